Source: an optimization exercise on an open RTL-to-GDS flow (aim: small area, a short achievable clock period and few clock cycles per item). Production flows keep margins and buffers that such runs may drop. RTL that was checked went through simulation tests only; none was proved equivalent to the original. Runs are listed by start time; runs that overlapped did not see each other's results, and the first one shown may already differ from the original design. Not every run is shown, and edits may drop behaviour that the tests do not exercise. No functional check of the RTL was part of runs 14, 18, 23, 25 and 28.

===== design/flow/run.sh =====
#!/bin/bash
# synth_recipe.tcl (not shown) runs the flow's synth.tcl, then flattens the netlist and writes it again
# the make line also repeats each setting of config.mk as NAME=value (left out here)
make -C /OpenROAD-flow-scripts/flow DESIGN_CONFIG=/design/flow/config.mk WORK_HOME=/design/flow/orfs CLKGATE_MAP_FILE= SYNTH_SCRIPT=/design/flow/synth_recipe.tcl finish

===== design/flow/config.mk =====
export PLATFORM = sky130hd
export DESIGN_NAME = loeffler_dct_8
export DESIGN_NICKNAME = loeffler_dct_8
export VERILOG_FILES = /design/flow/design.v
export SDC_FILE = /design/flow/constraint.sdc
export NUM_CORES = 4
export LEC_CHECK = 0
export CAP_MARGIN = 20
export CORE_MARGIN = 2
export CORE_UTILIZATION = 40
export SLEW_MARGIN = 20

===== design/flow/constraint.sdc =====
create_clock -name core_clock -period 8.5 [get_ports {clock}]
set_input_delay 1.7000 -clock core_clock [delete_from_list [all_inputs] [get_ports {clock}]]
set_output_delay 1.7000 -clock core_clock [all_outputs]
set_load 0.01 [all_outputs]

===== design/flow/design.v =====
`default_nettype none
package dct_pkg;
    typedef logic signed [7:0]  sample_t;     
    typedef logic signed [15:0] word_t;       
    typedef logic        [8:0]  coeff_t;      
    typedef logic        [2:0]  coeff_sel_t;
    typedef logic        [4:0]  spad_addr_t;  
    typedef logic        [5:0]  step_t;
    typedef logic        [2:0]  bin_t;        
    typedef struct packed {
        logic       wr_from_mul;   
        logic       wr_en;
        logic       wr_out;        
        spad_addr_t wr_addr;
        coeff_sel_t coeff_sel;
        logic       op2_from_mul;
        logic       op1_from_mul;
        logic       neg_op2;
        logic       neg_op1;
        logic       latch_op1;
        logic       rd_spad;       
        spad_addr_t rd_addr;
    } ucode_t;
    typedef struct packed {
        logic  valid;
        bin_t  index;
        word_t data;
    } result_t;
endpackage
`default_nettype wire
`default_nettype none
module dct_sequencer (
    input  wire logic clock,
    input  wire logic nreset,
    output dct_pkg::ucode_t    ucode,
    output logic      frame_done
);
    localparam dct_pkg::step_t LAST_WRITE_STEP = 6'd56;   
    dct_pkg::step_t step;
    always_ff @(posedge clock) begin
        if (nreset) begin
            step <= '0;
        end else if (step == dct_pkg::step_t'(57)) begin
            step <= '0;
        end else begin
            step <= step + 6'd1;
        end
    end
    assign frame_done = (step == LAST_WRITE_STEP);
    always_comb begin
        case (step)
            6'd0:  ucode = {3'b000, 5'd0,  3'd0, 5'b00001, 1'b0, 5'd0};
            6'd1:  ucode = {3'b000, 5'd0,  3'd0, 5'b00001, 1'b0, 5'd7};   
            6'd2:  ucode = {3'b010, 5'd0,  3'd0, 5'b00000, 1'b0, 5'd1};   
            6'd3:  ucode = {3'b000, 5'd0,  3'd0, 5'b00001, 1'b0, 5'd6};
            6'd4:  ucode = {3'b010, 5'd1,  3'd0, 5'b00000, 1'b0, 5'd2};   
            6'd5:  ucode = {3'b000, 5'd0,  3'd0, 5'b00001, 1'b0, 5'd5};
            6'd6:  ucode = {3'b010, 5'd2,  3'd0, 5'b00000, 1'b0, 5'd3};   
            6'd7:  ucode = {3'b000, 5'd0,  3'd0, 5'b00001, 1'b0, 5'd4};
            6'd8:  ucode = {3'b010, 5'd3,  3'd0, 5'b00000, 1'b0, 5'd3};   
            6'd9:  ucode = {3'b000, 5'd0,  3'd0, 5'b00001, 1'b0, 5'd4};
            6'd10: ucode = {3'b010, 5'd4,  3'd0, 5'b00100, 1'b0, 5'd2};   
            6'd11: ucode = {3'b000, 5'd0,  3'd0, 5'b00001, 1'b0, 5'd5};
            6'd12: ucode = {3'b010, 5'd5,  3'd0, 5'b00100, 1'b0, 5'd1};   
            6'd13: ucode = {3'b000, 5'd0,  3'd0, 5'b00001, 1'b0, 5'd6};
            6'd14: ucode = {3'b010, 5'd6,  3'd0, 5'b00100, 1'b0, 5'd0};   
            6'd15: ucode = {3'b000, 5'd0,  3'd0, 5'b00001, 1'b0, 5'd7};
            6'd16: ucode = {3'b010, 5'd7,  3'd0, 5'b00100, 1'b1, 5'd0};   
            6'd17: ucode = {3'b000, 5'd0,  3'd0, 5'b00001, 1'b1, 5'd3};
            6'd18: ucode = {3'b010, 5'd8,  3'd0, 5'b00000, 1'b1, 5'd1};   
            6'd19: ucode = {3'b000, 5'd0,  3'd0, 5'b00001, 1'b1, 5'd2};
            6'd20: ucode = {3'b010, 5'd9,  3'd0, 5'b00000, 1'b1, 5'd1};   
            6'd21: ucode = {3'b000, 5'd0,  3'd0, 5'b00001, 1'b1, 5'd2};
            6'd22: ucode = {3'b010, 5'd10, 3'd0, 5'b00100, 1'b1, 5'd0};   
            6'd23: ucode = {3'b000, 5'd0,  3'd0, 5'b00001, 1'b1, 5'd3};
            6'd24: ucode = {3'b010, 5'd11, 3'd0, 5'b00100, 1'b1, 5'd4};   
            6'd25: ucode = {3'b000, 5'd0,  3'd0, 5'b00000, 1'b1, 5'd7};
            6'd26: ucode = {3'b000, 5'd0,  3'd1, 5'b00000, 1'b1, 5'd4};
            6'd27: ucode = {3'b000, 5'd0,  3'd1, 5'b01001, 1'b1, 5'd7};
            6'd28: ucode = {3'b010, 5'd12, 3'd0, 5'b10000, 1'b1, 5'd5};
            6'd29: ucode = {3'b000, 5'd0,  3'd2, 5'b01001, 1'b1, 5'd6};
            6'd30: ucode = {3'b010, 5'd15, 3'd3, 5'b10010, 1'b1, 5'd5};
            6'd31: ucode = {3'b000, 5'd0,  3'd3, 5'b01001, 1'b1, 5'd6};
            6'd32: ucode = {3'b010, 5'd13, 3'd2, 5'b10000, 1'b1, 5'd8};
            6'd33: ucode = {3'b000, 5'd0,  3'd7, 5'b01001, 1'b1, 5'd9};
            6'd34: ucode = {3'b010, 5'd14, 3'd7, 5'b10010, 1'b1, 5'd8};
            6'd35: ucode = {3'b000, 5'd0,  3'd7, 5'b01001, 1'b1, 5'd9};
            6'd36: ucode = {3'b011, 5'd0,  3'd7, 5'b10000, 1'b1, 5'd10};  
            6'd37: ucode = {3'b000, 5'd0,  3'd4, 5'b01001, 1'b1, 5'd11};
            6'd38: ucode = {3'b011, 5'd4,  3'd5, 5'b10100, 1'b1, 5'd10};  
            6'd39: ucode = {3'b000, 5'd0,  3'd5, 5'b01001, 1'b1, 5'd11};
            6'd40: ucode = {3'b011, 5'd2,  3'd4, 5'b10000, 1'b1, 5'd0};   
            6'd41: ucode = {3'b000, 5'd0,  3'd0, 5'b01001, 1'b1, 5'd12};  
            6'd42: ucode = {3'b011, 5'd6,  3'd0, 5'b10011, 1'b1, 5'd14};  
            6'd43: ucode = {3'b010, 5'd20, 3'd0, 5'b00000, 1'b1, 5'd13};  
            6'd44: ucode = {3'b000, 5'd0,  3'd0, 5'b00001, 1'b1, 5'd15};
            6'd45: ucode = {3'b010, 5'd21, 3'd0, 5'b00010, 1'b1, 5'd12};  
            6'd46: ucode = {3'b000, 5'd0,  3'd0, 5'b00001, 1'b1, 5'd14};
            6'd47: ucode = {3'b010, 5'd22, 3'd0, 5'b00100, 1'b1, 5'd13};  
            6'd48: ucode = {3'b000, 5'd0,  3'd0, 5'b00001, 1'b1, 5'd15};
            6'd49: ucode = {3'b010, 5'd23, 3'd0, 5'b00000, 1'b1, 5'd20};  
            6'd50: ucode = {3'b000, 5'd0,  3'd0, 5'b00001, 1'b1, 5'd23};
            6'd51: ucode = {3'b011, 5'd7,  3'd0, 5'b00010, 1'b1, 5'd23};  
            6'd52: ucode = {3'b011, 5'd1,  3'd0, 5'b00000, 1'b1, 5'd21};  
            6'd53: ucode = {3'b000, 5'd0,  3'd6, 5'b00000, 1'b1, 5'd22};
            6'd54: ucode = {3'b000, 5'd0,  3'd6, 5'b00000, 1'b1, 5'd0};
            6'd55: ucode = {3'b111, 5'd3,  3'd0, 5'b00000, 1'b1, 5'd0};   
            6'd56: ucode = {3'b111, 5'd5,  3'd0, 5'b00000, 1'b1, 5'd0};   
            default: ucode = '0;                                           
        endcase
    end
endmodule
`default_nettype wire
`default_nettype none
module dct_coeff_multiplier (
    input  wire logic       clock,
    input  wire dct_pkg::word_t      operand,
    input  wire dct_pkg::coeff_sel_t coeff_sel,
    output dct_pkg::word_t           product
);
    dct_pkg::coeff_t            coeff;
    dct_pkg::word_t             operand_q;
    dct_pkg::coeff_t            coeff_q;
    logic signed [31:0] product_q;
    always_comb begin
        case (coeff_sel)
            3'd0: coeff = 9'd213;
            3'd1: coeff = 9'd142;
            3'd2: coeff = 9'd251;
            3'd3: coeff = 9'd50;
            3'd4: coeff = 9'd139;
            3'd5: coeff = 9'd334;
            3'd6: coeff = 9'd362;
            default: coeff = 9'd91;
        endcase
    end
    always_ff @(posedge clock) begin
        operand_q <= operand;    
        coeff_q   <= coeff;
        product_q <= operand_q * $signed({7'b0, coeff_q});   
    end
    assign product = product_q[23:8];
endmodule
`default_nettype wire
`default_nettype none
module dct_scratchpad (
    input  wire logic       clock,
    input  wire logic       wr_en,
    input  wire dct_pkg::spad_addr_t wr_addr,
    input  wire dct_pkg::word_t      wr_data,
    input  wire dct_pkg::spad_addr_t rd_addr,
    output dct_pkg::word_t           rd_data
);
    dct_pkg::word_t mem [32];
    always_ff @(posedge clock) begin
        if (wr_en) begin
            mem[wr_addr] <= wr_data;
        end
        rd_data <= mem[rd_addr];   
    end
endmodule
`default_nettype wire
`default_nettype none
module dct_datapath (
    input  wire logic    clock,
    input  wire logic    nreset,
    input  wire dct_pkg::ucode_t  ucode,
    input  wire dct_pkg::sample_t fetch_data,
    input  wire dct_pkg::word_t   spad_rd_data,
    input  wire dct_pkg::word_t   product,
    output dct_pkg::word_t        operand_bus,
    output logic         spad_wr_en,
    output dct_pkg::word_t        spad_wr_data,
    output dct_pkg::result_t      result
);
    logic  rd_spad_q;      
    dct_pkg::word_t op_latch;
    dct_pkg::word_t op1;
    dct_pkg::word_t op2;
    dct_pkg::word_t sum;
    dct_pkg::word_t wb_data;
    always_ff @(posedge clock) begin
        if (nreset) begin
            rd_spad_q <= 1'b0;
        end else begin
            rd_spad_q <= ucode.rd_spad;
        end
    end
    assign operand_bus = rd_spad_q ? spad_rd_data : {{8{fetch_data[7]}}, fetch_data};
    always_ff @(posedge clock) begin
        if (nreset) begin
            op_latch <= '0;
        end else if (ucode.latch_op1) begin
            op_latch <= ucode.op1_from_mul ? product : operand_bus;
        end
    end
    assign op1 = ucode.neg_op1 ? -op_latch : op_latch;
    assign op2 = ucode.op2_from_mul ? product : operand_bus;
    assign sum = op1 + (ucode.neg_op2 ? -op2 : op2);
    assign wb_data = ucode.wr_from_mul ? product : sum;
    assign spad_wr_en   = ucode.wr_en && !ucode.wr_out;
    assign spad_wr_data = wb_data;
    assign result.valid = ucode.wr_en && ucode.wr_out;
    assign result.index = ucode.wr_addr[2:0];
    assign result.data  = wb_data;
endmodule
`default_nettype wire
`default_nettype none
module loeffler_dct_8 (
    input  wire logic    clock,
    input  wire logic    nreset,
    input  wire dct_pkg::sample_t fetch_data,
    output dct_pkg::bin_t         fetch_addr,
    output dct_pkg::result_t      result,
    output logic         frame_done
);
    dct_pkg::ucode_t ucode;
    dct_pkg::word_t  operand_bus;
    dct_pkg::word_t  product;
    dct_pkg::word_t  spad_rd_data;
    dct_pkg::word_t  spad_wr_data;
    logic   spad_wr_en;
    dct_sequencer u_sequencer (
        .clock      (clock),
        .nreset     (nreset),
        .ucode      (ucode),
        .frame_done (frame_done)
    );
    dct_datapath u_datapath (
        .clock        (clock),
        .nreset       (nreset),
        .ucode        (ucode),
        .fetch_data   (fetch_data),
        .spad_rd_data (spad_rd_data),
        .product      (product),
        .operand_bus  (operand_bus),
        .spad_wr_en   (spad_wr_en),
        .spad_wr_data (spad_wr_data),
        .result       (result)
    );
    dct_scratchpad u_scratchpad (
        .clock   (clock),
        .wr_en   (spad_wr_en),
        .wr_addr (ucode.wr_addr),
        .wr_data (spad_wr_data),
        .rd_addr (ucode.rd_addr),
        .rd_data (spad_rd_data)
    );
    dct_coeff_multiplier u_multiplier (
        .clock     (clock),
        .operand   (operand_bus),
        .coeff_sel (ucode.coeff_sel),
        .product   (product)
    );
    assign fetch_addr = ucode.rd_addr[2:0];   
endmodule
`default_nettype wire

==> results.py, run 1 <==
metrics = {
    "routing": {
        "totalWireLength_um": 71990,
        "drt_first_pass_iters": 6,
        "drt_iter0_drc": 1167,
        "num_vias": 16420,
        "route.detailed.drc": 0,
        "vias_per_cell": 5.419,
        "drt-wirelength-per-cell_um": 23.75,
        "ant_nets": 0,
        "maxUsedRoutingLayer": "met5",
        "wl_met1_um": 31630,
        "wl_met3_um": 3263,
        "route.met2.wl_um": 35820,
    },
    "layout": {
        "nets": 2218,
        "post-route-util_pct": 45.24,
        "synthToLayoutAreaGrowth_pct": 12.48,
        "drive_gt1_share_pct": 19.80,
    },
    "placement": {
        "numPortBuffers": 33,
        "dpl.hpwl_um": 46070,
        "gp_congestion": 0.8540,
    },
    "clock_tree": {
        "cts_tree": "done",
        "cts_hold_buffers": 0,
        "htreeDepth": 2,
        "clk_latency_ns": 0.63,
        "cts.reportedPaths.clkPinSlew_ns": 0.06,
        "clock_sinks": 614,
        "root_buffer": "clkbuf_16",
        "clockBufferDepth": 3,
        "cts_buffers": 57,
    },
    "grt": {
        "antenna_found_initial": 2,
        "first_global_vias": 17300,
        "grt_max_degree": 99,
        "overflow": 0,
        "grt_usage_pct": 19.16,
        "grt_pass1_wl_um": 110500,
    },
    "timing": {
        "max_freq_ghz": 0.1239,
        "slew_violations": 0,
        "rsz0062_at_grt": "false",
        "worst_slew_margin_rel_pct": 33.74,
        "fin_crit_sh_pct": 94.99,
        "hold_viol_final": 0,
        "fin_crit_ns": 8.074,
        "setup_viol": 0,
        "worstMarginPinSlew_ns": 0.9926,
        "final.setup.tns_ns": 0,
        "final.setup_skew_ns": 0.02602,
    },
    "die": {
        "die_w_um": 276.9,
        "start_util_pct": 40.22,
        "dieArea_um2": 76690,
        "io_pins": 34,
        "core_um2": 74070,
        "die_h_um": 276.9,
        "rows": 100,
    },
    "worst_setup_path": {
        "cp_data_arrival_time_ns": 6.37,
        "r2r-start": "u_multiplier.coeff_q[1]",
        "crit_required_ns": 6.80,
        "crit_path_start": "fetch_data[1]",
        "end_kind": "primary output",
        "critPathLaunchType": "input pin",
        "cp_max_fo": 6,
        "worst-setup-path-type": "input pin to primary output",
    },
    "synthesis": {
        "synth_area_leaders": "edfxtp_1 52%, mux4_2 12%, fa_1 7.7%",
        "synth_common_cells": "512 x edfxtp_1, 168 x nand2_1, 160 x mux4_2",
        "yosysMostFrequentCell": "edfxtp_1",
        "synth_top_area_share_pct": 51.60,
        "synth_cells": 1960,
        "ys.flop_type": "edfxtp_1",
        "syn_area_per_cell_um2": 15.20,
        "synth-async-reset-ratio_pct": 0,
        "yosys_warnings": 4,
        "synth_seq_cells": 614,
        "synth-edff-count": 512,
        "synth_seq_area_share_pct": 58.46,
        "synth_area_um2": 29790,
        "synth_cell_types": 65,
        "synth.largest_area_cell": "edfxtp_1",
    },
    "run_status": {
        "status": "no timing/DRC/antenna violations",
    },
    "run": {
        "max_cap_viol_count": 0,
    },
    "hold_path": {
        "worstHoldPathType": "flop to flop",
        "hold_start": "u_datapath.ucode[5]",
    },
}
[cell type report]
type	count	area (um^2)
fill	6524	40560
sequential	614	17430
multi-input combinational	1101	11640
clock buffer	79	1602
tap	969	1212
timing repair buffer	90	770.7
inverter	151	566.8
clock inverter	26	286.5
antenna	1	2.502
[per-layer routing]
| layer | track usage (%) | up-vias |
|---|---|---|
| li1 | - | 7354 |
| met1 | 26.18 | 8559 |
| met2 | 32.47 | 413 |
| met3 | 2.911 | 94 |
| met4 | 4.348 | 4 |
| met5 | 0 | - |
[layout by cell type, fill, tap and decap left out, types with 6 or more instances in the layout]
cell,n
a21o_1,7
xnor2_1,43
o21a_1,8
o31ai_1,9
nor2_1,67
mux2i_1,29
a211oi_1,12
mux4_2,160
xor2_1,23
a21oi_1,34
edfxtp_1,512
clkbuf_1,15
nor3_1,17
and3_1,7
o21ai_2,9
nand3_1,19
a31oi_1,14
nand2b_1,7
nor2_2,28
mux2_2,41
buf_4,56
o21ai_0,41
nand2_1,168
and2_1,75
dfxtp_1,97
clkdlybuf4s50_1,33
clkinv_2,9
ha_1,78
inv_1,148
inv_6,6
or3_1,8
fa_1,115
clkbuf_16,59
[worst paths after layout]
path | end | slack (ns) | cells past startpoint
max | result[14] | 0.43 | 16
min | u_datapath.rd_spad_q | 0.45 | 1
max reg2reg | u_multiplier.product_q[23] | 2.18 | 18
min reg2reg | u_datapath.rd_spad_q | 0.45 | 1
[cells by family (layout without fill, tap and decap cells)]
| logic type | count (synthesis) | count (layout) | synth area share [%] |
|---|---|---|---|
| AOI/OAI and AO/OA | 177 | 177 | 3.889 |
| xor gates and xnor gates | 69 | 69 | 2.028 |
| adders and majority gates | 193 | 193 | 11.00 |
| buffers and inverters | 245 | 346 | 3.162 |
| DFF | 614 | 614 | 58.46 |
| muxes | 231 | 231 | 14.65 |
| other | 0 | 1 | 0 |
| and+or+nand+nor | 431 | 431 | 6.811 |
[registers in the layout, indices dropped and copies added (netlist names)]
register / cells
u_multiplier.operand_q: 16
u_datapath.op_latch: 16
u_multiplier.coeff_q: 9
u_scratchpad.mem: 512
u_scratchpad.rd_data: 16
u_multiplier.product_q: 16
u_sequencer.step: 6
u_datapath.ucode: 22
u_datapath.rd_spad_q: 1
[through the flow]
step | instances | worst slack, ns | hold WS, ns | area, um^2
after floorplan | 1960 | 0.9959 | 0.4138 | 29790
final | 3031 | 0.4262 | 0.4533 | 33510
after CTS | 3030 | 0.3380 | 0.4551 | 33500
after global placement | 2925 | 0.3792 | 0.4294 | 31600
after detailed placement | 2925 | 0.3545 | 0.4335 | 31610
after global routing | 3030 | 0.02802 | 0.4731 | 33510
[critical path, stage by stage]
cell             delay, ns
clkdlybuf4s50_1       0.49
mux2_2                0.34
mux2i_2               0.33
ha_1                  0.30
nor2_1                0.08
xnor2_1               0.13
ha_1                  0.35
nor2b_1               0.14
o21ai_0               0.11
a21boi_0              0.40
o21ai_0               0.22
a2111o_1              0.45
a311oi_1              0.36
or4_1                 0.18
nand3_1               0.22
clkdlybuf4s50_1       0.56
[what timing repair did]
item / in CTS / in global routing
setup buffers: 0 / 0
endpoints found under the setup margin: 0 / 2
gates resized for setup: 0 / 1
Testbench counts, summed over its fixed seeds: cycles 22,264, frames 384.
Power of run 1 is not shown: the default activity estimate is doubtful for this run.
==> run 2, diff against run 1 <==
==> design/flow/design.v (replaced) <==
`default_nettype none
package dct_pkg;
    typedef logic signed [7:0]  sample_t;     
    typedef logic signed [15:0] word_t;       
    typedef logic        [8:0]  coeff_t;      
    typedef logic        [2:0]  coeff_sel_t;
    typedef logic        [4:0]  spad_addr_t;  
    typedef logic        [5:0]  step_t;
    typedef logic        [2:0]  bin_t;        
    typedef struct packed {
        logic       wr_from_mul;   
        logic       wr_en;
        logic       wr_out;        
        spad_addr_t wr_addr;
        coeff_sel_t coeff_sel;
        logic       op2_from_mul;
        logic       op1_from_mul;
        logic       neg_op2;
        logic       neg_op1;
        logic       latch_op1;
        logic       rd_spad;       
        spad_addr_t rd_addr;
    } ucode_t;
    typedef struct packed {
        logic  valid;
        bin_t  index;
        word_t data;
    } result_t;
endpackage
`default_nettype wire
`default_nettype none
module loeffler_dct_8 (
    input  wire logic    clock,
    input  wire logic    nreset,
    input  wire dct_pkg::sample_t fetch_data,
    output dct_pkg::bin_t         fetch_addr,
    output dct_pkg::result_t      result,
    output logic         frame_done
);
    localparam int T = 11;           
    localparam int OFF1 = 1;
    localparam int OFF2 = 3;
    localparam int OFF3 = 6;
    localparam int OFF4 = 11;
    localparam int OFFO = 14;        
    logic [3:0] ph;                  
    logic       run;                 
    always_ff @(posedge clock) begin
        if (nreset) begin
            ph  <= '0;
            run <= 1'b0;
        end else begin
            ph  <= (ph == 4'(T - 1)) ? 4'd0 : ph + 4'd1;
            if (ph == 4'(T - 1)) run <= 1'b1;
        end
    end
    assign frame_done = (ph == 4'(T - 1));
    always_comb begin
        case (ph)
            4'd0:    fetch_addr = 3'd0;
            4'd1:    fetch_addr = 3'd7;
            4'd2:    fetch_addr = 3'd3;
            4'd3:    fetch_addr = 3'd4;
            4'd4:    fetch_addr = 3'd1;
            4'd5:    fetch_addr = 3'd6;
            4'd6:    fetch_addr = 3'd2;
            default: fetch_addr = 3'd5;
        endcase
    end
    localparam logic [3:0] O1 = 4'(OFF1 % T);
    localparam logic [3:0] O2 = 4'(OFF2 % T);
    localparam logic [3:0] O3 = 4'(OFF3 % T);
    localparam logic [3:0] O4 = 4'(OFF4 % T);
    localparam logic [3:0] OO = 4'(OFFO % T);
    localparam logic [3:0] TT = 4'(T);
    wire [3:0] q1 = (ph >= O1) ? ph - O1 : ph + (TT - O1);
    wire [3:0] q2 = (ph >= O2) ? ph - O2 : ph + (TT - O2);
    wire [3:0] q3 = (ph >= O3) ? ph - O3 : ph + (TT - O3);
    wire [3:0] q4 = (ph >= O4) ? ph - O4 : ph + (TT - O4);
    wire [3:0] qo = (ph >= OO) ? ph - OO : ph + (TT - OO);
    wire signed [7:0] x = fetch_data;
    logic signed [8:0] f1;
    logic signed [8:0] r1;
    wire sec1 = !q1[3] && q1[0];
    wire signed [8:0] a1 = f1 + x;
    wire signed [8:0] b1 = f1 - x;
    always_ff @(posedge clock) begin
        f1 <= sec1 ? b1 : 9'(x);
        r1 <= sec1 ? a1 : f1;
    end
    wire signed [8:0] v2 = r1;
    wire sec2  = !q2[3] && q2[1];
    wire rota2 = !q2[3] && !q2[2] && q2[0];
    wire rotb2 = !q2[3] &&  q2[2] && q2[0];
    wire swp2  = (q2 == 4'd3);
    wire signed [17:0] m71  = (18'(v2) <<< 6) + (18'(v2) <<< 3) - 18'(v2);
    wire signed [17:0] m213 = m71 + (m71 <<< 1);
    wire signed [17:0] m142 = m71 <<< 1;
    wire signed [17:0] m5   = (18'(v2) <<< 2) + 18'(v2);
    wire signed [17:0] m251 = (18'(v2) <<< 8) - m5;
    wire signed [17:0] m50  = (m5 <<< 3) + (m5 <<< 1);
    logic signed [8:0] pa2, pb2;
    always_comb begin
        if (rota2) begin
            pa2 = m213[16:8];
            pb2 = m142[16:8];
        end else if (rotb2) begin
            pa2 = m251[16:8];
            pb2 = m50[16:8];
        end else begin
            pa2 = v2;
            pb2 = v2;
        end
    end
    logic signed [9:0] f2 [2];
    logic signed [8:0] w2;
    logic signed [9:0] r2;
    wire signed [9:0] fa2 = f2[1];
    wire signed [9:0] pb2f = (sec2 && q2[0]) ? 10'(w2) : fa2;
    wire signed [9:0] a2 = pa2 + pb2f;
    wire signed [9:0] b2 = fa2 - pb2;
    always_ff @(posedge clock) begin
        f2[1] <= f2[0];
        f2[0] <= sec2 ? (swp2 ? a2 : b2) : 10'(pa2);
        if (!sec2 && q2[0]) w2 <= pb2;
        r2 <= sec2 ? (swp2 ? b2 : a2) : fa2;
    end
    wire signed [9:0] v3 = r2;
    wire sec3 = !q3[3] && q3[2];
    wire m91s = !q3[3] && (q3[1:0] == 2'd0);
    wire rot3 = !q3[3] && (q3[1:0] == 2'd2);
    wire signed [19:0] n3   = (20'(v3) <<< 1) + 20'(v3);
    wire signed [19:0] n11  = (20'(v3) <<< 3) + n3;
    wire signed [19:0] n139 = (20'(v3) <<< 7) + n11;
    wire signed [19:0] n91  = (n11 <<< 3) + n3;
    wire signed [19:0] n334 = (n139 <<< 1) + (20'(v3) <<< 6) - (20'(v3) <<< 3);
    logic signed [9:0]  pa3;
    logic signed [10:0] pb3;
    always_comb begin
        if (m91s) begin
            pa3 = 10'($signed(n91[16:8]));
            pb3 = 11'($signed(n91[16:8]));
        end else if (rot3) begin
            pa3 = n139[17:8];
            pb3 = n334[18:8];
        end else begin
            pa3 = v3;
            pb3 = 11'(v3);
        end
    end
    logic signed [10:0] f3 [4];
    logic signed [10:0] w3;
    logic signed [10:0] r3;
    wire signed [10:0] fa3 = f3[3];
    wire signed [10:0] pb3f = (q3 == 4'd6) ? w3 : fa3;
    wire signed [10:0] a3 = pa3 + pb3f;
    wire signed [10:0] b3 = fa3 - pb3;
    always_ff @(posedge clock) begin
        f3[3] <= f3[2];
        f3[2] <= f3[1];
        f3[1] <= f3[0];
        f3[0] <= sec3 ? b3 : 11'(pa3);
        if (q3 == 4'd2) w3 <= pb3;
        r3 <= sec3 ? a3 : fa3;
    end
    wire signed [10:0] v4 = r3;
    wire sec4 = !q4[3] && q4[1];
    wire id4  = !q4[3] && !q4[2] && q4[0];
    wire m362 = !q4[3] &&  q4[2] && q4[0];
    wire signed [20:0] k5   = (21'(v4) <<< 2) + 21'(v4);
    wire signed [20:0] k181 = (k5 <<< 5) + (k5 <<< 2) + 21'(v4);
    wire signed [10:0] pa4 = m362 ? k181[17:7] : v4;
    wire signed [10:0] pb4 = id4 ? v4 : 11'sd0;
    logic signed [11:0] f4 [2];
    logic signed [11:0] r4;
    wire signed [11:0] fa4 = f4[1];
    wire signed [11:0] pb4f = (q4 == 4'd3) ? fa4 : 12'sd0;
    wire signed [11:0] a4 = pa4 + pb4f;
    wire signed [11:0] b4 = fa4 - pb4;
    always_ff @(posedge clock) begin
        f4[1] <= f4[0];
        f4[0] <= sec4 ? b4 : 12'(pa4);
        r4 <= sec4 ? a4 : fa4;
    end
    logic [2:0] oidx;
    always_comb begin
        case (qo[2:0])
            3'd0:    oidx = 3'd2;
            3'd1:    oidx = 3'd1;
            3'd2:    oidx = 3'd0;
            3'd3:    oidx = 3'd7;
            3'd4:    oidx = 3'd6;
            3'd5:    oidx = 3'd5;
            3'd6:    oidx = 3'd4;
            default: oidx = 3'd3;
        endcase
    end
    assign result.valid = run && !qo[3];
    assign result.index = oidx;
    assign result.data  = 16'(r4);
endmodule
`default_nettype wire
==> results.py, run 2 <==
metrics = {
    "die": {
        "core_um2": 37670,
        "io_pins": 34,
        "dieArea_um2": 39850,
        "die_h_um": 199.6,
        "rows": 71,
        "die_w_um": 199.6,
        "start_util_pct": 40.64,
    },
    "routing": {
        "ant_nets": 0,
        "drt_iter0_drc": 502,
        "route.detailed.drc": 0,
        "num_vias": 12500,
        "drt_first_pass_iters": 5,
        "vias_per_cell": 5.315,
        "drt-wirelength-per-cell_um": 15.07,
        "totalWireLength_um": 35450,
    },
    "synthesis": {
        "synth.largest_area_cell": "dfxtp_1",
        "synth_xor_area_share_pct": 8.754,
        "synthAdderAreaFrac_pct": 23.56,
        "synth_cell_types": 91,
        "synth-async-reset-ratio_pct": 0,
        "yosys_warnings": 4,
        "synth_area_leaders": "dfxtp_1 19%, ha_1 19%, xnor2_1 5.8%",
        "yosysMostFrequentCell": "ha_1",
        "ys.flop_type": "dfxtp_1",
        "synth_comb_area_leader": "adder cells",
        "synth-edff-count": 20,
        "synth_seq_area_share_pct": 22.75,
        "synth_compound_area_share_pct": 21.33,
        "synth_common_cells": "229 x ha_1, 156 x inv_1, 144 x dfxtp_1, 144 x nand2_1, 134 x nor2_1",
        "synth_mux_area_share_pct": 3.752,
        "synth_seq_cells": 164,
        "syn_area_per_cell_um2": 8.448,
        "synth_area_um2": 15310,
        "synth_top_area_share_pct": 18.83,
        "yosys.area_share.simple_pct": 14.56,
        "synth_cells": 1812,
    },
    "placement": {
        "dp.cells": 2318,
        "dpl.hpwl_um": 28020,
        "gp_congestion": 0.8778,
        "numPortBuffers": 33,
    },
    "worst_setup_path": {
        "cp_slowest_stage_delay_ns": 0.45,
        "crit_required_ns": 8.89,
        "ff2ff_path_depth": 39,
        "worst-setup-path-type": "flop to flop",
        "r2r-start": "r2[1]",
        "r2r-end": "f3[0][10]",
        "cp_max_fo": 11,
        "critPathSlowestCell": "fa_1",
        "cp_data_arrival_time_ns": 8.36,
        "reg2reg_slack_ns": 0.53,
        "critPathMostFrequentCell": "ha_1",
        "end_kind": "flop",
        "critPathLaunchType": "flop",
    },
    "timing": {
        "setup_viol": 0,
        "final.setup_skew_ns": 0.01738,
        "worstMarginPinSlew_ns": 1.026,
        "final.setup.tns_ns": 0,
        "worst_slew_margin_rel_pct": 31.35,
        "max_freq_ghz": 0.1255,
        "hold_viol_final": 0,
        "fin_crit_ns": 7.968,
        "slew_violations": 0,
        "hold_ws_ns": 0.3181,
        "fin_crit_sh_pct": 93.74,
    },
    "clock_tree": {
        "clk_latency_ns": 0.46,
        "root_buffer": "clkbuf_16",
        "cts_tree": "done",
        "cts_buffers": 17,
        "clockBufferDepth": 2,
        "cts.reportedPaths.clkPinSlew_ns": 0.08,
        "htreeDepth": 4,
        "clock_sinks": 164,
        "cts_hold_buffers": 0,
    },
    "layout": {
        "largest_reg_flops": 44,
        "nets": 2104,
        "multiInputGateArea_um2": 11040,
        "final-instance-count-excl-fill": 2352,
        "drive_gt1_share_pct": 6.681,
        "n_antenna_cell": 0,
        "synthToLayoutAreaGrowth_pct": 9.816,
        "layout_commonest_cell": "ha_1",
        "fill_cells": 3765,
        "regArea_um2": 3488,
        "final_cell_mix": "229 x ha_1, 156 x inv_1, 144 x nand2_1, 142 x dfxtp_1, 133 x nor2_1",
        "regMostFlops": "f3",
    },
    "grt": {
        "overflow": 0,
        "first_global_vias": 12080,
        "grt_max_degree": 32,
        "grt_pass1_wl_um": 59570,
        "grt_usage_pct": 18.52,
        "antenna_found_initial": 0,
    },
    "run": {
        "max_cap_viol_count": 0,
    },
    "hold_path": {
        "hold_start": "f3[1][4]",
        "min_to": "f3[2][4]",
        "worstHoldPathType": "flop to flop",
        "whs_path_depth": 0,
    },
    "run_status": {
        "status": "no timing/DRC/antenna violations",
    },
}
## run 2: cell type report
type | instances | share of cell area [%]
inverters | 157 | 3.506
multi-input cells | 1441 | 65.70
well taps | 511 | 3.803
clock inverters | 13 | 1.020
flip-flops and latches | 164 | 20.75
repair buffers | 47 | 2.590
clock buffers | 19 | 2.635
## run 2: cell families (layout without fill, tap and decap cells)
kind of cell | count (synthesis) | in the layout
AOI/OAI and AO/OA | 504 | 504
xor gates and xnor gates | 153 | 153
adders and majority gates | 266 | 266
buffers and inverters | 207 | 236
DFF | 164 | 164
muxes | 53 | 53
and+or+nand+nor | 465 | 465
## run 2: routing by layer
metal / track usage [%] / vias up / share of wire [%]
li1: - / 6430 / -
met1: 23.85 / 5838 / 48
met2: 31.62 / 182 / 47
met3: 2.245 / 50 / 2.3
met4: 6.968 / 0 / 2.9
met5: 0 / - / 0
## run 2: critical path, delay by kind of cell, from the launching register on
kind | cells | cell delay [ns]
compound gates | 15 | 2.37
xor+xnor | 4 | 0.69
fa+ha+maj | 7 | 2.31
buf+inv | 3 | 0.31
flops | 1 | 0.40
mux | 1 | 0.13
simple gates | 9 | 1.70
## run 2: how the worst max path moves through the flow
stage,endpoint,startpoint,slack (ns)
final,f3[0][10],r2[1],0.53
after global routing,f3[0][10],r2[1],-0.003
after CTS,f3[0][10],r2[1],0.08
after detailed placement,f3[0][10],r2[1],0.13
after global placement,f3[0][10],r2[1],0.45
after floorplan,f3[0][10],r2[1],1.11
## run 2: timing repair
| action | 4_1_cts | 5_1_grt |
|---|---|---|
| setup buffers | 0 | 2 |
| resized for setup | 0 | 9 |
| setup endpoints to repair | 0 | 1 |
## run 2: per-stage QoR
stage	cell area, um^2	utilization (%)	setup slack, ns
2_1_floorplan	15310	-	1.106
3_3_place_gp	16150	42.89	0.4465
3_5_place_dp	16150	42.89	0.1315
4_1_cts	16770	44.52	0.07989
5_1_grt	16810	44.63	-0.003007
6_report	16810	44.63	0.5318
Testbench counts for the RTL of run 2, summed over its fixed seeds: cycles 4,312, frames 384.
Power of run 2 is left out: the tool's default activity adds up to more than one toggle a clock period on the data nets, which glitch-free logic cannot reach.
==> run 3, diff against run 2 <==
==> design/flow/design.v (replaced) <==
`default_nettype none
package dct_pkg;
    typedef logic signed [7:0]  sample_t;     
    typedef logic signed [15:0] word_t;       
    typedef logic        [8:0]  coeff_t;      
    typedef logic        [2:0]  coeff_sel_t;
    typedef logic        [4:0]  spad_addr_t;  
    typedef logic        [5:0]  step_t;
    typedef logic        [2:0]  bin_t;        
    typedef struct packed {
        logic       wr_from_mul;   
        logic       wr_en;
        logic       wr_out;        
        spad_addr_t wr_addr;
        coeff_sel_t coeff_sel;
        logic       op2_from_mul;
        logic       op1_from_mul;
        logic       neg_op2;
        logic       neg_op1;
        logic       latch_op1;
        logic       rd_spad;       
        spad_addr_t rd_addr;
    } ucode_t;
    typedef struct packed {
        logic  valid;
        bin_t  index;
        word_t data;
    } result_t;
endpackage
`default_nettype wire
`default_nettype none
module loeffler_dct_8 (
    input  wire logic    clock,
    input  wire logic    nreset,
    input  wire dct_pkg::sample_t fetch_data,
    output dct_pkg::bin_t         fetch_addr,
    output dct_pkg::result_t      result,
    output logic         frame_done
);
    localparam int T = 12;           
    localparam int OFF1  = 2;        
    localparam int OFF2M = 7;        
    localparam int OFF2  = 8;        
    localparam int OFF3M = 10;       
    localparam int OFF3  = 11;       
    localparam int OFF4  = 14;       
    localparam int OFFO  = 15;       
    logic [3:0] ph;                  
    logic       run;                 
    wire  [3:0] nph = (nreset || ph == 4'(T - 1)) ? 4'd0 : ph + 4'd1;
    always_ff @(posedge clock) begin
        ph <= nph;
        if (nreset)
            run <= 1'b0;
        else if (ph == 4'(T - 1))
            run <= 1'b1;
    end
    assign frame_done = (ph == 4'(T - 1));
    always_comb begin
        case (ph)
            4'd0:    fetch_addr = 3'd0;
            4'd1:    fetch_addr = 3'd3;
            4'd2:    fetch_addr = 3'd1;
            4'd3:    fetch_addr = 3'd2;
            4'd4:    fetch_addr = 3'd7;
            4'd5:    fetch_addr = 3'd4;
            4'd6:    fetch_addr = 3'd6;
            default: fetch_addr = 3'd5;
        endcase
    end
    localparam logic [3:0] TT  = 4'(T);
    localparam logic [3:0] O1  = 4'(OFF1 % T);
    localparam logic [3:0] O2M = 4'(OFF2M % T);
    localparam logic [3:0] O2  = 4'(OFF2 % T);
    localparam logic [3:0] O3M = 4'(OFF3M % T);
    localparam logic [3:0] O3  = 4'(OFF3 % T);
    localparam logic [3:0] O4  = 4'(OFF4 % T);
    localparam logic [3:0] OO  = 4'(OFFO % T);
    wire [3:0] q1  = (nph >= O1)  ? nph - O1  : nph + (TT - O1);
    wire [3:0] q2m = (nph >= O2M) ? nph - O2M : nph + (TT - O2M);
    wire [3:0] q2  = (nph >= O2)  ? nph - O2  : nph + (TT - O2);
    wire [3:0] q3m = (nph >= O3M) ? nph - O3M : nph + (TT - O3M);
    wire [3:0] q3  = (nph >= O3)  ? nph - O3  : nph + (TT - O3);
    wire [3:0] q4  = (nph >= O4)  ? nph - O4  : nph + (TT - O4);
    wire [3:0] qo  = (ph >= OO)  ? ph - OO  : ph + (TT - OO);
    logic sec1, ga2, gb2, sec2, rsec2, swp2, g91, gr3, sec3, w3ld, w3rd, sec4, id4, m4;
    always_ff @(posedge clock) begin
        sec1  <= (q1[3:2] == 2'b01);             
        ga2   <= (q2m[3:1] == 3'b010);           
        gb2   <= (q2m[3:1] == 3'b011);           
        sec2  <= !q2[3] && q2[0];
        rsec2 <= !q2[3] && q2[2] && q2[0];       
        swp2  <= (q2 == 4'd5);
        g91   <= (q3m == 4'd0) || (q3m == 4'd2);
        gr3   <= (q3m == 4'd1) || (q3m == 4'd3);
        sec3  <= !q3[3] && q3[1];
        w3ld  <= (q3 == 4'd1);
        w3rd  <= (q3 == 4'd3);
        sec4  <= !q4[3] && q4[0];
        id4   <= (q4 == 4'd4) || (q4 == 4'd5);
        m4    <= (q4 == 4'd6) || (q4 == 4'd7);
    end
    logic signed [7:0] xr;
    logic signed [8:0] f1 [4];
    logic signed [8:0] r1;
    wire signed [8:0] fa1 = f1[3];
    wire signed [8:0] a1 = fa1 + xr;
    wire signed [8:0] b1 = fa1 - xr;
    always_ff @(posedge clock) begin
        xr    <= fetch_data;
        f1[3] <= f1[2];
        f1[2] <= f1[1];
        f1[1] <= f1[0];
        f1[0] <= sec1 ? b1 : 9'(xr);
        r1    <= sec1 ? a1 : fa1;
    end
    wire signed [8:0] v2 = r1;
    wire gi2 = !(ga2 || gb2);
    wire signed [17:0] w2v = 18'(v2);
    wire signed [17:0] pa2_full =
          (w2v <<< 8)
        - ((ga2 || gb2) ? w2v : 18'sd0)
        - (ga2 ? (w2v <<< 1) : gb2 ? (w2v <<< 2) : 18'sd0)
        - (ga2 ? (w2v <<< 3) : 18'sd0)
        - (ga2 ? (w2v <<< 5) : 18'sd0);
    wire signed [17:0] pb2_full =
          (gi2 ? (w2v <<< 8) : 18'sd0)
        + (ga2 ? (w2v <<< 7) : 18'sd0)
        + (gb2 ? (w2v <<< 5) : 18'sd0)
        + ((ga2 || gb2) ? (w2v <<< 4) : 18'sd0)
        + (ga2 ? -(w2v <<< 1) : gb2 ? (w2v <<< 1) : 18'sd0);
    logic signed [8:0] pa2, pb2;
    always_ff @(posedge clock) begin
        pa2 <= pa2_full[16:8];
        pb2 <= pb2_full[16:8];
    end
    logic signed [9:0] f2;
    logic signed [8:0] w2;
    logic signed [9:0] r2;
    wire signed [9:0] pb2f = rsec2 ? 10'(w2) : f2;
    wire signed [9:0] a2 = pa2 + pb2f;
    wire signed [9:0] b2 = f2 - pb2;
    always_ff @(posedge clock) begin
        f2 <= sec2 ? (swp2 ? a2 : b2) : 10'(pa2);
        if (!sec2) w2 <= pb2;
        r2 <= sec2 ? (swp2 ? b2 : a2) : f2;
    end
    wire signed [9:0] v3 = r2;
    wire gi3 = !(g91 || gr3);
    wire signed [19:0] w3v = 20'(v3);
    wire signed [19:0] pa3_full =
          (gi3 ? (w3v <<< 8) : (w3v <<< 7))
        + (g91 ? -(w3v <<< 5) : gr3 ? (w3v <<< 4) : 20'sd0)
        - (gi3 ? 20'sd0 : (w3v <<< 2))
        - (gi3 ? 20'sd0 : w3v);
    wire signed [19:0] pb3_full =
          (g91 ? (w3v <<< 7) : (w3v <<< 8))
        + (gr3 ? (w3v <<< 6) : g91 ? -(w3v <<< 5) : 20'sd0)
        + (gr3 ? (w3v <<< 4) : g91 ? -(w3v <<< 2) : 20'sd0)
        - (gr3 ? (w3v <<< 1) : g91 ? w3v : 20'sd0);
    logic signed [9:0]  pa3;
    logic signed [10:0] pb3;
    always_ff @(posedge clock) begin
        pa3 <= pa3_full[17:8];
        pb3 <= pb3_full[18:8];
    end
    logic signed [10:0] f3 [2];
    logic signed [10:0] w3;
    logic signed [10:0] r3;
    wire signed [10:0] fa3 = f3[1];
    wire signed [10:0] pb3f = w3rd ? w3 : fa3;
    wire signed [10:0] a3 = pa3 + pb3f;
    wire signed [10:0] b3 = fa3 - pb3;
    always_ff @(posedge clock) begin
        f3[1] <= f3[0];
        f3[0] <= sec3 ? b3 : 11'(pa3);
        if (w3ld) w3 <= pb3;
        r3 <= sec3 ? a3 : fa3;
    end
    wire signed [10:0] v4 = r3;
    wire signed [19:0] w4v = 20'(v4);
    wire signed [19:0] k362 = (w4v <<< 8) + (w4v <<< 6) + (w4v <<< 5) + (w4v <<< 3) + (w4v <<< 1);
    wire signed [11:0] pa4 = m4 ? 12'(k362[19:8]) : 12'(v4);
    logic signed [11:0] f4;
    logic signed [11:0] r4;
    wire signed [11:0] a4 = f4 + v4;
    wire signed [11:0] b4 = f4 - v4;
    always_ff @(posedge clock) begin
        if (!sec4)
            f4 <= pa4;
        else if (id4)
            f4 <= b4;
        if (!sec4)
            r4 <= f4;
        else if (id4)
            r4 <= a4;
        else
            r4 <= pa4;
    end
    logic       rvalid;
    logic [2:0] ridx;
    always_ff @(posedge clock) begin
        rvalid <= run && !qo[3] && !nreset;
        case (qo[2:0])
            3'd0:    ridx <= 3'd2;
            3'd1:    ridx <= 3'd0;
            3'd2:    ridx <= 3'd6;
            3'd3:    ridx <= 3'd4;
            3'd4:    ridx <= 3'd1;
            3'd5:    ridx <= 3'd7;
            3'd6:    ridx <= 3'd5;
            default: ridx <= 3'd3;
        endcase
    end
    assign result.valid = rvalid;
    assign result.index = ridx;
    assign result.data  = 16'(r4);
endmodule
`default_nettype wire
==> results.py, run 3 <==
metrics = {
    "routing": {
        "vias_per_cell": 5.090,
        "ant_nets": 0,
        "drt_iter0_drc": 681,
        "num_vias": 12960,
        "drt-wirelength-per-cell_um": 14.11,
        "route.detailed.drc": 0,
        "totalWireLength_um": 35930,
        "drt_first_pass_iters": 5,
    },
    "grt": {
        "grt_pass1_wl_um": 61330,
        "overflow": 0,
        "first_global_vias": 12830,
        "antenna_found_initial": 0,
        "grt_usage_pct": 16.37,
        "grt_max_degree": 44,
    },
    "layout": {
        "layout_commonest_cell": "inv_1",
        "final_cell_mix": "271 x inv_1, 199 x ha_1, 180 x dfxtp_1, 146 x nand2_1, 133 x nor2_1",
        "largest_reg_flops": 36,
        "drive_gt1_share_pct": 5.252,
        "regMostFlops": "f1",
        "synthToLayoutAreaGrowth_pct": 10.16,
        "fill_cells": 4134,
        "n_antenna_cell": 0,
        "nets": 2278,
    },
    "timing": {
        "final.setup_skew_ns": 0.01015,
        "max_freq_ghz": 0.1911,
        "final.setup.tns_ns": 0,
        "hold_viol_final": 0,
        "setup_viol": 0,
        "rsz0062_at_grt": "false",
        "hold_ws_ns": 0.3238,
        "fin_crit_sh_pct": 61.57,
        "worst_slew_margin_rel_pct": 31.49,
        "worstMarginPinSlew_ns": 1.026,
        "fin_crit_ns": 5.234,
        "setup_slack_ns": 3.266,
        "slew_violations": 0,
    },
    "synthesis": {
        "synth_area_um2": 17460,
        "synth_seq_cells": 212,
        "yosysMostFrequentCell": "inv_1",
        "synth_common_cells": "271 x inv_1, 199 x ha_1, 180 x dfxtp_1",
        "yosys_warnings": 3,
        "synth-async-reset-ratio_pct": 0,
        "synth_cell_types": 78,
        "synth-edff-count": 32,
        "syn_area_per_cell_um2": 8.994,
        "yosys.area_share.simple_pct": 12.91,
        "synth_xor_area_share_pct": 5.519,
        "synth_compound_area_share_pct": 14.86,
        "synth_seq_area_share_pct": 26.15,
        "ys.flop_type": "dfxtp_1",
        "synth_cells": 1941,
        "synth_comb_area_leader": "adder cells",
        "synthAdderAreaFrac_pct": 28.71,
        "synth_area_leaders": "dfxtp_1 21%, fa_1 14%, ha_1 14%",
        "synth.largest_area_cell": "dfxtp_1",
        "synth_mux_area_share_pct": 4.408,
        "synth_top_area_share_pct": 20.64,
    },
    "run": {
        "max_cap_viol_count": 0,
    },
    "hold_path": {
        "worstHoldPathType": "flop to flop",
    },
    "die": {
        "core_um2": 43080,
        "rows": 76,
        "start_util_pct": 40.53,
        "die_h_um": 212.9,
        "die_w_um": 212.9,
        "io_pins": 34,
        "dieArea_um2": 45330,
    },
    "clock_tree": {
        "ctsResizeCount": 0,
        "htreeDepth": 1,
        "cts_hold_buffers": 0,
        "cts_tree": "done",
        "cts_buffers": 26,
        "clock_sinks": 212,
        "clockBufferDepth": 3,
        "cts.reportedPaths.clkPinSlew_ns": 0.06,
        "root_buffer": "clkbuf_16",
        "clk_latency_ns": 0.54,
        "cts_setup_buffers": 0,
    },
    "placement": {
        "post-place-ws_ns": 3.280,
        "numPortBuffers": 33,
        "dpl.hpwl_um": 28220,
        "gp_congestion": 0.8796,
    },
    "worst_setup_path": {
        "worst-setup-path-type": "flop to flop",
        "critPathLaunchType": "flop",
        "cp_max_fo": 34,
        "cp_data_arrival_time_ns": 5.65,
        "crit_required_ns": 8.91,
        "end_kind": "flop",
    },
    "run_status": {
        "status": "no timing/DRC/antenna violations",
    },
}
==> run 3: metal layers <==
metal	track usage, %	share of wire, %
met1	21.67	46
met2	28.72	49
met3	2.133	3.5
met4	3.038	1.4
met5	0	0
==> run 3: kinds of logic (layout without fill, tap and decap cells) <==
logic type      after synthesis  count (layout)
compound gates              408             408
xor+xnor                    110             110
flops                       212             212
mux                          73              73
simple gates                475             475
buf+inv                     338             358
fa+ha+maj                   325             325
==> run 3: critical path: stages (launching register included) <==
cell and delay (ns):
dfxtp_1 1.00, nand2_1 0.48, inv_1 0.38, a21oi_1 0.11
fa_1 0.53, inv_1 0.05, fa_1 0.47, fa_1 0.52
inv_1 0.04, ha_1 0.34, a21o_1 0.17, a31o_2 0.22
a211oi_1 0.25, nor2_1 0.11, o41ai_1 0.31, xnor2_1 0.13
==> run 3: per-stage QoR <==
step | util (%) | instances | cell area (um^2)
2_1_floorplan | - | 1941 | 17460
3_3_place_gp | 42.48 | 2500 | 18300
3_5_place_dp | 42.48 | 2500 | 18300
4_1_cts | 44.63 | 2546 | 19220
5_1_grt | 44.64 | 2546 | 19230
6_report | 44.64 | 2546 | 19230
==> run 3: final timing paths <==
path / slack (ns) / from / to / depth (start not counted)
min: 0.32 / f3[0][5] / f3[1][5] / 0
max: 3.27 / ga2 / pb2[8] / 15
min reg2reg: 0.32 / f3[0][5] / f3[1][5] / 0
max reg2reg: 3.27 / ga2 / pb2[8] / 15
==> run 3: layout make-up <==
| type | count | area [um^2] | area share (%) |
|---|---|---|---|
| Sequential cell | 212 | 4564 | 23.73 |
| Inverter | 272 | 1021 | 5.309 |
| Clock inverter | 15 | 246.5 | 1.282 |
| Clock buffer | 31 | 679.4 | 3.533 |
| Tap cell | 585 | 732.0 | 3.806 |
| Timing Repair Buffer | 40 | 382.9 | 1.991 |
| Multi-Input combinational cell | 1391 | 11600 | 60.35 |
Testbench counts for the RTL of run 3, summed over its fixed seeds: cycles 4,704, frames 384.
Power of run 3 is left out for the same reason.
==> run 4, diff against run 3 <==
--- a/design/flow/config.mk
+++ b/design/flow/config.mk
@@ -5,7 +5,9 @@
 export SDC_FILE = /design/flow/constraint.sdc
 export NUM_CORES = 4
 export LEC_CHECK = 0
+export ABC_CLOCK_PERIOD_IN_PS = 4000
 export CAP_MARGIN = 20
 export CORE_MARGIN = 2
 export CORE_UTILIZATION = 40
+export SETUP_SLACK_MARGIN = 4.5
 export SLEW_MARGIN = 20
==> results.py, run 4 <==
metrics = {
    "worst_setup_path": {
        "cp_slowest_stage_delay_ns": 0.49,
        "cp_data_arrival_time_ns": 4.77,
        "r2r-start": "r1[2]",
        "crit_required_ns": 8.97,
        "crit_buf_inv": 4,
        "cp_top_family": "adder cells",
        "reg2reg_slack_ns": 4.20,
        "r2r-end": "pb2[8]",
        "end_kind": "flop",
        "cp_max_fo": 4,
        "critPathLaunchType": "flop",
        "critPathSlowestCell": "fa_1",
        "critPathMostFrequentCell": "fa_1",
        "worst-setup-path-type": "flop to flop",
        "critical_path.cell_chain": "nor4_4, nand2b_1, buf_6, o41ai_4, buf_4, a21oi_2, fa_1, inv_1, fa_1, fa_1, inv_1, ha_4, a21o_1, a31o_2, a211oi_2, nor2_2, o41ai_2, xnor2_1",
        "ff2ff_path_depth": 18,
    },
    "run_status": {
        "status": "no timing/DRC/antenna violations",
    },
    "die": {
        "start_util_pct": 40.53,
        "die_w_um": 212.9,
        "core_um2": 43080,
        "io_pins": 34,
        "rows": 76,
        "die_h_um": 212.9,
        "dieArea_um2": 45330,
    },
    "hold_path": {
        "whs_path_depth": 0,
        "worstHoldPathType": "flop to flop",
        "hold_start": "f1[1][7]",
        "min_to": "f1[2][7]",
    },
    "placement": {
        "numPortBuffers": 33,
        "gp_congestion": 0.8949,
        "dpl.hpwl_um": 29170,
    },
    "synthesis": {
        "synth_top_area_share_pct": 20.64,
        "synth.largest_area_cell": "dfxtp_1",
        "synth-edff-count": 32,
        "synth_common_cells": "271 x inv_1, 199 x ha_1, 180 x dfxtp_1",
        "synth_cell_types": 78,
        "synth_seq_area_share_pct": 26.15,
        "yosys_warnings": 3,
        "ys.flop_type": "dfxtp_1",
        "synth_seq_cells": 212,
        "yosysMostFrequentCell": "inv_1",
        "synth_area_um2": 17460,
        "synth_area_leaders": "dfxtp_1 21%, fa_1 14%, ha_1 14%",
        "synth_cells": 1941,
        "syn_area_per_cell_um2": 8.994,
        "synth-async-reset-ratio_pct": 0,
    },
    "timing": {
        "final.setup_skew_ns": 0.01072,
        "max_freq_ghz": 0.2325,
        "fin_crit_ns": 4.300,
        "fin_crit_sh_pct": 50.59,
        "hold_ws_ns": 0.3200,
        "final.setup.tns_ns": 0,
        "worstMarginPinSlew_ns": 0.8596,
        "rsz0062_at_grt": "true",
        "slew_violations": 0,
        "worst_slew_margin_rel_pct": 42.09,
        "hold_viol_final": 0,
        "setup_viol": 0,
    },
    "routing": {
        "totalWireLength_um": 40230,
        "drt_iter0_drc": 594,
        "drt-wirelength-per-cell_um": 15.15,
        "vias_per_cell": 5.118,
        "num_vias": 13590,
        "drt_first_pass_iters": 5,
        "route.detailed.drc": 0,
        "ant_nets": 0,
    },
    "clock_tree": {
        "cts_hold_buffers": 0,
        "root_buffer": "clkbuf_16",
        "clock_sinks": 212,
        "clockBufferDepth": 3,
        "cts_buffers": 25,
        "clk_latency_ns": 0.54,
        "cts_tree": "done",
        "htreeDepth": 1,
        "cts.reportedPaths.clkPinSlew_ns": 0.06,
    },
    "layout": {
        "drive_gt1_share_pct": 19.18,
        "regArea_um2": 4651,
        "layout_commonest_cell": "inv_1",
        "n_antenna_cell": 0,
        "final_cell_mix": "243 x inv_1, 172 x ha_1, 151 x dfxtp_1, 135 x nand2_1, 125 x nor2_1",
        "regMostFlops": "f1",
        "synthToLayoutAreaGrowth_pct": 20.77,
        "largest_reg_flops": 36,
        "fill_cells": 3954,
        "nets": 2387,
        "multiInputGateArea_um2": 12550,
    },
    "run": {
        "max_cap_viol_count": 0,
    },
    "grt": {
        "grt_pass1_wl_um": 66360,
        "antenna_found_initial": 0,
        "grt_max_degree": 44,
        "overflow": 0,
        "first_global_vias": 13800,
        "grt_usage_pct": 17.86,
    },
}
## run 4: cell counts after synthesis
Identical to the previous run, type by type.
## run 4: what timing repair did
item	CTS	global route
gates cloned	0	0
setup endpoints to repair	48	51
gates resized for setup	168	90
setup buffers	82	28
pin swaps	79	66
## run 4: how the worst max path moves through the flow
stage,startpoint,to,depth (start not counted)
global placement,r1[0],pb2[8],17
finish,r1[2],pb2[8],18
global route,r1[2],pb2[8],18
detailed placement,r1[0],pb2[8],17
floorplan,r1[3],pb2[8],17
CTS,r1[2],pb2[8],18
## run 4: through the flow
| stage | utilization (%) | setup slack (ns) | instances | instance area, um^2 |
|---|---|---|---|---|
| after floorplan | - | 4.204 | 1941 | 17640 |
| after global placement | 42.87 | 3.913 | 2500 | 18470 |
| after detailed placement | 42.87 | 3.853 | 2500 | 18470 |
| after CTS | 47.68 | 4.241 | 2627 | 20540 |
| after global routing | 48.94 | 3.968 | 2655 | 21080 |
| final | 48.94 | 4.200 | 2655 | 21080 |
## run 4: final cells by class
type,count,share of cell area (%)
multi-input combinational,1391,59.51
timing repair buffer,150,6.083
sequential,212,22.06
inverter,272,4.991
tap,585,3.472
clock buffer,33,3.258
clock inverter,12,0.6291
## run 4: logic make-up after synthesis
kind of cell / Yosys count / share of synthesized area, %
AOI/OAI and AO/OA: 408 / 14.86
xor gates and xnor gates: 110 / 5.519
adders and majority gates: 325 / 28.71
buffers and inverters: 338 / 7.447
DFF: 212 / 26.15
muxes: 73 / 4.408
and+or+nand+nor: 475 / 12.91
## run 4: routing by layer
layer  global-route usage (%)  up-vias  share of wire, %
li1                         -     6763                 -
met1                    22.25     6482                43
met2                    31.70      270                50
met3                    2.618       72               3.7
met4                    5.619        0               2.8
met5                        0        -                 0
Power of run 4 is left out for the same reason.
==> run 5, diff against run 4 <==
--- a/design/flow/design.v
+++ b/design/flow/design.v
@@ -119,16 +119,15 @@
     wire signed [17:0] w2v = 18'(v2);
     wire signed [17:0] pa2_full =
           (w2v <<< 8)
-        - ((ga2 || gb2) ? w2v : 18'sd0)
-        - (ga2 ? (w2v <<< 1) : gb2 ? (w2v <<< 2) : 18'sd0)
-        - (ga2 ? (w2v <<< 3) : 18'sd0)
-        - (ga2 ? (w2v <<< 5) : 18'sd0);
+        - (ga2 ? (w2v <<< 5) : 18'sd0)
+        - (ga2 ? (w2v <<< 3) : gb2 ? (w2v <<< 2) : 18'sd0)
+        - (ga2 ? (w2v <<< 1) : 18'sd0)
+        - (gi2 ? 18'sd0 : w2v);
     wire signed [17:0] pb2_full =
-          (gi2 ? (w2v <<< 8) : 18'sd0)
-        + (ga2 ? (w2v <<< 7) : 18'sd0)
-        + (gb2 ? (w2v <<< 5) : 18'sd0)
-        + ((ga2 || gb2) ? (w2v <<< 4) : 18'sd0)
-        + (ga2 ? -(w2v <<< 1) : gb2 ? (w2v <<< 1) : 18'sd0);
+          (gi2 ? (w2v <<< 8) : ga2 ? (w2v <<< 7) : (w2v <<< 5))
+        + (ga2 ? (w2v <<< 3) : gb2 ? (w2v <<< 4) : 18'sd0)
+        + (ga2 ? (w2v <<< 2) : 18'sd0)
+        + (gi2 ? 18'sd0 : (w2v <<< 1));
     logic signed [8:0] pa2, pb2;
     always_ff @(posedge clock) begin
         pa2 <= pa2_full[16:8];
@@ -148,16 +147,19 @@
     wire signed [9:0] v3 = r2;
     wire gi3 = !(g91 || gr3);
     wire signed [19:0] w3v = 20'(v3);
+    wire signed [19:0] c91 = g91 ? 20'sd2 : 20'sd0;
     wire signed [19:0] pa3_full =
           (gi3 ? (w3v <<< 8) : (w3v <<< 7))
-        + (g91 ? -(w3v <<< 5) : gr3 ? (w3v <<< 4) : 20'sd0)
+        + (g91 ? ~(w3v <<< 5) : gr3 ? (w3v <<< 4) : 20'sd0)
         - (gi3 ? 20'sd0 : (w3v <<< 2))
-        - (gi3 ? 20'sd0 : w3v);
+        - (gi3 ? 20'sd0 : w3v)
+        + (g91 ? 20'sd1 : 20'sd0);
     wire signed [19:0] pb3_full =
           (g91 ? (w3v <<< 7) : (w3v <<< 8))
-        + (gr3 ? (w3v <<< 6) : g91 ? -(w3v <<< 5) : 20'sd0)
-        + (gr3 ? (w3v <<< 4) : g91 ? -(w3v <<< 2) : 20'sd0)
-        - (gr3 ? (w3v <<< 1) : g91 ? w3v : 20'sd0);
+        + (gr3 ? (w3v <<< 6) : g91 ? ~(w3v <<< 5) : 20'sd0)
+        + (gr3 ? (w3v <<< 4) : g91 ? ~(w3v <<< 2) : 20'sd0)
+        - (gr3 ? (w3v <<< 1) : g91 ? w3v : 20'sd0)
+        + c91;
     logic signed [9:0]  pa3;
     logic signed [10:0] pb3;
     always_ff @(posedge clock) begin
==> results.py, run 5 <==
metrics = {
    "hold_path": {
        "min_to": "f1[2][6]",
        "worstHoldPathType": "flop to flop",
        "whs_path_depth": 0,
        "hold_start": "f1[1][6]",
    },
    "run": {
        "max_cap_viol_count": 0,
    },
    "routing": {
        "route.detailed.drc": 0,
        "ant_nets": 0,
        "num_vias": 13200,
        "drt-wirelength-per-cell_um": 15.15,
        "drt_iter0_drc": 777,
        "totalWireLength_um": 39010,
        "drt_first_pass_iters": 5,
        "vias_per_cell": 5.123,
    },
    "grt": {
        "grt_max_degree": 40,
        "antenna_found_initial": 0,
        "first_global_vias": 13350,
        "overflow": 0,
        "grt_pass1_wl_um": 64540,
        "grt_usage_pct": 17.32,
    },
    "worst_setup_path": {
        "critical_path.cell_chain": "inv_6, fa_1, inv_1, fa_1, fa_1, ha_4, a21o_1, a21oi_4, a31o_2, and2_4, o31ai_4, mux2_4, or4_1",
        "critPathMostFrequentCell": "fa_1",
        "cp_slowest_stage_delay_ns": 0.54,
        "ff2ff_path_depth": 13,
        "cp_data_arrival_time_ns": 4.52,
        "critPathSlowestCell": "fa_1",
        "reg2reg_slack_ns": 4.25,
        "critPathLaunchType": "flop",
        "worst-setup-path-type": "flop to flop",
        "r2r-start": "r3[2]",
        "cp_max_fo": 4,
        "crit_required_ns": 8.76,
        "end_kind": "flop",
        "r2r-end": "f4[11]",
    },
    "layout": {
        "n_antenna_cell": 0,
        "fill_cells": 3986,
        "synthToLayoutAreaGrowth_pct": 17.31,
        "post-route-util_pct": 47.35,
        "final-instance-count-excl-fill": 2576,
        "layout_commonest_cell": "inv_1",
        "largest_reg_flops": 36,
        "final_cell_mix": "234 x inv_1, 196 x ha_1, 157 x dfxtp_1, 142 x nand2_1, 139 x nor2_1",
        "nets": 2310,
        "drive_gt1_share_pct": 16.32,
        "regMostFlops": "f1",
    },
    "die": {
        "start_util_pct": 40.36,
        "die_h_um": 212.0,
        "dieArea_um2": 44950,
        "die_w_um": 212.0,
        "io_pins": 34,
        "rows": 76,
        "core_um2": 42890,
    },
    "timing": {
        "worstMarginPinSlew_ns": 0.9892,
        "setup_viol": 0,
        "worst_slew_margin_rel_pct": 34.05,
        "final.setup.tns_ns": 0,
        "rsz0062_at_grt": "true",
        "max_freq_ghz": 0.2351,
        "fin_crit_ns": 4.254,
        "hold_viol_final": 0,
        "fin_crit_sh_pct": 50.04,
        "slew_violations": 0,
        "final.setup_skew_ns": 0.01436,
    },
    "synthesis": {
        "synth_seq_cells": 212,
        "syn_area_per_cell_um2": 9.105,
        "yosysMostFrequentCell": "inv_1",
        "synth-edff-count": 32,
        "ys.flop_type": "dfxtp_1",
        "synth_top_area_share_pct": 20.82,
        "synth_common_cells": "258 x inv_1, 212 x ha_1, 180 x dfxtp_1",
        "synth-async-reset-ratio_pct": 0,
        "yosys_warnings": 3,
        "synth_area_um2": 17310,
        "synth.largest_area_cell": "dfxtp_1",
        "synth_cell_types": 87,
        "synth_area_leaders": "dfxtp_1 21%, ha_1 15%, fa_1 13%",
        "synth_cells": 1901,
        "synth_seq_area_share_pct": 26.37,
    },
    "clock_tree": {
        "clk_latency_ns": 0.54,
        "root_buffer": "clkbuf_16",
        "clockBufferDepth": 3,
        "cts.reportedPaths.clkPinSlew_ns": 0.06,
        "cts_hold_buffers": 0,
        "htreeDepth": 1,
        "clock_sinks": 212,
        "cts_tree": "done",
        "cts_buffers": 25,
    },
    "placement": {
        "dpl.hpwl_um": 29000,
        "dp.cells": 2461,
        "numPortBuffers": 33,
        "gp_congestion": 0.9187,
    },
    "run_status": {
        "status": "no timing/DRC/antenna violations",
    },
}
## run 5: cell types whose count changed after synthesis, moves of 12 or more
| cell | before | now |
|---|---|---|
| ha_1 | 199 | 212 |
| o21ai_0 | 111 | 79 |
| nor3_1 | 37 | 20 |
| and2_1 | 25 | 7 |
| inv_1 | 271 | 258 |
| xnor2_1 | 80 | 68 |
## run 5: per-layer routing
layer	routed length [um]	up-vias	global-route usage, %
li1	-	6563	-
met4	860	0	5.027
met1	17260	6359	21.79
met2	19610	212	30.88
met5	0	-	0
met3	1287	63	2.290
## run 5: per-stage QoR
step,worst slack [ns],hold WS (ns),cell area [um^2]
after floorplan,4.405,0.3096,17390
after global placement,3.638,0.3096,18230
after CTS,4.242,0.3195,19440
after global routing,4.120,0.3223,20300
after detailed placement,3.535,0.3121,18230
final,4.247,0.3168,20300
## run 5: worst max path at each step
stage	cells after the start	to	start
finish	13	f4[11]	r3[2]
global route	15	f4[11]	r3[7]
CTS	14	f4[11]	r3[3]
detailed placement	14	pb2[8]	gb2
global placement	14	pb2[8]	gb2
floorplan	15	f4[11]	r3[2]
## run 5: critical path, delay by kind of cell, from the launching register on
kind            cells  cell delay (ns)
fa+ha+maj           4             1.84
compound gates      4             0.74
simple gates        2             0.58
flops               1             0.39
mux                 1             0.32
buf+inv             2             0.11
## run 5: logic make-up (layout without fill, tap and decap cells)
logic type / after synthesis / in the layout / synth area share (%)
muxes: 80 / 80 / 4.901
and+or+nand+nor: 472 / 473 / 12.97
xor gates and xnor gates: 101 / 101 / 5.111
DFF: 212 / 212 / 26.37
buffers and inverters: 325 / 413 / 7.214
other: 1 / 2 / 0.02166
adders and majority gates: 327 / 327 / 28.63
AOI/OAI and AO/OA: 383 / 383 / 14.79
## run 5: area by class of cell
class,instances,area (um^2),area share (%)
Timing Repair Buffer,109,1006,4.954
Clock inverter,7,42.54,0.2095
Tap cell,585,732.0,3.605
Multi-Input combinational cell,1366,12150,59.82
Inverter,259,1008,4.967
Clock buffer,38,737.0,3.630
Sequential cell,212,4633,22.82
## run 5: what timing repair did
| action | CTS | global route |
|---|---|---|
| cloned | 1 | 2 |
| pin swaps | 7 | 51 |
| setup buffers | 20 | 47 |
| resized for setup | 70 | 116 |
| endpoints found under the setup margin | 50 | 45 |
Testbench counts for the RTL of run 5, summed over its fixed seeds: cycles 4,704, frames 384.
Power of run 5 is left out for the same reason.
==> run 6, diff against run 5 <==
==> design/flow/config.mk (replaced) <==
export PLATFORM = sky130hd
export DESIGN_NAME = loeffler_dct_8
export DESIGN_NICKNAME = loeffler_dct_8
export VERILOG_FILES = /design/flow/design.v
export SDC_FILE = /design/flow/constraint.sdc
export NUM_CORES = 4
export LEC_CHECK = 0
export ABC_CLOCK_PERIOD_IN_PS = 3000
export CAP_MARGIN = 20
export CORE_MARGIN = 2
export CORE_UTILIZATION = 40
export SETUP_SLACK_MARGIN = 5.0
export SLEW_MARGIN = 20
==> results.py, run 6 <==
metrics = {
    "run_status": {
        "status": "no timing/DRC/antenna violations",
    },
    "grt": {
        "grt_usage_pct": 18.27,
        "first_global_vias": 13600,
        "antenna_found_initial": 0,
        "overflow": 0,
        "grt_max_degree": 40,
        "grt_pass1_wl_um": 67170,
    },
    "die": {
        "die_h_um": 212.0,
        "die_w_um": 212.0,
        "start_util_pct": 40.36,
        "dieArea_um2": 44950,
        "rows": 76,
        "io_pins": 34,
        "core_um2": 42890,
    },
    "synthesis": {
        "ys.flop_type": "dfxtp_1",
        "synth_xor_area_share_pct": 5.111,
        "synthAdderAreaFrac_pct": 28.63,
        "synth_mux_area_share_pct": 4.901,
        "synth_top_area_share_pct": 20.82,
        "synth_compound_area_share_pct": 14.79,
        "synth_cell_types": 87,
        "synth-async-reset-ratio_pct": 0,
        "syn_area_per_cell_um2": 9.105,
        "yosys_warnings": 3,
        "synth_cells": 1901,
        "synth_seq_cells": 212,
        "synth_seq_area_share_pct": 26.37,
        "synth_area_um2": 17310,
        "synth.largest_area_cell": "dfxtp_1",
        "synth_common_cells": "258 x inv_1, 212 x ha_1, 180 x dfxtp_1",
        "yosysMostFrequentCell": "inv_1",
        "synth-edff-count": 32,
        "synth_area_leaders": "dfxtp_1 21%, ha_1 15%, fa_1 13%",
        "yosys.area_share.simple_pct": 12.97,
        "synth_comb_area_leader": "adder cells",
    },
    "layout": {
        "multiInputGateArea_um2": 12820,
        "drive_gt1_share_pct": 24.35,
        "layout_commonest_cell": "inv_1",
        "largest_reg_flops": 36,
        "regArea_um2": 4639,
        "synthToLayoutAreaGrowth_pct": 24.30,
        "n_antenna_cell": 0,
        "fill_cells": 3832,
        "final_cell_mix": "217 x inv_1, 176 x ha_1, 152 x dfxtp_1, 134 x nand2_1, 129 x nor2_1",
        "nets": 2369,
        "fin_area_um2": 21510,
        "regMostFlops": "f1",
    },
    "hold_path": {
        "hold_start": "f3[0][9]",
        "worstHoldPathType": "flop to flop",
        "whs_path_depth": 0,
        "min_to": "f3[1][9]",
    },
    "placement": {
        "placement.cell_area_um2": 18650,
        "dpl.hpwl_um": 29290,
        "gp_congestion": 0.9030,
        "numPortBuffers": 33,
    },
    "routing": {
        "drt_iter0_drc": 719,
        "totalWireLength_um": 40720,
        "vias_per_cell": 5.089,
        "ant_nets": 0,
        "drt_first_pass_iters": 5,
        "route.detailed.drc": 0,
        "num_vias": 13400,
        "drt-wirelength-per-cell_um": 15.46,
    },
    "worst_setup_path": {
        "r2r-end": "f4[11]",
        "crit_required_ns": 8.78,
        "cp_max_fo": 4,
        "reg2reg_slack_ns": 4.32,
        "worst-setup-path-type": "flop to flop",
        "r2r-start": "r3[2]",
        "critPathLaunchType": "flop",
        "cp_data_arrival_time_ns": 4.46,
        "ff2ff_path_depth": 15,
        "end_kind": "flop",
    },
    "clock_tree": {
        "cts.reportedPaths.clkPinSlew_ns": 0.06,
        "cts_hold_buffers": 0,
        "htreeDepth": 1,
        "root_buffer": "clkbuf_16",
        "cts_buffers": 24,
        "cts_tree": "done",
        "clockBufferDepth": 3,
        "clock_sinks": 212,
        "clk_latency_ns": 0.55,
    },
    "timing": {
        "setup_viol": 0,
        "worst_slew_margin_rel_pct": 31.78,
        "max_freq_ghz": 0.2392,
        "fin_crit_ns": 4.180,
        "worstMarginPinSlew_ns": 1.022,
        "fin_crit_sh_pct": 49.18,
        "final.setup.tns_ns": 0,
        "final.setup_skew_ns": 0.01912,
        "rsz0062_at_grt": "true",
        "hold_viol_final": 0,
        "slew_violations": 0,
    },
    "run": {
        "max_cap_viol_count": 0,
    },
}
-- run 6: worst max-delay path: stages, from the launching register on --
cell	delay [ns]
dfxtp_4	0.37
inv_6	0.04
fa_1	0.55
inv_2	0.04
fa_1	0.52
inv_2	0.04
fa_1	0.49
inv_2	0.05
ha_4	0.25
o21a_1	0.14
o211ai_1	0.09
a31o_2	0.23
and2_4	0.17
o31ai_4	0.23
mux2_4	0.32
or4_1	0.38
-- run 6: stage by stage --
stage	hold slack (ns)	std cells	utilization, %	worst slack (ns)
after floorplan	0.3096	1902	-	4.405
after global placement	0.3097	2461	43.48	4.127
after detailed placement	0.3121	2461	43.48	4.060
after CTS	0.3211	2602	48.82	4.325
after global routing	0.3260	2634	50.17	4.170
final	0.3180	2634	50.17	4.320
-- run 6: cell type report --
| class | instances | area share (%) |
|---|---|---|
| well taps | 585 | 3.402 |
| flip-flops and latches | 212 | 21.56 |
| inverters | 259 | 4.751 |
| multi-input cells | 1368 | 59.59 |
| clock buffers | 38 | 3.268 |
| clock inverters | 5 | 0.1745 |
| repair buffers | 167 | 7.252 |
-- run 6: how the worst max path moves through the flow --
stage               startpoint      to  slack [ns]  depth (start not counted)
finish                   r3[2]  f4[11]        4.32                         15
global route             r3[5]  f4[11]        4.17                         15
CTS                      r3[2]  f4[11]        4.32                         15
detailed placement      nreset    w3rd        4.06                         12
global placement        nreset    w3ld        4.13                         12
floorplan                r3[2]  f4[11]        4.41                         15
-- run 6: routing by layer --
layer / part of all wire (%) / vias to the layer above / track usage (%)
met5: 0 / - / 0
met4: 2.9 / 0 / 5.440
met3: 3.6 / 78 / 2.570
met2: 49 / 224 / 32.69
met1: 44 / 6412 / 22.76
li1: - / 6690 / -
-- run 6: kinds of logic (layout without fill, tap and decap cells) --
kind of cell | count (synthesis) | in the layout
other | 1 | 2
DFF | 212 | 212
xor gates and xnor gates | 101 | 101
AOI/OAI and AO/OA | 383 | 383
muxes | 80 | 80
and+or+nand+nor | 472 | 475
buffers and inverters | 325 | 469
adders and majority gates | 327 | 327
-- run 6: repair_timing --
action | CTS | global route
setup endpoints to repair | 72 | 63
setup buffers | 93 | 32
gates resized for setup | 202 | 96
gates cloned | 5 | 0
pin swaps | 100 | 86
Power of run 6 is left out for the same reason.
==> run 7, diff against run 6 <==
--- a/design/flow/design.v
+++ b/design/flow/design.v
@@ -37,14 +37,13 @@
     output dct_pkg::result_t      result,
     output logic         frame_done
 );
-    localparam int T = 12;           
-    localparam int OFF1  = 2;        
-    localparam int OFF2M = 7;        
-    localparam int OFF2  = 8;        
-    localparam int OFF3M = 10;       
-    localparam int OFF3  = 11;       
-    localparam int OFF4  = 14;       
-    localparam int OFFO  = 15;       
+    localparam int T = 11;           
+    localparam int OFF1  = 1;        
+    localparam int OFF2  = 6;        
+    localparam int OFF3M = 8;        
+    localparam int OFF3  = 9;        
+    localparam int OFF4  = 12;       
+    localparam int OFFO  = 13;       
     logic [3:0] ph;                  
     logic       run;                 
     wire  [3:0] nph = (nreset || ph == 4'(T - 1)) ? 4'd0 : ph + 4'd1;
@@ -70,26 +69,23 @@
     end
     localparam logic [3:0] TT  = 4'(T);
     localparam logic [3:0] O1  = 4'(OFF1 % T);
-    localparam logic [3:0] O2M = 4'(OFF2M % T);
     localparam logic [3:0] O2  = 4'(OFF2 % T);
     localparam logic [3:0] O3M = 4'(OFF3M % T);
     localparam logic [3:0] O3  = 4'(OFF3 % T);
     localparam logic [3:0] O4  = 4'(OFF4 % T);
     localparam logic [3:0] OO  = 4'(OFFO % T);
     wire [3:0] q1  = (nph >= O1)  ? nph - O1  : nph + (TT - O1);
-    wire [3:0] q2m = (nph >= O2M) ? nph - O2M : nph + (TT - O2M);
     wire [3:0] q2  = (nph >= O2)  ? nph - O2  : nph + (TT - O2);
     wire [3:0] q3m = (nph >= O3M) ? nph - O3M : nph + (TT - O3M);
     wire [3:0] q3  = (nph >= O3)  ? nph - O3  : nph + (TT - O3);
     wire [3:0] q4  = (nph >= O4)  ? nph - O4  : nph + (TT - O4);
     wire [3:0] qo  = (ph >= OO)  ? ph - OO  : ph + (TT - OO);
-    logic sec1, ga2, gb2, sec2, rsec2, swp2, g91, gr3, sec3, w3ld, w3rd, sec4, id4, m4;
+    logic sec1, ga2, gb2, sec2, swp2, g91, gr3, sec3, w3ld, w3rd, sec4, id4, m4;
     always_ff @(posedge clock) begin
         sec1  <= (q1[3:2] == 2'b01);             
-        ga2   <= (q2m[3:1] == 3'b010);           
-        gb2   <= (q2m[3:1] == 3'b011);           
+        ga2   <= (q2[3:1] == 3'b010);            
+        gb2   <= (q2[3:1] == 3'b011);            
         sec2  <= !q2[3] && q2[0];
-        rsec2 <= !q2[3] && q2[2] && q2[0];       
         swp2  <= (q2 == 4'd5);
         g91   <= (q3m == 4'd0) || (q3m == 4'd2);
         gr3   <= (q3m == 4'd1) || (q3m == 4'd3);
@@ -100,14 +96,13 @@
         id4   <= (q4 == 4'd4) || (q4 == 4'd5);
         m4    <= (q4 == 4'd6) || (q4 == 4'd7);
     end
-    logic signed [7:0] xr;
+    wire  signed [7:0] xr = fetch_data;
     logic signed [8:0] f1 [4];
     logic signed [8:0] r1;
     wire signed [8:0] fa1 = f1[3];
     wire signed [8:0] a1 = fa1 + xr;
     wire signed [8:0] b1 = fa1 - xr;
     always_ff @(posedge clock) begin
-        xr    <= fetch_data;
         f1[3] <= f1[2];
         f1[2] <= f1[1];
         f1[1] <= f1[0];
@@ -116,32 +111,29 @@
     end
     wire signed [8:0] v2 = r1;
     wire gi2 = !(ga2 || gb2);
-    wire signed [17:0] w2v = 18'(v2);
-    wire signed [17:0] pa2_full =
+    logic signed [9:0] f2;
+    logic signed [9:0] w2;
+    logic signed [9:0] r2;
+    wire signed [18:0] w2v = 19'(v2);
+    wire signed [18:0] a2_full =
           (w2v <<< 8)
-        - (ga2 ? (w2v <<< 5) : 18'sd0)
-        - (ga2 ? (w2v <<< 3) : gb2 ? (w2v <<< 2) : 18'sd0)
-        - (ga2 ? (w2v <<< 1) : 18'sd0)
-        - (gi2 ? 18'sd0 : w2v);
-    wire signed [17:0] pb2_full =
-          (gi2 ? (w2v <<< 8) : ga2 ? (w2v <<< 7) : (w2v <<< 5))
-        + (ga2 ? (w2v <<< 3) : gb2 ? (w2v <<< 4) : 18'sd0)
-        + (ga2 ? (w2v <<< 2) : 18'sd0)
-        + (gi2 ? 18'sd0 : (w2v <<< 1));
-    logic signed [8:0] pa2, pb2;
-    always_ff @(posedge clock) begin
-        pa2 <= pa2_full[16:8];
-        pb2 <= pb2_full[16:8];
-    end
-    logic signed [9:0] f2;
-    logic signed [8:0] w2;
-    logic signed [9:0] r2;
-    wire signed [9:0] pb2f = rsec2 ? 10'(w2) : f2;
-    wire signed [9:0] a2 = pa2 + pb2f;
-    wire signed [9:0] b2 = f2 - pb2;
-    always_ff @(posedge clock) begin
-        f2 <= sec2 ? (swp2 ? a2 : b2) : 10'(pa2);
-        if (!sec2) w2 <= pb2;
+        - (ga2 ? (w2v <<< 5) : 19'sd0)
+        - (ga2 ? (w2v <<< 3) : gb2 ? (w2v <<< 2) : 19'sd0)
+        - (ga2 ? (w2v <<< 1) : 19'sd0)
+        - (gi2 ? 19'sd0 : w2v)
+        - (sec2 ? (19'(w2) <<< 8) : 19'sd0);
+    wire signed [18:0] b2_full =
+          (sec2 ? (19'(f2) <<< 8) : 19'sd0)
+        - (gi2 ? (w2v <<< 8) : ga2 ? (w2v <<< 7) : (w2v <<< 5))
+        - (ga2 ? (w2v <<< 3) : gb2 ? (w2v <<< 4) : 19'sd0)
+        - (ga2 ? (w2v <<< 2) : 19'sd0)
+        - (gi2 ? 19'sd0 : (w2v <<< 1))
+        + 19'sd255;
+    wire signed [9:0] a2 = a2_full[17:8];
+    wire signed [9:0] b2 = b2_full[17:8];
+    always_ff @(posedge clock) begin
+        f2 <= (sec2 && !swp2) ? b2 : a2;
+        if (!sec2) w2 <= b2;
         r2 <= sec2 ? (swp2 ? b2 : a2) : f2;
     end
     wire signed [9:0] v3 = r2;
==> results.py, run 7 <==
metrics = {
    "run": {
        "max_cap_viol_count": 0,
    },
    "timing": {
        "rsz0062_at_grt": "true",
        "slew_violations": 0,
        "setup_viol": 0,
        "hold_viol_final": 0,
        "final.setup.tns_ns": 0,
        "final.setup_skew_ns": 0.01803,
        "max_freq_ghz": 0.2223,
        "fin_crit_sh_pct": 52.93,
        "worst_slew_margin_rel_pct": 42.50,
        "fin_crit_ns": 4.499,
        "setup_slack_ns": 4.001,
        "worstMarginPinSlew_ns": 0.8612,
    },
    "layout": {
        "multiInputGateArea_um2": 12460,
        "regMostFlops": "f1",
        "synthToLayoutAreaGrowth_pct": 21.73,
        "post-route-util_pct": 49.33,
        "n_antenna_cell": 0,
        "nets": 2261,
        "fill_cells": 3702,
        "largest_reg_flops": 36,
        "final_cell_mix": "261 x inv_1, 169 x ha_1, 142 x fa_1, 126 x dfxtp_1, 119 x nand2_1",
        "drive_gt1_share_pct": 23.23,
        "regArea_um2": 4130,
        "layout_commonest_cell": "inv_1",
    },
    "synthesis": {
        "synth_seq_cells": 186,
        "synth-edff-count": 33,
        "synth-async-reset-ratio_pct": 0,
        "synth_cell_types": 81,
        "yosys_warnings": 3,
        "synth_area_um2": 16550,
        "syn_area_per_cell_um2": 9.167,
        "synth_top_area_share_pct": 18.51,
        "ys.flop_type": "dfxtp_1",
        "synth_area_leaders": "dfxtp_1 19%, fa_1 17%, ha_1 15%",
        "synth.largest_area_cell": "dfxtp_1",
        "yosysMostFrequentCell": "inv_1",
        "synth_seq_area_share_pct": 24.50,
        "synth_common_cells": "296 x inv_1, 204 x ha_1, 153 x dfxtp_1",
        "synth_cells": 1805,
    },
    "die": {
        "rows": 74,
        "core_um2": 40830,
        "io_pins": 34,
        "die_h_um": 207.4,
        "die_w_um": 207.4,
        "dieArea_um2": 43010,
        "start_util_pct": 40.53,
    },
    "clock_tree": {
        "cts_buffers": 17,
        "cts_hold_buffers": 0,
        "clk_latency_ns": 0.49,
        "cts_tree": "done",
        "htreeDepth": 4,
        "cts.reportedPaths.clkPinSlew_ns": 0.08,
        "clock_sinks": 186,
        "clockBufferDepth": 2,
        "root_buffer": "clkbuf_16",
    },
    "hold_path": {
        "hold_start": "f3[0][7]",
        "worstHoldPathType": "flop to flop",
        "min_to": "f3[1][7]",
        "whs_path_depth": 0,
    },
    "routing": {
        "route.detailed.drc": 0,
        "vias_per_cell": 4.992,
        "drt_iter0_drc": 543,
        "drt-wirelength-per-cell_um": 15.39,
        "num_vias": 12220,
        "ant_nets": 0,
        "totalWireLength_um": 37670,
        "drt_first_pass_iters": 5,
    },
    "placement": {
        "numPortBuffers": 33,
        "gp_congestion": 0.8581,
        "dpl.hpwl_um": 28120,
        "post-place-ws_ns": 3.570,
    },
    "worst_setup_path": {
        "cp_max_fo": 6,
        "ff2ff_path_depth": 19,
        "r2r-end": "r2[9]",
        "crit_path_start": "ga2",
        "crit_required_ns": 8.90,
        "r2r-start": "ga2",
        "cp_data_arrival_time_ns": 4.90,
        "critPathLaunchType": "flop",
        "end_kind": "flop",
        "reg2reg_slack_ns": 4.00,
        "worst-setup-path-type": "flop to flop",
    },
    "grt": {
        "grt_pass1_wl_um": 61680,
        "overflow": 0,
        "grt_max_degree": 40,
        "antenna_found_initial": 0,
        "first_global_vias": 12410,
        "grt_usage_pct": 17.80,
    },
    "run_status": {
        "status": "no timing/DRC/antenna violations",
    },
}
[run 7: worst max path at each step]
stage                        to
after floorplan           r2[8]
after global placement    r2[8]
after detailed placement  r2[8]
after CTS                 r2[8]
after global routing      r2[9]
final                     r2[9]
[run 7: cell type report]
cell class | count | area share, %
tap | 532 | 3.305
clock buffer | 18 | 2.131
sequential | 186 | 20.50
timing repair buffer | 130 | 5.739
multi-input combinational | 1268 | 61.85
clock inverter | 14 | 0.6212
inverter | 300 | 5.845
[run 7: worst max-delay path, cell delays in order, from the launching register on]
cell and delay (ns):
dfxtp_4 0.40, buf_8 0.14, nor2b_4 0.06, and2_4 0.16, or2_4 0.24, fa_1 0.50, inv_1 0.05, fa_1 0.49
inv_2 0.04, fa_1 0.55, inv_2 0.05, ha_4 0.21, and2_4 0.14, o21ai_4 0.16, a31oi_4 0.13, o21a_4 0.26
o41ai_4 0.29, xnor2_1 0.14, or2_1 0.24, a31oi_1 0.15
[run 7: through the flow]
| step | area [um^2] | hold WS (ns) | cells |
|---|---|---|---|
| CTS | 19330 | 0.3278 | 2412 |
| detailed placement | 17770 | 0.3132 | 2322 |
| global route | 20140 | 0.3279 | 2448 |
| finish | 20140 | 0.3183 | 2448 |
| floorplan | 17030 | 0.3096 | 1805 |
| global placement | 17770 | 0.3097 | 2322 |
[run 7: routing by layer]
metal,part of all wire [%],vias up,global-route usage [%]
met5,0,-,0
met4,1.9,0,5.394
met3,3.3,46,3.056
met2,48,179,29.43
met1,47,5880,23.82
li1,-,6115,-
[run 7: timing repair]
item / CTS / global route
setup buffers: 57 / 35
gates resized for setup: 169 / 127
pin swaps: 81 / 69
cloned: 1 / 1
endpoints found under the setup margin: 87 / 78
[run 7: logic make-up (layout without fill, tap and decap cells)]
kind of cell    count (synthesis)  after routing  synth area share, %
simple gates                  424            426                12.05
buf+inv                       353            462                8.227
fa+ha+maj                     348            348                32.85
compound gates                312            312                11.88
flops                         186            186                24.50
xor+xnor                      102            102                5.444
mux                            79             79                5.036
other cells                     1              1              0.02266
Testbench counts for the RTL of run 7, summed over its fixed seeds: cycles 4,312, frames 384.
Power of run 7 is left out for the same reason.
==> run 8, diff against run 7 <==
==> design/flow/config.mk (replaced) <==
export PLATFORM = sky130hd
export DESIGN_NAME = loeffler_dct_8
export DESIGN_NICKNAME = loeffler_dct_8
export VERILOG_FILES = /design/flow/design.v
export SDC_FILE = /design/flow/constraint.sdc
export NUM_CORES = 4
export LEC_CHECK = 0
export ABC_CLOCK_PERIOD_IN_PS = 4000
export CAP_MARGIN = 20
export CORE_MARGIN = 2
export CORE_UTILIZATION = 40
export SETUP_SLACK_MARGIN = 4.5
export SLEW_MARGIN = 20
==> results.py, run 8 <==
metrics = {
    "die": {
        "die_w_um": 207.4,
        "io_pins": 34,
        "die_h_um": 207.4,
        "start_util_pct": 40.53,
        "rows": 74,
        "dieArea_um2": 43010,
        "core_um2": 40830,
    },
    "synthesis": {
        "synth-edff-count": 33,
        "synth_cell_types": 81,
        "yosys.area_share.simple_pct": 12.05,
        "synth_comb_area_leader": "adder cells",
        "synth_mux_area_share_pct": 5.036,
        "yosysMostFrequentCell": "inv_1",
        "synth_compound_area_share_pct": 11.88,
        "ys.flop_type": "dfxtp_1",
        "synth-async-reset-ratio_pct": 0,
        "synth_xor_area_share_pct": 5.444,
        "synthAdderAreaFrac_pct": 32.85,
        "synth_seq_area_share_pct": 24.50,
        "synth_seq_cells": 186,
        "synth.largest_area_cell": "dfxtp_1",
        "synth_common_cells": "296 x inv_1, 204 x ha_1, 153 x dfxtp_1",
        "synth_area_leaders": "dfxtp_1 19%, fa_1 17%, ha_1 15%",
        "yosys_warnings": 3,
        "synth_cells": 1805,
        "synth_area_um2": 16550,
        "syn_area_per_cell_um2": 9.167,
        "synth_top_area_share_pct": 18.51,
    },
    "grt": {
        "grt_pass1_wl_um": 60770,
        "grt_max_degree": 39,
        "grt.busiest_layer": "met2",
        "overflow": 0,
        "first_global_vias": 12460,
        "grt_usage_pct": 17.24,
        "met1_usage_pct": 22.59,
        "met2_usage_pct": 28.89,
        "grt_util_met3_pct": 2.693,
        "antenna_found_initial": 0,
    },
    "clock_tree": {
        "clk_latency_ns": 0.45,
        "cts_buffers": 17,
        "clock_sinks": 186,
        "cts_tree": "done",
        "root_buffer": "clkbuf_16",
        "cts.reportedPaths.clkPinSlew_ns": 0.08,
        "htreeDepth": 4,
        "clockBufferDepth": 2,
    },
    "timing": {
        "rsz0062_at_grt": "true",
        "worst_slew_margin_rel_pct": 24.19,
        "fin_crit_ns": 4.487,
        "worstMarginPinSlew_ns": 1.133,
        "hold_viol_final": 0,
        "final.setup.tns_ns": 0,
        "max_freq_ghz": 0.2229,
        "fin_crit_sh_pct": 52.79,
        "final.setup_skew_ns": 0.01355,
        "setup_viol": 0,
        "slew_violations": 0,
    },
    "hold_path": {
        "hold_start": "f3[0][9]",
        "worstHoldPathType": "flop to flop",
        "whs_path_depth": 0,
    },
    "routing": {
        "route.detailed.drc": 0,
        "drt-wirelength-per-cell_um": 14.93,
        "vias_per_cell": 5.011,
        "totalWireLength_um": 36110,
        "ant_nets": 0,
        "drt_first_pass_iters": 5,
        "drt_iter0_drc": 489,
        "num_vias": 12120,
    },
    "layout": {
        "final_cell_mix": "268 x inv_1, 179 x ha_1, 143 x fa_1, 138 x dfxtp_1, 129 x nand2_1",
        "n_antenna_cell": 0,
        "regMostFlops": "f1",
        "layout_commonest_cell": "inv_1",
        "largest_reg_flops": 36,
        "drive_gt1_share_pct": 17.02,
        "nets": 2231,
        "fill_cells": 3814,
        "synthToLayoutAreaGrowth_pct": 17.44,
    },
    "run": {
        "max_cap_viol_count": 0,
    },
    "worst_setup_path": {
        "cp_max_fo": 7,
        "end_kind": "flop",
        "cp_data_arrival_time_ns": 4.87,
        "ff2ff_path_depth": 19,
        "crit_path_start": "ga2",
        "r2r-start": "ga2",
        "critPathLaunchType": "flop",
        "crit_required_ns": 8.88,
        "worst-setup-path-type": "flop to flop",
    },
    "placement": {
        "gp_congestion": 0.8946,
        "numPortBuffers": 33,
        "dpl.hpwl_um": 27560,
    },
    "run_status": {
        "status": "no timing/DRC/antenna violations",
    },
}
run 8: layout make-up:
type | count | area (um^2) | area share (%)
clock inverter | 11 | 105.1 | 0.5408
clock buffer | 21 | 493.0 | 2.537
timing repair buffer | 101 | 929.6 | 4.784
multi-input combinational | 1267 | 11980 | 61.65
tap | 532 | 665.6 | 3.425
sequential | 186 | 4098 | 21.09
inverter | 300 | 1162 | 5.981
run 8: critical path, cell delays in order, from the launching register on:
cell and delay [ns]:
dfxtp_4 0.38, buf_8 0.15, nand2_2 0.11, inv_2 0.09, fa_1 0.52, inv_2 0.04
fa_1 0.52, inv_1 0.05, fa_1 0.53, inv_1 0.06, ha_2 0.19, or2_4 0.25
o22a_1 0.20, o211ai_2 0.11, a31oi_4 0.13, o21a_2 0.23, o41ai_2 0.32, xnor2_1 0.14
or2_0 0.23, a31oi_1 0.15
run 8: what timing repair did:
action | 4_1_cts | 5_1_grt
setup buffers | 46 | 15
resized for setup | 89 | 97
hold buffers | 0 | 0
cloned | 1 | 1
pin swaps | 68 | 63
endpoints found under the setup margin | 61 | 57
run 8: worst paths after layout:
check	endpoint	slack, ns
worst min register to register	f3[1][9]	0.32
worst min-delay path	f3[1][9]	0.32
worst max-delay path	r2[9]	4.01
worst max register to register	r2[9]	4.01
run 8: cell families after synthesis:
| family | Yosys count |
|---|---|
| compound gates | 312 |
| xor+xnor | 102 |
| fa+ha+maj | 348 |
| buf+inv | 353 |
| flops | 186 |
| mux | 79 |
| other cells | 1 |
| simple gates | 424 |
run 8: layer usage:
layer	share of wire, %	vias to the layer above
met5	0	-
met4	2.4	0
met3	2.9	44
met2	48	193
met1	47	5840
li1	-	6039
run 8: through the flow:
stage	hold WS, ns	setup WS (ns)	instances	instance area, um^2	utilization [%]
finish	0.3201	4.013	2418	19430	47.59
detailed placement	0.3121	3.538	2323	17670	43.28
global route	0.3327	3.874	2418	19430	47.59
CTS	0.3236	4.109	2402	18970	46.46
floorplan	0.3096	4.107	1805	16910	-
global placement	0.3098	3.617	2323	17670	43.28
Power of run 8 is left out for the same reason.
==> run 9, diff against run 8 <==
--- a/design/flow/config.mk
+++ b/design/flow/config.mk
@@ -8,6 +8,6 @@
 export ABC_CLOCK_PERIOD_IN_PS = 4000
 export CAP_MARGIN = 20
 export CORE_MARGIN = 2
-export CORE_UTILIZATION = 40
+export CORE_UTILIZATION = 55
 export SETUP_SLACK_MARGIN = 4.5
 export SLEW_MARGIN = 20
==> results.py, run 9 <==
metrics = {
    "synthesis": {
        "synth_top_area_share_pct": 18.51,
        "synth_area_um2": 16550,
        "synthAdderAreaFrac_pct": 32.85,
        "yosys.area_share.simple_pct": 12.05,
        "synth_compound_area_share_pct": 11.88,
        "synth.largest_area_cell": "dfxtp_1",
        "synth_seq_cells": 186,
        "synth_common_cells": "296 x inv_1, 204 x ha_1, 153 x dfxtp_1",
        "synth_seq_area_share_pct": 24.50,
        "synth-async-reset-ratio_pct": 0,
        "synth_area_leaders": "dfxtp_1 19%, fa_1 17%, ha_1 15%",
        "synth_xor_area_share_pct": 5.444,
        "synth-edff-count": 33,
        "synth_comb_area_leader": "adder cells",
        "yosysMostFrequentCell": "inv_1",
        "syn_area_per_cell_um2": 9.167,
        "synth_cell_types": 81,
        "synth_mux_area_share_pct": 5.036,
        "yosys_warnings": 3,
        "synth_cells": 1805,
        "ys.flop_type": "dfxtp_1",
    },
    "layout": {
        "fill_cells": 2522,
        "regArea_um2": 4101,
        "synthToLayoutAreaGrowth_pct": 15.47,
        "final_cell_mix": "273 x inv_1, 179 x ha_1, 143 x fa_1, 137 x dfxtp_1, 133 x nand2_1",
        "drive_gt1_share_pct": 15.93,
        "layout_commonest_cell": "inv_1",
        "nets": 2222,
        "regMostFlops": "f1",
        "n_antenna_cell": 0,
        "multiInputGateArea_um2": 11940,
        "largest_reg_flops": 36,
    },
    "placement": {
        "numPortBuffers": 33,
        "dpl.hpwl_um": 28400,
        "gp_congestion": 0.8523,
    },
    "worst_setup_path": {
        "cp_max_fo": 6,
        "crit_required_ns": 8.89,
        "cp_data_arrival_time_ns": 4.83,
        "worst-setup-path-type": "flop to flop",
        "end_kind": "flop",
        "critPathLaunchType": "flop",
    },
    "timing": {
        "worstMarginPinSlew_ns": 0.9509,
        "hold_viol_final": 0,
        "setup_viol": 0,
        "worst_slew_margin_rel_pct": 36.52,
        "fin_crit_sh_pct": 52.20,
        "fin_crit_ns": 4.437,
        "final.setup_skew_ns": 0.01106,
        "rsz0062_at_grt": "true",
        "final.setup.tns_ns": 0,
        "slew_violations": 0,
        "max_freq_ghz": 0.2254,
    },
    "die": {
        "die_h_um": 177.5,
        "core_um2": 29640,
        "die_w_um": 177.5,
        "rows": 63,
        "dieArea_um2": 31490,
        "start_util_pct": 55.83,
        "io_pins": 34,
    },
    "clock_tree": {
        "root_buffer": "clkbuf_16",
        "htreeDepth": 4,
        "cts_tree": "done",
        "cts_hold_buffers": 0,
        "cts.reportedPaths.clkPinSlew_ns": 0.08,
        "cts_buffers": 17,
        "clk_latency_ns": 0.45,
        "clock_sinks": 186,
        "clockBufferDepth": 2,
    },
    "routing": {
        "num_vias": 12090,
        "totalWireLength_um": 37080,
        "drt-wirelength-per-cell_um": 16.35,
        "wl_met3_um": 1208,
        "wl_met1_um": 17450,
        "route.detailed.drc": 0,
        "vias_per_cell": 5.334,
        "drt_first_pass_iters": 5,
        "route.met2.wl_um": 17650,
        "maxUsedRoutingLayer": "met5",
        "drt_iter0_drc": 622,
        "ant_nets": 0,
    },
    "grt": {
        "first_global_vias": 12070,
        "overflow": 0,
        "antenna_found_initial": 1,
        "grt_pass1_wl_um": 60740,
        "grt_usage_pct": 24.57,
        "grt_max_degree": 40,
    },
    "hold_path": {
        "worstHoldPathType": "flop to flop",
    },
    "run": {
        "max_cap_viol_count": 0,
    },
    "run_status": {
        "status": "no timing/DRC/antenna violations",
    },
}
==> run 9: cell counts after synthesis <==
Identical to the previous run, type by type.
==> run 9: kinds of logic after synthesis <==
| group | Yosys count |
|---|---|
| simple gates | 424 |
| buf+inv | 353 |
| fa+ha+maj | 348 |
| compound gates | 312 |
| flops | 186 |
| xor+xnor | 102 |
| mux | 79 |
| other cells | 1 |
==> run 9: repair_timing <==
item                       4_1_cts  5_1_grt
setup buffers                   35       20
setup endpoints to repair       58       56
gates cloned                     1        0
pin swaps                       66       36
resized for setup              100       64
==> run 9: final cells by class <==
type	instances	share of cell area [%]
Inverter	300	6.064
Clock buffer	21	2.357
Multi-Input combinational cell	1267	62.46
Clock inverter	11	0.6941
Sequential cell	186	21.47
Timing Repair Buffer	92	4.400
Tap cell	390	2.554
==> run 9: per-layer routing <==
layer | global-route usage, % | up-vias
li1 | - | 6013
met1 | 33.42 | 5826
met2 | 40.21 | 216
met3 | 3.663 | 36
met4 | 8.026 | 2
met5 | 0 | -
==> run 9: per-stage QoR <==
step                      setup slack, ns  cells  util (%)  area, um^2  hold slack (ns)
after floorplan                     4.107   1805         -       16910           0.3096
after global routing                3.874   2267     64.47       19110           0.3314
after global placement              3.630   2179     58.98       17480           0.3100
final                               4.063   2267     64.47       19110           0.3265
after CTS                           4.114   2247     63.04       18680           0.3245
after detailed placement            3.540   2179     58.98       17480           0.3121
==> run 9: path summary, 6_finish.rpt <==
path	startpoint	to	slack [ns]	cells past startpoint
worst min register to register	f1[1][2]	f1[2][2]	0.33	0
worst min-delay path	f1[1][2]	f1[2][2]	0.33	0
worst max register to register	ga2	r2[8]	4.06	19
worst max-delay path	ga2	r2[8]	4.06	19
==> run 9: worst max-delay path, cell delays in order, from the launching register on <==
cell     delay [ns]
dfxtp_4        0.39
buf_8          0.14
nor2b_4        0.07
and2_4         0.16
or2_4          0.25
fa_1           0.48
inv_1          0.05
fa_1           0.47
inv_1          0.05
fa_1           0.50
inv_2          0.05
ha_4           0.22
and2_1         0.14
o21ai_2        0.15
a31oi_2        0.12
o21a_2         0.25
o21a_1         0.19
o21a_1         0.19
or3_1          0.36
a21oi_2        0.13
Power of run 9 is left out for the same reason.
==> run 10, diff against run 9 <==
==> design/flow/flow/run.sh (new file) <==
#!/bin/bash
# The standard layout (standard.sh), with ORFS's adder cell mapping
# (ADDER_MAP_FILE, the extract_fa step) switched off, so that abc maps the
# adders together with the rest of the logic. Everything else, synthesis
# included, is the standard flow. The whole output goes to standard.log.
set -o pipefail
export ADDER_MAP_FILE=
bash standard.sh > standard.log 2>&1
==> design/flow/standard.sh (new file) <==
#!/bin/bash
# synth_recipe.tcl (not shown) runs the flow's synth.tcl, then flattens the netlist and writes it again
# the make line also repeats each setting of config.mk as NAME=value (left out here)
make -C /OpenROAD-flow-scripts/flow DESIGN_CONFIG=/design/flow/config.mk WORK_HOME=/design/flow/orfs CLKGATE_MAP_FILE= SYNTH_SCRIPT=/design/flow/synth_recipe.tcl "${@:-finish}"
--- a/design/flow/config.mk
+++ b/design/flow/config.mk
@@ -5,7 +5,6 @@
 export SDC_FILE = /design/flow/constraint.sdc
 export NUM_CORES = 4
 export LEC_CHECK = 0
-export ABC_CLOCK_PERIOD_IN_PS = 4000
 export CAP_MARGIN = 20
 export CORE_MARGIN = 2
 export CORE_UTILIZATION = 55
removed: design/flow/run.sh
==> results.py, run 10 <==
metrics = {
    "run_status": {
        "status": "no timing/DRC/antenna violations",
    },
    "synthesis": {
        "synth_area_um2": 16810,
        "synth_seq_area_share_pct": 24.11,
        "synth_top_area_share_pct": 18.22,
        "synth_cells": 2221,
        "synth-edff-count": 33,
        "synth_seq_cells": 186,
        "synth_cell_types": 83,
        "synth-async-reset-ratio_pct": 0,
        "yosysMostFrequentCell": "xnor2_1",
        "synth.largest_area_cell": "dfxtp_1",
        "synth_common_cells": "246 x xnor2_1, 234 x nand2_1, 189 x nor2_1",
        "synth_area_leaders": "dfxtp_1 18%, xnor2_1 13%, edfxtp_1 5.9%",
        "syn_area_per_cell_um2": 7.569,
        "ys.flop_type": "dfxtp_1",
        "yosys_warnings": 3,
    },
    "worst_setup_path": {
        "critPathLaunchType": "flop",
        "ff2ff_path_depth": 15,
        "end_kind": "flop",
        "cp_top_family": "adder cells",
        "cp_max_fo": 5,
        "crit_required_ns": 8.86,
        "reg2reg_slack_ns": 4.31,
        "crit_buf_inv": 1,
        "critPathMostFrequentCell": "maj3_2",
        "r2r-start": "f4[0]",
        "cp_data_arrival_time_ns": 4.55,
        "cp_slowest_stage_delay_ns": 0.39,
        "cp.depth": 15,
        "critical_path.cell_chain": "and2_4, maj3_2, maj3_2, maj3_2, maj3_2, maj3_2, maj3_2, maj3_2, maj3_2, maj3_2, buf_4, nor3_2, nor2_1, o22a_1, o21ai_2",
        "worst-setup-path-type": "flop to flop",
        "r2r-end": "r4[11]",
        "critPathSlowestCell": "edfxtp_1",
    },
    "layout": {
        "n_antenna_cell": 0,
        "post-route-util_pct": 67.21,
        "layout_commonest_cell": "nand2_1",
        "regMostFlops": "f1",
        "largest_reg_flops": 36,
        "final-instance-count-excl-fill": 2690,
        "multiInputGateArea_um2": 12870,
        "regArea_um2": 4141,
        "nets": 2291,
        "drive_gt1_share_pct": 21.10,
        "synthToLayoutAreaGrowth_pct": 21.33,
        "final_cell_mix": "227 x nand2_1, 224 x xnor2_1, 181 x nor2_1, 158 x a21oi_1, 135 x buf_4",
        "fill_cells": 2557,
    },
    "timing": {
        "hold_ws_ns": 0.3280,
        "hold_viol_final": 0,
        "worst_slew_margin_rel_pct": 30.10,
        "slew_violations": 0,
        "final.setup.tns_ns": 0,
        "rsz0062_at_grt": "true",
        "fin_crit_sh_pct": 49.35,
        "worstMarginPinSlew_ns": 1.047,
        "fin_crit_ns": 4.194,
        "final.setup_skew_ns": 0.01971,
        "setup_viol": 0,
        "max_freq_ghz": 0.2384,
    },
    "die": {
        "die_w_um": 178.8,
        "io_pins": 34,
        "dieArea_um2": 31980,
        "core_um2": 30350,
        "start_util_pct": 55.39,
        "die_h_um": 178.8,
        "rows": 64,
    },
    "run": {
        "max_cap_viol_count": 0,
    },
    "grt": {
        "first_global_vias": 14620,
        "grt_usage_pct": 30.08,
        "antenna_found_initial": 2,
        "grt_pass1_wl_um": 77080,
        "overflow": 0,
        "grt_max_degree": 58,
    },
    "hold_path": {
        "worstHoldPathType": "flop to flop",
        "whs_path_depth": 0,
        "min_to": "f1[2][6]",
        "hold_start": "f1[1][6]",
    },
    "placement": {
        "dpl.hpwl_um": 32370,
        "numPortBuffers": 33,
        "gp_congestion": 0.8860,
        "dp.cells": 2512,
    },
    "clock_tree": {
        "cts.reportedPaths.clkPinSlew_ns": 0.08,
        "clk_latency_ns": 0.46,
        "cts_tree": "done",
        "cts_buffers": 17,
        "root_buffer": "clkbuf_16",
        "htreeDepth": 4,
        "clock_sinks": 186,
        "clockBufferDepth": 2,
    },
    "routing": {
        "totalWireLength_um": 50710,
        "route.detailed.drc": 0,
        "num_vias": 16580,
        "ant_nets": 0,
        "vias_per_cell": 6.162,
        "drt_iter0_drc": 1603,
        "drt-wirelength-per-cell_um": 18.85,
        "drt_first_pass_iters": 6,
    },
}
==> run 10: metrics by stage <==
step / cell area, um^2 / setup slack (ns)
4_1_cts: 19050 / 4.297
2_1_floorplan: 16870 / 4.316
3_5_place_dp: 17210 / 3.348
6_report: 20400 / 4.306
3_3_place_gp: 17210 / 3.542
5_1_grt: 20400 / 4.149
==> run 10: how the worst max path moves through the flow <==
stage	start	end
after global routing	f4[0]	r4[10]
after detailed placement	r1[4]	r2[9]
after global placement	r1[4]	r2[9]
after floorplan	fetch_data[0]	f1[0][8]
final	f4[0]	r4[11]
after CTS	f4[0]	r4[10]
==> run 10: repair_timing <==
action | 4_1_cts | 5_1_grt
setup buffers | 67 | 69
hold buffers | 0 | 0
resized for setup | 188 | 159
pin swaps | 44 | 60
endpoints found under the setup margin | 62 | 45
cloned | 6 | 4
==> run 10: worst reg2reg max path, delay by kind of cell, from the launching register on <==
family / cells / cell delay, ns
adder cells (fa/ha/maj): 9 / 2.95
AND/OR/NAND/NOR: 3 / 0.30
AO/OA/AOI/OAI: 2 / 0.29
buffers and inverters: 1 / 0.16
flip-flops: 1 / 0.39
==> run 10: cell type report <==
type                            count  area share (%)
Inverter                           82           1.699
Tap cell                          396           2.429
Sequential cell                   186           20.30
Clock inverter                     12          0.5214
Multi-Input combinational cell   1792           63.12
Timing Repair Buffer              201           9.747
Clock buffer                       20           2.141
Timing Repair inverter              1         0.03681
==> run 10: logic make-up (layout without fill, tap and decap cells) <==
family          after synthesis  count (layout)  synth area share (%)
buf+inv                     243             316                 5.679
flops                       186             186                 24.11
mux                          46              46                 2.851
compound gates              608             608                 23.31
xor+xnor                    346             346                 19.25
simple gates                708             708                 19.72
fa+ha+maj                    84              84                 5.068
==> run 10: routing by layer <==
metal  GRT usage, %  wire length (um)  share of wire [%]
met1          43.83             23180                 46
met2          45.38             22410                 44
met3          5.047              4144                8.2
met4          8.638               981                1.9
met5              0                 0                  0
Power of run 10 is not shown: the default activity estimate is doubtful for this run.
==> run 11, diff against run 10 <==
==> design/flow/run.sh (new file) <==
#!/bin/bash
# synth_recipe.tcl (not shown) runs the flow's synth.tcl, then flattens the netlist and writes it again
# the make line also repeats each setting of config.mk as NAME=value (left out here)
make -C /OpenROAD-flow-scripts/flow DESIGN_CONFIG=/design/flow/config.mk WORK_HOME=/design/flow/orfs CLKGATE_MAP_FILE= SYNTH_SCRIPT=/design/flow/synth_recipe.tcl finish
--- a/design/flow/config.mk
+++ b/design/flow/config.mk
@@ -7,6 +7,6 @@
 export LEC_CHECK = 0
 export CAP_MARGIN = 20
 export CORE_MARGIN = 2
-export CORE_UTILIZATION = 55
+export CORE_UTILIZATION = 70
 export SETUP_SLACK_MARGIN = 4.5
 export SLEW_MARGIN = 20
removed: design/flow/flow/run.sh
removed: design/flow/standard.sh
==> results.py, run 11 <==
metrics = {
    "timing": {
        "slew_violations": 0,
        "worst_slew_margin_rel_pct": 28.13,
        "fin_crit_sh_pct": 53.63,
        "rsz0062_at_grt": "true",
        "fin_crit_ns": 4.559,
        "setup_viol": 0,
        "worstMarginPinSlew_ns": 1.077,
        "max_freq_ghz": 0.2194,
        "final.setup.tns_ns": 0,
        "final.setup_skew_ns": 0.01947,
        "hold_viol_final": 0,
    },
    "clock_tree": {
        "cts.reportedPaths.clkPinSlew_ns": 0.09,
        "root_buffer": "clkbuf_16",
        "cts_hold_buffers": 0,
        "cts_tree": "done",
        "clockBufferDepth": 2,
        "clock_sinks": 186,
        "htreeDepth": 4,
        "cts_buffers": 17,
        "clk_latency_ns": 0.45,
    },
    "run_status": {
        "status": "no timing/DRC/antenna violations",
    },
    "placement": {
        "dpl.hpwl_um": 28090,
        "numPortBuffers": 33,
        "gp_congestion": 0.9283,
    },
    "layout": {
        "fill_cells": 1393,
        "final_cell_mix": "270 x inv_1, 183 x ha_1, 142 x fa_1, 136 x dfxtp_1, 130 x nand2_1",
        "regArea_um2": 4105,
        "largest_reg_flops": 36,
        "synthToLayoutAreaGrowth_pct": 16.38,
        "multiInputGateArea_um2": 11960,
        "nets": 2236,
        "regMostFlops": "f1",
        "drive_gt1_share_pct": 17.03,
        "n_antenna_cell": 0,
        "layout_commonest_cell": "inv_1",
    },
    "synthesis": {
        "synth_area_um2": 16550,
        "yosys_warnings": 3,
        "synth-async-reset-ratio_pct": 0,
        "synth_top_area_share_pct": 18.51,
        "synth-edff-count": 33,
        "synth.largest_area_cell": "dfxtp_1",
        "synth_common_cells": "296 x inv_1, 204 x ha_1, 153 x dfxtp_1",
        "syn_area_per_cell_um2": 9.167,
        "ys.flop_type": "dfxtp_1",
        "synth_cells": 1805,
        "yosysMostFrequentCell": "inv_1",
        "synth_area_leaders": "dfxtp_1 19%, fa_1 17%, ha_1 15%",
        "synth_seq_area_share_pct": 24.50,
        "synth_cell_types": 81,
        "synth_seq_cells": 186,
    },
    "worst_setup_path": {
        "r2r-start": "ga2",
        "critPathMostFrequentCell": "fa_1",
        "cp_data_arrival_time_ns": 4.94,
        "crit_required_ns": 8.88,
        "critPathLaunchType": "flop",
        "cp_top_family": "adder cells",
        "crit_buf_inv": 4,
        "cp_slowest_stage_delay_ns": 0.50,
        "r2r-end": "r2[8]",
        "ff2ff_path_depth": 19,
        "critPathSlowestCell": "fa_1",
        "end_kind": "flop",
        "critical_path.cell_chain": "buf_8, nor2b_4, and2_4, or2_4, fa_1, inv_1, fa_1, inv_1, fa_1, inv_2, ha_4, and2_4, o21ai_4, a31oi_4, o21a_4, o21a_1, o21a_1, or3_4, a21oi_2",
        "cp_max_fo": 7,
        "reg2reg_slack_ns": 3.94,
        "worst-setup-path-type": "flop to flop",
    },
    "grt": {
        "grt_pass1_wl_um": 61980,
        "first_global_vias": 12660,
        "grt_usage_pct": 31.52,
        "overflow": 0,
        "antenna_found_initial": 0,
        "grt_max_degree": 40,
    },
    "hold_path": {
        "worstHoldPathType": "flop to flop",
        "min_to": "f1[3][2]",
        "hold_start": "f1[2][2]",
        "whs_path_depth": 0,
    },
    "routing": {
        "vias_per_cell": 5.751,
        "drt_first_pass_iters": 7,
        "route.detailed.drc": 0,
        "num_vias": 12710,
        "totalWireLength_um": 39270,
        "drt_iter0_drc": 1081,
        "ant_nets": 0,
        "drt-wirelength-per-cell_um": 17.77,
    },
    "die": {
        "dieArea_um2": 24890,
        "rows": 56,
        "io_pins": 34,
        "die_w_um": 157.8,
        "core_um2": 23330,
        "start_util_pct": 70.92,
        "die_h_um": 157.8,
    },
    "run": {
        "max_cap_viol_count": 0,
    },
}
==> run 11: worst max path at each step <==
| stage | cells after the start | slack [ns] | startpoint | to |
|---|---|---|---|---|
| finish | 19 | 3.94 | ga2 | r2[8] |
| global route | 19 | 3.82 | ga2 | r2[8] |
| CTS | 20 | 4.10 | ga2 | r2[8] |
| detailed placement | 15 | 3.58 | gr3 | pb3[10] |
| global placement | 17 | 3.66 | ga2 | r2[8] |
| floorplan | 20 | 4.11 | gb2 | r2[8] |
==> run 11: through the flow <==
| stage | std cells | setup WS, ns | instance area (um^2) | utilization (%) | hold slack (ns) |
|---|---|---|---|---|---|
| floorplan | 1805 | 4.107 | 16910 | - | 0.3096 |
| global placement | 2106 | 3.662 | 17380 | 74.47 | 0.3102 |
| detailed placement | 2106 | 3.577 | 17380 | 74.47 | 0.3128 |
| CTS | 2184 | 4.102 | 18670 | 80.02 | 0.3184 |
| global route | 2210 | 3.823 | 19260 | 82.53 | 0.3201 |
| finish | 2210 | 3.941 | 19260 | 82.53 | 0.3158 |
==> run 11: cell type report <==
class                           count  share of cell area [%]
Clock buffer                       17                   2.209
Clock inverter                     15                   1.111
Inverter                          300                   6.068
Multi-Input combinational cell   1267                   62.13
Sequential cell                   186                   21.32
Tap cell                          319                   2.073
Timing Repair Buffer              106                   5.094
==> run 11: timing repair <==
| item | in CTS | in global routing |
|---|---|---|
| setup buffers | 45 | 25 |
| resized for setup | 94 | 91 |
| pin swaps | 74 | 63 |
| setup endpoints to repair | 61 | 65 |
| gates cloned | 1 | 1 |
==> run 11: cell families after synthesis <==
kind of cell | count (synthesis) | synth area share (%)
compound gates | 312 | 11.88
xor+xnor | 102 | 5.444
fa+ha+maj | 348 | 32.85
buf+inv | 353 | 8.227
flops | 186 | 24.50
mux | 79 | 5.036
other cells | 1 | 0.02266
simple gates | 424 | 12.05
==> run 11: layer usage <==
metal	global-route usage, %	routed length [um]
met1	40.57	16700
met2	55.57	19690
met4	8.398	1019
met5	0	0
met3	4.599	1859
Power of run 11 is not shown: default switching activity piles up to over one toggle a cycle in this logic, so the estimate is an artifact.
==> run 12, diff against run 11 <==
==> design/flow/design.v (replaced) <==
`default_nettype none
package dct_pkg;
    typedef logic signed [7:0]  sample_t;     
    typedef logic signed [15:0] word_t;       
    typedef logic        [8:0]  coeff_t;      
    typedef logic        [2:0]  coeff_sel_t;
    typedef logic        [4:0]  spad_addr_t;  
    typedef logic        [5:0]  step_t;
    typedef logic        [2:0]  bin_t;        
    typedef struct packed {
        logic       wr_from_mul;   
        logic       wr_en;
        logic       wr_out;        
        spad_addr_t wr_addr;
        coeff_sel_t coeff_sel;
        logic       op2_from_mul;
        logic       op1_from_mul;
        logic       neg_op2;
        logic       neg_op1;
        logic       latch_op1;
        logic       rd_spad;       
        spad_addr_t rd_addr;
    } ucode_t;
    typedef struct packed {
        logic  valid;
        bin_t  index;
        word_t data;
    } result_t;
endpackage
`default_nettype wire
`default_nettype none
module loeffler_dct_8 (
    input  wire logic    clock,
    input  wire logic    nreset,
    input  wire dct_pkg::sample_t fetch_data,
    output dct_pkg::bin_t         fetch_addr,
    output dct_pkg::result_t      result,
    output logic         frame_done
);
    logic [8:0] p;
    logic       run;                 
    wire  [8:0] np = nreset ? 9'd1 : {p[7:0], p[8]};
    always_ff @(posedge clock) begin
        p <= np;
        if (nreset)
            run <= 1'b0;
        else if (p[8])
            run <= 1'b1;
    end
    assign frame_done = p[8];
    always_comb begin
        fetch_addr = 3'd5;
        if (p[0]) fetch_addr = 3'd0;
        if (p[1]) fetch_addr = 3'd7;
        if (p[2]) fetch_addr = 3'd3;
        if (p[3]) fetch_addr = 3'd4;
        if (p[4]) fetch_addr = 3'd1;
        if (p[5]) fetch_addr = 3'd6;
        if (p[6]) fetch_addr = 3'd2;
    end
    wire signed [7:0] x = fetch_data;
    logic signed [7:0] h;
    logic signed [8:0] k;
    logic signed [8:0] d;
    logic signed [9:0] ea, eb;
    wire esum = p[4] || p[8];
    wire signed [9:0] u1 = 10'(h) + 10'(x) + (esum ? 10'(k) : 10'sd0);
    wire signed [9:0] u3 = 10'(k) - 10'(h) - 10'(x);
    wire signed [8:0] u2 = 9'(h) - 9'(x);
    always_ff @(posedge clock) begin
        h <= x;                          
        if (p[2] || p[6]) k <= u1[8:0];
        if (p[2] || p[4] || p[6] || p[8]) d <= u2;
        if (esum) begin
            ea <= u1;
            eb <= u3;
        end
    end
    logic signed [8:0] op, ow;           
    logic signed [9:0] o0, o1, o2, o3;
    logic oa, ob, c213, c251, c142, c50, c2x, oxs, oys;
    always_ff @(posedge clock) begin
        oa   <= np[3] || np[5] || np[7] || np[0];
        ob   <= np[4] || np[6] || np[8] || np[1];
        c213 <= np[3] || np[5];
        c251 <= np[7] || np[0];
        c142 <= np[4] || np[6];
        c50  <= np[8] || np[1];
        c2x  <= np[3] || np[5] || np[8] || np[1];
        oxs  <= np[5] || np[0];          
        oys  <= np[6] || np[1];          
    end
    wire signed [18:0] wd = 19'(d);
    wire signed [18:0] oc =
          (ob ? 19'sd255 : 19'sd0)
        + (c2x ? 19'sd1 : 19'sd0)
        + (oxs ? 19'sd1 : 19'sd0);
    wire signed [18:0] ot =
          (oa ? (wd <<< 8) : 19'sd0)
        - (c142 ? (wd <<< 7) : c2x ? (wd <<< 5) : 19'sd0)
        - (ob ? (wd <<< 4) : c213 ? (wd <<< 3) : c251 ? (wd <<< 2) : 19'sd0)
        + (c142 ? (wd <<< 1) : c2x ? ~(wd <<< 1) : 19'sd0)
        - (oa ? wd : 19'sd0)
        + (oxs ? ~(19'(ow) <<< 8) : oys ? (19'(op) <<< 8) : 19'sd0)
        + oc;
    wire signed [9:0] ov = ot[17:8];
    always_ff @(posedge clock) begin
        if (p[3] || p[7]) op <= ov[8:0];
        ow <= ov[8:0];                   
        if (p[5]) o0 <= ov;
        if (p[6]) o3 <= ov;
        if (p[0]) o1 <= ov;
        if (p[1]) o2 <= ov;
    end
    logic signed [8:0]  x91;
    logic signed [9:0]  p139;
    logic signed [10:0] w334;
    logic a91, a139, b91, b334, ea_n, eA, exy, ex2, ey3;
    always_ff @(posedge clock) begin
        a91  <= np[5] || np[0];
        a139 <= np[6] || np[2];
        b91  <= np[1];
        b334 <= np[7] || np[3];
        ea_n <= np[5] || np[0] || np[1];
        eA   <= np[5] || np[0] || np[6] || np[2];
        exy  <= np[0] || np[1];
        ex2  <= np[2];
        ey3  <= np[3];
    end
    wire signed [9:0]  ev = ea_n ? ea : eb;
    wire signed [19:0] we = 20'(ev);
    wire signed [19:0] ec =
          (a91 ? 20'sd3 : 20'sd0)
        + (a139 ? 20'sd2 : 20'sd0)
        + (ex2 ? 20'sd1 : 20'sd0)
        + (b91 ? 20'sd256 : 20'sd0)
        + (b334 ? 20'sd258 : 20'sd0);
    wire signed [19:0] et =
          (eA ? (we <<< 7) : b91 ? ~(we <<< 7) : b334 ? ~(we <<< 8) : 20'sd0)
        + (a91 ? ~(we <<< 5) : a139 ? (we <<< 4) : b91 ? (we <<< 5) : b334 ? ~(we <<< 6) : 20'sd0)
        + (eA ? ~(we <<< 2) : b91 ? (we <<< 2) : b334 ? ~(we <<< 4) : 20'sd0)
        + (eA ? ~we : b91 ? we : b334 ? (we <<< 1) : 20'sd0)
        + (exy ? (20'(x91) <<< 8) : ex2 ? ~(20'(w334) <<< 8) :
           ey3 ? (20'(p139) <<< 8) : 20'sd0)
        + ec;
    wire signed [10:0] evr = et[18:8];
    always_ff @(posedge clock) begin
        if (p[5]) x91  <= evr[8:0];
        if (p[6]) p139 <= evr[9:0];
        if (p[7]) w334 <= evr;
    end
    logic signed [10:0] b1, b2;
    wire use0 = p[3] || p[4] || p[5];
    wire use1 = p[2] || p[4] || p[5];
    wire use2 = p[3] || p[4] || p[5];
    wire use3 = p[2] || p[4] || p[5];
    wire neg0 = p[5];
    wire neg1 = p[2];
    wire neg2 = p[3] || p[5];
    wire signed [11:0] qc = (p[2] || p[3]) ? 12'sd1 : p[5] ? 12'sd2 : 12'sd0;
    wire signed [11:0] qs =
          (use0 ? (neg0 ? ~(12'(o0)) : 12'(o0)) : 12'sd0)
        + (use1 ? (neg1 ? ~(12'(o1)) : 12'(o1)) : 12'sd0)
        + (use2 ? (neg2 ? ~(12'(o2)) : 12'(o2)) : 12'sd0)
        + (use3 ? 12'(o3) : 12'sd0)
        + qc;
    always_ff @(posedge clock) begin
        if (p[2]) b1 <= qs[10:0];
        if (p[3]) b2 <= qs[10:0];
    end
    wire signed [10:0] bv = p[6] ? b1 : b2;
    wire signed [19:0] wb = 20'(bv);
    wire signed [19:0] k362 = (wb <<< 8) + (wb <<< 6) + (wb <<< 5) + (wb <<< 3) + (wb <<< 1);
    logic signed [11:0] r;
    logic               rvalid;
    logic [2:0]         ridx;
    always_ff @(posedge clock) begin
        if (p[0] || p[1] || p[2] || p[3])
            r <= 12'(evr);
        else if (p[4] || p[5])
            r <= qs;
        else
            r <= k362[19:8];
        rvalid <= run && !p[8] && !nreset;
        ridx   <= (p[0] ? 3'd0 : 3'd0) | (p[1] ? 3'd4 : 3'd0) | (p[2] ? 3'd2 : 3'd0) |
                  (p[3] ? 3'd6 : 3'd0) | (p[4] ? 3'd1 : 3'd0) | (p[5] ? 3'd7 : 3'd0) |
                  (p[6] ? 3'd3 : 3'd0) | (p[7] ? 3'd5 : 3'd0);
    end
    assign result.valid = rvalid;
    assign result.index = ridx;
    assign result.data  = 16'(r);
endmodule
`default_nettype wire
--- a/design/flow/config.mk
+++ b/design/flow/config.mk
@@ -7,6 +7,6 @@
 export LEC_CHECK = 0
 export CAP_MARGIN = 20
 export CORE_MARGIN = 2
-export CORE_UTILIZATION = 70
+export CORE_UTILIZATION = 55
 export SETUP_SLACK_MARGIN = 4.5
 export SLEW_MARGIN = 20
==> results.py, run 12 <==
metrics = {
    "clock_tree": {
        "clockBufferDepth": 2,
        "htreeDepth": 4,
        "cts_buffers": 17,
        "clk_latency_ns": 0.44,
        "cts_tree": "done",
        "cts.reportedPaths.clkPinSlew_ns": 0.08,
        "cts_hold_buffers": 0,
        "clock_sinks": 195,
        "root_buffer": "clkbuf_16",
    },
    "run_status": {
        "status": "no timing/DRC/antenna violations",
    },
    "layout": {
        "nets": 2010,
        "fill_cells": 2156,
        "layout_commonest_cell": "inv_1",
        "largest_reg_flops": 12,
        "regMostFlops": "r",
        "drive_gt1_share_pct": 24.44,
        "final_cell_mix": "204 x inv_1, 169 x fa_1, 139 x edfxtp_1, 117 x ha_1, 105 x nand2_1",
        "synthToLayoutAreaGrowth_pct": 24.11,
        "n_antenna_cell": 0,
        "final-instance-count-excl-fill": 2074,
        "post-route-util_pct": 69.77,
    },
    "placement": {
        "dp.cells": 1915,
        "numPortBuffers": 33,
        "gp_congestion": 0.9026,
        "dpl.hpwl_um": 26840,
    },
    "worst_setup_path": {
        "critPathMostFrequentCell": "fa_1",
        "reg2reg_slack_ns": 3.69,
        "end_kind": "flop",
        "cp_max_fo": 4,
        "critPathLaunchType": "flop",
        "critical_path.cell_chain": "inv_4, fa_2, ha_4, inv_4, fa_1, fa_1, inv_2, fa_1, ha_1, ha_2, a21o_1, a21oi_2, o21ai_4, a31oi_4, o21ai_4, a211o_4, a21oi_2, xnor2_2",
        "cp_slowest_stage_delay_ns": 0.58,
        "ff2ff_path_depth": 18,
        "worst-setup-path-type": "flop to flop",
        "critPathSlowestCell": "fa_1",
        "cp_data_arrival_time_ns": 4.98,
        "crit_required_ns": 8.67,
    },
    "die": {
        "start_util_pct": 56.21,
        "rows": 62,
        "die_w_um": 175.7,
        "core_um2": 28860,
        "die_h_um": 175.7,
        "dieArea_um2": 30880,
        "io_pins": 34,
    },
    "synthesis": {
        "synth_common_cells": "227 x inv_1, 184 x fa_1, 139 x edfxtp_1, 139 x ha_1, 115 x nand2_1",
        "synth_seq_area_share_pct": 32.64,
        "synth_seq_cells": 195,
        "synth-edff-count": 139,
        "synth_cell_types": 64,
        "yosys_warnings": 1,
        "synth_cells": 1546,
        "synth_area_leaders": "edfxtp_1 26%, fa_1 23%, ha_1 11%",
        "ys.flop_type": "edfxtp_1",
        "synth_area_um2": 16220,
        "syn_area_per_cell_um2": 10.49,
        "yosysMostFrequentCell": "inv_1",
        "synth-async-reset-ratio_pct": 0,
        "synth_top_area_share_pct": 25.73,
        "synth.largest_area_cell": "edfxtp_1",
    },
    "grt": {
        "overflow": 0,
        "first_global_vias": 11690,
        "grt_usage_pct": 26.77,
        "grt_max_degree": 35,
        "grt_pass1_wl_um": 63070,
        "antenna_found_initial": 1,
    },
    "timing": {
        "hold_viol_final": 0,
        "setup_viol": 0,
        "fin_crit_sh_pct": 56.56,
        "final.setup_skew_ns": 0.009917,
        "worst_slew_margin_rel_pct": 33.18,
        "final.setup.tns_ns": 0,
        "slew_violations": 0,
        "fin_crit_ns": 4.807,
        "max_freq_ghz": 0.2080,
        "worstMarginPinSlew_ns": 0.9986,
        "rsz0062_at_grt": "true",
    },
    "hold_path": {
        "worstHoldPathType": "flop to flop",
        "whs_path_depth": 2,
    },
    "run": {
        "max_cap_viol_count": 0,
    },
    "routing": {
        "vias_per_cell": 5.550,
        "drt_first_pass_iters": 6,
        "drt_iter0_drc": 660,
        "num_vias": 11510,
        "route.detailed.drc": 0,
        "totalWireLength_um": 40800,
        "drt-wirelength-per-cell_um": 19.67,
        "ant_nets": 0,
    },
}
run 12: changes by cell type in the layout (fill, tap and decap cells not counted), sizes merged, moves of 13 or more:
cell,previous run,this run
and2,28,15
buf,72,128
dfxtp,153,56
edfxtp,33,139
fa,144,184
ha,204,139
inv,303,236
mux2,34,18
mux2i,45,32
nand2,150,115
nor2,110,97
nor3,30,16
o21ai,80,95
xnor2,80,42
run 12: cell type report:
class                      instances  area (um^2)  area share [%]
sequential                       195         5353           26.59
clock buffer                      20        457.9           2.275
tap                              384        480.5           2.386
clock inverter                    12        130.1          0.6463
timing repair buffer             162         1627           8.079
multi-input combinational       1073        11200           55.63
inverter                         228        885.9           4.400
run 12: what timing repair did:
item | 4_1_cts | 5_1_grt
cloned | 2 | 2
endpoints found under the setup margin | 123 | 117
pin swaps | 87 | 72
gates resized for setup | 200 | 127
setup buffers | 80 | 43
run 12: stage by stage:
stage	worst slack, ns	cell area [um^2]	hold slack [ns]
final	3.693	20130	0.4584
after global routing	3.541	20130	0.5183
after CTS	3.694	19170	0.4725
after detailed placement	2.673	17040	0.4545
after global placement	2.697	17040	0.4455
after floorplan	3.480	16510	0.4073
run 12: cell families (layout without fill, tap and decap cells):
family,count (synthesis),in the layout,synth area share [%]
compound gates,297,297,10.81
mux,49,50,3.239
flops,195,195,32.64
fa+ha+maj,323,323,33.43
buf+inv,281,422,6.680
xor+xnor,68,68,3.718
simple gates,333,335,9.487
run 12: critical path, delay by kind of cell, from the launching register on:
kind | cells | cell delay (ns)
buf+inv | 3 | 0.16
flops | 1 | 0.38
xor+xnor | 1 | 0.12
fa+ha+maj | 7 | 2.58
compound gates | 7 | 1.31
run 12: final timing paths:
kind	from	endpoint
hold / removal	run	rvalid
setup reg to reg	ob	o2[9]
hold reg to reg	run	rvalid
setup / recovery	ob	o2[9]
run 12: routing by layer:
layer  track usage (%)  vias to the layer above  wire length [um]  part of all wire, %
met5                 0                        -                 0                    0
met4             8.815                        0              1027                  2.5
met3             4.069                       74              1867                  4.6
met2             43.23                      314             19260                   47
met1             37.38                     5714             18650                   46
li1                  -                     5409                 -                    -
Testbench counts for the RTL of run 12, summed over its fixed seeds: cycles 3,528, frames 384.
Power of run 12 is not shown: the default activity estimate is doubtful for this run.
==> run 13, diff against run 12 <==
--- a/design/flow/config.mk
+++ b/design/flow/config.mk
@@ -7,6 +7,6 @@
 export LEC_CHECK = 0
 export CAP_MARGIN = 20
 export CORE_MARGIN = 2
-export CORE_UTILIZATION = 55
-export SETUP_SLACK_MARGIN = 4.5
+export CORE_UTILIZATION = 60
+export SETUP_SLACK_MARGIN = 4.0
 export SLEW_MARGIN = 20
==> results.py, run 13 <==
metrics = {
    "run_status": {
        "status": "no timing/DRC/antenna violations",
    },
    "hold_path": {
        "worstHoldPathType": "flop to flop",
    },
    "clock_tree": {
        "htreeDepth": 4,
        "cts_buffers": 17,
        "root_buffer": "clkbuf_16",
        "clockBufferDepth": 2,
        "clk_latency_ns": 0.43,
        "cts_tree": "done",
        "cts.reportedPaths.clkPinSlew_ns": 0.07,
        "clock_sinks": 195,
    },
    "grt": {
        "grt_usage_pct": 28.74,
        "antenna_found_initial": 0,
        "grt_max_degree": 57,
        "overflow": 0,
        "grt_pass1_wl_um": 63020,
        "first_global_vias": 11910,
    },
    "placement": {
        "gp_congestion": 0.8814,
        "numPortBuffers": 33,
        "dpl.hpwl_um": 26700,
    },
    "synthesis": {
        "synth_cell_types": 64,
        "synth_common_cells": "227 x inv_1, 184 x fa_1, 139 x edfxtp_1, 139 x ha_1, 115 x nand2_1",
        "synth.largest_area_cell": "edfxtp_1",
        "synth-edff-count": 139,
        "synth_seq_area_share_pct": 32.64,
        "synth_area_leaders": "edfxtp_1 26%, fa_1 23%, ha_1 11%",
        "syn_area_per_cell_um2": 10.49,
        "yosys_warnings": 1,
        "yosysMostFrequentCell": "inv_1",
        "ys.flop_type": "edfxtp_1",
        "synth_top_area_share_pct": 25.73,
        "synth_cells": 1546,
        "synth_seq_cells": 195,
        "synth-async-reset-ratio_pct": 0,
        "synth_area_um2": 16220,
    },
    "die": {
        "die_w_um": 168.4,
        "dieArea_um2": 28370,
        "start_util_pct": 60.70,
        "rows": 60,
        "io_pins": 34,
        "core_um2": 26730,
        "die_h_um": 168.4,
    },
    "run": {
        "max_cap_viol_count": 0,
    },
    "routing": {
        "drt_iter0_drc": 896,
        "vias_per_cell": 5.718,
        "num_vias": 11670,
        "route.detailed.drc": 0,
        "drt-wirelength-per-cell_um": 19.52,
        "totalWireLength_um": 39840,
        "ant_nets": 0,
        "drt_first_pass_iters": 7,
    },
    "layout": {
        "fill_cells": 1861,
        "regMostFlops": "r",
        "nets": 2020,
        "drive_gt1_share_pct": 23.18,
        "synthToLayoutAreaGrowth_pct": 22.46,
        "layout_commonest_cell": "inv_1",
        "n_antenna_cell": 0,
        "final_cell_mix": "211 x inv_1, 175 x fa_1, 139 x edfxtp_1, 117 x ha_1, 106 x nand2_1",
        "largest_reg_flops": 12,
    },
    "worst_setup_path": {
        "worst-setup-path-type": "flop to flop",
        "critPathLaunchType": "flop",
        "end_kind": "flop",
        "cp_max_fo": 5,
        "cp_data_arrival_time_ns": 4.98,
        "crit_required_ns": 8.66,
        "cp_slowest_stage_delay_ns": 0.54,
        "critPathSlowestCell": "fa_1",
        "critical_path.cell_chain": "inv_12, fa_2, ha_4, fa_1, fa_1, inv_1, fa_1, inv_1, ha_4, ha_4, a21o_1, a21oi_2, o21ai_2, a31oi_4, o21ai_4, a211o_1, a21oi_2, xnor2_2",
    },
    "timing": {
        "slew_violations": 0,
        "final.setup_skew_ns": 0.01237,
        "worst_slew_margin_rel_pct": 39.01,
        "setup_viol": 0,
        "fin_crit_sh_pct": 56.72,
        "worstMarginPinSlew_ns": 0.9139,
        "hold_viol_final": 0,
        "fin_crit_ns": 4.821,
        "rsz0062_at_grt": "true",
        "hold_ws_ns": 0.4460,
        "max_freq_ghz": 0.2074,
        "final.setup.tns_ns": 0,
    },
}
## run 13: cell counts after synthesis
Identical to the previous run, type by type.
## run 13: worst max-delay path, delay by kind of cell (launching register included)
family	cells	cell delay (ns)
buf+inv	3	0.17
flops	1	0.40
fa+ha+maj	7	2.60
xor+xnor	1	0.12
compound gates	7	1.27
## run 13: area by class of cell
| type | count | area, um^2 | area share, % |
|---|---|---|---|
| Multi-Input combinational cell | 1072 | 11000 | 55.38 |
| Timing Repair Buffer | 173 | 1610 | 8.106 |
| Sequential cell | 195 | 5343 | 26.89 |
| Clock inverter | 14 | 167.7 | 0.8440 |
| Tap cell | 341 | 426.7 | 2.148 |
| Clock buffer | 18 | 429.2 | 2.160 |
| Inverter | 228 | 887.1 | 4.466 |
## run 13: routing by layer
| layer | up-vias | part of all wire, % | routed length, um | GRT usage [%] |
|---|---|---|---|---|
| met5 | - | 0 | 0 | 0 |
| met4 | 0 | 2.4 | 957 | 7.984 |
| met3 | 69 | 5.5 | 2177 | 3.691 |
| met2 | 415 | 49 | 19410 | 47.50 |
| met1 | 5767 | 43 | 17290 | 40.43 |
| li1 | 5420 | - | - | - |
## run 13: cell families after synthesis
family                     Yosys count  share of synthesized area, %
and+or+nand+nor                    333                         9.487
xor gates and xnor gates            68                         3.718
muxes                               49                         3.239
buffers and inverters              281                         6.680
DFF                                195                         32.64
AOI/OAI and AO/OA                  297                         10.81
adders and majority gates          323                         33.43
## run 13: stage by stage
stage               setup WS [ns]  utilization, %  instance area [um^2]  instances
global placement            2.835           63.53                 16980       1874
finish                      3.679           74.33                 19870       2041
detailed placement          2.767           63.53                 16980       1874
floorplan                   3.480               -                 16470       1546
CTS                         3.716           72.08                 19260       2014
global route                3.497           74.33                 19870       2041
## run 13: what timing repair did
action | CTS | global route
setup buffers | 106 | 25
resized for setup | 189 | 82
endpoints found under the hold margin | 0 | 0
pin swaps | 84 | 61
setup endpoints to repair | 107 | 103
gates cloned | 2 | 2
hold buffers | 0 | 0
## run 13: final timing paths
kind                            from      to  slack, ns  cells past startpoint
worst max-delay path             a91   o1[9]       3.68                     18
worst min-delay path             run  rvalid       0.45                      2
worst max register to register   a91   o1[9]       3.68                     18
worst min register to register   run  rvalid       0.45                      2
Power of run 13 is not shown: the default activity estimate is doubtful for this run.
==> run 14, diff against run 13 <==
--- a/design/flow/design.v
+++ b/design/flow/design.v
@@ -62,7 +62,7 @@
     logic signed [7:0] h;
     logic signed [8:0] k;
     logic signed [8:0] d;
-    logic signed [9:0] ea, eb;
+    logic signed [9:0] ev, eb;           
     wire esum = p[4] || p[8];
     wire signed [9:0] u1 = 10'(h) + 10'(x) + (esum ? 10'(k) : 10'sd0);
     wire signed [9:0] u3 = 10'(k) - 10'(h) - 10'(x);
@@ -71,10 +71,11 @@
         h <= x;                          
         if (p[2] || p[6]) k <= u1[8:0];
         if (p[2] || p[4] || p[6] || p[8]) d <= u2;
-        if (esum) begin
-            ea <= u1;
-            eb <= u3;
-        end
+        if (esum) eb <= u3;
+        if (esum)
+            ev <= u1;
+        else if (p[5] || p[1])
+            ev <= eb;
     end
     logic signed [8:0] op, ow;           
     logic signed [9:0] o0, o1, o2, o3;
@@ -91,16 +92,15 @@
         oys  <= np[6] || np[1];          
     end
     wire signed [18:0] wd = 19'(d);
-    wire signed [18:0] oc =
-          (ob ? 19'sd255 : 19'sd0)
-        + (c2x ? 19'sd1 : 19'sd0)
-        + (oxs ? 19'sd1 : 19'sd0);
+    wire signed [18:0] oc = c213 ? (oxs ? 19'sd5 : 19'sd4) :
+                            c251 ? (oxs ? 19'sd3 : 19'sd2) :
+                            c142 ? 19'sd257 : 19'sd258;
     wire signed [18:0] ot =
-          (oa ? (wd <<< 8) : 19'sd0)
-        - (c142 ? (wd <<< 7) : c2x ? (wd <<< 5) : 19'sd0)
-        - (ob ? (wd <<< 4) : c213 ? (wd <<< 3) : c251 ? (wd <<< 2) : 19'sd0)
-        + (c142 ? (wd <<< 1) : c2x ? ~(wd <<< 1) : 19'sd0)
-        - (oa ? wd : 19'sd0)
+          (oa ? (wd <<< 8) : c142 ? ~(wd <<< 7) : ~(wd <<< 5))
+        + (c213 ? ~(wd <<< 5) : ob ? ~(wd <<< 4) : 19'sd0)
+        + (c213 ? ~(wd <<< 3) : c251 ? ~(wd <<< 2) : c142 ? (wd <<< 1) : ~(wd <<< 1))
+        + (c213 ? ~(wd <<< 1) : 19'sd0)
+        + (oa ? ~wd : 19'sd0)
         + (oxs ? ~(19'(ow) <<< 8) : oys ? (19'(op) <<< 8) : 19'sd0)
         + oc;
     wire signed [9:0] ov = ot[17:8];
@@ -115,19 +115,17 @@
     logic signed [8:0]  x91;
     logic signed [9:0]  p139;
     logic signed [10:0] w334;
-    logic a91, a139, b91, b334, ea_n, eA, exy, ex2, ey3;
+    logic a91, a139, b91, b334, eA, exy, ex2, ey3;
     always_ff @(posedge clock) begin
         a91  <= np[5] || np[0];
         a139 <= np[6] || np[2];
         b91  <= np[1];
         b334 <= np[7] || np[3];
-        ea_n <= np[5] || np[0] || np[1];
         eA   <= np[5] || np[0] || np[6] || np[2];
         exy  <= np[0] || np[1];
         ex2  <= np[2];
         ey3  <= np[3];
     end
-    wire signed [9:0]  ev = ea_n ? ea : eb;
     wire signed [19:0] we = 20'(ev);
     wire signed [19:0] ec =
           (a91 ? 20'sd3 : 20'sd0)
--- a/design/flow/config.mk
+++ b/design/flow/config.mk
@@ -7,6 +7,6 @@
 export LEC_CHECK = 0
 export CAP_MARGIN = 20
 export CORE_MARGIN = 2
-export CORE_UTILIZATION = 60
-export SETUP_SLACK_MARGIN = 4.0
+export CORE_UTILIZATION = 55
+export SETUP_SLACK_MARGIN = 4.5
 export SLEW_MARGIN = 20
==> results.py, run 14 <==
metrics = {
    "hold_path": {
        "worstHoldPathType": "flop to flop",
        "hold_start": "run",
        "whs_path_depth": 2,
        "min_to": "rvalid",
    },
    "routing": {
        "drt-wirelength-per-cell_um": 18.49,
        "route.detailed.drc": 0,
        "num_vias": 11910,
        "drt_first_pass_iters": 5,
        "drt_iter0_drc": 678,
        "vias_per_cell": 5.500,
        "ant_nets": 0,
        "totalWireLength_um": 40040,
    },
    "synthesis": {
        "synth.largest_area_cell": "edfxtp_1",
        "synth_common_cells": "281 x inv_1, 193 x fa_1, 139 x edfxtp_1",
        "ys.flop_type": "edfxtp_1",
        "synth_area_leaders": "edfxtp_1 25%, fa_1 23%, ha_1 10%",
        "synth_top_area_share_pct": 24.79,
        "synth_cells": 1654,
        "synth_cell_types": 68,
        "synth-edff-count": 139,
        "synth_seq_cells": 193,
        "syn_area_per_cell_um2": 10.18,
        "yosysMostFrequentCell": "inv_1",
        "synth_area_um2": 16840,
        "synth_seq_area_share_pct": 31.21,
        "synth-async-reset-ratio_pct": 0,
        "yosys_warnings": 1,
    },
    "die": {
        "die_w_um": 179.0,
        "io_pins": 34,
        "die_h_um": 179.0,
        "dieArea_um2": 32030,
        "start_util_pct": 55.48,
        "rows": 64,
        "core_um2": 30350,
    },
    "placement": {
        "dpl.hpwl_um": 28520,
        "gp_congestion": 0.9202,
        "numPortBuffers": 33,
    },
    "run": {
        "max_cap_viol_count": 0,
    },
    "clock_tree": {
        "cts.reportedPaths.clkPinSlew_ns": 0.08,
        "htreeDepth": 4,
        "clk_latency_ns": 0.46,
        "clockBufferDepth": 2,
        "cts_tree": "done",
        "clock_sinks": 193,
        "cts_hold_buffers": 0,
        "cts_buffers": 17,
        "root_buffer": "clkbuf_16",
    },
    "layout": {
        "nets": 2094,
        "post-route-util_pct": 67.26,
        "largest_reg_flops": 12,
        "n_antenna_cell": 0,
        "regMostFlops": "r",
        "final_cell_mix": "262 x inv_1, 180 x fa_1, 139 x edfxtp_1, 110 x ha_1, 101 x nand2_1",
        "drive_gt1_share_pct": 22.50,
        "synthToLayoutAreaGrowth_pct": 21.23,
        "layout_commonest_cell": "inv_1",
    },
    "worst_setup_path": {
        "cp_data_arrival_time_ns": 5.11,
        "reg2reg_slack_ns": 3.59,
        "cp_max_fo": 4,
        "crit_required_ns": 8.70,
        "r2r-end": "o3[9]",
        "worst-setup-path-type": "flop to flop",
        "end_kind": "flop",
        "critPathLaunchType": "flop",
        "r2r-start": "d[0]",
        "ff2ff_path_depth": 17,
    },
    "grt": {
        "grt_usage_pct": 26.30,
        "overflow": 0,
        "grt_max_degree": 32,
        "grt_pass1_wl_um": 63850,
        "antenna_found_initial": 0,
        "first_global_vias": 12170,
    },
    "timing": {
        "final.setup.tns_ns": 0,
        "hold_viol_final": 0,
        "setup_viol": 0,
        "worstMarginPinSlew_ns": 0.8395,
        "rsz0062_at_grt": "true",
        "max_freq_ghz": 0.2036,
        "fin_crit_sh_pct": 57.79,
        "final.setup_skew_ns": 0.01745,
        "slew_violations": 0,
        "worst_slew_margin_rel_pct": 43.96,
        "fin_crit_ns": 4.912,
    },
    "run_status": {
        "status": "no timing/DRC/antenna violations",
    },
}
[run 14: cell count changes after synthesis, moves of 9 or more]
cell	change
inv_1	+54
nor2_1	+22
clkbuf_1	+16
a21oi_1	+9
fa_1	+9
xnor2_1	+9
[run 14: cell families after synthesis]
family	count (synthesis)	share of synthesized area, %
muxes	41	2.601
xor gates and xnor gates	76	3.953
buffers and inverters	352	8.003
adders and majority gates	328	32.98
DFF	193	31.21
AOI/OAI and AO/OA	325	11.98
and+or+nand+nor	339	9.274
[run 14: metal layers]
layer | track usage [%] | routed length, um
met5 | 0 | 0
met4 | 8.096 | 993
met3 | 3.965 | 1735
met2 | 45.02 | 20120
met1 | 34.58 | 17190
[run 14: stage by stage]
step	cells	worst slack, ns	hold slack (ns)	area [um^2]
after floorplan	1654	3.762	0.4073	17360
after CTS	2131	3.593	0.4749	19740
after detailed placement	2018	2.893	0.4560	17790
after global placement	2018	2.979	0.4486	17790
final	2165	3.588	0.4591	20410
after global routing	2165	3.423	0.4862	20410
[run 14: layout make-up]
cell class                 count  area, um^2
timing repair inverter         1       6.256
tap                          396       495.5
fill                        2344        9937
clock inverter                12       127.6
inverter                     284        1104
timing repair buffer         149        1390
sequential                   193        5309
clock buffer                  20       479.2
multi-input combinational   1110       11500
[run 14: worst max-delay path, cell delays in order (launching register included)]
cell       delay [ns]
edfxtp_1         0.44
ha_4             0.25
or3_4            0.37
fa_2             0.57
inv_1            0.05
fa_2             0.35
fa_1             0.48
inv_1            0.05
fa_2             0.45
ha_4             0.28
and3_4           0.17
o2111ai_4        0.11
a221oi_4         0.29
o211ai_1         0.11
buf_4            0.17
a31oi_4          0.27
a21oi_4          0.10
xnor2_2          0.16
[run 14: worst max path at each step]
stage,from,end,slack (ns)
2_1_floorplan,p[1],r[10],3.76
3_3_place_gp,c213,o0[9],2.98
3_5_place_dp,a91,o2[8],2.89
4_1_cts,c142,o1[3],3.59
5_1_grt,p[1],w334[10],3.42
6_report,d[0],o3[9],3.59
[run 14: timing repair]
action	4_1_cts	5_1_grt
pin swaps	76	77
setup endpoints to repair	120	115
gates cloned	2	1
resized for setup	148	89
hold endpoints to repair	0	0
setup buffers	79	33
Power of run 14 is not shown: the default activity estimate is doubtful for this run.
==> run 15, diff against run 14 <==
==> design/flow/design.v: back to that of run 12 <==
--- a/design/flow/config.mk
+++ b/design/flow/config.mk
@@ -7,6 +7,7 @@
 export LEC_CHECK = 0
 export CAP_MARGIN = 20
 export CORE_MARGIN = 2
-export CORE_UTILIZATION = 55
+export CORE_UTILIZATION = 60
 export SETUP_SLACK_MARGIN = 4.5
 export SLEW_MARGIN = 20
+export TNS_END_PERCENT = 5
==> results.py, run 15 <==
metrics = {
    "synthesis": {
        "synth_cell_types": 64,
        "synth_top_area_share_pct": 25.73,
        "yosys_warnings": 1,
        "synth_seq_area_share_pct": 32.64,
        "synth_cells": 1546,
        "synth_common_cells": "227 x inv_1, 184 x fa_1, 139 x edfxtp_1, 139 x ha_1, 115 x nand2_1",
        "synth_area_um2": 16220,
        "synth.largest_area_cell": "edfxtp_1",
        "yosysMostFrequentCell": "inv_1",
        "synth_seq_cells": 195,
        "synth-async-reset-ratio_pct": 0,
        "synth_area_leaders": "edfxtp_1 26%, fa_1 23%, ha_1 11%",
        "syn_area_per_cell_um2": 10.49,
        "synth-edff-count": 139,
        "ys.flop_type": "edfxtp_1",
    },
    "die": {
        "core_um2": 26730,
        "io_pins": 34,
        "rows": 60,
        "die_h_um": 168.4,
        "start_util_pct": 60.70,
        "die_w_um": 168.4,
        "dieArea_um2": 28370,
    },
    "routing": {
        "num_vias": 11180,
        "totalWireLength_um": 36930,
        "drt_iter0_drc": 978,
        "route.detailed.drc": 0,
        "ant_nets": 0,
        "vias_per_cell": 5.631,
        "drt-wirelength-per-cell_um": 18.60,
        "drt_first_pass_iters": 5,
    },
    "layout": {
        "fill_cells": 2017,
        "largest_reg_flops": 12,
        "regMostFlops": "r",
        "final_cell_mix": "217 x inv_1, 174 x fa_1, 139 x edfxtp_1, 121 x ha_1, 111 x nand2_1",
        "layout_commonest_cell": "inv_1",
        "post-route-util_pct": 70.76,
        "nets": 1964,
        "drive_gt1_share_pct": 17.03,
        "n_antenna_cell": 0,
        "synthToLayoutAreaGrowth_pct": 16.58,
        "fin_area_um2": 18910,
    },
    "clock_tree": {
        "cts_hold_buffers": 0,
        "cts_tree": "done",
        "clk_latency_ns": 0.44,
        "clockBufferDepth": 2,
        "cts_buffers": 17,
        "clock_sinks": 195,
        "root_buffer": "clkbuf_16",
        "htreeDepth": 4,
        "cts.reportedPaths.clkPinSlew_ns": 0.07,
    },
    "timing": {
        "final.setup.tns_ns": 0,
        "rsz0062_at_grt": "true",
        "worst_slew_margin_rel_pct": 40.97,
        "slew_violations": 0,
        "fin_crit_sh_pct": 56.10,
        "max_freq_ghz": 0.2097,
        "final.setup_skew_ns": 0.01875,
        "hold_ws_ns": 0.4283,
        "worstMarginPinSlew_ns": 0.8821,
        "setup_viol": 0,
        "fin_crit_ns": 4.769,
        "hold_viol_final": 0,
    },
    "worst_setup_path": {
        "cp_data_arrival_time_ns": 4.89,
        "cp.depth": 14,
        "end_kind": "flop",
        "crit_path_start": "a91",
        "critical_path.cell_chain": "inv_12, fa_2, ha_4, buf_6, fa_1, fa_1, fa_1, ha_4, ha_4, o2111ai_2, o21ai_2, a31oi_4, buf_4, xnor2_1",
        "cp_top_family": "adder cells",
        "ff2ff_path_depth": 14,
        "critPathLaunchType": "flop",
        "crit_buf_inv": 3,
        "worst-setup-path-type": "flop to flop",
        "cp_max_fo": 6,
        "crit_required_ns": 8.63,
        "critPathSlowestCell": "fa_1",
        "cp_slowest_stage_delay_ns": 0.61,
        "r2r-start": "a91",
    },
    "grt": {
        "first_global_vias": 11390,
        "overflow": 0,
        "grt_max_degree": 44,
        "antenna_found_initial": 0,
        "grt_usage_pct": 27.33,
        "grt_pass1_wl_um": 60210,
    },
    "hold_path": {
        "whs_path_depth": 2,
        "hold_start": "run",
        "worstHoldPathType": "flop to flop",
    },
    "placement": {
        "placement.cell_area_um2": 16880,
        "dpl.hpwl_um": 27140,
        "gp_congestion": 0.9274,
        "numPortBuffers": 33,
    },
    "run": {
        "max_cap_viol_count": 0,
    },
    "run_status": {
        "status": "no timing/DRC/antenna violations",
    },
}
## run 15: changes by cell type after synthesis, moves of 7 or more
cell | previous run | this run
a21oi_1 | 117 | 108
xnor2_1 | 50 | 41
clkbuf_1 | 52 | 36
and3_1 | 9 | 1
nand2_1 | 107 | 115
o22ai_1 | 9 | 2
mux2i_1 | 22 | 30
o21ai_1 | 0 | 8
nand3_1 | 2 | 10
inv_1 | 281 | 227
fa_1 | 193 | 184
nor2_1 | 119 | 97
## run 15: timing repair
item	4_1_cts	5_1_grt
cloned	1	0
setup endpoints to repair	133	129
gates resized for setup	175	20
setup buffers	70	6
pin swaps	66	5
## run 15: cell families (layout without fill, tap and decap cells)
logic type,count (synthesis),count (layout),synth area share [%]
muxes,49,49,3.239
buffers and inverters,281,378,6.680
adders and majority gates,323,323,33.43
xor gates and xnor gates,68,68,3.718
DFF,195,195,32.64
and+or+nand+nor,333,334,9.487
AOI/OAI and AO/OA,297,297,10.81
## run 15: worst paths after layout
check,endpoint,slack (ns)
max reg2reg,o2[1],3.73
max,o2[1],3.73
min,rvalid,0.43
min reg2reg,rvalid,0.43
## run 15: per-layer routing
| layer | part of all wire, % | vias up | track usage (%) | wire length [um] |
|---|---|---|---|---|
| met2 | 47 | 306 | 43.64 | 17350 |
| li1 | - | 5313 | - | - |
| met5 | 0 | - | 0 | 0 |
| met3 | 5.1 | 48 | 2.938 | 1896 |
| met4 | 2.1 | 0 | 7.496 | 758 |
| met1 | 46 | 5511 | 40.21 | 16930 |
## run 15: area by class of cell
class                   count  area, um^2  area share [%]
repair buffers            118        1080           5.710
multi-input cells        1071       10600           56.04
clock buffers              17       425.4           2.249
inverters                 228       882.1           4.664
flip-flops and latches    195        5339           28.23
well taps                 341       426.7           2.256
clock inverters            15       160.2          0.8468
## run 15: tightest hold or removal path, stage by stage, from the launching register on
cell     delay (ns)
dfxtp_1        0.31
inv_1          0.05
nor2_1         0.03
## run 15: stage by stage
step / instances / worst slack (ns)
after CTS: 1979 / 3.696
after floorplan: 1546 / 3.480
after detailed placement: 1876 / 2.693
after global placement: 1876 / 2.789
final: 1985 / 3.731
after global routing: 1985 / 3.550
Testbench counts for the RTL of run 15, summed over its fixed seeds: cycles 3,528, frames 384.
Power of run 15 is not shown: the default activity estimate is doubtful for this run.
==> run 16, diff against run 15 <==
--- a/design/flow/config.mk
+++ b/design/flow/config.mk
@@ -8,6 +8,5 @@
 export CAP_MARGIN = 20
 export CORE_MARGIN = 2
 export CORE_UTILIZATION = 60
-export SETUP_SLACK_MARGIN = 4.5
+export SETUP_SLACK_MARGIN = 3.7
 export SLEW_MARGIN = 20
-export TNS_END_PERCENT = 5
==> results.py, run 16 <==
metrics = {
    "hold_path": {
        "worstHoldPathType": "flop to flop",
        "min_to": "rvalid",
        "whs_path_depth": 2,
        "hold_start": "run",
    },
    "routing": {
        "drt_first_pass_iters": 7,
        "route.detailed.drc": 0,
        "totalWireLength_um": 38410,
        "drt-wirelength-per-cell_um": 19.23,
        "drt_iter0_drc": 1009,
        "num_vias": 11370,
        "ant_nets": 0,
        "vias_per_cell": 5.692,
    },
    "timing": {
        "fin_crit_ns": 4.782,
        "setup_viol": 0,
        "worstMarginPinSlew_ns": 0.9895,
        "rsz0062_at_grt": "true",
        "max_freq_ghz": 0.2091,
        "final.setup_skew_ns": 0.01300,
        "hold_viol_final": 0,
        "final.setup.tns_ns": 0,
        "worst_slew_margin_rel_pct": 33.79,
        "slew_violations": 0,
        "fin_crit_sh_pct": 56.26,
    },
    "die": {
        "rows": 60,
        "die_w_um": 168.4,
        "die_h_um": 168.4,
        "core_um2": 26730,
        "start_util_pct": 60.70,
        "dieArea_um2": 28370,
        "io_pins": 34,
    },
    "synthesis": {
        "synth_seq_cells": 195,
        "synth_area_leaders": "edfxtp_1 26%, fa_1 23%, ha_1 11%",
        "syn_area_per_cell_um2": 10.49,
        "synth_cell_types": 64,
        "yosysMostFrequentCell": "inv_1",
        "synth_area_um2": 16220,
        "ys.flop_type": "edfxtp_1",
        "synth.largest_area_cell": "edfxtp_1",
        "synth_top_area_share_pct": 25.73,
        "synth_common_cells": "227 x inv_1, 184 x fa_1, 139 x edfxtp_1, 139 x ha_1, 115 x nand2_1",
        "yosys_warnings": 1,
        "synth_seq_area_share_pct": 32.64,
        "synth-edff-count": 139,
        "synth_cells": 1546,
        "synth-async-reset-ratio_pct": 0,
    },
    "worst_setup_path": {
        "end_kind": "flop",
        "r2r-end": "o3[9]",
        "critPathLaunchType": "flop",
        "cp_slowest_stage_delay_ns": 0.55,
        "crit_required_ns": 8.67,
        "critical_path.cell_chain": "buf_4, nor2b_4, nand2_1, o21ai_0, fa_1, inv_1, fa_1, inv_1, fa_1, fa_1, ha_1, a21o_1, a21o_1, a21oi_2, o21ai_4, a211o_1, a21oi_2, xnor2_2",
        "critPathMostFrequentCell": "fa_1",
        "critPathSlowestCell": "fa_1",
        "cp_max_fo": 8,
        "cp_data_arrival_time_ns": 4.95,
        "reg2reg_slack_ns": 3.72,
        "r2r-start": "a91",
        "ff2ff_path_depth": 18,
        "worst-setup-path-type": "flop to flop",
    },
    "layout": {
        "multiInputGateArea_um2": 10780,
        "regArea_um2": 5340,
        "nets": 1976,
        "synthToLayoutAreaGrowth_pct": 18.72,
        "final_cell_mix": "215 x inv_1, 175 x fa_1, 139 x edfxtp_1, 121 x ha_1, 107 x nand2_1",
        "largest_reg_flops": 12,
        "regMostFlops": "r",
        "n_antenna_cell": 0,
        "drive_gt1_share_pct": 19.08,
        "layout_commonest_cell": "inv_1",
        "fill_cells": 1957,
    },
    "grt": {
        "grt_max_degree": 57,
        "overflow": 0,
        "antenna_found_initial": 0,
        "grt_usage_pct": 27.15,
        "grt_pass1_wl_um": 59220,
        "first_global_vias": 11310,
    },
    "placement": {
        "gp_congestion": 0.9184,
        "dpl.hpwl_um": 27080,
        "numPortBuffers": 33,
    },
    "clock_tree": {
        "htreeDepth": 4,
        "root_buffer": "clkbuf_16",
        "clock_sinks": 195,
        "clockBufferDepth": 2,
        "cts_buffers": 17,
        "cts.reportedPaths.clkPinSlew_ns": 0.08,
        "cts_tree": "done",
        "cts_hold_buffers": 0,
        "clk_latency_ns": 0.45,
    },
    "run_status": {
        "status": "no timing/DRC/antenna violations",
    },
    "run": {
        "max_cap_viol_count": 0,
    },
}
==> run 16: cell counts after synthesis <==
No cell type changed its count.
==> run 16: metrics by stage <==
stage	util, %	hold WS, ns	cell area, um^2	cells	setup WS, ns
5_1_grt	72.06	0.4614	19260	1997	3.580
6_report	72.06	0.4347	19260	1997	3.718
2_1_floorplan	-	0.4073	16340	1546	3.480
3_5_place_dp	63.29	0.4324	16910	1877	2.859
3_3_place_gp	63.29	0.4278	16910	1877	2.939
4_1_cts	68.24	0.4426	18240	1958	3.705
==> run 16: layer usage <==
layer	GRT usage (%)	share of wire [%]	vias to the layer above	wire length, um
li1	-	-	5356	-
met1	37.47	44	5584	16800
met2	45.30	49	342	18750
met3	3.808	4.6	85	1768
met4	7.759	2.8	0	1086
met5	0	0	-	0
==> run 16: area by class of cell <==
class / count / area share [%]
multi-input cells: 1072 / 55.98
inverters: 228 / 4.593
clock inverters: 15 / 0.9680
flip-flops and latches: 195 / 27.73
clock buffers: 17 / 2.209
repair buffers: 129 / 6.302
well taps: 341 / 2.215
==> run 16: worst max path at each step <==
| stage | cells past startpoint | slack (ns) | to | from |
|---|---|---|---|---|
| after floorplan | 20 | 3.48 | o0[9] | a91 |
| after global placement | 21 | 2.94 | r[7] | ea_n |
| after detailed placement | 19 | 2.86 | r[9] | ea_n |
| after CTS | 16 | 3.71 | o1[9] | d[8] |
| after global routing | 17 | 3.58 | w334[10] | ea_n |
| final | 18 | 3.72 | o3[9] | a91 |
==> run 16: worst max-delay path, delay by kind of cell, from the launching register on <==
kind,cells,cell delay (ns)
buffers and inverters,3,0.26
and+or+nand+nor,2,0.14
DFF,1,0.45
AOI/OAI and AO/OA,7,1.34
adders and majority gates,5,2.22
xor gates and xnor gates,1,0.12
==> run 16: logic make-up (layout without fill, tap and decap cells) <==
family / count (synthesis) / count (layout) / share of synthesized area (%)
and+or+nand+nor: 333 / 335 / 9.487
AOI/OAI and AO/OA: 297 / 297 / 10.81
xor gates and xnor gates: 68 / 68 / 3.718
DFF: 195 / 195 / 32.64
buffers and inverters: 281 / 389 / 6.680
adders and majority gates: 323 / 323 / 33.43
muxes: 49 / 49 / 3.239
==> run 16: timing repair <==
item | CTS | global route
endpoints found under the setup margin | 104 | 88
pin swaps | 17 | 77
setup buffers | 47 | 38
resized for setup | 81 | 155
gates cloned | 2 | 1
Power of run 16 is not shown: the default activity estimate is doubtful for this run.
==> run 17, diff against run 16 <==
--- a/design/flow/config.mk
+++ b/design/flow/config.mk
@@ -8,5 +8,6 @@
 export CAP_MARGIN = 20
 export CORE_MARGIN = 2
 export CORE_UTILIZATION = 60
-export SETUP_SLACK_MARGIN = 3.7
+export SETUP_SLACK_MARGIN = 5.0
 export SLEW_MARGIN = 20
+export TNS_END_PERCENT = 2
==> results.py, run 17 <==
metrics = {
    "routing": {
        "wl_met3_um": 1539,
        "route.met2.wl_um": 18310,
        "maxUsedRoutingLayer": "met4",
        "wl_met1_um": 16950,
        "drt-wirelength-per-cell_um": 18.93,
        "drt_first_pass_iters": 5,
        "route.detailed.drc": 0,
        "num_vias": 11350,
        "ant_nets": 0,
        "vias_per_cell": 5.667,
        "drt_iter0_drc": 1070,
        "totalWireLength_um": 37890,
    },
    "timing": {
        "worstMarginPinSlew_ns": 0.9509,
        "fin_crit_sh_pct": 56.75,
        "fin_crit_ns": 4.824,
        "rsz0062_at_grt": "true",
        "setup_viol": 0,
        "final.setup_skew_ns": 0.01535,
        "max_freq_ghz": 0.2073,
        "final.setup.tns_ns": 0,
        "slew_violations": 0,
        "hold_viol_final": 0,
        "worst_slew_margin_rel_pct": 36.53,
    },
    "placement": {
        "dp.cells": 1878,
        "gp_congestion": 0.9155,
        "numPortBuffers": 33,
        "dpl.hpwl_um": 27440,
    },
    "layout": {
        "layout_commonest_cell": "inv_1",
        "largest_reg_flops": 12,
        "fill_cells": 1987,
        "final-instance-count-excl-fill": 2002,
        "n_antenna_cell": 0,
        "drive_gt1_share_pct": 17.94,
        "synthToLayoutAreaGrowth_pct": 17.41,
        "regMostFlops": "r",
        "post-route-util_pct": 71.26,
        "final_cell_mix": "219 x inv_1, 175 x fa_1, 139 x edfxtp_1, 122 x ha_1, 110 x nand2_1",
        "nets": 1981,
    },
    "hold_path": {
        "whs_path_depth": 2,
        "hold_start": "run",
        "worstHoldPathType": "flop to flop",
        "min_to": "rvalid",
    },
    "synthesis": {
        "yosysMostFrequentCell": "inv_1",
        "yosys_warnings": 1,
        "synth_common_cells": "227 x inv_1, 184 x fa_1, 139 x edfxtp_1, 139 x ha_1, 115 x nand2_1",
        "syn_area_per_cell_um2": 10.49,
        "synth_top_area_share_pct": 25.73,
        "synth_area_leaders": "edfxtp_1 26%, fa_1 23%, ha_1 11%",
        "synth-async-reset-ratio_pct": 0,
        "synth_area_um2": 16220,
        "synth_seq_cells": 195,
        "synth-edff-count": 139,
        "synth.largest_area_cell": "edfxtp_1",
        "synth_cells": 1546,
        "ys.flop_type": "edfxtp_1",
        "synth_cell_types": 64,
        "synth_seq_area_share_pct": 32.64,
    },
    "run": {
        "max_cap_viol_count": 0,
    },
    "worst_setup_path": {
        "critPathLaunchType": "flop",
        "cp_top_family": "adder cells",
        "critical_path.cell_chain": "buf_4, mux2i_2, nand2_1, a21oi_2, a21oi_2, o21ai_2, fa_2, fa_1, fa_1, inv_1, ha_4, or3_4, a31oi_2, nand2b_4, a21boi_1, o31ai_4, nor2b_4, xnor2_2, inv_1",
        "crit_required_ns": 8.70,
        "reg2reg_slack_ns": 3.68,
        "cp_slowest_stage_delay_ns": 0.49,
        "r2r-start": "ea_n",
        "crit_buf_inv": 3,
        "critPathSlowestCell": "fa_1",
        "cp_data_arrival_time_ns": 5.02,
        "end_kind": "flop",
        "r2r-end": "w334[10]",
        "worst-setup-path-type": "flop to flop",
        "cp_max_fo": 8,
        "ff2ff_path_depth": 19,
    },
    "clock_tree": {
        "cts_tree": "done",
        "root_buffer": "clkbuf_16",
        "clockBufferDepth": 2,
        "cts.reportedPaths.clkPinSlew_ns": 0.08,
        "cts_buffers": 17,
        "clock_sinks": 195,
        "htreeDepth": 4,
        "cts_hold_buffers": 0,
        "clk_latency_ns": 0.44,
    },
    "die": {
        "io_pins": 34,
        "core_um2": 26730,
        "start_util_pct": 60.70,
        "die_w_um": 168.4,
        "die_h_um": 168.4,
        "dieArea_um2": 28370,
        "rows": 60,
    },
    "grt": {
        "grt_usage_pct": 27.60,
        "overflow": 0,
        "grt_pass1_wl_um": 60720,
        "first_global_vias": 11740,
        "grt_max_degree": 57,
        "antenna_found_initial": 0,
    },
    "run_status": {
        "status": "no timing/DRC/antenna violations",
    },
}
[run 17: what timing repair did]
item                                    4_1_cts  5_1_grt
endpoints found under the setup margin      143      145
gates resized for setup                     143       64
endpoints found under the hold margin         0        0
gates cloned                                  2        0
pin swaps                                    52       33
setup buffers                                66       24
[run 17: how the worst max path moves through the flow]
stage               start  endpoint  depth (start not counted)
floorplan             a91     o0[9]                         20
detailed placement   ea_n  w334[10]                         17
CTS                   a91     o2[9]                         15
finish               ea_n  w334[10]                         19
global placement     ea_n  w334[10]                         18
global route         ea_n   p139[9]                         17
[run 17: per-layer routing]
layer / track usage (%) / vias to the layer above
li1: - / 5347
met1: 38.50 / 5591
met2: 46.00 / 337
met3: 2.938 / 70
met4: 8.546 / 0
met5: 0 / -
[run 17: layout make-up]
class | count | area [um^2] | share of cell area (%)
multi-input cells | 1072 | 10590 | 55.60
clock buffers | 18 | 429.2 | 2.253
flip-flops and latches | 195 | 5341 | 28.04
well taps | 341 | 426.7 | 2.240
clock inverters | 14 | 191.4 | 1.005
repair buffers | 134 | 1184 | 6.215
inverters | 228 | 883.3 | 4.638
[run 17: kinds of logic (layout without fill, tap and decap cells)]
| logic type | after synthesis | in the layout | synth area share [%] |
|---|---|---|---|
| buffers and inverters | 281 | 394 | 6.680 |
| AO/OA/AOI/OAI | 297 | 297 | 10.81 |
| XOR/XNOR | 68 | 68 | 3.718 |
| multiplexers | 49 | 49 | 3.239 |
| AND/OR/NAND/NOR | 333 | 335 | 9.487 |
| flip-flops | 195 | 195 | 32.64 |
| adder cells (fa/ha/maj) | 323 | 323 | 33.43 |
[run 17: metrics by stage]
stage | hold WS [ns] | instance area, um^2 | worst slack [ns]
2_1_floorplan | 0.4073 | 16290 | 3.480
3_3_place_gp | 0.4178 | 16880 | 2.900
3_5_place_dp | 0.4168 | 16880 | 2.778
4_1_cts | 0.4264 | 18570 | 3.789
5_1_grt | 0.4405 | 19050 | 3.440
6_report | 0.4231 | 19050 | 3.676
[run 17: tightest hold or removal path: cells and delay by family (launching register included)]
family	cells	cell delay [ns]
buf+inv	1	0.05
flops	1	0.31
simple gates	1	0.03
Power of run 17 is not shown: the default activity estimate is doubtful for this run.
==> run 18, diff against run 17 <==
--- a/design/flow/design.v
+++ b/design/flow/design.v
@@ -95,14 +95,15 @@
           (ob ? 19'sd255 : 19'sd0)
         + (c2x ? 19'sd1 : 19'sd0)
         + (oxs ? 19'sd1 : 19'sd0);
+    wire [18:0] or1 = {19{oa}} & (wd <<< 8);
+    wire [18:0] or2 = ({19{c142}} & (wd <<< 7)) | ({19{c2x}} & (wd <<< 5));
+    wire [18:0] or3 = ({19{ob}} & (wd <<< 4)) | ({19{c213}} & (wd <<< 3)) | ({19{c251}} & (wd <<< 2));
+    wire [18:0] or4 = ({19{c142}} & (wd <<< 1)) | ({19{c2x}} & ~(wd <<< 1));
+    wire [18:0] or5 = {19{oa}} & wd;
+    wire [18:0] or6 = ({19{oxs}} & ~(19'(ow) <<< 8)) | ({19{oys}} & (19'(op) <<< 8));
     wire signed [18:0] ot =
-          (oa ? (wd <<< 8) : 19'sd0)
-        - (c142 ? (wd <<< 7) : c2x ? (wd <<< 5) : 19'sd0)
-        - (ob ? (wd <<< 4) : c213 ? (wd <<< 3) : c251 ? (wd <<< 2) : 19'sd0)
-        + (c142 ? (wd <<< 1) : c2x ? ~(wd <<< 1) : 19'sd0)
-        - (oa ? wd : 19'sd0)
-        + (oxs ? ~(19'(ow) <<< 8) : oys ? (19'(op) <<< 8) : 19'sd0)
-        + oc;
+          $signed(or1) - $signed(or2) - $signed(or3) + $signed(or4) - $signed(or5)
+        + $signed(or6) + oc;
     wire signed [9:0] ov = ot[17:8];
     always_ff @(posedge clock) begin
         if (p[3] || p[7]) op <= ov[8:0];
@@ -135,14 +136,15 @@
         + (ex2 ? 20'sd1 : 20'sd0)
         + (b91 ? 20'sd256 : 20'sd0)
         + (b334 ? 20'sd258 : 20'sd0);
+    wire [19:0] er1 = ({20{eA}} & (we <<< 7)) | ({20{b91}} & ~(we <<< 7)) | ({20{b334}} & ~(we <<< 8));
+    wire [19:0] er2 = ({20{a91}} & ~(we <<< 5)) | ({20{a139}} & (we <<< 4)) |
+                      ({20{b91}} & (we <<< 5)) | ({20{b334}} & ~(we <<< 6));
+    wire [19:0] er3 = ({20{eA}} & ~(we <<< 2)) | ({20{b91}} & (we <<< 2)) | ({20{b334}} & ~(we <<< 4));
+    wire [19:0] er4 = ({20{eA}} & ~we) | ({20{b91}} & we) | ({20{b334}} & (we <<< 1));
+    wire [19:0] er5 = ({20{exy}} & (20'(x91) <<< 8)) | ({20{ex2}} & ~(20'(w334) <<< 8)) |
+                      ({20{ey3}} & (20'(p139) <<< 8));
     wire signed [19:0] et =
-          (eA ? (we <<< 7) : b91 ? ~(we <<< 7) : b334 ? ~(we <<< 8) : 20'sd0)
-        + (a91 ? ~(we <<< 5) : a139 ? (we <<< 4) : b91 ? (we <<< 5) : b334 ? ~(we <<< 6) : 20'sd0)
-        + (eA ? ~(we <<< 2) : b91 ? (we <<< 2) : b334 ? ~(we <<< 4) : 20'sd0)
-        + (eA ? ~we : b91 ? we : b334 ? (we <<< 1) : 20'sd0)
-        + (exy ? (20'(x91) <<< 8) : ex2 ? ~(20'(w334) <<< 8) :
-           ey3 ? (20'(p139) <<< 8) : 20'sd0)
-        + ec;
+          $signed(er1) + $signed(er2) + $signed(er3) + $signed(er4) + $signed(er5) + ec;
     wire signed [10:0] evr = et[18:8];
     always_ff @(posedge clock) begin
         if (p[5]) x91  <= evr[8:0];
--- a/design/flow/config.mk
+++ b/design/flow/config.mk
@@ -8,6 +8,6 @@
 export CAP_MARGIN = 20
 export CORE_MARGIN = 2
 export CORE_UTILIZATION = 60
-export SETUP_SLACK_MARGIN = 5.0
+export SETUP_SLACK_MARGIN = 4.5
 export SLEW_MARGIN = 20
-export TNS_END_PERCENT = 2
+export TNS_END_PERCENT = 5
==> results.py, run 18 <==
metrics = {
    "worst_setup_path": {
        "worst-setup-path-type": "flop to flop",
        "r2r-end": "o2[9]",
        "cp_max_fo": 5,
        "reg2reg_slack_ns": 3.57,
        "r2r-start": "a91",
        "crit_path_end": "o2[9]",
        "ff2ff_path_depth": 20,
        "cp_data_arrival_time_ns": 5.09,
        "crit_path_start": "a91",
        "end_kind": "flop",
        "critPathLaunchType": "flop",
        "crit_required_ns": 8.67,
    },
    "layout": {
        "drive_gt1_share_pct": 15.49,
        "multiInputGateArea_um2": 10150,
        "layout_commonest_cell": "inv_1",
        "nets": 1893,
        "final_cell_mix": "237 x inv_1, 174 x fa_1, 139 x edfxtp_1, 123 x ha_1, 113 x nand2_1",
        "post-route-util_pct": 70.87,
        "largest_reg_flops": 12,
        "synthToLayoutAreaGrowth_pct": 15.68,
        "n_antenna_cell": 0,
        "regArea_um2": 5324,
        "fill_cells": 1934,
        "regMostFlops": "r",
    },
    "timing": {
        "max_freq_ghz": 0.2030,
        "final.setup.tns_ns": 0,
        "setup_slack_ns": 3.573,
        "fin_crit_ns": 4.927,
        "worstMarginPinSlew_ns": 0.9391,
        "fin_crit_sh_pct": 57.96,
        "slew_violations": 0,
        "final.setup_skew_ns": 0.01712,
        "setup_viol": 0,
        "hold_viol_final": 0,
        "rsz0062_at_grt": "true",
        "worst_slew_margin_rel_pct": 37.33,
    },
    "clock_tree": {
        "clockBufferDepth": 2,
        "cts_tree": "done",
        "clk_latency_ns": 0.45,
        "htreeDepth": 4,
        "cts.reportedPaths.clkPinSlew_ns": 0.08,
        "cts_buffers": 17,
        "cts_hold_buffers": 0,
        "clock_sinks": 195,
        "root_buffer": "clkbuf_16",
    },
    "placement": {
        "numPortBuffers": 33,
        "post-place-ws_ns": 2.771,
        "gp_congestion": 0.9236,
        "dpl.hpwl_um": 26250,
    },
    "die": {
        "die_w_um": 167.1,
        "core_um2": 26060,
        "die_h_um": 167.1,
        "start_util_pct": 61.27,
        "io_pins": 34,
        "dieArea_um2": 27930,
        "rows": 59,
    },
    "synthesis": {
        "ys.flop_type": "edfxtp_1",
        "synth-edff-count": 139,
        "yosys_warnings": 1,
        "synth_cell_types": 70,
        "synth-async-reset-ratio_pct": 0,
        "synth_area_um2": 15970,
        "synth_cells": 1482,
        "synth.largest_area_cell": "edfxtp_1",
        "syn_area_per_cell_um2": 10.77,
        "synth_seq_area_share_pct": 33.17,
        "synth_seq_cells": 195,
        "synth_common_cells": "248 x inv_1, 180 x fa_1, 141 x ha_1",
        "synth_area_leaders": "edfxtp_1 26%, fa_1 23%, ha_1 11%",
        "synth_top_area_share_pct": 26.14,
        "yosysMostFrequentCell": "inv_1",
    },
    "run": {
        "max_cap_viol_count": 0,
    },
    "routing": {
        "totalWireLength_um": 35910,
        "drt-wirelength-per-cell_um": 18.80,
        "num_vias": 10790,
        "route.detailed.drc": 0,
        "drt_first_pass_iters": 7,
        "drt_iter0_drc": 773,
        "vias_per_cell": 5.648,
        "ant_nets": 0,
    },
    "grt": {
        "antenna_found_initial": 0,
        "overflow": 0,
        "grt_usage_pct": 26.20,
        "grt_pass1_wl_um": 56950,
        "first_global_vias": 10870,
        "grt_max_degree": 43,
    },
    "hold_path": {
        "worstHoldPathType": "flop to flop",
    },
    "run_status": {
        "status": "no timing/DRC/antenna violations",
    },
}
-- run 18: worst min path at each step --
stage	startpoint	to	slack [ns]	cells past startpoint
after global placement	run	run	0.45	2
after CTS	run	run	0.48	2
after detailed placement	run	run	0.47	2
after global routing	run	rvalid	0.53	2
final	run	rvalid	0.50	2
after floorplan	run	rvalid	0.41	2
-- run 18: cell families (layout without fill, tap and decap cells) --
kind of cell / count (synthesis) / in the layout / synth area share, %
AOI/OAI and AO/OA: 245 / 245 / 10.08
xor gates and xnor gates: 69 / 69 / 3.950
adders and majority gates: 321 / 321 / 33.62
buffers and inverters: 296 / 387 / 7.163
DFF: 195 / 195 / 33.17
muxes: 50 / 51 / 3.292
and+or+nand+nor: 306 / 307 / 8.730
-- run 18: final cells by class --
cell class,instances,area share (%)
inverter,249,5.169
timing repair inverter,1,0.04065
multi-input combinational,993,54.96
tap,335,2.269
clock inverter,12,0.7249
clock buffer,20,2.534
timing repair buffer,105,5.481
sequential,195,28.83
-- run 18: through the flow --
step | cells | hold WS (ns) | area [um^2]
final | 1910 | 0.5022 | 18470
after global routing | 1910 | 0.5281 | 18470
after CTS | 1867 | 0.4830 | 17700
after detailed placement | 1811 | 0.4699 | 16630
after global placement | 1811 | 0.4494 | 16630
after floorplan | 1482 | 0.4073 | 16050
-- run 18: worst max-delay path, cell delays in order, from the launching register on --
cell,delay (ns)
dfxtp_4,0.40
inv_8,0.03
fa_2,0.41
ha_4,0.21
buf_4,0.14
fa_1,0.46
fa_1,0.49
inv_1,0.05
fa_1,0.53
inv_1,0.05
ha_2,0.30
ha_1,0.16
a21oi_2,0.08
o21ai_4,0.21
a211oi_4,0.06
o31ai_4,0.33
a41oi_2,0.17
buf_4,0.18
a21oi_4,0.17
nor2_4,0.05
xnor2_2,0.15
-- run 18: what timing repair did --
item	in CTS	in global routing
setup buffers	23	39
pin swaps	21	32
endpoints found under the setup margin	131	128
cloned	1	4
resized for setup	61	75
-- run 18: routing by layer --
layer,GRT usage [%],vias up,routed length (um)
met4,7.346,0,832
met1,34.56,5387,15240
met2,45.71,285,18160
met5,0,-,0
li1,-,5070,-
met3,3.569,45,1682
Power of run 18 is not shown: the default activity estimate is doubtful for this run.
==> run 19, diff against run 18 <==
--- a/design/flow/design.v
+++ b/design/flow/design.v
@@ -62,7 +62,9 @@
     logic signed [7:0] h;
     logic signed [8:0] k;
     logic signed [8:0] d;
-    logic signed [9:0] ea, eb;
+    logic signed [9:0] ea, eb;           
+    logic signed [10:0] ev;              
+    logic signed [10:0] bq1, bq2;        
     wire esum = p[4] || p[8];
     wire signed [9:0] u1 = 10'(h) + 10'(x) + (esum ? 10'(k) : 10'sd0);
     wire signed [9:0] u3 = 10'(k) - 10'(h) - 10'(x);
@@ -71,10 +73,18 @@
         h <= x;                          
         if (p[2] || p[6]) k <= u1[8:0];
         if (p[2] || p[4] || p[6] || p[8]) d <= u2;
-        if (esum) begin
-            ea <= u1;
-            eb <= u3;
-        end
+        if (p[4]) ea <= u1;
+        if (esum) eb <= u3;
+        if (p[8])
+            ev <= 11'(u1);
+        else if (p[5])
+            ev <= 11'(ea);
+        else if (p[6] || p[1])
+            ev <= 11'(eb);
+        else if (p[3])
+            ev <= bq1;
+        else if (p[4])
+            ev <= bq2;
     end
     logic signed [8:0] op, ow;           
     logic signed [9:0] o0, o1, o2, o3;
@@ -116,19 +126,18 @@
     logic signed [8:0]  x91;
     logic signed [9:0]  p139;
     logic signed [10:0] w334;
-    logic a91, a139, b91, b334, ea_n, eA, exy, ex2, ey3;
+    logic a91, a139, b91, b334, m362, eA, exy, ex2, ey3;
     always_ff @(posedge clock) begin
-        a91  <= np[5] || np[0];
-        a139 <= np[6] || np[2];
+        a91  <= np[6] || np[0];
+        a139 <= np[7] || np[2];
         b91  <= np[1];
-        b334 <= np[7] || np[3];
-        ea_n <= np[5] || np[0] || np[1];
-        eA   <= np[5] || np[0] || np[6] || np[2];
+        b334 <= np[8] || np[3];
+        m362 <= np[4] || np[5];
+        eA   <= np[6] || np[0] || np[7] || np[2];
         exy  <= np[0] || np[1];
         ex2  <= np[2];
         ey3  <= np[3];
     end
-    wire signed [9:0]  ev = ea_n ? ea : eb;
     wire signed [19:0] we = 20'(ev);
     wire signed [19:0] ec =
           (a91 ? 20'sd3 : 20'sd0)
@@ -136,57 +145,46 @@
         + (ex2 ? 20'sd1 : 20'sd0)
         + (b91 ? 20'sd256 : 20'sd0)
         + (b334 ? 20'sd258 : 20'sd0);
-    wire [19:0] er1 = ({20{eA}} & (we <<< 7)) | ({20{b91}} & ~(we <<< 7)) | ({20{b334}} & ~(we <<< 8));
+    wire [19:0] er1 = ({20{eA}} & (we <<< 7)) | ({20{b91}} & ~(we <<< 7)) |
+                      ({20{b334}} & ~(we <<< 8)) | ({20{m362}} & (we <<< 8));
     wire [19:0] er2 = ({20{a91}} & ~(we <<< 5)) | ({20{a139}} & (we <<< 4)) |
-                      ({20{b91}} & (we <<< 5)) | ({20{b334}} & ~(we <<< 6));
-    wire [19:0] er3 = ({20{eA}} & ~(we <<< 2)) | ({20{b91}} & (we <<< 2)) | ({20{b334}} & ~(we <<< 4));
-    wire [19:0] er4 = ({20{eA}} & ~we) | ({20{b91}} & we) | ({20{b334}} & (we <<< 1));
+                      ({20{b91}} & (we <<< 5)) | ({20{b334}} & ~(we <<< 6)) | ({20{m362}} & (we <<< 6));
+    wire [19:0] er3 = ({20{eA}} & ~(we <<< 2)) | ({20{b91}} & (we <<< 2)) |
+                      ({20{b334}} & ~(we <<< 4)) | ({20{m362}} & (we <<< 5));
+    wire [19:0] er4 = ({20{eA}} & ~we) | ({20{b91}} & we) | ({20{b334}} & (we <<< 1)) |
+                      ({20{m362}} & (we <<< 3));
     wire [19:0] er5 = ({20{exy}} & (20'(x91) <<< 8)) | ({20{ex2}} & ~(20'(w334) <<< 8)) |
-                      ({20{ey3}} & (20'(p139) <<< 8));
+                      ({20{ey3}} & (20'(p139) <<< 8)) | ({20{m362}} & (we <<< 1));
     wire signed [19:0] et =
           $signed(er1) + $signed(er2) + $signed(er3) + $signed(er4) + $signed(er5) + ec;
-    wire signed [10:0] evr = et[18:8];
+    wire signed [11:0] evr = et[19:8];
     always_ff @(posedge clock) begin
-        if (p[5]) x91  <= evr[8:0];
-        if (p[6]) p139 <= evr[9:0];
-        if (p[7]) w334 <= evr;
+        if (p[6]) x91  <= evr[8:0];
+        if (p[7]) p139 <= evr[9:0];
+        if (p[8]) w334 <= evr[10:0];
     end
-    logic signed [10:0] b1, b2;
-    wire use0 = p[3] || p[4] || p[5];
-    wire use1 = p[2] || p[4] || p[5];
-    wire use2 = p[3] || p[4] || p[5];
-    wire use3 = p[2] || p[4] || p[5];
-    wire neg0 = p[5];
-    wire neg1 = p[2];
-    wire neg2 = p[3] || p[5];
-    wire signed [11:0] qc = (p[2] || p[3]) ? 12'sd1 : p[5] ? 12'sd2 : 12'sd0;
-    wire signed [11:0] qs =
-          (use0 ? (neg0 ? ~(12'(o0)) : 12'(o0)) : 12'sd0)
-        + (use1 ? (neg1 ? ~(12'(o1)) : 12'(o1)) : 12'sd0)
-        + (use2 ? (neg2 ? ~(12'(o2)) : 12'(o2)) : 12'sd0)
-        + (use3 ? 12'(o3) : 12'sd0)
-        + qc;
+    wire signed [11:0] qa = p[2] ? 12'(o3) : (p[3] || p[4]) ? 12'(o0) : p[5] ? 12'(o1) :
+                            p[6] ? 12'(bq1) : 12'(bq2);
+    wire signed [11:0] qb = p[2] ? 12'(o1) : (p[3] || p[4]) ? 12'(o2) : p[5] ? 12'(o3) :
+                            p[6] ? 12'(bq2) : 12'(bq1);
+    wire qn = p[2] || p[3] || p[7];
+    wire signed [11:0] qs = qa + (qn ? ~qb : qb) + (qn ? 12'sd1 : 12'sd0);
     always_ff @(posedge clock) begin
-        if (p[2]) b1 <= qs[10:0];
-        if (p[3]) b2 <= qs[10:0];
+        if (p[2] || p[4]) bq1 <= qs[10:0];
+        if (p[3] || p[5]) bq2 <= qs[10:0];
     end
-    wire signed [10:0] bv = p[6] ? b1 : b2;
-    wire signed [19:0] wb = 20'(bv);
-    wire signed [19:0] k362 = (wb <<< 8) + (wb <<< 6) + (wb <<< 5) + (wb <<< 3) + (wb <<< 1);
     logic signed [11:0] r;
     logic               rvalid;
     logic [2:0]         ridx;
     always_ff @(posedge clock) begin
-        if (p[0] || p[1] || p[2] || p[3])
-            r <= 12'(evr);
-        else if (p[4] || p[5])
+        if (p[6] || p[7])
             r <= qs;
         else
-            r <= k362[19:8];
+            r <= evr;
         rvalid <= run && !p[8] && !nreset;
         ridx   <= (p[0] ? 3'd0 : 3'd0) | (p[1] ? 3'd4 : 3'd0) | (p[2] ? 3'd2 : 3'd0) |
-                  (p[3] ? 3'd6 : 3'd0) | (p[4] ? 3'd1 : 3'd0) | (p[5] ? 3'd7 : 3'd0) |
-                  (p[6] ? 3'd3 : 3'd0) | (p[7] ? 3'd5 : 3'd0);
+                  (p[3] ? 3'd6 : 3'd0) | (p[4] ? 3'd3 : 3'd0) | (p[5] ? 3'd5 : 3'd0) |
+                  (p[6] ? 3'd1 : 3'd0) | (p[7] ? 3'd7 : 3'd0);
     end
     assign result.valid = rvalid;
     assign result.index = ridx;
==> results.py, run 19 <==
metrics = {
    "run_status": {
        "status": "no timing/DRC/antenna violations",
    },
    "worst_setup_path": {
        "r2r-start": "oxs",
        "crit_required_ns": 8.77,
        "critPathMostFrequentCell": "fa_1",
        "critical_path.cell_chain": "clkinv_8, fa_2, ha_4, buf_6, fa_1, fa_1, fa_1, ha_1, ha_1, nand2_2, a2111oi_4, o211ai_1, a31oi_1, o21a_2, o2111ai_2, nand3b_1, a21oi_2, xnor2_2, buf_6",
        "cp_slowest_stage_delay_ns": 0.57,
        "end_kind": "flop",
        "critPathLaunchType": "flop",
        "cp_data_arrival_time_ns": 5.42,
        "crit_path_start": "oxs",
        "cp_max_fo": 6,
        "reg2reg_slack_ns": 3.35,
        "critPathSlowestCell": "fa_1",
        "worst-setup-path-type": "flop to flop",
    },
    "routing": {
        "vias_per_cell": 5.698,
        "route.detailed.drc": 0,
        "drt_first_pass_iters": 5,
        "totalWireLength_um": 36010,
        "drt-wirelength-per-cell_um": 19.06,
        "num_vias": 10760,
        "drt_iter0_drc": 704,
        "ant_nets": 0,
    },
    "clock_tree": {
        "clock_sinks": 207,
        "clockBufferDepth": 3,
        "cts_hold_buffers": 0,
        "cts.reportedPaths.clkPinSlew_ns": 0.07,
        "root_buffer": "clkbuf_16",
        "cts_buffers": 23,
        "cts_tree": "done",
        "clk_latency_ns": 0.52,
        "htreeDepth": 1,
    },
    "grt": {
        "grt_pass1_wl_um": 57300,
        "grt_usage_pct": 27.70,
        "grt_max_degree": 75,
        "overflow": 0,
        "grt.busiest_layer": "met2",
        "antenna_found_initial": 0,
        "grt_util_met3_pct": 3.943,
        "met2_usage_pct": 47.11,
        "first_global_vias": 10910,
        "met1_usage_pct": 36.75,
    },
    "layout": {
        "layout_commonest_cell": "inv_1",
        "fill_cells": 1982,
        "largest_reg_flops": 12,
        "final_cell_mix": "193 x inv_1, 152 x nand2_1, 150 x edfxtp_1, 133 x fa_1, 105 x ha_1",
        "drive_gt1_share_pct": 10.78,
        "multiInputGateArea_um2": 9054,
        "n_antenna_cell": 0,
        "regMostFlops": "r",
        "regArea_um2": 5674,
        "synthToLayoutAreaGrowth_pct": 12.36,
        "nets": 1806,
    },
    "synthesis": {
        "synth-edff-count": 150,
        "ys.flop_type": "edfxtp_1",
        "synth_seq_cells": 207,
        "synth_cell_types": 64,
        "synth-async-reset-ratio_pct": 0,
        "synth_top_area_share_pct": 29.10,
        "synth_area_leaders": "edfxtp_1 29%, fa_1 18%, ha_1 9.2%",
        "synth_area_um2": 15480,
        "synth_cells": 1502,
        "yosysMostFrequentCell": "inv_1",
        "synth.largest_area_cell": "edfxtp_1",
        "synth_seq_area_share_pct": 36.47,
        "yosys_warnings": 1,
        "syn_area_per_cell_um2": 10.31,
        "synth_common_cells": "199 x inv_1, 156 x nand2_1, 150 x edfxtp_1",
    },
    "hold_path": {
        "hold_start": "run",
        "worstHoldPathType": "flop to flop",
    },
    "die": {
        "rows": 58,
        "io_pins": 34,
        "die_w_um": 164.6,
        "dieArea_um2": 27100,
        "die_h_um": 164.6,
        "start_util_pct": 61.30,
        "core_um2": 25250,
    },
    "placement": {
        "dpl.hpwl_um": 27050,
        "gp_congestion": 0.9630,
        "numPortBuffers": 33,
    },
    "timing": {
        "final.setup_skew_ns": 0.01380,
        "hold_viol_final": 0,
        "slew_violations": 0,
        "max_freq_ghz": 0.1941,
        "fin_crit_ns": 5.152,
        "rsz0062_at_grt": "true",
        "setup_viol": 0,
        "fin_crit_sh_pct": 60.61,
        "worstMarginPinSlew_ns": 0.8825,
        "worst_slew_margin_rel_pct": 41.09,
        "final.setup.tns_ns": 0,
    },
    "run": {
        "max_cap_viol_count": 0,
    },
}
==> run 19: cell count changes after synthesis, sizes merged, moves of 14 or more <==
cell    delta
a21oi     +31
clkbuf    +21
fa        -40
ha        -27
inv       -49
nand2     +42
o211ai    +14
==> run 19: layout make-up <==
| type | instances | share of cell area [%] |
|---|---|---|
| multi-input cells | 1022 | 52.05 |
| inverters | 202 | 4.525 |
| clock inverters | 13 | 0.5898 |
| repair buffers | 86 | 4.345 |
| well taps | 330 | 2.374 |
| clock buffers | 29 | 3.496 |
| flip-flops and latches | 207 | 32.62 |
==> run 19: cell families (layout without fill, tap and decap cells) <==
group	Yosys count	count (layout)	synth area share (%)
xor gates and xnor gates	67	67	3.790
adders and majority gates	254	254	27.32
DFF	207	207	36.47
buffers and inverters	273	330	6.854
muxes	40	40	2.716
and+or+nand+nor	371	371	10.76
AOI/OAI and AO/OA	290	290	12.10
==> run 19: worst max-delay path: cells and delay by family (launching register included) <==
family	cells	cell delay, ns
compound gates	6	1.17
xor+xnor	1	0.15
fa+ha+maj	7	2.65
buf+inv	3	0.31
flops	1	0.39
simple gates	2	0.22
==> run 19: metrics by stage <==
stage          std cells  utilization [%]  instance area (um^2)  setup WS, ns  hold slack, ns
6_report            1889            68.88                 17390         3.348          0.4512
5_1_grt             1889            68.88                 17390         3.169          0.4861
4_1_cts             1874            67.89                 17150         3.346          0.4531
3_5_place_dp        1805            63.79                 16110         2.762          0.4506
3_3_place_gp        1805            63.79                 16110         2.815          0.4509
2_1_floorplan       1502                -                 15600         3.576          0.4078
==> run 19: routing by layer <==
layer  vias up  share of wire (%)
met2       281                 49
met5         -                  0
met4         0                3.8
met1      5238                 42
met3        72                5.2
li1       5172                  -
==> run 19: what timing repair did <==
item	in CTS	in global routing
setup buffers	27	15
pin swaps	25	29
endpoints found under the setup margin	120	127
gates resized for setup	29	32
cloned	0	0
==> run 19: path summary, 6_finish.rpt <==
check | end | cells after the start
worst min register to register | rvalid | 2
worst max register to register | o2[8] | 19
worst min-delay path | rvalid | 2
worst max-delay path | o2[8] | 19
Testbench counts for the RTL of run 19, summed over its fixed seeds: cycles 3,528, frames 384.
Power of run 19 is not shown: the default activity estimate is doubtful for this run.
==> run 20, diff against run 19 <==
--- a/design/flow/design.v
+++ b/design/flow/design.v
@@ -88,8 +88,11 @@
     end
     logic signed [8:0] op, ow;           
     logic signed [9:0] o0, o1, o2, o3;
-    logic oa, ob, c213, c251, c142, c50, c2x, oxs, oys;
+    logic oa, ob, c213, c251, c142, c50, c2x, oxs, oys, ok0, ok1, ok2;
     always_ff @(posedge clock) begin
+        ok0  <= np[5] || np[0] || np[4] || np[6];
+        ok1  <= np[7] || np[0] || np[8] || np[1];
+        ok2  <= np[3] || np[5];
         oa   <= np[3] || np[5] || np[7] || np[0];
         ob   <= np[4] || np[6] || np[8] || np[1];
         c213 <= np[3] || np[5];
@@ -101,18 +104,16 @@
         oys  <= np[6] || np[1];          
     end
     wire signed [18:0] wd = 19'(d);
-    wire signed [18:0] oc =
-          (ob ? 19'sd255 : 19'sd0)
-        + (c2x ? 19'sd1 : 19'sd0)
-        + (oxs ? 19'sd1 : 19'sd0);
-    wire [18:0] or1 = {19{oa}} & (wd <<< 8);
-    wire [18:0] or2 = ({19{c142}} & (wd <<< 7)) | ({19{c2x}} & (wd <<< 5));
-    wire [18:0] or3 = ({19{ob}} & (wd <<< 4)) | ({19{c213}} & (wd <<< 3)) | ({19{c251}} & (wd <<< 2));
-    wire [18:0] or4 = ({19{c142}} & (wd <<< 1)) | ({19{c2x}} & ~(wd <<< 1));
-    wire [18:0] or5 = {19{oa}} & wd;
+    wire signed [18:0] oc = $signed({10'd0, ob, 5'd0, ok2, ok1, ok0});
+    wire [18:0] or1 = ({19{oa}} & (wd <<< 8)) | ({19{c142}} & ~(wd <<< 7)) | ({19{c50}} & ~(wd <<< 5));
+    wire [18:0] or2 = ({19{c213}} & ~(wd <<< 5)) | ({19{ob}} & ~(wd <<< 4));
+    wire [18:0] or3 = ({19{c213}} & ~(wd <<< 3)) | ({19{c251}} & ~(wd <<< 2)) |
+                      ({19{c142}} & (wd <<< 1)) | ({19{c50}} & ~(wd <<< 1));
+    wire [18:0] or4 = {19{c213}} & ~(wd <<< 1);
+    wire [18:0] or5 = {19{oa}} & ~wd;
     wire [18:0] or6 = ({19{oxs}} & ~(19'(ow) <<< 8)) | ({19{oys}} & (19'(op) <<< 8));
     wire signed [18:0] ot =
-          $signed(or1) - $signed(or2) - $signed(or3) + $signed(or4) - $signed(or5)
+          $signed(or1) + $signed(or2) + $signed(or3) + $signed(or4) + $signed(or5)
         + $signed(or6) + oc;
     wire signed [9:0] ov = ot[17:8];
     always_ff @(posedge clock) begin
@@ -126,8 +127,11 @@
     logic signed [8:0]  x91;
     logic signed [9:0]  p139;
     logic signed [10:0] w334;
-    logic a91, a139, b91, b334, m362, eA, exy, ex2, ey3;
+    logic a91, a139, b91, b334, m362, eA, exy, ex2, ey3, ek0, ek1, ek8;
     always_ff @(posedge clock) begin
+        ek0  <= np[6] || np[0] || np[2];
+        ek1  <= np[6] || np[7] || np[8] || np[0] || np[2] || np[3];
+        ek8  <= np[8] || np[1] || np[3];
         a91  <= np[6] || np[0];
         a139 <= np[7] || np[2];
         b91  <= np[1];
@@ -139,12 +143,7 @@
         ey3  <= np[3];
     end
     wire signed [19:0] we = 20'(ev);
-    wire signed [19:0] ec =
-          (a91 ? 20'sd3 : 20'sd0)
-        + (a139 ? 20'sd2 : 20'sd0)
-        + (ex2 ? 20'sd1 : 20'sd0)
-        + (b91 ? 20'sd256 : 20'sd0)
-        + (b334 ? 20'sd258 : 20'sd0);
+    wire signed [19:0] ec = $signed({11'd0, ek8, 6'd0, ek1, ek0});
     wire [19:0] er1 = ({20{eA}} & (we <<< 7)) | ({20{b91}} & ~(we <<< 7)) |
                       ({20{b334}} & ~(we <<< 8)) | ({20{m362}} & (we <<< 8));
     wire [19:0] er2 = ({20{a91}} & ~(we <<< 5)) | ({20{a139}} & (we <<< 4)) |
--- a/design/flow/config.mk
+++ b/design/flow/config.mk
@@ -8,6 +8,6 @@
 export CAP_MARGIN = 20
 export CORE_MARGIN = 2
 export CORE_UTILIZATION = 60
-export SETUP_SLACK_MARGIN = 4.5
+export SETUP_SLACK_MARGIN = 4.0
 export SLEW_MARGIN = 20
 export TNS_END_PERCENT = 5
==> results.py, run 20 <==
metrics = {
    "synthesis": {
        "synth.largest_area_cell": "edfxtp_1",
        "synth_area_leaders": "edfxtp_1 28%, fa_1 18%, ha_1 8.4%",
        "synth_cells": 1562,
        "synth_seq_cells": 212,
        "synth-async-reset-ratio_pct": 0,
        "synth_area_um2": 15860,
        "synth_cell_types": 65,
        "synth_common_cells": "227 x inv_1, 152 x nand2_1, 150 x edfxtp_1",
        "yosysMostFrequentCell": "inv_1",
        "yosys_warnings": 1,
        "syn_area_per_cell_um2": 10.15,
        "ys.flop_type": "edfxtp_1",
        "synth_seq_area_share_pct": 36.23,
        "synth-edff-count": 150,
        "synth_top_area_share_pct": 28.41,
    },
    "timing": {
        "fin_crit_ns": 4.957,
        "hold_viol_final": 0,
        "worstMarginPinSlew_ns": 1.086,
        "final.setup_skew_ns": 0.02439,
        "setup_viol": 0,
        "final.setup.tns_ns": 0,
        "max_freq_ghz": 0.2017,
        "fin_crit_sh_pct": 58.32,
        "slew_violations": 0,
        "worst_slew_margin_rel_pct": 27.55,
        "rsz0062_at_grt": "true",
    },
    "die": {
        "io_pins": 34,
        "dieArea_um2": 27740,
        "core_um2": 25980,
        "die_h_um": 166.6,
        "start_util_pct": 61.02,
        "rows": 59,
        "die_w_um": 166.6,
    },
    "worst_setup_path": {
        "critPathSlowestCell": "fa_2",
        "critPathLaunchType": "flop",
        "worst-setup-path-type": "flop to flop",
        "end_kind": "flop",
        "critPathMostFrequentCell": "buf_4",
        "r2r-start": "d[1]",
        "critical_path.cell_chain": "buf_4, inv_2, nand2_2, o21ai_1, a221oi_2, fa_1, inv_2, fa_1, fa_2, ha_1, ha_2, a2111oi_4, o31ai_4, o221ai_2, nand2_1, buf_4, buf_4, buf_4, xor2_1",
        "crit_path_start": "d[1]",
        "cp_slowest_stage_delay_ns": 0.58,
        "cp_max_fo": 6,
        "crit_required_ns": 8.77,
        "cp_data_arrival_time_ns": 5.22,
        "crit_buf_inv": 6,
        "cp_top_family": "adder cells",
    },
    "routing": {
        "num_vias": 11310,
        "vias_per_cell": 5.804,
        "ant_nets": 0,
        "drt-wirelength-per-cell_um": 19.92,
        "drt_first_pass_iters": 7,
        "drt_iter0_drc": 876,
        "route.detailed.drc": 0,
        "totalWireLength_um": 38800,
    },
    "layout": {
        "largest_reg_flops": 12,
        "n_antenna_cell": 0,
        "synthToLayoutAreaGrowth_pct": 11.86,
        "nets": 1858,
        "drive_gt1_share_pct": 9.919,
        "layout_commonest_cell": "inv_1",
        "final_cell_mix": "214 x inv_1, 150 x edfxtp_1, 148 x nand2_1, 145 x fa_1, 115 x nor2_1",
        "regMostFlops": "r",
    },
    "clock_tree": {
        "cts_buffers": 25,
        "cts.reportedPaths.clkPinSlew_ns": 0.06,
        "clockBufferDepth": 3,
        "clock_sinks": 212,
        "htreeDepth": 1,
        "root_buffer": "clkbuf_16",
        "cts_tree": "done",
        "clk_latency_ns": 0.53,
    },
    "grt": {
        "overflow": 0,
        "grt_max_degree": 74,
        "first_global_vias": 11400,
        "grt_usage_pct": 28.79,
        "antenna_found_initial": 0,
        "grt_pass1_wl_um": 63020,
    },
    "placement": {
        "dpl.hpwl_um": 28700,
        "numPortBuffers": 33,
        "gp_congestion": 0.9216,
    },
    "hold_path": {
        "worstHoldPathType": "flop to flop",
        "hold_start": "run",
    },
    "run": {
        "max_cap_viol_count": 0,
    },
    "run_status": {
        "status": "no timing/DRC/antenna violations",
    },
}
run 20: cell count changes in the layout (fill, tap and decap cells not counted), moves of 5 or more:
| cell | before | now |
|---|---|---|
| nor2_1 | 100 | 115 |
| inv_1 | 193 | 214 |
| inv_2 | 3 | 8 |
| fa_2 | 7 | 1 |
| and2_1 | 7 | 0 |
| buf_4 | 49 | 39 |
| fa_1 | 133 | 145 |
| o21ai_0 | 60 | 40 |
| a222oi_1 | 7 | 2 |
| a22oi_1 | 9 | 16 |
| a2bb2oi_1 | 8 | 2 |
| ha_4 | 7 | 2 |
| o21a_1 | 9 | 14 |
| o21ai_1 | 4 | 25 |
run 20: what timing repair did:
item | 4_1_cts | 5_1_grt
hold buffers | 0 | 0
cloned | 1 | 0
setup buffers | 28 | 4
gates resized for setup | 45 | 12
pin swaps | 19 | 6
endpoints found under the setup margin | 104 | 105
endpoints found under the hold margin | 0 | 0
run 20: worst min-delay path: cells and delay by family, from the launching register on:
family        cells  cell delay (ns)
flops             1             0.33
simple gates      2             0.12
run 20: cell type report:
class                           instances  area, um^2
Clock buffer                           37       721.9
Clock inverter                          8       48.80
Fill cell                            2062        8248
Inverter                              229       883.3
Multi-Input combinational cell       1050        9208
Sequential cell                       212        5771
Tap cell                              335       419.2
Timing Repair Buffer                   76       680.7
Timing Repair inverter                  1       5.005
run 20: logic make-up after synthesis:
kind of cell / Yosys count / synth area share [%]
multiplexers: 39 / 2.572
AND/OR/NAND/NOR: 373 / 10.29
adder cells (fa/ha/maj): 253 / 26.88
buffers and inverters: 300 / 7.338
XOR/XNOR: 70 / 3.867
AO/OA/AOI/OAI: 315 / 12.82
flip-flops: 212 / 36.23
run 20: path summary, 6_finish.rpt:
check / endpoint / slack (ns) / cells past startpoint
hold / removal: run / 0.48 / 2
setup reg to reg: op[1] / 3.54 / 19
setup / recovery: op[1] / 3.54 / 19
hold reg to reg: run / 0.48 / 2
run 20: metal layers:
| layer | vias to the layer above | GRT usage, % | share of wire (%) |
|---|---|---|---|
| li1 | 5327 | - | - |
| met1 | 5543 | 41.53 | 44 |
| met2 | 379 | 47.75 | 48 |
| met3 | 58 | 2.638 | 5.9 |
| met4 | 0 | 6.784 | 2.3 |
| met5 | - | 0 | 0 |
run 20: metrics by stage:
stage               hold slack (ns)  cells  utilization, %  setup WS [ns]  area [um^2]
floorplan                    0.4086   1562               -          3.993        15980
global placement             0.4506   1870           63.45          3.061        16490
detailed placement           0.4573   1870           63.45          2.976        16490
CTS                          0.4741   1944           67.98          3.648        17670
global route                 0.5159   1948           68.26          3.376        17740
finish                       0.4764   1948           68.26          3.543        17740
Testbench counts for the RTL of run 20, summed over its fixed seeds: cycles 3,528, frames 384.
Power of run 20 is not shown: the default activity estimate is doubtful for this run.
==> run 21, diff against run 20 <==
--- a/design/flow/config.mk
+++ b/design/flow/config.mk
@@ -8,6 +8,6 @@
 export CAP_MARGIN = 20
 export CORE_MARGIN = 2
 export CORE_UTILIZATION = 60
-export SETUP_SLACK_MARGIN = 4.0
+export SETUP_SLACK_MARGIN = 4.5
 export SLEW_MARGIN = 20
 export TNS_END_PERCENT = 5
==> results.py, run 21 <==
metrics = {
    "synthesis": {
        "synthAdderAreaFrac_pct": 26.88,
        "synth.largest_area_cell": "edfxtp_1",
        "synth_area_leaders": "edfxtp_1 28%, fa_1 18%, ha_1 8.4%",
        "synth_common_cells": "227 x inv_1, 152 x nand2_1, 150 x edfxtp_1",
        "synth_cell_types": 65,
        "ys.flop_type": "edfxtp_1",
        "synth_seq_area_share_pct": 36.23,
        "synth_compound_area_share_pct": 12.82,
        "synth_area_um2": 15860,
        "yosys.area_share.simple_pct": 10.29,
        "synth_seq_cells": 212,
        "syn_area_per_cell_um2": 10.15,
        "synth-edff-count": 150,
        "synth_comb_area_leader": "adder cells",
        "yosys_warnings": 1,
        "synth_xor_area_share_pct": 3.866,
        "synth_top_area_share_pct": 28.41,
        "yosysMostFrequentCell": "inv_1",
        "synth_mux_area_share_pct": 2.572,
        "synth-async-reset-ratio_pct": 0,
        "synth_cells": 1562,
    },
    "layout": {
        "nets": 1911,
        "regMostFlops": "r",
        "layout_commonest_cell": "inv_1",
        "drive_gt1_share_pct": 16.52,
        "n_antenna_cell": 0,
        "largest_reg_flops": 12,
        "fill_cells": 1851,
        "final-instance-count-excl-fill": 2000,
        "final_cell_mix": "208 x inv_1, 150 x edfxtp_1, 142 x fa_1, 140 x nand2_1, 110 x nor2_1",
        "synthToLayoutAreaGrowth_pct": 16.78,
    },
    "die": {
        "io_pins": 34,
        "core_um2": 25980,
        "start_util_pct": 61.02,
        "dieArea_um2": 27740,
        "rows": 59,
        "die_h_um": 166.6,
        "die_w_um": 166.6,
    },
    "timing": {
        "slew_violations": 0,
        "worstMarginPinSlew_ns": 0.9021,
        "rsz0062_at_grt": "true",
        "hold_viol_final": 0,
        "hold_ws_ns": 0.4617,
        "final.setup_skew_ns": 0.02012,
        "final.setup.tns_ns": 0,
        "worst_slew_margin_rel_pct": 39.78,
        "fin_crit_ns": 4.735,
        "fin_crit_sh_pct": 55.71,
        "setup_viol": 0,
        "max_freq_ghz": 0.2112,
    },
    "clock_tree": {
        "root_buffer": "clkbuf_16",
        "clk_latency_ns": 0.52,
        "htreeDepth": 1,
        "cts.reportedPaths.clkPinSlew_ns": 0.06,
        "cts_hold_buffers": 0,
        "clockBufferDepth": 3,
        "cts_tree": "done",
        "cts_buffers": 23,
        "clock_sinks": 212,
    },
    "worst_setup_path": {
        "reg2reg_slack_ns": 3.76,
        "crit_required_ns": 8.74,
        "end_kind": "flop",
        "critPathMostFrequentCell": "fa_1",
        "worst-setup-path-type": "flop to flop",
        "crit_buf_inv": 4,
        "critPathSlowestCell": "fa_1",
        "critical_path.cell_chain": "buf_4, buf_4, o21ai_1, fa_1, inv_1, fa_1, inv_1, fa_1, ha_4, ha_4, a2111oi_4, o31ai_2, o221ai_2, nand2_1, a21o_1, a21o_1, a21oi_2, nor4_4",
        "cp_top_family": "adder cells",
        "cp_slowest_stage_delay_ns": 0.60,
        "cp_data_arrival_time_ns": 4.98,
        "cp_max_fo": 6,
        "critPathLaunchType": "flop",
    },
    "routing": {
        "drt-wirelength-per-cell_um": 20.14,
        "vias_per_cell": 5.826,
        "drt_iter0_drc": 1073,
        "route.detailed.drc": 0,
        "totalWireLength_um": 40280,
        "drt_first_pass_iters": 5,
        "ant_nets": 0,
        "num_vias": 11650,
    },
    "placement": {
        "dpl.hpwl_um": 28770,
        "numPortBuffers": 33,
        "gp_congestion": 0.9568,
        "dp.cells": 1869,
    },
    "hold_path": {
        "worstHoldPathType": "flop to flop",
    },
    "run_status": {
        "status": "no timing/DRC/antenna violations",
    },
    "grt": {
        "antenna_found_initial": 0,
        "grt_pass1_wl_um": 64200,
        "grt_usage_pct": 29.29,
        "first_global_vias": 11760,
        "overflow": 0,
        "grt_max_degree": 74,
    },
    "run": {
        "max_cap_viol_count": 0,
    },
}
run 21: changes by cell type in the layout (fill, tap and decap cells not counted), sizes merged:
| cell | change |
|---|---|
| clkinv | +2 |
| clkinvlp | -1 |
| bufinv | +1 |
| clkbuf | -3 |
| buf | +53 |
run 21: per-layer routing:
| layer | vias up | part of all wire, % | GRT usage [%] |
|---|---|---|---|
| li1 | 5441 | - | - |
| met1 | 5719 | 44 | 41.59 |
| met2 | 422 | 48 | 48.38 |
| met3 | 70 | 6.1 | 3.826 |
| met4 | 0 | 2.2 | 7.121 |
| met5 | - | 0 | 0 |
run 21: worst min-delay path, cell delays in order, from the launching register on:
cell and delay (ns):
dfxtp_1 0.31, inv_1 0.05, nor2_1 0.05
run 21: path summary, 6_finish.rpt:
path / endpoint / start / cells past startpoint
setup / recovery: o2[7] / d[1] / 18
hold / removal: rvalid / run / 2
setup reg to reg: o2[7] / d[1] / 18
hold reg to reg: rvalid / run / 2
run 21: cells by family (layout without fill, tap and decap cells):
family                     Yosys count  count (layout)
muxes                               39              39
DFF                                212             212
and+or+nand+nor                    373             373
xor gates and xnor gates            70              70
buffers and inverters              300             403
AOI/OAI and AO/OA                  315             315
adders and majority gates          253             253
run 21: timing repair:
| action | in CTS | in global routing |
|---|---|---|
| endpoints found under the setup margin | 117 | 126 |
| setup buffers | 79 | 8 |
| resized for setup | 127 | 22 |
| gates cloned | 2 | 0 |
| pin swaps | 55 | 9 |
run 21: cell type report:
class	count	area, um^2	area share [%]
repair inverters	2	12.51	0.06757
well taps	335	419.2	2.264
clock buffers	33	623.1	3.365
clock inverters	9	77.57	0.4189
inverters	229	892.1	4.818
repair buffers	130	1126	6.081
multi-input cells	1050	9587	51.77
flip-flops and latches	212	5779	31.21
run 21: stage by stage:
stage	area (um^2)	worst slack [ns]	utilization, %
after global routing	18520	3.585	71.26
after detailed placement	16490	2.969	63.47
after global placement	16490	3.060	63.47
after CTS	18340	3.850	70.59
final	18520	3.765	71.26
after floorplan	16000	4.035	-
Power of run 21 is not shown: the default activity estimate is doubtful for this run.
==> run 22, diff against run 21 <==
--- a/design/flow/config.mk
+++ b/design/flow/config.mk
@@ -7,7 +7,7 @@
 export LEC_CHECK = 0
 export CAP_MARGIN = 20
 export CORE_MARGIN = 2
-export CORE_UTILIZATION = 60
+export CORE_UTILIZATION = 70
 export SETUP_SLACK_MARGIN = 4.5
 export SLEW_MARGIN = 20
 export TNS_END_PERCENT = 5
==> results.py, run 22 <==
metrics = {
    "layout": {
        "drive_gt1_share_pct": 10.52,
        "synthToLayoutAreaGrowth_pct": 12.10,
        "largest_reg_flops": 12,
        "regMostFlops": "r",
        "final_cell_mix": "216 x inv_1, 150 x edfxtp_1, 146 x nand2_1, 145 x fa_1, 116 x nor2_1",
        "nets": 1861,
        "n_antenna_cell": 0,
        "fill_cells": 1486,
        "layout_commonest_cell": "inv_1",
    },
    "synthesis": {
        "synth_area_um2": 15860,
        "yosys_warnings": 1,
        "synth-async-reset-ratio_pct": 0,
        "synth_seq_area_share_pct": 36.23,
        "synth_common_cells": "227 x inv_1, 152 x nand2_1, 150 x edfxtp_1",
        "synth_seq_cells": 212,
        "synth_cells": 1562,
        "yosysMostFrequentCell": "inv_1",
        "syn_area_per_cell_um2": 10.15,
        "synth_cell_types": 65,
        "ys.flop_type": "edfxtp_1",
        "synth_area_leaders": "edfxtp_1 28%, fa_1 18%, ha_1 8.4%",
        "synth.largest_area_cell": "edfxtp_1",
        "synth-edff-count": 150,
        "synth_top_area_share_pct": 28.41,
    },
    "grt": {
        "overflow": 0,
        "grt_pass1_wl_um": 61240,
        "first_global_vias": 11580,
        "antenna_found_initial": 0,
        "grt_usage_pct": 32.77,
        "grt_max_degree": 74,
    },
    "timing": {
        "worst_slew_margin_rel_pct": 38.31,
        "fin_crit_sh_pct": 58.51,
        "slew_violations": 0,
        "hold_viol_final": 0,
        "final.setup_skew_ns": 0.01317,
        "final.setup.tns_ns": 0,
        "max_freq_ghz": 0.2011,
        "fin_crit_ns": 4.974,
        "rsz0062_at_grt": "true",
        "worstMarginPinSlew_ns": 0.9241,
        "setup_viol": 0,
    },
    "clock_tree": {
        "root_buffer": "clkbuf_16",
        "cts_buffers": 24,
        "cts.reportedPaths.clkPinSlew_ns": 0.06,
        "clockBufferDepth": 3,
        "clock_sinks": 212,
        "clk_latency_ns": 0.51,
        "cts_hold_buffers": 0,
        "cts_tree": "done",
        "htreeDepth": 1,
    },
    "hold_path": {
        "worstHoldPathType": "flop to flop",
    },
    "die": {
        "rows": 55,
        "die_w_um": 154.5,
        "dieArea_um2": 23870,
        "die_h_um": 154.5,
        "start_util_pct": 70.68,
        "io_pins": 34,
        "core_um2": 22430,
    },
    "routing": {
        "drt_first_pass_iters": 6,
        "vias_per_cell": 6.104,
        "ant_nets": 0,
        "drt-wirelength-per-cell_um": 20.29,
        "drt_iter0_drc": 1051,
        "route.detailed.drc": 0,
        "totalWireLength_um": 38580,
        "num_vias": 11600,
    },
    "placement": {
        "numPortBuffers": 33,
        "dpl.hpwl_um": 28270,
        "gp_congestion": 0.9865,
    },
    "worst_setup_path": {
        "cp_max_fo": 7,
        "worst-setup-path-type": "flop to flop",
        "end_kind": "flop",
        "cp_data_arrival_time_ns": 5.22,
        "critPathLaunchType": "flop",
        "crit_required_ns": 8.75,
    },
    "run_status": {
        "status": "no timing/DRC/antenna violations",
    },
    "run": {
        "max_cap_viol_count": 0,
    },
}
[run 22: cell counts after synthesis]
Identical to the previous run, type by type.
[run 22: final timing paths]
| check | cells after the start | from | end | slack [ns] |
|---|---|---|---|---|
| hold / removal | 2 | run | rvalid | 0.48 |
| setup reg to reg | 20 | d[5] | o1[3] | 3.53 |
| setup / recovery | 20 | d[5] | o1[3] | 3.53 |
| hold reg to reg | 2 | run | rvalid | 0.48 |
[run 22: layout make-up]
type                       count  area (um^2)  area share [%]
inverter                     229        882.1           4.963
tap                          285        356.6           2.006
clock inverter                 7        42.54          0.2393
sequential                   212         5767           32.44
timing repair inverter         1        5.005         0.02816
clock buffer                  37        753.2           4.238
multi-input combinational   1050         9246           52.02
timing repair buffer          80        721.9           4.062
[run 22: per-stage QoR]
step / std cells / hold WS, ns / setup slack [ns] / cell area (um^2) / util, %
final: 1901 / 0.4812 / 3.526 / 17770 / 79.23
after global routing: 1901 / 0.4894 / 3.375 / 17770 / 79.23
after CTS: 1897 / 0.4702 / 3.662 / 17720 / 78.98
after detailed placement: 1819 / 0.4529 / 2.972 / 16430 / 73.23
after global placement: 1819 / 0.4493 / 3.052 / 16430 / 73.23
after floorplan: 1562 / 0.4086 / 4.035 / 16000 / -
[run 22: logic make-up (layout without fill, tap and decap cells)]
logic type	after synthesis	count (layout)	share of synthesized area (%)
multiplexers	39	39	2.572
flip-flops	212	212	36.23
AO/OA/AOI/OAI	315	315	12.82
adder cells (fa/ha/maj)	253	253	26.88
XOR/XNOR	70	70	3.867
buffers and inverters	300	354	7.338
AND/OR/NAND/NOR	373	373	10.29
[run 22: what timing repair did]
action,in CTS,in global routing
gates resized for setup,49,9
endpoints found under the setup margin,113,125
hold endpoints to repair,0,0
setup buffers,33,4
cloned,1,0
pin swaps,20,19
[run 22: per-layer routing]
| layer | track usage [%] | up-vias | part of all wire, % |
|---|---|---|---|
| li1 | - | 5338 | - |
| met1 | 46.55 | 5727 | 41 |
| met2 | 55.29 | 478 | 49 |
| met3 | 3.586 | 61 | 7.7 |
| met4 | 7.231 | 0 | 2.0 |
| met5 | 0 | - | 0 |
[run 22: critical path, cell delays in order (launching register included)]
cell       delay, ns
edfxtp_1        0.47
inv_2           0.17
a22o_1          0.17
nor3_1          0.07
fa_1            0.50
inv_1           0.05
fa_1            0.54
inv_1           0.05
fa_1            0.47
inv_1           0.05
ha_1            0.27
ha_2            0.22
a2111oi_4       0.34
o31ai_2         0.15
o221ai_2        0.33
nand2_2         0.10
a21o_1          0.20
a21o_1          0.22
buf_4           0.14
nor2_1          0.11
nor3_2          0.09
Power of run 22 is not shown: the default activity estimate is doubtful for this run.
==> run 23, diff against run 22 <==
--- a/design/flow/design.v
+++ b/design/flow/design.v
@@ -73,7 +73,7 @@
         h <= x;                          
         if (p[2] || p[6]) k <= u1[8:0];
         if (p[2] || p[4] || p[6] || p[8]) d <= u2;
-        if (p[4]) ea <= u1;
+        ea <= u1;                        
         if (esum) eb <= u3;
         if (p[8])
             ev <= 11'(u1);
--- a/design/flow/config.mk
+++ b/design/flow/config.mk
@@ -7,7 +7,7 @@
 export LEC_CHECK = 0
 export CAP_MARGIN = 20
 export CORE_MARGIN = 2
-export CORE_UTILIZATION = 70
+export CORE_UTILIZATION = 60
 export SETUP_SLACK_MARGIN = 4.5
 export SLEW_MARGIN = 20
 export TNS_END_PERCENT = 5
==> results.py, run 23 <==
metrics = {
    "grt": {
        "antenna_found_initial": 0,
        "grt_max_degree": 74,
        "grt_usage_pct": 29.00,
        "grt_pass1_wl_um": 63120,
        "first_global_vias": 11610,
        "overflow": 0,
    },
    "routing": {
        "drt_iter0_drc": 1107,
        "vias_per_cell": 5.761,
        "drt-wirelength-per-cell_um": 20.00,
        "ant_nets": 0,
        "route.detailed.drc": 0,
        "drt_first_pass_iters": 8,
        "num_vias": 11420,
        "totalWireLength_um": 39650,
    },
    "layout": {
        "fin_area_um2": 18120,
        "drive_gt1_share_pct": 13.42,
        "final-instance-count-excl-fill": 1982,
        "regMostFlops": "r",
        "nets": 1892,
        "layout_commonest_cell": "inv_1",
        "n_antenna_cell": 0,
        "final_cell_mix": "209 x inv_1, 145 x fa_1, 144 x nand2_1, 140 x edfxtp_1, 116 x nor2_1",
        "fill_cells": 1972,
        "synthToLayoutAreaGrowth_pct": 15.02,
        "largest_reg_flops": 12,
    },
    "timing": {
        "slew_violations": 0,
        "max_freq_ghz": 0.2006,
        "fin_crit_sh_pct": 58.64,
        "hold_ws_ns": 0.4608,
        "final.setup_skew_ns": 0.01082,
        "rsz0062_at_grt": "true",
        "fin_crit_ns": 4.984,
        "worst_slew_margin_rel_pct": 37.30,
        "setup_viol": 0,
        "hold_viol_final": 0,
        "final.setup.tns_ns": 0,
        "worstMarginPinSlew_ns": 0.9395,
    },
    "worst_setup_path": {
        "critPathSlowestCell": "fa_2",
        "cp_slowest_stage_delay_ns": 0.57,
        "cp_top_family": "adder cells",
        "worst-setup-path-type": "flop to flop",
        "ff2ff_path_depth": 19,
        "cp_max_fo": 8,
        "crit_required_ns": 8.75,
        "cp.depth": 19,
        "cp_data_arrival_time_ns": 5.24,
        "end_kind": "flop",
        "critical_path.cell_chain": "buf_4, nand2_4, o21ai_1, a221oi_2, fa_1, fa_1, inv_2, fa_2, ha_4, ha_4, a2111oi_4, o31ai_4, o221ai_4, nand2_2, a21o_1, a21o_1, a21oi_2, nor4_4, buf_4",
        "crit_path_start": "c213",
        "critPathLaunchType": "flop",
        "r2r-start": "c213",
        "crit_buf_inv": 3,
    },
    "clock_tree": {
        "cts_buffers": 24,
        "cts_tree": "done",
        "root_buffer": "clkbuf_16",
        "clock_sinks": 212,
        "clockBufferDepth": 3,
        "htreeDepth": 1,
        "clk_latency_ns": 0.51,
        "cts.reportedPaths.clkPinSlew_ns": 0.07,
    },
    "hold_path": {
        "worstHoldPathType": "flop to flop",
        "hold_start": "run",
        "whs_path_depth": 2,
    },
    "die": {
        "io_pins": 34,
        "core_um2": 25910,
        "die_w_um": 166.1,
        "rows": 59,
        "start_util_pct": 60.81,
        "dieArea_um2": 27570,
        "die_h_um": 166.1,
    },
    "synthesis": {
        "yosysMostFrequentCell": "inv_1",
        "synth-async-reset-ratio_pct": 0,
        "synth_area_leaders": "edfxtp_1 27%, fa_1 19%, dfxtp_1 9.1%",
        "syn_area_per_cell_um2": 10.09,
        "synth_seq_cells": 212,
        "synth_cells": 1562,
        "synth_common_cells": "227 x inv_1, 152 x nand2_1, 146 x fa_1",
        "yosys_warnings": 1,
        "synth_area_um2": 15760,
        "synth-edff-count": 140,
        "ys.flop_type": "edfxtp_1",
        "synth_cell_types": 65,
        "synth_seq_area_share_pct": 35.83,
        "synth.largest_area_cell": "edfxtp_1",
        "synth_top_area_share_pct": 26.68,
    },
    "placement": {
        "numPortBuffers": 33,
        "dpl.hpwl_um": 28540,
        "dp.cells": 1868,
        "gp_congestion": 0.9277,
        "placement.cell_area_um2": 16380,
    },
    "run": {
        "max_cap_viol_count": 0,
    },
    "run_status": {
        "status": "no timing/DRC/antenna violations",
    },
}
## run 23: changes by cell type after synthesis, sizes merged
| cell | delta |
|---|---|
| dfxtp | +10 |
| edfxtp | -10 |
## run 23: timing repair
| item | in CTS | in global routing |
|---|---|---|
| setup endpoints to repair | 116 | 124 |
| resized for setup | 72 | 23 |
| endpoints found under the hold margin | 0 | 0 |
| pin swaps | 23 | 23 |
| setup buffers | 55 | 14 |
| hold buffers | 0 | 0 |
| gates cloned | 1 | 0 |
## run 23: through the flow
| stage | worst slack, ns | util, % |
|---|---|---|
| 2_1_floorplan | 4.035 | - |
| 3_3_place_gp | 3.084 | 63.23 |
| 3_5_place_dp | 2.968 | 63.23 |
| 4_1_cts | 3.649 | 69.18 |
| 5_1_grt | 3.362 | 69.94 |
| 6_report | 3.516 | 69.94 |
## run 23: cell type report
cell class              count  area [um^2]  share of cell area (%)
inverters                 229        892.1                   4.923
multi-input cells        1050         9371                   51.71
clock inverters            14        168.9                  0.9321
flip-flops and latches    212         5672                   31.30
repair inverters            1        5.005                 0.02762
repair buffers            111        939.7                   5.185
clock buffers              30        654.4                   3.611
well taps                 335        419.2                   2.313
## run 23: cell families after synthesis
| family | Yosys count | share of synthesized area (%) |
|---|---|---|
| AND/OR/NAND/NOR | 373 | 10.36 |
| AO/OA/AOI/OAI | 315 | 12.90 |
| flip-flops | 212 | 35.83 |
| multiplexers | 39 | 2.589 |
| adder cells (fa/ha/maj) | 253 | 27.05 |
| buffers and inverters | 300 | 7.385 |
| XOR/XNOR | 70 | 3.891 |
## run 23: worst min-delay path, delay by kind of cell (launching register included)
family | cells | cell delay, ns
buf+inv | 1 | 0.05
flops | 1 | 0.31
simple gates | 1 | 0.05
## run 23: routing by layer
metal	share of wire (%)	track usage [%]	vias to the layer above
li1	-	-	5397
met5	0	0	-
met3	5.5	3.599	83
met1	45	41.61	5560
met2	47	47.38	378
met4	2.8	7.448	0
## run 23: path summary, 6_finish.rpt
kind                  to  slack (ns)
setup / recovery   o0[7]        3.52
hold / removal    rvalid        0.46
setup reg to reg   o0[7]        3.52
hold reg to reg   rvalid        0.46
Power of run 23 is not shown: the default activity estimate is doubtful for this run.
==> run 24, diff against run 23 <==
--- a/design/flow/design.v
+++ b/design/flow/design.v
@@ -73,7 +73,7 @@
         h <= x;                          
         if (p[2] || p[6]) k <= u1[8:0];
         if (p[2] || p[4] || p[6] || p[8]) d <= u2;
-        ea <= u1;                        
+        if (p[4]) ea <= u1;
         if (esum) eb <= u3;
         if (p[8])
             ev <= 11'(u1);
--- a/design/flow/config.mk
+++ b/design/flow/config.mk
@@ -8,6 +8,7 @@
 export CAP_MARGIN = 20
 export CORE_MARGIN = 2
 export CORE_UTILIZATION = 60
+export GPL_ROUTABILITY_DRIVEN = 0
 export SETUP_SLACK_MARGIN = 4.5
 export SLEW_MARGIN = 20
 export TNS_END_PERCENT = 5
==> results.py, run 24 <==
metrics = {
    "run_status": {
        "status": "no timing/DRC/antenna violations",
    },
    "placement": {
        "numPortBuffers": 33,
        "dp.cells": 1870,
        "post-place-ws_ns": 2.988,
        "dpl.hpwl_um": 28750,
    },
    "timing": {
        "rsz0062_at_grt": "true",
        "final.setup.tns_ns": 0,
        "worst_slew_margin_rel_pct": 32.37,
        "hold_viol_final": 0,
        "fin_crit_sh_pct": 58.18,
        "hold_ws_ns": 0.4744,
        "setup_slack_ns": 3.555,
        "worstMarginPinSlew_ns": 1.013,
        "final.setup_skew_ns": 0.01140,
        "max_freq_ghz": 0.2022,
        "fin_crit_ns": 4.945,
        "slew_violations": 0,
        "setup_viol": 0,
    },
    "layout": {
        "layout_commonest_cell": "inv_1",
        "regMostFlops": "r",
        "largest_reg_flops": 12,
        "fill_cells": 1962,
        "final-instance-count-excl-fill": 1976,
        "multiInputGateArea_um2": 9330,
        "n_antenna_cell": 0,
        "final_cell_mix": "209 x inv_1, 150 x edfxtp_1, 142 x nand2_1, 142 x fa_1, 113 x nor2_1",
        "synthToLayoutAreaGrowth_pct": 14.74,
        "nets": 1886,
        "regArea_um2": 5778,
        "drive_gt1_share_pct": 13.47,
    },
    "clock_tree": {
        "clk_latency_ns": 0.52,
        "root_buffer": "clkbuf_16",
        "cts.reportedPaths.clkPinSlew_ns": 0.06,
        "cts_buffers": 25,
        "clockBufferDepth": 3,
        "cts_hold_buffers": 0,
        "cts_tree": "done",
        "clock_sinks": 212,
        "htreeDepth": 1,
    },
    "routing": {
        "num_vias": 11590,
        "drt_iter0_drc": 1114,
        "totalWireLength_um": 39340,
        "route.detailed.drc": 0,
        "ant_nets": 0,
        "drt_first_pass_iters": 6,
        "drt-wirelength-per-cell_um": 19.91,
        "vias_per_cell": 5.866,
    },
    "synthesis": {
        "synth_cells": 1562,
        "synth.largest_area_cell": "edfxtp_1",
        "yosysMostFrequentCell": "inv_1",
        "synth_seq_area_share_pct": 36.23,
        "synth_cell_types": 65,
        "syn_area_per_cell_um2": 10.15,
        "synth-edff-count": 150,
        "synth_area_um2": 15860,
        "ys.flop_type": "edfxtp_1",
        "synth_common_cells": "227 x inv_1, 152 x nand2_1, 150 x edfxtp_1",
        "yosys_warnings": 1,
        "synth_top_area_share_pct": 28.41,
        "synth-async-reset-ratio_pct": 0,
        "synth_area_leaders": "edfxtp_1 28%, fa_1 18%, ha_1 8.4%",
        "synth_seq_cells": 212,
    },
    "grt": {
        "grt_pass1_wl_um": 62750,
        "first_global_vias": 11700,
        "grt_usage_pct": 28.71,
        "overflow": 0,
        "antenna_found_initial": 0,
        "grt_max_degree": 74,
    },
    "die": {
        "dieArea_um2": 27740,
        "rows": 59,
        "io_pins": 34,
        "die_h_um": 166.6,
        "die_w_um": 166.6,
        "core_um2": 25980,
        "start_util_pct": 61.02,
    },
    "hold_path": {
        "whs_path_depth": 2,
        "worstHoldPathType": "flop to flop",
    },
    "worst_setup_path": {
        "end_kind": "flop",
        "critPathLaunchType": "flop",
        "worst-setup-path-type": "flop to flop",
        "cp_max_fo": 6,
        "crit_required_ns": 8.77,
        "cp_data_arrival_time_ns": 5.22,
        "ff2ff_path_depth": 16,
    },
    "run": {
        "max_cap_viol_count": 0,
    },
}
-- run 24: timing repair --
| action | in CTS | in global routing |
|---|---|---|
| resized for setup | 64 | 30 |
| pin swaps | 24 | 25 |
| setup buffers | 42 | 17 |
| setup endpoints to repair | 115 | 127 |
| gates cloned | 2 | 0 |
-- run 24: final cells by class --
class | instances | area share (%)
Sequential cell | 212 | 31.76
Clock inverter | 9 | 0.3301
Multi-Input combinational cell | 1050 | 51.28
Tap cell | 335 | 2.304
Timing Repair Buffer | 105 | 5.275
Clock buffer | 36 | 4.181
Inverter | 229 | 4.869
-- run 24: critical path, stage by stage, from the launching register on --
cell      delay, ns
edfxtp_1       0.50
inv_1          0.11
a211oi_2       0.34
fa_1           0.49
fa_1           0.48
fa_1           0.52
inv_1          0.05
fa_1           0.40
ha_1           0.32
nand4_1        0.12
o31ai_2        0.34
o221ai_2       0.18
nand2_1        0.11
a21o_1         0.15
buf_4          0.12
buf_4          0.10
xor2_2         0.36
-- run 24: path summary, 6_finish.rpt --
check | from | endpoint | slack (ns)
worst min-delay path | run | run | 0.47
worst min register to register | run | run | 0.47
worst max-delay path | d[0] | op[2] | 3.55
worst max register to register | d[0] | op[2] | 3.55
-- run 24: cells by family after synthesis --
logic type / share of synthesized area, %
buffers and inverters: 7.338
DFF: 36.23
adders and majority gates: 26.88
muxes: 2.572
and+or+nand+nor: 10.29
AOI/OAI and AO/OA: 12.82
xor gates and xnor gates: 3.867
-- run 24: per-layer routing --
metal	track usage (%)	share of wire, %	wire [um]	vias up
li1	-	-	-	5376
met4	8.021	3.0	1180	0
met1	40.69	43	17070	5682
met2	47.25	47	18590	441
met3	3.446	6.3	2498	93
met5	0	0	0	-
-- run 24: metrics by stage --
stage | util, % | instance area, um^2
floorplan | - | 16000
global placement | 63.50 | 16500
detailed placement | 63.50 | 16500
CTS | 69.11 | 17960
global route | 70.02 | 18190
finish | 70.02 | 18190
Testbench counts for the RTL of run 24, summed over its fixed seeds: cycles 3,528, frames 384.
Power of run 24 is not shown: the default activity estimate is doubtful for this run.
==> run 25, diff against run 24 <==
--- a/design/flow/design.v
+++ b/design/flow/design.v
@@ -60,27 +60,29 @@
     end
     wire signed [7:0] x = fetch_data;
     logic signed [7:0] h;
-    logic signed [8:0] k;
+    logic signed [9:0] k;                
     logic signed [8:0] d;
-    logic signed [9:0] ea, eb;           
+    logic signed [9:0] ea;               
     logic signed [10:0] ev;              
     logic signed [10:0] bq1, bq2;        
     wire esum = p[4] || p[8];
-    wire signed [9:0] u1 = 10'(h) + 10'(x) + (esum ? 10'(k) : 10'sd0);
-    wire signed [9:0] u3 = 10'(k) - 10'(h) - 10'(x);
+    wire signed [9:0] u1 = 10'(h) + 10'(x) + (esum ? k : 10'sd0);
+    wire signed [9:0] u3 = k - 10'(h) - 10'(x);
     wire signed [8:0] u2 = 9'(h) - 9'(x);
     always_ff @(posedge clock) begin
         h <= x;                          
-        if (p[2] || p[6]) k <= u1[8:0];
+        if (p[2] || p[6])
+            k <= u1;
+        else if (esum)
+            k <= u3;
         if (p[2] || p[4] || p[6] || p[8]) d <= u2;
-        if (p[4]) ea <= u1;
-        if (esum) eb <= u3;
+        ea <= u1;                        
         if (p[8])
             ev <= 11'(u1);
         else if (p[5])
             ev <= 11'(ea);
         else if (p[6] || p[1])
-            ev <= 11'(eb);
+            ev <= 11'(k);
         else if (p[3])
             ev <= bq1;
         else if (p[4])
--- a/design/flow/config.mk
+++ b/design/flow/config.mk
@@ -8,7 +8,6 @@
 export CAP_MARGIN = 20
 export CORE_MARGIN = 2
 export CORE_UTILIZATION = 60
-export GPL_ROUTABILITY_DRIVEN = 0
 export SETUP_SLACK_MARGIN = 4.5
 export SLEW_MARGIN = 20
 export TNS_END_PERCENT = 5
==> results.py, run 25 <==
metrics = {
    "run_status": {
        "status": "no timing/DRC/antenna violations",
    },
    "layout": {
        "regMostFlops": "r",
        "largest_reg_flops": 12,
        "regArea_um2": 5411,
        "layout_commonest_cell": "inv_1",
        "synthToLayoutAreaGrowth_pct": 15.62,
        "fill_cells": 1957,
        "final_cell_mix": "202 x inv_1, 138 x fa_1, 137 x nand2_1, 131 x edfxtp_1, 120 x nor2_1",
        "nets": 1894,
        "multiInputGateArea_um2": 9615,
        "drive_gt1_share_pct": 14.68,
        "n_antenna_cell": 0,
    },
    "grt": {
        "grt_max_degree": 49,
        "grt_usage_pct": 30.35,
        "first_global_vias": 11560,
        "antenna_found_initial": 4,
        "overflow": 0,
        "grt_pass1_wl_um": 62560,
    },
    "synthesis": {
        "yosys_warnings": 1,
        "syn_area_per_cell_um2": 9.909,
        "synth_seq_cells": 203,
        "synth_area_leaders": "edfxtp_1 25%, fa_1 19%, dfxtp_1 9.2%",
        "yosysMostFrequentCell": "inv_1",
        "synth_cell_types": 62,
        "synth_cells": 1573,
        "synth_seq_area_share_pct": 34.48,
        "synth.largest_area_cell": "edfxtp_1",
        "synth-async-reset-ratio_pct": 0,
        "synth_area_um2": 15590,
        "ys.flop_type": "edfxtp_1",
        "synth_top_area_share_pct": 25.24,
        "synth-edff-count": 131,
        "synth_common_cells": "219 x inv_1, 146 x fa_1, 145 x nand2_1",
    },
    "routing": {
        "drt-wirelength-per-cell_um": 20.31,
        "route.detailed.drc": 0,
        "drt_iter0_drc": 970,
        "drt_first_pass_iters": 6,
        "vias_per_cell": 5.857,
        "num_vias": 11590,
        "totalWireLength_um": 40170,
        "ant_nets": 0,
    },
    "worst_setup_path": {
        "critPathLaunchType": "flop",
        "critPathMostFrequentCell": "a21o_1",
        "crit_buf_inv": 3,
        "cp_top_family": "adder cells",
        "cp_slowest_stage_delay_ns": 0.59,
        "cp.depth": 17,
        "r2r-end": "o1[9]",
        "ff2ff_path_depth": 17,
        "r2r-start": "d[1]",
        "worst-setup-path-type": "flop to flop",
        "cp_max_fo": 4,
        "critical_path.cell_chain": "buf_6, buf_6, a222oi_1, fa_1, inv_2, fa_1, fa_2, ha_4, ha_4, a21o_1, a21o_1, a21o_1, a31oi_4, o21ai_2, o21a_1, nor2_2, xnor2_2",
        "end_kind": "flop",
        "cp_data_arrival_time_ns": 5.21,
        "reg2reg_slack_ns": 3.54,
        "crit_required_ns": 8.76,
        "crit_path_start": "d[1]",
        "crit_path_end": "o1[9]",
        "critPathSlowestCell": "fa_2",
    },
    "timing": {
        "worst_slew_margin_rel_pct": 41.48,
        "worstMarginPinSlew_ns": 0.8766,
        "max_freq_ghz": 0.2018,
        "final.setup_skew_ns": 0.02346,
        "rsz0062_at_grt": "true",
        "fin_crit_sh_pct": 58.31,
        "slew_violations": 0,
        "fin_crit_ns": 4.956,
        "hold_viol_final": 0,
        "setup_slack_ns": 3.544,
        "setup_viol": 0,
        "final.setup.tns_ns": 0,
    },
    "placement": {
        "dpl.hpwl_um": 30100,
        "numPortBuffers": 33,
        "post-place-ws_ns": 2.900,
        "gp_congestion": 0.9120,
    },
    "die": {
        "core_um2": 25330,
        "start_util_pct": 61.55,
        "rows": 58,
        "die_w_um": 165.2,
        "dieArea_um2": 27280,
        "die_h_um": 165.2,
        "io_pins": 34,
    },
    "clock_tree": {
        "root_buffer": "clkbuf_16",
        "cts_tree": "done",
        "cts.reportedPaths.clkPinSlew_ns": 0.06,
        "cts_buffers": 23,
        "cts_hold_buffers": 0,
        "clk_latency_ns": 0.52,
        "clockBufferDepth": 3,
        "htreeDepth": 1,
        "clock_sinks": 203,
    },
    "hold_path": {
        "whs_path_depth": 2,
        "worstHoldPathType": "flop to flop",
    },
    "run": {
        "max_cap_viol_count": 0,
    },
}
run 25: timing repair:
action / in CTS / in global routing
pin swaps: 23 / 38
endpoints found under the setup margin: 118 / 129
gates resized for setup: 75 / 54
setup buffers: 51 / 13
cloned: 1 / 0
run 25: layer usage:
metal / up-vias / track usage [%] / share of wire, % / wire length, um
met5: - / 0 / 0.032 / 13
met2: 465 / 47.94 / 45 / 18210
li1: 5399 / - / - / -
met3: 89 / 4.745 / 7.9 / 3155
met4: 2 / 9.447 / 3.3 / 1321
met1: 5631 / 43.43 / 43 / 17460
run 25: worst reg2reg max path, stage by stage (launching register included):
cell and delay [ns]:
edfxtp_1 0.49, buf_6 0.18, buf_6 0.12, a222oi_1 0.52
fa_1 0.53, inv_2 0.07, fa_1 0.45, fa_2 0.59
ha_4 0.21, ha_4 0.16, a21o_1 0.14, a21o_1 0.17
a21o_1 0.18, a31oi_4 0.24, o21ai_2 0.11, o21a_1 0.25
nor2_2 0.18, xnor2_2 0.11
run 25: final cells by class:
| cell class | count | share of cell area, % |
|---|---|---|
| sequential | 203 | 30.03 |
| multi-input combinational | 1073 | 53.35 |
| clock inverter | 16 | 0.8262 |
| timing repair buffer | 105 | 5.158 |
| inverter | 224 | 4.894 |
| tap | 330 | 2.291 |
| timing repair inverter | 1 | 0.02777 |
| clock buffer | 26 | 3.423 |
run 25: stage by stage:
stage / hold WS [ns] / util [%] / std cells / cell area, um^2
5_1_grt: 0.4794 / 71.16 / 1978 / 18020
2_1_floorplan: 0.4087 / - / 1573 / 15790
4_1_cts: 0.4306 / 69.71 / 1965 / 17660
3_3_place_gp: 0.4156 / 64.05 / 1871 / 16220
3_5_place_dp: 0.4224 / 64.05 / 1871 / 16220
6_report: 0.4289 / 71.16 / 1978 / 18020
run 25: kinds of logic (layout without fill, tap and decap cells):
group,count (synthesis),count (layout),synth area share (%)
and+or+nand+nor,380,380,10.72
muxes,50,50,3.275
DFF,203,203,34.48
xor gates and xnor gates,73,73,4.102
AOI/OAI and AO/OA,317,317,12.78
adders and majority gates,253,253,27.34
buffers and inverters,297,372,7.304
run 25: worst min path at each step:
stage / start / slack (ns) / endpoint
6_report: run / 0.43 / rvalid
5_1_grt: run / 0.48 / rvalid
4_1_cts: run / 0.43 / rvalid
3_5_place_dp: run / 0.42 / rvalid
3_3_place_gp: run / 0.42 / rvalid
2_1_floorplan: run / 0.41 / rvalid
Power of run 25 is not shown: the default activity estimate is doubtful for this run.
==> run 26, diff against run 25 <==
--- a/design/flow/design.v
+++ b/design/flow/design.v
@@ -60,29 +60,27 @@
     end
     wire signed [7:0] x = fetch_data;
     logic signed [7:0] h;
-    logic signed [9:0] k;                
+    logic signed [8:0] k;
     logic signed [8:0] d;
-    logic signed [9:0] ea;               
+    logic signed [9:0] ea, eb;           
     logic signed [10:0] ev;              
     logic signed [10:0] bq1, bq2;        
     wire esum = p[4] || p[8];
-    wire signed [9:0] u1 = 10'(h) + 10'(x) + (esum ? k : 10'sd0);
-    wire signed [9:0] u3 = k - 10'(h) - 10'(x);
+    wire signed [9:0] u1 = 10'(h) + 10'(x) + (esum ? 10'(k) : 10'sd0);
+    wire signed [9:0] u3 = 10'(k) - 10'(h) - 10'(x);
     wire signed [8:0] u2 = 9'(h) - 9'(x);
     always_ff @(posedge clock) begin
         h <= x;                          
-        if (p[2] || p[6])
-            k <= u1;
-        else if (esum)
-            k <= u3;
+        if (p[2] || p[6]) k <= u1[8:0];
         if (p[2] || p[4] || p[6] || p[8]) d <= u2;
-        ea <= u1;                        
+        if (p[4]) ea <= u1;
+        if (esum) eb <= u3;
         if (p[8])
             ev <= 11'(u1);
         else if (p[5])
             ev <= 11'(ea);
         else if (p[6] || p[1])
-            ev <= 11'(k);
+            ev <= 11'(eb);
         else if (p[3])
             ev <= bq1;
         else if (p[4])
--- a/design/flow/config.mk
+++ b/design/flow/config.mk
@@ -8,6 +8,7 @@
 export CAP_MARGIN = 20
 export CORE_MARGIN = 2
 export CORE_UTILIZATION = 60
+export CTS_BUF_LIST = sky130_fd_sc_hd__clkbuf_8
 export SETUP_SLACK_MARGIN = 4.5
 export SLEW_MARGIN = 20
 export TNS_END_PERCENT = 5
==> results.py, run 26 <==
metrics = {
    "grt": {
        "grt_usage_pct": 29.16,
        "grt_pass1_wl_um": 63680,
        "antenna_found_initial": 0,
        "overflow": 0,
        "grt_max_degree": 74,
        "first_global_vias": 11880,
    },
    "routing": {
        "totalWireLength_um": 39770,
        "num_vias": 11650,
        "route.detailed.drc": 0,
        "drt_first_pass_iters": 5,
        "drt-wirelength-per-cell_um": 19.76,
        "vias_per_cell": 5.792,
        "drt_iter0_drc": 1091,
        "ant_nets": 0,
    },
    "worst_setup_path": {
        "crit_buf_inv": 4,
        "critPathMostFrequentCell": "fa_1",
        "cp_max_fo": 7,
        "cp_data_arrival_time_ns": 5.00,
        "end_kind": "flop",
        "crit_required_ns": 8.75,
        "cp_top_family": "adder cells",
        "cp_slowest_stage_delay_ns": 0.52,
        "critPathLaunchType": "flop",
        "critical_path.cell_chain": "buf_4, or3_1, o21ai_1, inv_2, fa_1, inv_1, fa_1, inv_1, fa_1, ha_1, ha_1, nand3_1, o22ai_2, nor2_1, o21ai_2, a21oi_2, xnor2_2",
        "critPathSlowestCell": "fa_1",
        "worst-setup-path-type": "flop to flop",
    },
    "clock_tree": {
        "cts_tree": "done",
        "htreeDepth": 2,
        "clockBufferDepth": 3,
        "cts_buffers": 38,
        "clock_sinks": 212,
        "root_buffer": "clkbuf_8",
        "cts.reportedPaths.clkPinSlew_ns": 0.06,
        "clk_latency_ns": 0.55,
    },
    "timing": {
        "rsz0062_at_grt": "true",
        "final.setup.tns_ns": 0,
        "fin_crit_sh_pct": 55.83,
        "final.setup_skew_ns": 0.03466,
        "slew_violations": 0,
        "fin_crit_ns": 4.745,
        "setup_viol": 0,
        "max_freq_ghz": 0.2107,
        "worstMarginPinSlew_ns": 0.9531,
        "worst_slew_margin_rel_pct": 36.38,
        "hold_viol_final": 0,
    },
    "die": {
        "die_h_um": 166.6,
        "rows": 59,
        "io_pins": 34,
        "die_w_um": 166.6,
        "start_util_pct": 61.02,
        "core_um2": 25980,
        "dieArea_um2": 27740,
    },
    "synthesis": {
        "synth_seq_area_share_pct": 36.23,
        "synth-async-reset-ratio_pct": 0,
        "ys.flop_type": "edfxtp_1",
        "synth_common_cells": "227 x inv_1, 152 x nand2_1, 150 x edfxtp_1",
        "synth.largest_area_cell": "edfxtp_1",
        "yosysMostFrequentCell": "inv_1",
        "synth_top_area_share_pct": 28.41,
        "synth_area_leaders": "edfxtp_1 28%, fa_1 18%, ha_1 8.4%",
        "synth_cells": 1562,
        "yosys_warnings": 1,
        "synth-edff-count": 150,
        "synth_cell_types": 65,
        "synth_seq_cells": 212,
        "syn_area_per_cell_um2": 10.15,
        "synth_area_um2": 15860,
    },
    "layout": {
        "regMostFlops": "r",
        "fill_cells": 1900,
        "largest_reg_flops": 12,
        "nets": 1910,
        "final_cell_mix": "219 x inv_1, 150 x edfxtp_1, 141 x nand2_1, 140 x fa_1, 111 x nor2_1",
        "layout_commonest_cell": "inv_1",
        "drive_gt1_share_pct": 16.52,
        "synthToLayoutAreaGrowth_pct": 16.00,
        "n_antenna_cell": 0,
    },
    "run_status": {
        "status": "no timing/DRC/antenna violations",
    },
    "placement": {
        "gp_congestion": 0.9568,
        "numPortBuffers": 33,
        "dpl.hpwl_um": 28770,
    },
    "hold_path": {
        "worstHoldPathType": "flop to flop",
    },
    "run": {
        "max_cap_viol_count": 0,
    },
}
[run 26: cell count changes in the layout (fill, tap and decap cells not counted), sizes merged, moves of 4 or more]
| cell | change |
|---|---|
| a31oi | -6 |
| inv | +16 |
| dfxtp | -10 |
| buf | +9 |
| a21o | -8 |
| o21ai | -12 |
| edfxtp | +19 |
| nor2 | -7 |
| o211ai | +9 |
| nand2 | +7 |
| nand2b | +4 |
| a22oi | +5 |
| clkbuf | +16 |
| mux2i | -11 |
[run 26: repair_timing]
| item | in CTS | in global routing |
|---|---|---|
| pin swaps | 45 | 8 |
| setup buffers | 71 | 0 |
| gates resized for setup | 117 | 10 |
| gates cloned | 2 | 0 |
| hold buffers | 0 | 0 |
| setup endpoints to repair | 115 | 126 |
[run 26: worst paths after layout]
path | cells past startpoint | from | end | slack (ns)
min reg2reg | 2 | run | rvalid | 0.45
max reg2reg | 17 | c213 | o1[9] | 3.75
max | 17 | c213 | o1[9] | 3.75
min | 2 | run | rvalid | 0.45
[run 26: cell type report]
| cell class | instances | area (um^2) | share of cell area, % |
|---|---|---|---|
| clock inverter | 28 | 205.2 | 1.116 |
| timing repair inverter | 2 | 10.01 | 0.05442 |
| inverter | 229 | 884.6 | 4.809 |
| tap | 335 | 419.2 | 2.279 |
| clock buffer | 42 | 578.1 | 3.143 |
| sequential | 212 | 5777 | 31.41 |
| multi-input combinational | 1050 | 9522 | 51.77 |
| timing repair buffer | 114 | 998.5 | 5.428 |
[run 26: routing by layer]
metal / vias to the layer above / share of wire, % / global-route usage (%)
li1: 5446 / - / -
met1: 5679 / 44 / 40.77
met2: 444 / 47 / 47.14
met3: 85 / 6.7 / 4.682
met4: 0 / 2.8 / 9.295
met5: - / 0 / 0
[run 26: cells by family after synthesis]
family | synth area share (%)
simple gates | 10.29
compound gates | 12.82
buf+inv | 7.338
fa+ha+maj | 26.88
flops | 36.23
xor+xnor | 3.867
mux | 2.572
[run 26: per-stage QoR]
stage	cell area [um^2]	instances	hold WS, ns	utilization, %	worst slack [ns]
6_report	18390	2012	0.4522	70.79	3.755
5_1_grt	18390	2012	0.4778	70.79	3.500
4_1_cts	18350	2012	0.4559	70.61	3.831
3_5_place_dp	16490	1869	0.4457	63.47	2.969
3_3_place_gp	16490	1869	0.4496	63.47	3.060
2_1_floorplan	16000	1562	0.4086	-	4.035
[run 26: tightest hold or removal path, delay by kind of cell (launching register included)]
family,cells,cell delay [ns]
and+or+nand+nor,1,0.05
DFF,1,0.31
buffers and inverters,1,0.05
Testbench counts for the RTL of run 26, summed over its fixed seeds: cycles 3,528, frames 384.
Power of run 26 is not shown: the default activity estimate is doubtful for this run.
==> run 27, diff against run 26 <==
--- a/design/flow/config.mk
+++ b/design/flow/config.mk
@@ -8,7 +8,7 @@
 export CAP_MARGIN = 20
 export CORE_MARGIN = 2
 export CORE_UTILIZATION = 60
-export CTS_BUF_LIST = sky130_fd_sc_hd__clkbuf_8
+export CTS_BUF_LIST = sky130_fd_sc_hd__clkbuf_4 sky130_fd_sc_hd__clkbuf_8
 export SETUP_SLACK_MARGIN = 4.5
 export SLEW_MARGIN = 20
 export TNS_END_PERCENT = 5
==> results.py, run 27 <==
metrics = {
    "run_status": {
        "status": "no timing/DRC/antenna violations",
    },
    "worst_setup_path": {
        "crit_path_start": "d[1]",
        "end_kind": "flop",
        "crit_required_ns": 8.76,
        "worst-setup-path-type": "flop to flop",
        "r2r-end": "o2[7]",
        "critPathSlowestCell": "fa_1",
        "cp_slowest_stage_delay_ns": 0.54,
        "cp_max_fo": 6,
        "critical_path.cell_chain": "buf_4, buf_4, o21ai_1, fa_1, inv_2, fa_1, inv_1, fa_1, ha_4, ha_4, a2111oi_4, o31ai_2, o221ai_2, nand2_1, a21o_1, a21o_1, a21oi_2, nor4_4",
        "critPathMostFrequentCell": "fa_1",
        "ff2ff_path_depth": 18,
        "crit_path_end": "o2[7]",
        "critPathLaunchType": "flop",
        "cp_data_arrival_time_ns": 4.98,
        "r2r-start": "d[1]",
        "reg2reg_slack_ns": 3.78,
    },
    "layout": {
        "n_antenna_cell": 0,
        "final_cell_mix": "207 x inv_1, 150 x edfxtp_1, 141 x fa_1, 139 x nand2_1, 112 x nor2_1",
        "regMostFlops": "r",
        "drive_gt1_share_pct": 17.35,
        "synthToLayoutAreaGrowth_pct": 16.26,
        "largest_reg_flops": 12,
        "fill_cells": 1900,
        "nets": 1910,
        "layout_commonest_cell": "inv_1",
    },
    "grt": {
        "overflow": 0,
        "grt_pass1_wl_um": 64260,
        "grt_usage_pct": 29.33,
        "first_global_vias": 11900,
        "grt_max_degree": 74,
        "antenna_found_initial": 0,
    },
    "clock_tree": {
        "clockBufferDepth": 3,
        "cts_hold_buffers": 0,
        "cts.reportedPaths.clkPinSlew_ns": 0.06,
        "clk_latency_ns": 0.55,
        "cts_buffers": 38,
        "root_buffer": "clkbuf_8",
        "cts_tree": "done",
        "clock_sinks": 212,
        "htreeDepth": 2,
    },
    "synthesis": {
        "syn_area_per_cell_um2": 10.15,
        "synth_common_cells": "227 x inv_1, 152 x nand2_1, 150 x edfxtp_1",
        "synth_seq_area_share_pct": 36.23,
        "synth-async-reset-ratio_pct": 0,
        "synth_area_leaders": "edfxtp_1 28%, fa_1 18%, ha_1 8.4%",
        "yosysMostFrequentCell": "inv_1",
        "synth_seq_cells": 212,
        "synth.largest_area_cell": "edfxtp_1",
        "synth-edff-count": 150,
        "synth_cells": 1562,
        "synth_cell_types": 65,
        "synth_area_um2": 15860,
        "ys.flop_type": "edfxtp_1",
        "yosys_warnings": 1,
        "synth_top_area_share_pct": 28.41,
    },
    "die": {
        "dieArea_um2": 27740,
        "core_um2": 25980,
        "die_h_um": 166.6,
        "die_w_um": 166.6,
        "start_util_pct": 61.02,
        "io_pins": 34,
        "rows": 59,
    },
    "routing": {
        "route.detailed.drc": 0,
        "drt_first_pass_iters": 5,
        "drt_iter0_drc": 1082,
        "ant_nets": 0,
        "drt-wirelength-per-cell_um": 19.87,
        "vias_per_cell": 5.833,
        "totalWireLength_um": 39980,
        "num_vias": 11740,
    },
    "timing": {
        "final.setup_skew_ns": 0.03270,
        "setup_viol": 0,
        "fin_crit_sh_pct": 55.53,
        "fin_crit_ns": 4.720,
        "slew_violations": 0,
        "rsz0062_at_grt": "true",
        "worst_slew_margin_rel_pct": 35.85,
        "worstMarginPinSlew_ns": 0.9609,
        "max_freq_ghz": 0.2119,
        "hold_viol_final": 0,
        "final.setup.tns_ns": 0,
    },
    "run": {
        "max_cap_viol_count": 0,
    },
    "hold_path": {
        "worstHoldPathType": "flop to flop",
    },
    "placement": {
        "numPortBuffers": 33,
        "dpl.hpwl_um": 28770,
        "gp_congestion": 0.9568,
    },
}
==> run 27: worst min-delay path by stage <==
| stage | from | endpoint | slack, ns | cells past startpoint |
|---|---|---|---|---|
| finish | run | rvalid | 0.45 | 2 |
| floorplan | run | rvalid | 0.41 | 2 |
| global route | run | rvalid | 0.48 | 2 |
| CTS | run | rvalid | 0.46 | 2 |
| detailed placement | run | rvalid | 0.45 | 2 |
| global placement | run | run | 0.45 | 2 |
==> run 27: critical path, delay by kind of cell (launching register included) <==
family | cells | cell delay [ns]
AOI/OAI and AO/OA | 7 | 1.35
DFF | 1 | 0.45
buffers and inverters | 4 | 0.38
and+or+nand+nor | 2 | 0.18
adders and majority gates | 5 | 2.07
==> run 27: logic make-up after synthesis <==
group                      Yosys count  synth area share [%]
buffers and inverters              300                 7.338
and+or+nand+nor                    373                 10.29
muxes                               39                 2.572
AOI/OAI and AO/OA                  315                 12.82
adders and majority gates          253                 26.88
xor gates and xnor gates            70                 3.867
DFF                                212                 36.23
==> run 27: through the flow <==
| step | instances | hold slack (ns) | instance area (um^2) | setup WS [ns] | utilization [%] |
|---|---|---|---|---|---|
| 2_1_floorplan | 1562 | 0.4086 | 16000 | 4.035 | - |
| 3_5_place_dp | 1869 | 0.4457 | 16490 | 2.969 | 63.47 |
| 4_1_cts | 2012 | 0.4555 | 18440 | 3.831 | 70.95 |
| 6_report | 2012 | 0.4504 | 18440 | 3.780 | 70.95 |
| 3_3_place_gp | 1869 | 0.4496 | 16490 | 3.060 | 63.47 |
| 5_1_grt | 2012 | 0.4780 | 18440 | 3.496 | 70.95 |
==> run 27: final cells by class <==
cell class                      count  area (um^2)  area share [%]
Timing Repair Buffer              114         1010           5.477
Timing Repair inverter              2        10.01         0.05430
Sequential cell                   212         5777           31.34
Clock buffer                       52        653.1           3.543
Multi-Input combinational cell   1050         9513           51.60
Clock inverter                     18        167.7          0.9095
Inverter                          229        885.9           4.805
Tap cell                          335        419.2           2.274
==> run 27: repair_timing <==
action	in CTS	in global routing
setup buffers	71	0
endpoints found under the hold margin	0	0
setup endpoints to repair	115	126
pin swaps	44	2
gates cloned	2	0
gates resized for setup	130	1
==> run 27: per-layer routing <==
metal | GRT usage [%] | share of wire [%]
met5 | 0 | 0
met4 | 8.396 | 2.7
met3 | 4.016 | 6.4
met2 | 47.86 | 47
met1 | 41.48 | 44
Power of run 27 is not shown: the default activity estimate is doubtful for this run.
==> run 28, diff against run 27 <==
--- a/design/flow/design.v
+++ b/design/flow/design.v
@@ -60,27 +60,29 @@
     end
     wire signed [7:0] x = fetch_data;
     logic signed [7:0] h;
-    logic signed [8:0] k;
+    logic signed [9:0] k;                
     logic signed [8:0] d;
-    logic signed [9:0] ea, eb;           
+    logic signed [9:0] ea;               
     logic signed [10:0] ev;              
     logic signed [10:0] bq1, bq2;        
     wire esum = p[4] || p[8];
-    wire signed [9:0] u1 = 10'(h) + 10'(x) + (esum ? 10'(k) : 10'sd0);
-    wire signed [9:0] u3 = 10'(k) - 10'(h) - 10'(x);
+    wire signed [9:0] u1 = 10'(h) + 10'(x) + (esum ? k : 10'sd0);
+    wire signed [9:0] u3 = k - 10'(h) - 10'(x);
     wire signed [8:0] u2 = 9'(h) - 9'(x);
     always_ff @(posedge clock) begin
         h <= x;                          
-        if (p[2] || p[6]) k <= u1[8:0];
+        if (p[2] || p[6])
+            k <= u1;
+        else if (esum)
+            k <= u3;
         if (p[2] || p[4] || p[6] || p[8]) d <= u2;
-        if (p[4]) ea <= u1;
-        if (esum) eb <= u3;
+        ea <= u1;                        
         if (p[8])
             ev <= 11'(u1);
         else if (p[5])
             ev <= 11'(ea);
         else if (p[6] || p[1])
-            ev <= 11'(eb);
+            ev <= 11'(k);
         else if (p[3])
             ev <= bq1;
         else if (p[4])
==> results.py, run 28 <==
metrics = {
    "run_status": {
        "status": "no timing/DRC/antenna violations",
    },
    "placement": {
        "placement.cell_area_um2": 16220,
        "numPortBuffers": 33,
        "gp_congestion": 0.9120,
        "post-place-ws_ns": 2.900,
        "dp.cells": 1871,
        "dpl.hpwl_um": 30100,
    },
    "synthesis": {
        "synth_common_cells": "219 x inv_1, 146 x fa_1, 145 x nand2_1",
        "synth_cell_types": 62,
        "ys.flop_type": "edfxtp_1",
        "yosys_warnings": 1,
        "synth_top_area_share_pct": 25.24,
        "syn_area_per_cell_um2": 9.909,
        "synth_area_um2": 15590,
        "synth.largest_area_cell": "edfxtp_1",
        "synth_seq_cells": 203,
        "synth-async-reset-ratio_pct": 0,
        "synth_cells": 1573,
        "synth_area_leaders": "edfxtp_1 25%, fa_1 19%, dfxtp_1 9.2%",
        "synth_seq_area_share_pct": 34.48,
        "synth-edff-count": 131,
        "yosysMostFrequentCell": "inv_1",
    },
    "worst_setup_path": {
        "critPathLaunchType": "flop",
        "critical_path.cell_chain": "buf_6, a221oi_4, fa_1, fa_1, inv_1, fa_1, ha_1, ha_4, a21o_1, a2111oi_4, a21bo_4, a31oi_4, o21ai_2, o21a_1, nor2_2, xnor2_2",
        "critPathMostFrequentCell": "fa_1",
        "cp_slowest_stage_delay_ns": 0.49,
        "worst-setup-path-type": "flop to flop",
        "cp_max_fo": 4,
        "cp_data_arrival_time_ns": 5.12,
        "critPathSlowestCell": "fa_1",
        "end_kind": "flop",
        "crit_required_ns": 8.77,
    },
    "layout": {
        "nets": 1901,
        "largest_reg_flops": 12,
        "layout_commonest_cell": "inv_1",
        "fill_cells": 1946,
        "multiInputGateArea_um2": 9608,
        "synthToLayoutAreaGrowth_pct": 15.96,
        "fin_area_um2": 18070,
        "regMostFlops": "r",
        "final-instance-count-excl-fill": 1998,
        "drive_gt1_share_pct": 15.84,
        "regArea_um2": 5411,
        "final_cell_mix": "203 x inv_1, 140 x fa_1, 134 x nand2_1, 131 x edfxtp_1, 120 x nor2_1",
    },
    "timing": {
        "fin_crit_sh_pct": 57.12,
        "setup_viol": 0,
        "max_freq_ghz": 0.2060,
        "fin_crit_ns": 4.855,
        "setup_slack_ns": 3.645,
        "final.setup.tns_ns": 0,
        "worstMarginPinSlew_ns": 0.8757,
        "rsz0062_at_grt": "true",
        "final.setup_skew_ns": 0.02202,
        "slew_violations": 0,
        "worst_slew_margin_rel_pct": 41.54,
        "hold_viol_final": 0,
    },
    "die": {
        "rows": 58,
        "die_w_um": 165.2,
        "die_h_um": 165.2,
        "core_um2": 25330,
        "start_util_pct": 61.55,
        "io_pins": 34,
        "dieArea_um2": 27280,
    },
    "routing": {
        "drt-wirelength-per-cell_um": 20.30,
        "vias_per_cell": 5.793,
        "ant_nets": 0,
        "drt_first_pass_iters": 6,
        "drt_iter0_drc": 979,
        "route.detailed.drc": 0,
        "totalWireLength_um": 40550,
        "num_vias": 11570,
    },
    "grt": {
        "grt_pass1_wl_um": 63020,
        "grt_usage_pct": 30.69,
        "grt_max_degree": 49,
        "antenna_found_initial": 4,
        "first_global_vias": 11710,
        "overflow": 0,
    },
    "clock_tree": {
        "clockBufferDepth": 3,
        "clock_sinks": 203,
        "cts.reportedPaths.clkPinSlew_ns": 0.06,
        "htreeDepth": 2,
        "cts_hold_buffers": 0,
        "root_buffer": "clkbuf_8",
        "clk_latency_ns": 0.53,
        "cts_buffers": 37,
        "cts_tree": "done",
    },
    "hold_path": {
        "worstHoldPathType": "flop to flop",
    },
    "run": {
        "max_cap_viol_count": 0,
    },
}
run 28: cell types whose count changed in the layout (fill, tap and decap cells not counted), sizes merged, moves of 7 or more:
cell / before / now
edfxtp: 150 / 131
nand2: 152 / 145
dfxtp: 62 / 72
inv: 226 / 218
nor2: 121 / 128
o211ai: 20 / 11
a21o: 13 / 21
o21ai: 68 / 80
mux2i: 31 / 42
buf: 81 / 65
run 28: worst paths after layout:
check | startpoint | end | slack (ns) | depth (start not counted)
worst max-delay path | d[5] | o1[9] | 3.65 | 16
worst min-delay path | run | rvalid | 0.43 | 2
worst max register to register | d[5] | o1[9] | 3.65 | 16
worst min register to register | run | rvalid | 0.43 | 2
run 28: worst max-delay path, delay by kind of cell, from the launching register on:
kind	cells	cell delay [ns]
DFF	1	0.46
xor gates and xnor gates	1	0.11
and+or+nand+nor	1	0.17
adders and majority gates	5	1.98
buffers and inverters	2	0.21
AOI/OAI and AO/OA	7	1.67
run 28: logic make-up after synthesis:
group	Yosys count	share of synthesized area (%)
fa+ha+maj	253	27.34
compound gates	317	12.78
mux	50	3.275
simple gates	380	10.72
flops	203	34.48
buf+inv	297	7.304
xor+xnor	73	4.102
run 28: layout make-up:
cell class / count / area share (%)
flip-flops and latches: 203 / 29.94
diodes: 1 / 0.01384
multi-input cells: 1073 / 53.16
repair inverters: 1 / 0.02769
clock inverters: 10 / 0.8445
repair buffers: 98 / 4.839
inverters: 224 / 4.894
clock buffers: 58 / 4.001
well taps: 330 / 2.284
run 28: repair_timing:
action | 4_1_cts | 5_1_grt
resized for setup | 80 | 46
cloned | 1 | 0
endpoints found under the setup margin | 117 | 129
setup buffers | 43 | 14
pin swaps | 32 | 24
run 28: per-layer routing:
metal | track usage, % | share of wire, % | vias to the layer above
met2 | 48.01 | 45 | 445
met3 | 4.895 | 7.3 | 88
met1 | 43.43 | 44 | 5632
met4 | 11.50 | 3.2 | 0
li1 | - | - | 5409
met5 | 0 | 0 | -
run 28: per-stage QoR:
| stage | hold slack [ns] | utilization [%] |
|---|---|---|
| 2_1_floorplan | 0.4087 | - |
| 3_3_place_gp | 0.4156 | 64.05 |
| 5_1_grt | 0.4797 | 71.36 |
| 3_5_place_dp | 0.4224 | 64.05 |
| 4_1_cts | 0.4310 | 70.12 |
| 6_report | 0.4285 | 71.37 |
Power of run 28 is not shown: the default activity estimate is doubtful for this run.

-- re-timing with driven ports --
The results above use ideal ports. As a check the final layouts listed here were re-extracted and re-timed, cells and wires unchanged.
Step 1 sets driving cells, clkbuf_16 on the clock port and buf_2 on the other inputs (assumed; they add their load-dependent delay and slew).
Step 2 adds t to the input delays and takes it off the output delays; t is the mean of the earliest and latest rising clock arrival at the registers after step 1. Input paths then give back, and output paths get back, about the clock's delay inside the block.
Three values: no drivers, after step 1, after step 2; two values: the first two.
run	t (ns)	slack for setup (ns)	worst hold slack (ns)	worst setup path after step 2
run 1	0.678	0.426 / 0.406 / 0.406	0.453 / 0.453 / 0.453	input to output
run 2	0.496	0.532 / 0.532 / 0.532	0.318 / 0.318 / 0.318	register to register
run 3	0.586	3.266 / 3.266 / 3.266	0.324 / 0.324 / 0.324	register to register
run 4	0.587	4.200 / 4.200 / 4.187	0.320 / 0.320 / 0.320	input to register
run 5	0.583	4.247 / 4.247 / 4.247	0.317 / 0.317 / 0.317	register to register
run 6	0.593	4.320 / 4.320 / 4.320	0.318 / 0.318 / 0.318	register to register
run 7	0.530	4.001 / 4.001 / 4.001	0.318 / 0.318 / 0.318	register to register
run 8	0.497	4.013 / 4.013 / 4.013	0.320 / 0.320 / 0.320	register to register
run 9	0.500	4.063 / 4.063 / 4.063	0.327 / 0.327 / 0.327	register to register
run 10	0.502	4.306 / 4.306 / 4.081	0.328 / 0.328 / 0.328	input to register
run 11	0.491	3.941 / 3.941 / 3.941	0.316 / 0.316 / 0.316	register to register
run 12	0.487	3.693 / 3.693 / 3.693	0.458 / 0.458 / 0.458	register to register
run 13	0.475	3.679 / 3.679 / 3.679	0.446 / 0.446 / 0.446	register to register
run 14	0.506	3.588 / 3.588 / 3.588	0.459 / 0.459 / 0.459	register to register
run 15	0.477	3.731 / 3.731 / 3.571	0.428 / 0.428 / 0.428	input to register
run 16	0.487	3.718 / 3.718 / 3.680	0.435 / 0.435 / 0.435	input to register
run 17	0.481	3.676 / 3.676 / 3.676	0.423 / 0.423 / 0.423	register to register
run 18	0.487	3.573 / 3.573 / 3.379	0.502 / 0.502 / 0.502	input to register
run 19	0.564	3.348 / 3.348 / 3.348	0.451 / 0.451 / 0.451	register to register
run 20	0.567	3.543 / 3.543 / 3.318	0.476 / 0.476 / 0.476	input to register
run 21	0.565	3.765 / 3.765 / 3.392	0.462 / 0.462 / 0.462	input to register
run 22	0.554	3.526 / 3.526 / 3.397	0.481 / 0.481 / 0.481	input to register
run 23	0.553	3.516 / 3.516 / 3.311	0.461 / 0.461 / 0.461	input to register
run 24	0.565	3.555 / 3.555 / 3.354	0.474 / 0.474 / 0.474	input to register
run 25	0.562	3.544 / 3.544 / 3.417	0.429 / 0.429 / 0.429	input to register
run 26	0.580	3.755 / 3.755 / 3.359	0.452 / 0.452 / 0.452	input to register
run 27	0.581	3.780 / 3.780 / 3.355	0.450 / 0.450 / 0.450	input to register
run 28	0.566	3.645 / 3.645 / 3.396	0.428 / 0.428 / 0.428	input to register
After both steps every run listed still meets setup and hold. For run 27, which loses most, drivers alone change the setup slack by 0.000 ns; drivers and shift together by -0.425 ns.
